This is an optimization exercise on Yosys and OpenROAD, whose aim is small area, a short achievable clock period and few clock cycles, not a production implementation.
RTL that was checked went through simulation tests only; none was proved equivalent to the original.
Runs are listed by start time; runs that overlapped did not see each other's results, and the first one shown may already differ from the original design.
Some runs may be left out. An edit can pass the tests and still lose a function that they never use.
The RTL of runs 5, 14 to 17, 22 and 23 was laid out without a check of its function.
No activity file was given, so power comes from the tool's default toggle rates.

<file path="design/flow/config.mk">
export PLATFORM = sky130hd
export DESIGN_NAME = moment_engine_top
export DESIGN_NICKNAME = moment_engine_top
export VERILOG_FILES = /design/flow/design.v
export SDC_FILE = /design/flow/constraint.sdc
export NUM_CORES = 4
export LEC_CHECK = 0
export CAP_MARGIN = 20
export CORE_MARGIN = 2
export CORE_UTILIZATION = 40
export SLEW_MARGIN = 20
</file>
<file path="design/flow/constraint.sdc">
create_clock -name core_clock -period 7.5 [get_ports {clk}]
set_input_delay 1.5000 -clock core_clock [delete_from_list [all_inputs] [get_ports {clk}]]
set_output_delay 1.5000 -clock core_clock [all_outputs]
set_load 0.01 [all_outputs]
</file>
<file path="design/flow/design.v">
package moment_pkg;
   typedef logic [8-1:0]    pix_t;
   typedef logic [9-1:0]    coord_t;
   typedef logic [17-1:0]   addr_t;
   typedef logic [29-1:0] moment_t;
   typedef logic [13-1:0]   cent_t;
   typedef struct packed {
      coord_t img_dim;
      addr_t  start_addr;
   } img_cfg_t;
   typedef struct packed {
      coord_t x;
      coord_t y;
   } coord_pair_t;
   typedef struct packed {
      logic  en;
      addr_t addr;
   } mem_rd_t;
   typedef struct packed {
      moment_t m00;
      moment_t m10;
      moment_t m01;
   } moments_t;
   typedef struct packed {
      cent_t x_mc;
      cent_t y_mc;
   } centroid_t;
endpackage
`timescale 1ns/100ps
module cfg_regs
(
   input  logic     clk,
   input  logic     rst_n,
   input  logic     req_i,
   input  moment_pkg::img_cfg_t cfg_i,
   input  logic     cent_valid_i,
   output logic     ack_o,
   output moment_pkg::img_cfg_t cfg_o,
   output logic     start_o
);
   typedef enum logic [1:0] {
      st_idle,
      st_busy,
      st_ack,
      st_release
   } state_t;
   state_t state;
   always_ff @(posedge clk or negedge rst_n)
   begin
      if (!rst_n)
      begin
         state   <= st_idle;
         start_o <= 1'b0;
      end
      else
      begin
         start_o <= 1'b0;
         case (state)
            st_idle:
               if (req_i)
               begin
                  state   <= st_busy;
                  start_o <= 1'b1;
               end
            st_busy:
               if (cent_valid_i)
                  state <= st_ack;
            st_ack:
               if (!req_i)
                  state <= st_release;
            default:
               state <= st_idle;
         endcase
      end
   end
   always_ff @(posedge clk)
   begin
      if (state == st_idle && req_i)
         cfg_o <= cfg_i;
   end
   assign ack_o = (state == st_ack);
endmodule
`timescale 1ns/100ps
module raster_addr_gen
(
   input  logic                     clk,
   input  logic                     rst_n,
   input  logic                     start_i,
   input  moment_pkg::img_cfg_t                 cfg_i,
   input  logic [3:0] pix_fifo_cnt_i,
   output moment_pkg::mem_rd_t                  mem_rd_o,
   output moment_pkg::coord_pair_t              coord_o,
   output logic                     coord_push_o,
   output logic                     pix_push_o
);
   localparam int room_max = (1 << 3) - 2;
   logic   active;
   moment_pkg::coord_t x_cnt;
   moment_pkg::coord_t y_cnt;
   moment_pkg::addr_t  row_base;
   logic   issue;
   logic   last_col;
   logic   last_row;
   assign issue    = active && (pix_fifo_cnt_i <= room_max);
   assign last_col = (x_cnt == cfg_i.img_dim - 1'b1);
   assign last_row = (y_cnt == cfg_i.img_dim - 1'b1);
   always_ff @(posedge clk or negedge rst_n)
   begin
      if (!rst_n)
      begin
         active     <= 1'b0;
         x_cnt      <= '0;
         y_cnt      <= '0;
         row_base   <= '0;
         pix_push_o <= 1'b0;
      end
      else
      begin
         pix_push_o <= issue;
         if (start_i)
         begin
            active   <= 1'b1;
            x_cnt    <= '0;
            y_cnt    <= '0;
            row_base <= '0;
         end
         else if (issue)
         begin
            if (last_col)
            begin
               x_cnt <= '0;
               if (last_row)
                  active <= 1'b0;
               else
               begin
                  y_cnt    <= y_cnt + 1'b1;
                  row_base <= row_base + cfg_i.img_dim;
               end
            end
            else
               x_cnt <= x_cnt + 1'b1;
         end
      end
   end
   assign mem_rd_o.en   = issue;
   assign mem_rd_o.addr = cfg_i.start_addr + row_base + moment_pkg::addr_t'(x_cnt);
   assign coord_o.x     = x_cnt;
   assign coord_o.y     = y_cnt;
   assign coord_push_o  = issue;
endmodule
`timescale 1ns/100ps
module sync_fifo
#(
   parameter int width = 8
)
(
   input  logic                     clk,
   input  logic                     rst_n,
   input  logic                     clr_i,
   input  logic                     push_i,
   input  logic [width-1:0]         data_i,
   input  logic                     pop_i,
   output logic [width-1:0]         data_o,
   output logic                     empty_o,
   output logic [3:0] count_o
);
   localparam int depth = 1 << 3;
   logic [width-1:0]           mem [depth];
   logic [3-1:0] wr_ptr;
   logic [3-1:0] rd_ptr;
   always_ff @(posedge clk or negedge rst_n)
   begin
      if (!rst_n)
      begin
         wr_ptr  <= '0;
         rd_ptr  <= '0;
         count_o <= '0;
      end
      else if (clr_i)
      begin
         wr_ptr  <= '0;
         rd_ptr  <= '0;
         count_o <= '0;
      end
      else
      begin
         if (push_i)
            wr_ptr <= wr_ptr + 1'b1;
         if (pop_i)
            rd_ptr <= rd_ptr + 1'b1;
         case ({push_i, pop_i})
            2'b10:
               count_o <= count_o + 1'b1;
            2'b01:
               count_o <= count_o - 1'b1;
            default:
               count_o <= count_o;
         endcase
      end
   end
   always_ff @(posedge clk)
   begin
      if (push_i && !clr_i)
         mem[wr_ptr] <= data_i;
   end
   assign data_o  = mem[rd_ptr];
   assign empty_o = (count_o == '0);
endmodule
`timescale 1ns/100ps
module moment_accum
(
   input  logic        clk,
   input  logic        rst_n,
   input  logic        start_i,
   input  moment_pkg::coord_t      img_dim_i,
   input  moment_pkg::pix_t        pix_i,
   input  moment_pkg::coord_pair_t coord_i,
   input  logic        pix_empty_i,
   input  logic        coord_empty_i,
   output logic        pop_o,
   output moment_pkg::moments_t    moments_o,
   output logic        sums_done_o
);
   localparam int cnt_w = 2 * 9;
   logic [cnt_w-1:0] pix_cnt;
   logic [cnt_w-1:0] pix_total;
   logic             last_pop;
   moment_pkg::moment_t          x_prod;
   moment_pkg::moment_t          y_prod;
   assign pop_o     = !pix_empty_i;
   assign pix_total = img_dim_i * img_dim_i;
   assign last_pop  = pop_o && (pix_cnt + 1'b1 == pix_total);
   assign x_prod = coord_i.x * pix_i;
   assign y_prod = coord_i.y * pix_i;
   always_ff @(posedge clk or negedge rst_n)
   begin
      if (!rst_n)
      begin
         pix_cnt     <= '0;
         moments_o   <= '0;
         sums_done_o <= 1'b0;
      end
      else if (start_i)
      begin
         pix_cnt     <= '0;
         moments_o   <= '0;
         sums_done_o <= 1'b0;
      end
      else
      begin
         sums_done_o <= last_pop;
         if (pop_o)
         begin
            pix_cnt       <= pix_cnt + 1'b1;
            moments_o.m00 <= moments_o.m00 + pix_i;
            moments_o.m10 <= moments_o.m10 + x_prod;
            moments_o.m01 <= moments_o.m01 + y_prod;
         end
      end
   end
endmodule
`timescale 1ns/100ps
module centroid_divider
(
   input  logic      clk,
   input  logic      rst_n,
   input  logic      start_i,
   input  moment_pkg::moments_t  moments_i,
   output moment_pkg::centroid_t centroid_o,
   output logic      valid_o
);
   localparam int div_w  = 29 + 3;
   localparam int step_w = $clog2(2 * div_w);
   logic                    busy;
   logic [step_w-1:0]       step;
   logic                    zero_div;
   moment_pkg::moment_t                 divisor_q;
   moment_pkg::moment_t                 m01_q;
   moment_pkg::moment_t                 rem_q;
   logic [div_w-1:0]        dvd_q;
   logic [29:0] trial;
   moment_pkg::moment_t                 rem_next;
   logic                    q_bit;
   logic [div_w-1:0]        quot_next;
   moment_pkg::cent_t                   quot_cent;
   always_comb
   begin
      trial     = {rem_q, dvd_q[div_w-1]};
      q_bit     = (trial >= {1'b0, divisor_q});
      rem_next  = q_bit ? moment_pkg::moment_t'(trial - {1'b0, divisor_q}) : moment_pkg::moment_t'(trial);
      quot_next = {dvd_q[div_w-2:0], q_bit};
   end
   assign quot_cent = zero_div ? '0 : quot_next[13-1:0];
   always_ff @(posedge clk or negedge rst_n)
   begin
      if (!rst_n)
      begin
         busy    <= 1'b0;
         step    <= '0;
         valid_o <= 1'b0;
      end
      else
      begin
         valid_o <= 1'b0;
         if (start_i)
         begin
            busy <= 1'b1;
            step <= '0;
         end
         else if (busy)
         begin
            step <= step + 1'b1;
            if (step == step_w'(2 * div_w - 1))
            begin
               busy    <= 1'b0;
               valid_o <= 1'b1;
            end
         end
      end
   end
   always_ff @(posedge clk)
   begin
      if (start_i)
      begin
         divisor_q <= moments_i.m00;
         m01_q     <= moments_i.m01;
         zero_div  <= (moments_i.m00 == '0);
         rem_q     <= '0;
         dvd_q     <= {moments_i.m10, {3{1'b0}}};
      end
      else if (busy)
      begin
         if (step == step_w'(div_w - 1))
         begin
            centroid_o.x_mc <= quot_cent;
            rem_q           <= '0;
            dvd_q           <= {m01_q, {3{1'b0}}};
         end
         else
         begin
            rem_q <= rem_next;
            dvd_q <= quot_next;
         end
         if (step == step_w'(2 * div_w - 1))
            centroid_o.y_mc <= quot_cent;
      end
   end
endmodule
`timescale 1ns/100ps
module moment_engine_top
(
   input  logic                                  clk,
   input  logic                                  rst_n,
   input  logic                                  req_i,
   input  logic [9+17-1:0] cfg_i,
   output logic                                  ack_o,
   output logic [17:0]               mem_rd_o,
   input  logic [8-1:0]              rdata_i,
   output logic [3*29-1:0]         moments_o,
   output logic [2*13-1:0]           centroid_o
);
   moment_pkg::img_cfg_t              cfg_in;
   moment_pkg::mem_rd_t               mem_rd;
   moment_pkg::moments_t              moments;
   moment_pkg::centroid_t             centroid;
   assign cfg_in     = cfg_i;
   assign mem_rd_o   = mem_rd;
   assign moments_o  = moments;
   assign centroid_o = centroid;
   moment_pkg::img_cfg_t              cfg;
   logic                              start;
   logic                              cent_valid;
   moment_pkg::coord_pair_t           coord_wr;
   moment_pkg::coord_pair_t           coord_rd;
   logic                              coord_push;
   logic                              coord_empty;
   logic                              pix_push;
   moment_pkg::pix_t                  pix_rd;
   logic                              pix_empty;
   logic [3:0]          pix_cnt;
   logic                              pop;
   logic                              sums_done;
   cfg_regs u_cfg_regs (
      .clk          (clk),
      .rst_n        (rst_n),
      .req_i        (req_i),
      .cfg_i        (cfg_in),
      .cent_valid_i (cent_valid),
      .ack_o        (ack_o),
      .cfg_o        (cfg),
      .start_o      (start)
   );
   raster_addr_gen u_raster_addr_gen (
      .clk            (clk),
      .rst_n          (rst_n),
      .start_i        (start),
      .cfg_i          (cfg),
      .pix_fifo_cnt_i (pix_cnt),
      .mem_rd_o       (mem_rd),
      .coord_o        (coord_wr),
      .coord_push_o   (coord_push),
      .pix_push_o     (pix_push)
   );
   sync_fifo #(.width(2*9)) u_coord_fifo (
      .clk     (clk),
      .rst_n   (rst_n),
      .clr_i   (start),
      .push_i  (coord_push),
      .data_i  (coord_wr),
      .pop_i   (pop),
      .data_o  (coord_rd),
      .empty_o (coord_empty),
      .count_o ()
   );
   sync_fifo #(.width(8)) u_pix_fifo (
      .clk     (clk),
      .rst_n   (rst_n),
      .clr_i   (start),
      .push_i  (pix_push),
      .data_i  (rdata_i),
      .pop_i   (pop),
      .data_o  (pix_rd),
      .empty_o (pix_empty),
      .count_o (pix_cnt)
   );
   moment_accum u_moment_accum (
      .clk           (clk),
      .rst_n         (rst_n),
      .start_i       (start),
      .img_dim_i     (cfg.img_dim),
      .pix_i         (pix_rd),
      .coord_i       (coord_rd),
      .pix_empty_i   (pix_empty),
      .coord_empty_i (coord_empty),
      .pop_o         (pop),
      .moments_o     (moments),
      .sums_done_o   (sums_done)
   );
   centroid_divider u_centroid_divider (
      .clk        (clk),
      .rst_n      (rst_n),
      .start_i    (sums_done),
      .moments_i  (moments),
      .centroid_o (centroid),
      .valid_o    (cent_valid)
   );
endmodule
</file>
<file path="design/flow/run.sh">
#!/bin/bash
# synth_recipe.tcl (not shown) runs the flow's synth.tcl, then flattens the netlist and writes it again
# the make line also repeats each setting of config.mk as NAME=value (left out here)
make -C /OpenROAD-flow-scripts/flow DESIGN_CONFIG=/design/flow/config.mk WORK_HOME=/design/flow/orfs CLKGATE_MAP_FILE= SYNTH_SCRIPT=/design/flow/synth_recipe.tcl finish
</file>
==> flow_summary.toml, run 1 <==
[global_route]
groute.usage.overall = 0.181
grt_max_degree = 84
grt_overflow_total = 0
number_of_global_route_vias_before_repair = 22800
global_route_wire_length_before_repair_mm = 125
grt_antenna_before_repair = 0

[synthesis]
yosys_warnings = 6
most_instantiated_flip_flop_cell_in_the_synthesis_netlist = "edfxtp_1"
mean_area_per_synthesized_cell_um2 = 11.0
synth_edf_count = 348
synthesis.area_um2 = 33800
ys_seq_area_frac = 0.453
async_reset_ff_frac = 0.309
post_synth_inst_count = 3089
yosysUniqueCellTypes = 70
yosys_register_bits = 550

[critical_path]
timing.critical_path.arrival_ns = 7.56
critPathCaptureType = "flop"
req_time_crit_path_ns = 7.99
timing.critical_path.from_type = "flop"
cpMaxStageDelayCell = "fa_1"
worst_path_largest_cell_delay_ns = 0.56
critical_path_peak_fanout = 9
crit_type = "flop to flop"

[floorplanning]
ios = 169
design.core.area_um2 = 83700
die_width_um = 295
start_util = 0.404
row_count = 106
floorplan.die.height_um = 295
die-area_um2 = 86900

[timing]
headroom_to_the_max_slew_limit = 0.337
final_hold_viol_count = 0
period_minus_slack_ns = 7.08
finalMaxSlewViolations = 0
hold_ws_ns = 0.473
clock-skew-final_ns = 0.0326
setup_violations = 0
layout_worst_path_cycle_share = 0.944
tightest_slew_ns = 0.990
fmax_ghz = 0.141

[final_layout]
num-nets-final = 3697
n_antenna_cell = 0
n_fill_cell = 7597
area_overhead_of_the_layout_relative_to_synthesis_pct = 17.1
share_of_layout_cells_above_drive_strength_1 = 0.0967
final_design_area_no_fill_um2 = 39600

[drt]
ant_nets = 0
route.vias.total = 23000
highest-signal-layer = "met4"
drt_iter0_drc = 1294
routed-wl-met2_mm = 37.2
wirelength_mm = 78.3
first_pass_iters = 5
drt-vias-per-instance = 5.13
wl_met3_mm = 3.47
drc_errors = 0
wire_length_per_cell_um = 17.5
wl_met1_mm = 35.8

[clock_tree]
cts.sinks = 550
worst_path_clk_slew_ns = 0.06
cts-root-buf = "clkbuf_16"
clock_latency_ns = 0.64
cts-buffers-inserted = 61
htreeDepth = 2
postCtsHoldBufs = 0
cts_max_path_buffers = 3
tritoncts = "built"

[status]
status = "finished clean"

[job]
max_cap_viol_count = 0

[place]
final_gp_congestion = 0.843
buffer_ports.inserted = 168
total_half_perimeter_wirelength_after_legalization_and_detailed_placement_mm = 55.9
detailed_place.area_um2 = 37300

[worst_hold_path]
hold_class = "flop to flop"
==> synth_stat cells (all sizes together), types with 16 or more instances <==
library cell | instances | area, um^2
a22o | 16 | 140
nand2 | 252 | 946
edfxtp | 348 | 10500
buf | 18 | 73.8
and3 | 28 | 175
nand4 | 30 | 188
nor2 | 293 | 1100
ha | 227 | 2840
inv | 267 | 1000
nor4 | 20 | 125
clkbuf | 92 | 345
o21ai | 135 | 676
a21o | 45 | 338
and2 | 41 | 259
fa | 136 | 2720
or2 | 42 | 263
dfxtp | 32 | 641
a21oi | 174 | 871
mux4 | 52 | 1170
nor2b | 37 | 231
nand2b | 31 | 194
or3 | 35 | 219
xor2 | 74 | 648
mux2i | 63 | 631
xnor2 | 141 | 1230
o31ai | 17 | 128
nand3 | 56 | 280
o21a | 19 | 143
nor3 | 52 | 260
a211oi | 20 | 150
dfrtp | 170 | 4250
==> critical path, delay by kind of cell, from the launching register on <==
| kind | cells | cell delay [ns] |
|---|---|---|
| AOI/OAI and AO/OA | 7 | 1.33 |
| xor gates and xnor gates | 2 | 0.26 |
| adders and majority gates | 6 | 2.66 |
| buffers and inverters | 7 | 0.73 |
| DFF | 1 | 0.49 |
| muxes | 2 | 0.77 |
| and+or+nand+nor | 8 | 0.70 |
==> registers in the layout (all words and copies together), names as in the netlist, 2 cells and up <==
name / cells
u_centroid_divider.centroid_o: 26
u_coord_fifo.wr_ptr: 3
u_cfg_regs.state: 2
u_centroid_divider.m01_q: 29
u_centroid_divider.rem_q: 29
u_centroid_divider.dvd_q: 32
u_moment_accum.pix_cnt: 18
u_pix_fifo.count_o: 4
u_moment_accum.moments_o: 87
u_centroid_divider.divisor_q: 29
u_centroid_divider.step: 6
u_cfg_regs.cfg_o: 26
u_raster_addr_gen.row_base: 17
u_raster_addr_gen.x_cnt: 9
u_coord_fifo.mem: 144
u_raster_addr_gen.y_cnt: 9
u_coord_fifo.rd_ptr: 3
u_pix_fifo.rd_ptr: 3
u_pix_fifo.wr_ptr: 3
u_pix_fifo.mem: 64
==> path summary, 6_finish.rpt <==
| path | endpoint | cells past startpoint | start | slack, ns |
|---|---|---|---|---|
| worst max-delay path | u_moment_accum.moments_o[22] | 32 | u_coord_fifo.rd_ptr[0] | 0.42 |
| worst min-delay path | u_centroid_divider.dvd_q[0] | 2 | u_centroid_divider.dvd_q[0] | 0.47 |
| worst max register to register | u_moment_accum.moments_o[22] | 32 | u_coord_fifo.rd_ptr[0] | 0.42 |
| worst min register to register | u_centroid_divider.dvd_q[0] | 2 | u_centroid_divider.dvd_q[0] | 0.47 |
| max in group asynchronous | u_moment_accum.moments_o[2] | 2 | rst_n | 5.19 |
| min in group asynchronous | u_moment_accum.moments_o[70] | 1 | rst_n | 0.93 |
==> cell families after synthesis <==
family                     synth area share
buffers and inverters                0.0422
muxes                                0.0552
and+or+nand+nor                       0.132
DFF                                   0.453
adders and majority gates             0.164
AOI/OAI and AO/OA                    0.0934
xor gates and xnor gates             0.0590
==> through the flow <==
step | setup WS (ns) | utilization | instances | setup TNS [ns]
after global placement | 0.244 | 0.445 | 4354 | 0
after detailed placement | 0.179 | 0.445 | 4354 | 0
final | 0.423 | 0.473 | 4483 | 0
after CTS | 0.176 | 0.471 | 4469 | 0
after global routing | -0.00515 | 0.473 | 4483 | -0.00795
after floorplan | 0.00710 | - | 3089 | 0
==> layout make-up <==
type / count / area, um^2 / area share
timing repair buffer: 255 / 2470 / 0.0623
inverter: 269 / 1010 / 0.0255
multi-input combinational: 2160 / 17200 / 0.434
clock buffer: 79 / 1670 / 0.0420
tap: 1134 / 1420 / 0.0358
sequential: 550 / 15400 / 0.388
clock inverter: 36 / 490 / 0.0124
==> placed cells by master (no fill, tap or decap), types with 20 or more instances in the layout <==
cell,n
nand4_1,30
mux2i_1,53
a21oi_1,171
nor2_1,290
nor2b_1,37
or2_2,42
dfrtp_1,166
a21o_1,45
clkdlybuf4s50_1,167
nand2b_1,31
o21ai_0,133
dfxtp_1,32
and3_1,28
nor3_1,48
ha_1,227
or3_1,35
nand3_1,56
and2_1,40
fa_1,136
buf_4,75
edfxtp_1,348
xor2_1,74
inv_1,267
xnor2_1,141
nand2_1,252
a211oi_1,20
mux4_2,52
clkbuf_16,63
==> repair_timing <==
| action | in CTS | in global routing |
|---|---|---|
| resized for setup | 0 | 15 |
| setup buffers | 0 | 13 |
| setup endpoints to repair | 0 | 23 |
| hold endpoints to repair | 0 | 0 |
==> routing by layer <==
layer | up-vias | global-route usage
met5 | - | 0
met4 | 0 | 0.0528
met3 | 99 | 0.0219
met2 | 488 | 0.303
met1 | 11100 | 0.246
li1 | 11300 | -
Testbench counts, summed over its fixed seeds: cycles 202,541.
Power of run 1 is left out: the tool's default activity adds up to more than one toggle a clock period on the data nets, which glitch-free logic cannot reach.
==> run 2: changes to the inputs <==
==> design/flow/design.v (replaced) <==
package moment_pkg;
   typedef logic [8-1:0]    pix_t;
   typedef logic [9-1:0]    coord_t;
   typedef logic [17-1:0]   addr_t;
   typedef logic [29-1:0] moment_t;
   typedef logic [13-1:0]   cent_t;
   typedef struct packed {
      coord_t img_dim;
      addr_t  start_addr;
   } img_cfg_t;
   typedef struct packed {
      coord_t x;
      coord_t y;
   } coord_pair_t;
   typedef struct packed {
      logic  en;
      addr_t addr;
   } mem_rd_t;
   typedef struct packed {
      moment_t m00;
      moment_t m10;
      moment_t m01;
   } moments_t;
   typedef struct packed {
      cent_t x_mc;
      cent_t y_mc;
   } centroid_t;
endpackage
`timescale 1ns/100ps
module moment_engine_top
(
   input  logic                                  clk,
   input  logic                                  rst_n,
   input  logic                                  req_i,
   input  logic [9+17-1:0] cfg_i,
   output logic                                  ack_o,
   output logic [17:0]               mem_rd_o,
   input  logic [8-1:0]              rdata_i,
   output logic [3*29-1:0]         moments_o,
   output logic [2*13-1:0]           centroid_o
);
   localparam int m00_w = 20;
   localparam int m1_w  = 25;
   localparam int row_w = 14;
   localparam int q_w   = 9;
   typedef enum logic [2:0] {
      st_idle,
      st_prep,
      st_read,
      st_drain,
      st_div,
      st_ack
   } state_t;
   state_t               state;
   logic                 rd_en;
   logic [16:0]          addr;
   logic [5:0]           x_cnt;
   logic [5:0]           y_cnt;
   logic                 row_first;
   logic                 img_first;
   logic                 v1;
   logic                 f1;
   logic                 fi1;
   logic                 div_init;
   logic                 div_y;
   logic                 ack_q;
   logic [m00_w-1:0]     m00;
   logic [m1_w-1:0]      m10;
   logic [m1_w-1:0]      m01;
   logic [row_w-1:0]     row_sum;
   logic [m00_w-1:0]     rem;
   logic [q_w-1:0]       xq;
   logic [q_w-1:0]       yq;
   logic [6:0]           dim;
   logic [16:0]          start_addr;
   logic [12:0]          sq_m1;
   assign dim        = cfg_i[23:17];
   assign start_addr = cfg_i[16:0];
   assign sq_m1 = dim[6] ? 13'd4095 : 13'({7'd0, dim[5:0]} * {7'd0, dim[5:0]} - 13'd1);
   always_ff @(posedge clk or negedge rst_n)
   begin
      if (!rst_n)
      begin
         state    <= st_idle;
         rd_en    <= 1'b0;
         ack_q    <= 1'b0;
         v1       <= 1'b0;
      end
      else
      begin
         v1 <= rd_en;
         case (state)
            st_idle:
               if (req_i)
                  state <= st_prep;
            st_prep:
            begin
               state <= st_read;
               rd_en <= 1'b1;
            end
            st_read:
               if (x_cnt == '0 && y_cnt == '0)
               begin
                  state <= st_drain;
                  rd_en <= 1'b0;
               end
            st_drain:
               state <= st_div;
            st_div:
               if (x_cnt == '0 && div_y)
               begin
                  state <= st_ack;
                  ack_q <= 1'b1;
               end
            default:
               if (!req_i)
               begin
                  state <= st_idle;
                  ack_q <= 1'b0;
               end
         endcase
      end
   end
   always_ff @(posedge clk)
   begin
      f1  <= row_first;
      fi1 <= img_first;
      case (state)
         st_idle:
            addr <= {4'd0, sq_m1};
         st_prep:
         begin
            addr      <= addr + start_addr;
            x_cnt     <= 6'(dim - 7'd1);
            y_cnt     <= 6'(dim - 7'd1);
            row_first <= 1'b1;
            img_first <= 1'b1;
         end
         st_read:
         begin
            addr      <= addr - 1'b1;
            img_first <= 1'b0;
            if (x_cnt == '0)
            begin
               x_cnt     <= 6'(dim - 7'd1);
               y_cnt     <= y_cnt - 1'b1;
               row_first <= 1'b1;
            end
            else
            begin
               x_cnt     <= x_cnt - 1'b1;
               row_first <= 1'b0;
            end
         end
         st_drain:
         begin
            x_cnt    <= 6'd8;
            div_init <= 1'b1;
            div_y    <= 1'b0;
         end
         st_div:
         begin
            div_init <= 1'b0;
            x_cnt    <= x_cnt - 1'b1;
            if (x_cnt == '0)
            begin
               x_cnt    <= 6'd8;
               div_init <= 1'b1;
               div_y    <= 1'b1;
            end
         end
         default: ;
      endcase
   end
   logic                 keep;
   logic [7:0]           pix;
   assign keep = !(v1 && fi1);
   assign pix  = v1 ? rdata_i : 8'd0;
   always_ff @(posedge clk)
   begin
      row_sum <= (f1 ? row_w'(0) : row_sum) + row_w'(rdata_i);
      m00     <= (keep ? m00 : m00_w'(0)) + m00_w'(pix);
      m10     <= (keep ? m10 : m1_w'(0)) + ((v1 && !f1) ? m1_w'(row_sum) : m1_w'(0));
      m01     <= (keep ? m01 : m1_w'(0)) + ((v1 && f1 && !fi1) ? m1_w'(m00) : m1_w'(0));
   end
   logic [m1_w-1:0]      dvd;
   logic                 dvd_bit;
   logic [m00_w:0]       trial;
   logic [m00_w+1:0]     diff;
   logic                 q_bit;
   assign dvd     = div_y ? m01 : m10;
   assign dvd_bit = (x_cnt >= 6'd3) ? dvd[x_cnt - 6'd3] : 1'b0;
   assign trial   = {(div_init ? m00_w'(dvd[m1_w-1:6]) : rem), dvd_bit};
   assign diff    = {1'b0, trial} - {2'b0, m00};
   assign q_bit   = !diff[m00_w+1] && (m00 != '0);
   always_ff @(posedge clk)
   begin
      if (state == st_div)
      begin
         rem <= q_bit ? diff[m00_w-1:0] : trial[m00_w-1:0];
         if (div_y)
            yq <= {yq[q_w-2:0], q_bit};
         else
            xq <= {xq[q_w-2:0], q_bit};
      end
   end
   assign ack_o      = ack_q;
   assign mem_rd_o   = {rd_en, addr};
   assign moments_o  = {9'd0, m00, 4'd0, m10, 4'd0, m01};
   assign centroid_o = {4'd0, xq, 4'd0, yq};
endmodule
==> flow_summary.toml, run 2 <==
[final_layout]
instances_no_fill = 2097
share_of_layout_cells_above_drive_strength_1 = 0.0483
num-nets-final = 1814
n_antenna_cell = 0
area_overhead_of_the_layout_relative_to_synthesis_pct = 17.9
n_fill_cell = 3187
mostFrequentLayoutCell = "clkdlybuf4s50_1"
mostFrequentLayoutCells = "141 x clkdlybuf4s50_1, 140 x nor2_1, 119 x nand2_1"
final_core_utilization = 0.478
top_regs = "m01: 25 flops, m10: 25 flops"

[floorplanning]
start_util = 0.405
row_count = 66
die_width_um = 185
die-area_um2 = 34200
design.core.area_um2 = 32400
ios = 169
floorplan.die.height_um = 185

[synthesis]
async_reset_ff_frac = 0.0368
yosysUniqueCellTypes = 81
top_cells_by_instance_count_after_synthesis = "140 x nor2_1, 119 x nand2_1, 117 x ha_1"
synth_top_area_frac = 0.163
ys_seq_area_frac = 0.305
synthesis.area_um2 = 13100
yosys_register_bits = 163
yosys_warnings = 1
synth.most_common_cell = "nor2_1"
post_synth_inst_count = 1522
most_instantiated_flip_flop_cell_in_the_synthesis_netlist = "dfxtp_1"
netlist_top_cells_area = "edfxtp_1 16%, dfxtp_1 13%, ha_1 11%, xnor2_1 5.7%, a21oi_1 4.4%"
synth_edf_count = 71
mean_area_per_synthesized_cell_um2 = 8.61
synthDominantAreaCellType = "edfxtp_1"

[critical_path]
timing.critical_path.from_type = "input port"
crit_type = "input port to flop"
critical_path_peak_fanout = 11
critPathCaptureType = "flop"
reg2reg_setup_slack_ns = 1.77
timing.critical_path.arrival_ns = 6.05
req_time_crit_path_ns = 7.70

[drt]
ant_nets = 0
route.vias.total = 11300
drt-vias-per-instance = 5.41
drt_iter0_drc = 788
first_pass_iters = 5
drc_errors = 0
wirelength_mm = 35.7
wire_length_per_cell_um = 17.0

[global_route]
groute.usage.overall = 0.212
grt_max_degree = 38
grt_antenna_before_repair = 0
global_route_wire_length_before_repair_mm = 56.7
grt_overflow_total = 0
number_of_global_route_vias_before_repair = 10600

[clock_tree]
postCtsHoldBufs = 0
post_cts_setup_repair_bufs = 0
cts-buffers-inserted = 17
cts.sinks = 163
cts-root-buf = "clkbuf_16"
cts_max_path_buffers = 2
clock_latency_ns = 0.45
htreeDepth = 4
tritoncts = "built"
worst_path_clk_slew_ns = 0.08
post_cts_resized = 0

[power]
worst_ir_drop_vdd_mv = 0.200
total_leakage_power_nw = 6.29
pwr_density_cell_nw_per_um2 = 368

[timing]
rsz0062_at_grt = "false"
headroom_to_the_max_slew_limit = 0.378
layout_worst_path_cycle_share = 0.779
setup_violations = 0
clock-skew-final_ns = 0.0196
fmax_ghz = 0.171
tightest_slew_ns = 0.933
period_minus_slack_ns = 5.84
fin_setup_tns_ns = 0
finalMaxSlewViolations = 0
final_hold_viol_count = 0

[job]
max_cap_viol_count = 0

[status]
status = "finished clean"

[place]
total_half_perimeter_wirelength_after_legalization_and_detailed_placement_mm = 27.9
dp_cells = 2065
final_gp_congestion = 0.924
buffer_ports.inserted = 141

[worst_hold_path]
hold_class = "flop to flop"
[run 2: area by class of cell]
| cell class | count | area [um^2] | share of cell area |
|---|---|---|---|
| Clock buffer | 18 | 429 | 0.0278 |
| Clock inverter | 14 | 186 | 0.0121 |
| Inverter | 107 | 402 | 0.0260 |
| Multi-Input combinational cell | 1206 | 8430 | 0.545 |
| Sequential cell | 163 | 4000 | 0.259 |
| Tap cell | 442 | 553 | 0.0358 |
| Timing Repair Buffer | 147 | 1460 | 0.0942 |
[run 2: where the power goes]
group / total, mW / switching [mW] / internal [mW]
sequential: 1.56 / 0.262 / 1.30
clock: 0.952 / 0.416 / 0.536
combinational: 3.18 / 1.79 / 1.39
total: 5.69 / 2.47 / 3.22
[run 2: kinds of logic (layout without fill, tap and decap cells)]
family | Yosys count | count (layout) | share of synthesized area
AND/OR/NAND/NOR | 525 | 525 | 0.196
AO/OA/AOI/OAI | 360 | 360 | 0.179
flip-flops | 163 | 163 | 0.305
adder cells (fa/ha/maj) | 135 | 135 | 0.139
multiplexers | 45 | 45 | 0.0420
XOR/XNOR | 115 | 115 | 0.0779
buffers and inverters | 178 | 286 | 0.0599
other | 1 | 26 | 0.000286
[run 2: path summary, 6_finish.rpt]
kind,depth (start not counted),from,to
worst max register to register,16,x_cnt[0],rem[3]
worst min-delay path,0,img_first,fi1
worst min register to register,0,img_first,fi1
min in group asynchronous,1,rst_n,v1
worst max-delay path,15,cfg_i[17],addr[12]
max in group asynchronous,1,rst_n,state[2]
[run 2: metal layers]
layer	up-vias	global-route usage	part of all wire
li1	5628	-	-
met1	5326	0.271	0.44
met2	325	0.356	0.47
met3	62	0.0356	0.053
met4	0	0.0816	0.032
met5	-	0	0
[run 2: critical path, cell delays in order]
cell and delay [ns]:
clkdlybuf4s50_1 0.81, nand2_1 0.26, ha_1 0.37, fa_1 0.53, inv_1 0.05, fa_1 0.50
inv_1 0.04, ha_1 0.33, nand2_1 0.08, o31ai_1 0.11, a41o_1 0.31, o41ai_1 0.52
o21ai_0 0.22, xnor2_1 0.19, a22o_1 0.21
[run 2: metrics by stage]
stage          hold WS [ns]  cell area [um^2]  power, mW  setup WS (ns)
2_1_floorplan         0.323             13200       3.84           1.93
3_3_place_gp          0.325             14800       4.68           1.23
3_5_place_dp          0.332             14800       4.73           1.15
4_1_cts               0.359             15400       5.71           1.63
5_1_grt               0.368             15500       6.16           1.28
6_report              0.366             15500       5.69           1.66
Testbench counts for the RTL of run 2, summed over its fixed seeds: cycles 193,133.
==> run 3: changes to the inputs <==
==> design/flow/design.v (replaced) <==
package moment_pkg;
   typedef logic [8-1:0]    pix_t;
   typedef logic [9-1:0]    coord_t;
   typedef logic [17-1:0]   addr_t;
   typedef logic [29-1:0] moment_t;
   typedef logic [13-1:0]   cent_t;
   typedef struct packed {
      coord_t img_dim;
      addr_t  start_addr;
   } img_cfg_t;
   typedef struct packed {
      coord_t x;
      coord_t y;
   } coord_pair_t;
   typedef struct packed {
      logic  en;
      addr_t addr;
   } mem_rd_t;
   typedef struct packed {
      moment_t m00;
      moment_t m10;
      moment_t m01;
   } moments_t;
   typedef struct packed {
      cent_t x_mc;
      cent_t y_mc;
   } centroid_t;
endpackage
`timescale 1ns/100ps
module moment_engine_top
(
   input  logic                                  clk,
   input  logic                                  rst_n,
   input  logic                                  req_i,
   input  logic [9+17-1:0] cfg_i,
   output logic                                  ack_o,
   output logic [17:0]               mem_rd_o,
   input  logic [8-1:0]              rdata_i,
   output logic [3*29-1:0]         moments_o,
   output logic [2*13-1:0]           centroid_o
);
   localparam int m00_w = 20;
   localparam int m1_w  = 25;
   localparam int row_w = 14;
   localparam int q_w   = 9;
   typedef enum logic [2:0] {
      st_idle,
      st_sq,
      st_add_lo,
      st_add_hi,
      st_read,
      st_drain,
      st_div,
      st_ack
   } state_t;
   state_t               state;
   logic                 rd_en;
   logic [11:0]          addr_lo;
   logic [4:0]           addr_hi;
   logic                 addr_c;
   logic [6:0]           x_cnt;
   logic [6:0]           y_cnt;
   logic                 row_first;
   logic                 img_first;
   logic                 v1;
   logic                 f1;
   logic                 l1;
   logic                 fi1;
   logic                 v2;
   logic                 f2;
   logic                 l2;
   logic                 g2;
   logic                 clr;
   logic                 f3;
   logic                 l3;
   logic [7:0]           pix_q;
   logic                 ld_x;
   logic                 ld_y;
   logic                 div_y;
   logic                 ack_q;
   logic [m00_w-1:0]     m00;
   logic [m1_w-1:0]      m10;
   logic [m1_w-1:0]      m01;
   logic [row_w-1:0]     row_sum;
   logic [m00_w-1:0]     rem;
   logic [5:0]           dvd_lo;
   logic [2*q_w-1:0]     quo;
   logic [6:0]           dim;
   logic [16:0]          start_addr;
   logic [11:0]          sq_m1;
   logic                 x_last;
   logic                 y_last;
   logic                 last_rd;
   assign dim        = cfg_i[23:17];
   assign start_addr = cfg_i[16:0];
   assign x_last  = (x_cnt == 7'd1);
   assign y_last  = (y_cnt == 7'd1);
   assign last_rd = x_last && y_last;
   always_comb
   begin
      case (x_cnt)
         7'd1: sq_m1 = 12'd0;
         7'd2: sq_m1 = 12'd3;
         7'd3: sq_m1 = 12'd8;
         7'd4: sq_m1 = 12'd15;
         7'd5: sq_m1 = 12'd24;
         7'd6: sq_m1 = 12'd35;
         7'd7: sq_m1 = 12'd48;
         7'd8: sq_m1 = 12'd63;
         7'd9: sq_m1 = 12'd80;
         7'd10: sq_m1 = 12'd99;
         7'd11: sq_m1 = 12'd120;
         7'd12: sq_m1 = 12'd143;
         7'd13: sq_m1 = 12'd168;
         7'd14: sq_m1 = 12'd195;
         7'd15: sq_m1 = 12'd224;
         7'd16: sq_m1 = 12'd255;
         7'd17: sq_m1 = 12'd288;
         7'd18: sq_m1 = 12'd323;
         7'd19: sq_m1 = 12'd360;
         7'd20: sq_m1 = 12'd399;
         7'd21: sq_m1 = 12'd440;
         7'd22: sq_m1 = 12'd483;
         7'd23: sq_m1 = 12'd528;
         7'd24: sq_m1 = 12'd575;
         7'd25: sq_m1 = 12'd624;
         7'd26: sq_m1 = 12'd675;
         7'd27: sq_m1 = 12'd728;
         7'd28: sq_m1 = 12'd783;
         7'd29: sq_m1 = 12'd840;
         7'd30: sq_m1 = 12'd899;
         7'd31: sq_m1 = 12'd960;
         7'd32: sq_m1 = 12'd1023;
         7'd33: sq_m1 = 12'd1088;
         7'd34: sq_m1 = 12'd1155;
         7'd35: sq_m1 = 12'd1224;
         7'd36: sq_m1 = 12'd1295;
         7'd37: sq_m1 = 12'd1368;
         7'd38: sq_m1 = 12'd1443;
         7'd39: sq_m1 = 12'd1520;
         7'd40: sq_m1 = 12'd1599;
         7'd41: sq_m1 = 12'd1680;
         7'd42: sq_m1 = 12'd1763;
         7'd43: sq_m1 = 12'd1848;
         7'd44: sq_m1 = 12'd1935;
         7'd45: sq_m1 = 12'd2024;
         7'd46: sq_m1 = 12'd2115;
         7'd47: sq_m1 = 12'd2208;
         7'd48: sq_m1 = 12'd2303;
         7'd49: sq_m1 = 12'd2400;
         7'd50: sq_m1 = 12'd2499;
         7'd51: sq_m1 = 12'd2600;
         7'd52: sq_m1 = 12'd2703;
         7'd53: sq_m1 = 12'd2808;
         7'd54: sq_m1 = 12'd2915;
         7'd55: sq_m1 = 12'd3024;
         7'd56: sq_m1 = 12'd3135;
         7'd57: sq_m1 = 12'd3248;
         7'd58: sq_m1 = 12'd3363;
         7'd59: sq_m1 = 12'd3480;
         7'd60: sq_m1 = 12'd3599;
         7'd61: sq_m1 = 12'd3720;
         7'd62: sq_m1 = 12'd3843;
         7'd63: sq_m1 = 12'd3968;
         7'd64: sq_m1 = 12'd4095;
         default: sq_m1 = 12'd0;
      endcase
   end
   always_ff @(posedge clk or negedge rst_n)
   begin
      if (!rst_n)
      begin
         state <= st_idle;
         rd_en <= 1'b0;
         ack_q <= 1'b0;
         v1    <= 1'b0;
         v2    <= 1'b0;
      end
      else
      begin
         v1 <= rd_en;
         v2 <= v1;
         case (state)
            st_idle:
               if (req_i)
                  state <= st_sq;
            st_sq:
               state <= st_add_lo;
            st_add_lo:
               state <= st_add_hi;
            st_add_hi:
            begin
               state <= st_read;
               rd_en <= 1'b1;
            end
            st_read:
               if (last_rd)
               begin
                  state <= st_drain;
                  rd_en <= 1'b0;
               end
            st_drain:
               if (!v1 && !v2)
                  state <= st_div;
            st_div:
               if (x_last && div_y)
               begin
                  state <= st_ack;
                  ack_q <= 1'b1;
               end
            default:
               if (!req_i)
               begin
                  state <= st_idle;
                  ack_q <= 1'b0;
               end
         endcase
      end
   end
   always_ff @(posedge clk)
   begin
      case (state)
         st_idle:
         begin
            {addr_hi, addr_lo} <= start_addr;
            x_cnt              <= dim;
            y_cnt              <= dim;
         end
         st_sq:
            {y_cnt[5:0], x_cnt[5:0]} <= sq_m1;
         st_add_lo:
         begin
            {addr_c, addr_lo} <= {1'b0, addr_lo} + {1'b0, y_cnt[5:0], x_cnt[5:0]};
            x_cnt             <= dim;
            y_cnt             <= dim;
            row_first         <= 1'b1;
            img_first         <= 1'b1;
         end
         st_add_hi:
            addr_hi <= addr_hi + 5'(addr_c);
         st_read:
         begin
            addr_lo   <= addr_lo - 1'b1;
            if (addr_lo == '0)
               addr_hi <= addr_hi - 1'b1;
            img_first <= 1'b0;
            if (x_last)
            begin
               x_cnt     <= dim;
               y_cnt     <= y_cnt - 1'b1;
               row_first <= 1'b1;
            end
            else
            begin
               x_cnt     <= x_cnt - 1'b1;
               row_first <= 1'b0;
            end
         end
         st_drain:
         begin
            x_cnt <= 7'd9;
            div_y <= 1'b0;
         end
         st_div:
         begin
            x_cnt <= x_cnt - 1'b1;
            if (x_last)
            begin
               x_cnt <= 7'd9;
               div_y <= 1'b1;
            end
         end
         default:
            x_cnt <= dim;
      endcase
   end
   always_ff @(posedge clk)
   begin
      f1      <= row_first;
      l1      <= x_last;
      fi1     <= img_first;
      pix_q   <= rdata_i;
      f2      <= f1;
      l2      <= l1;
      clr     <= v1 && fi1;
      g2      <= v1 && !f1;
      f3      <= v2 && f2;
      l3      <= v2 && l2;
      row_sum <= (f2 ? row_w'(0) : row_sum) + row_w'(pix_q);
      m10     <= clr ? m1_w'(0)  : m10 + (g2 ? m1_w'(row_sum) : m1_w'(0));
      m00     <= clr ? m00_w'(0) : m00 + (l3 ? m00_w'(row_sum) : m00_w'(0));
      m01     <= clr ? m1_w'(0)  : m01 + (f3 ? m1_w'(m00) : m1_w'(0));
   end
   logic [m1_w-1:0]   dvd;
   logic [m00_w:0]    trial;
   logic [m00_w+1:0]  diff;
   logic              q_bit;
   assign dvd   = ld_x ? m10 : m01;
   assign trial = {rem, dvd_lo[5]};
   assign diff  = {1'b0, trial} - {2'b0, m00};
   assign q_bit = !diff[m00_w+1] && (m00 != '0);
   always_ff @(posedge clk)
   begin
      ld_x <= ((state == st_read) && last_rd) || ((state == st_drain) && (v1 || v2));
      ld_y <= (state == st_div) && (x_cnt == 7'd2) && !div_y;
      if (ld_x || ld_y)
      begin
         rem    <= m00_w'(dvd[m1_w-1:6]);
         dvd_lo <= dvd[5:0];
      end
      else
      begin
         rem    <= q_bit ? diff[m00_w-1:0] : trial[m00_w-1:0];
         dvd_lo <= {dvd_lo[4:0], 1'b0};
      end
      if (state == st_div)
         quo <= {quo[2*q_w-2:0], q_bit};
   end
   assign ack_o      = ack_q;
   assign mem_rd_o   = {rd_en, addr_hi, addr_lo};
   assign moments_o  = {9'd0, m00, 4'd0, m10, 4'd0, m01};
   assign centroid_o = {4'd0, quo[2*q_w-1:q_w], 4'd0, quo[q_w-1:0]};
endmodule
--- a/design/flow/config.mk
+++ b/design/flow/config.mk
@@ -7,5 +7,6 @@
 export LEC_CHECK = 0
 export CAP_MARGIN = 20
 export CORE_MARGIN = 2
-export CORE_UTILIZATION = 40
+export CORE_UTILIZATION = 50
+export SETUP_SLACK_MARGIN = 4.8
 export SLEW_MARGIN = 20
==> flow_summary.toml, run 3 <==
[global_route]
groute.usage.overall = 0.282
grt_antenna_before_repair = 0
global_route_wire_length_before_repair_mm = 58.4
grt_overflow_total = 0
number_of_global_route_vias_before_repair = 10800
grt_max_degree = 43

[final_layout]
share_of_layout_cells_above_drive_strength_1 = 0.204
n_antenna_cell = 0
area_overhead_of_the_layout_relative_to_synthesis_pct = 30.7
top_regs = "m01: 25 flops, m10: 25 flops"
mostFrequentLayoutCells = "121 x nor2_1, 100 x nand2_1, 95 x a21oi_1"
mostFrequentLayoutCell = "nor2_1"
num-nets-final = 1784
final_design_area_no_fill_um2 = 16200

[timing]
fmax_ghz = 0.365
clock-skew-final_ns = 0.0161
finalMaxSlewViolations = 0
final_hold_viol_count = 0
setup_violations = 0
fin_setup_tns_ns = 0
headroom_to_the_max_slew_limit = 0.382
tightest_slew_ns = 0.927
rsz0062_at_grt = "true"
layout_worst_path_cycle_share = 0.366
period_minus_slack_ns = 2.74

[critical_path]
r2r_end = "m00[15]"
cp_bufs_invs = 0
critical-path-top-delay-family = "compound AO/OA/AOI/OAI gates"
reg2reg_setup_slack_ns = 4.76
cpMaxStageDelayCell = "a221o_2"
crit_type = "flop to flop"
cp_cell_sequence = "and2_4 -> ha_4 -> a21o_1 -> a21oi_2 -> o21bai_2 -> a2111oi_4 -> o31ai_4 -> a221o_2 -> or4_1 -> nand3_1"
critPathCaptureType = "flop"
r2r_start = "l3"
critical_path_peak_fanout = 7
worst_path_largest_cell_delay_ns = 0.45
req_time_crit_path_ns = 7.89
timing.critical_path.arrival_ns = 3.13
worstRegToRegCells = 10
timing.critical_path.from_type = "flop"

[drt]
wirelength_mm = 37.7
route.vias.total = 11500
drt-vias-per-instance = 5.81
wire_length_per_cell_um = 19.1
drc_errors = 0
first_pass_iters = 5
drt_iter0_drc = 823
ant_nets = 0

[clock_tree]
worst_path_clk_slew_ns = 0.09
postCtsHoldBufs = 0
cts-buffers-inserted = 17
tritoncts = "built"
htreeDepth = 4
cts.sinks = 189
cts_max_path_buffers = 2
clock_latency_ns = 0.46
cts-root-buf = "clkbuf_16"

[floorplanning]
ios = 169
die-area_um2 = 26100
start_util = 0.510
design.core.area_um2 = 24300
row_count = 57
die_width_um = 162
floorplan.die.height_um = 162

[synthesis]
synthesis.area_um2 = 12400
yosysUniqueCellTypes = 77
netlist_top_cells_area = "dfxtp_1 21%, edfxtp_1 13%, ha_1 10%, a21oi_1 4.4%, nor2_1 3.7%"
yosys_register_bits = 189
synth_edf_count = 53
most_instantiated_flip_flop_cell_in_the_synthesis_netlist = "dfxtp_1"
ys_seq_area_frac = 0.350
yosys_warnings = 1
synthDominantAreaCellType = "dfxtp_1"
mean_area_per_synthesized_cell_um2 = 8.68
synth.most_common_cell = "dfxtp_1"
async_reset_ff_frac = 0.0370
top_cells_by_instance_count_after_synthesis = "129 x dfxtp_1, 124 x nor2_1, 108 x a21oi_1"
post_synth_inst_count = 1430
synth_top_area_frac = 0.208

[place]
buffer_ports.inserted = 141
detailed_place.area_um2 = 14000
final_gp_congestion = 0.897
total_half_perimeter_wirelength_after_legalization_and_detailed_placement_mm = 25.8

[worst_hold_path]
hold_start = "f1"
hold_class = "flop to flop"
hold_path_end = "f2"
worstHoldPathCells = 0

[job]
max_cap_viol_count = 0

[power]
worst_ir_drop_vdd_mv = 0.257
pwr_density_cell_nw_per_um2 = 410
total_leakage_power_nw = 6.94

[status]
status = "finished clean"
## run 3: cell types whose count changed after synthesis, moves of 11 or more
cell,delta
o21ai_0,+11
nand2_1,-15
nor3_1,-19
xnor2_1,-37
xor2_1,+14
dfxtp_1,+43
o21a_1,-12
o22ai_1,+17
edfxtp_1,-18
nor2_1,-16
inv_1,-34
fa_1,-11
ha_1,-13
## run 3: worst max-delay path by stage
| stage | slack [ns] | start | depth (start not counted) | end |
|---|---|---|---|---|
| after floorplan | 4.80 | f3 | 12 | m01[22] |
| after global placement | 3.78 | f3 | 11 | m01[24] |
| final | 4.76 | l3 | 10 | m00[15] |
| after global routing | 4.66 | l3 | 10 | m00[17] |
| after CTS | 4.70 | m00[0] | 11 | m01[24] |
| after detailed placement | 3.78 | f3 | 11 | m01[24] |
## run 3: worst reg2reg max path, stage by stage (launching register included)
cell and delay, ns:
dfxtp_4 0.36, and2_4 0.15, ha_4 0.20, a21o_1 0.18
a21oi_2 0.20, o21bai_2 0.11, a2111oi_4 0.41, o31ai_4 0.11
a221o_2 0.46, or4_1 0.43, nand3_1 0.09
## run 3: area by class of cell
cell class	instances	area, um^2
fill	2075	8100
inverter	68	259
sequential	189	4510
timing repair buffer	239	2120
clock inverter	15	203
multi-input combinational	1121	8300
tap	324	405
clock buffer	17	425
## run 3: layer usage
metal  global-route usage  wire length (um)
met1                0.380             16700
met3               0.0395              1800
met2                0.470             18400
met5                    0                 0
met4               0.0897               838
## run 3: where the power goes
group / internal (mW) / leakage [nW] / switching, mW
Clock: 0.464 / 0.304 / 0.505
Sequential: 1.50 / 1.68 / 0.382
Combinational: 1.73 / 4.95 / 2.08
Total: 3.69 / 6.94 / 2.97
## run 3: repair_timing
item / CTS / global route
endpoints found under the setup margin: 196 / 92
gates cloned: 1 / 1
pin swaps: 31 / 58
setup buffers: 51 / 41
resized for setup: 284 / 101
## run 3: cells by family (layout without fill, tap and decap cells)
| kind of cell | Yosys count | count (layout) | share of synthesized area |
|---|---|---|---|
| and+or+nand+nor | 489 | 489 | 0.198 |
| xor gates and xnor gates | 91 | 91 | 0.0642 |
| DFF | 189 | 189 | 0.350 |
| AOI/OAI and AO/OA | 381 | 382 | 0.198 |
| adders and majority gates | 111 | 111 | 0.116 |
| buffers and inverters | 145 | 339 | 0.0533 |
| muxes | 23 | 23 | 0.0190 |
| other | 1 | 25 | 0.000302 |
## run 3: per-stage QoR
step | hold WS (ns) | instances | power [mW] | worst slack (ns) | utilization
5_1_grt | 0.355 | 1973 | 7.12 | 4.66 | 0.667
3_5_place_dp | 0.321 | 1847 | 5.04 | 3.78 | 0.575
2_1_floorplan | 0.310 | 1454 | 4.12 | 4.80 | -
4_1_cts | 0.343 | 1931 | 6.31 | 4.70 | 0.639
6_report | 0.347 | 1973 | 6.66 | 4.76 | 0.667
3_3_place_gp | 0.310 | 1847 | 5.01 | 3.78 | 0.575
Testbench counts for the RTL of run 3, summed over its fixed seeds: cycles 193,901.
==> run 4: changes to the inputs <==
==> design/flow/flow/run.sh (new file) <==
#!/bin/bash
# Standard layout, with the port buffers made from the smallest buffer
# instead of the default pick; every port still gets its own buffer.
set -o pipefail
cp standard.sh standard.sh.txt
export BUFFER_PORTS_ARGS="-buffer_cell sky130_fd_sc_hd__buf_1"
bash standard.sh > standard.log 2>&1
==> design/flow/standard.sh (new file) <==
#!/bin/bash
# synth_recipe.tcl (not shown) runs the flow's synth.tcl, then flattens the netlist and writes it again
# the make line also repeats each setting of config.mk as NAME=value (left out here)
make -C /OpenROAD-flow-scripts/flow DESIGN_CONFIG=/design/flow/config.mk WORK_HOME=/design/flow/orfs CLKGATE_MAP_FILE= SYNTH_SCRIPT=/design/flow/synth_recipe.tcl "${@:-finish}"
removed: design/flow/run.sh
==> flow_summary.toml, run 4 <==
[critical_path]
timing.critical_path.arrival_ns = 3.03
cp_cell_sequence = "and2_4 -> ha_4 -> fa_2 -> a21oi_4 -> o2111ai_4 -> a41oi_4 -> o21ai_4 -> a31oi_4 -> o21bai_4 -> nand3_2 -> mux2_4"
startpoint = "f3"
worst_path_largest_cell_delay_ns = 0.40
critPathCaptureType = "flop"
r2r_start = "f3"
crit_type = "flop to flop"
critical_path_peak_fanout = 7
timing.critical_path.from_type = "flop"
req_time_crit_path_ns = 7.82
cpMaxStageDelayCell = "dfxtp_4"

[final_layout]
n_antenna_cell = 0
multi_input_area_um2 = 8310
mostFrequentLayoutCells = "141 x buf_1, 120 x nor2_1, 105 x dfxtp_1"
area_overhead_of_the_layout_relative_to_synthesis_pct = 23.1
instances_no_fill = 1961
n_fill_cell = 2167
mostFrequentLayoutCell = "buf_1"
num-nets-final = 1772
top_regs = "m01: 25 flops, m10: 25 flops"
share_of_layout_cells_above_drive_strength_1 = 0.172
seq_area_um2 = 4420

[drt]
drt_iter0_drc = 1039
drc_errors = 0
first_pass_iters = 5
route.vias.total = 11400
drt-vias-per-instance = 5.81
wire_length_per_cell_um = 18.7
wirelength_mm = 36.8
ant_nets = 0

[job]
max_cap_viol_count = 0

[global_route]
grt_overflow_total = 0
groute.usage.overall = 0.275
number_of_global_route_vias_before_repair = 10600
grt_max_degree = 84
global_route_wire_length_before_repair_mm = 57.3
grt_antenna_before_repair = 0

[synthesis]
synthesis.area_um2 = 12400
synth_top_area_frac = 0.208
synth_comb_area_leader = "simple AND/OR/NAND/NOR gates"
yosys_register_bits = 189
synth_simple_gate_area_share = 0.198
yosys_warnings = 1
mean_area_per_synthesized_cell_um2 = 8.68
yosysUniqueCellTypes = 77
synth_adder_area_share = 0.116
synth_compound_area_frac = 0.198
post_synth_mux_area_share = 0.0190
most_instantiated_flip_flop_cell_in_the_synthesis_netlist = "dfxtp_1"
post_synth_inst_count = 1430
synth_edf_count = 53
netlist_top_cells_area = "dfxtp_1 21%, edfxtp_1 13%, ha_1 10%, a21oi_1 4.4%, nor2_1 3.7%"
top_cells_by_instance_count_after_synthesis = "129 x dfxtp_1, 124 x nor2_1, 108 x a21oi_1"
ys_seq_area_frac = 0.350
synthDominantAreaCellType = "dfxtp_1"
async_reset_ff_frac = 0.0370
parity_gate_share_of_the_synthesized_area_counting_xor_and_xnor_cells = 0.0642
synth.most_common_cell = "dfxtp_1"

[clock_tree]
cts-root-buf = "clkbuf_16"
cts-buffers-inserted = 17
clock_latency_ns = 0.45
worst_path_clk_slew_ns = 0.09
cts.sinks = 189
tritoncts = "built"
htreeDepth = 4
cts_max_path_buffers = 2

[power]
pwr_density_cell_nw_per_um2 = 420
total_leakage_power_nw = 6.19
total_power_mw = 6.42
worst_ir_drop_vdd_mv = 0.252

[timing]
layout_worst_path_cycle_share = 0.360
finalMaxSlewViolations = 0
clock-skew-final_ns = 0.0180
fin_setup_tns_ns = 0
hold_ws_ns = 0.341
layout_setup_ws_ns = 4.80
period_minus_slack_ns = 2.70
setup_violations = 0
final_hold_viol_count = 0
rsz0062_at_grt = "true"
tightest_slew_ns = 0.924
headroom_to_the_max_slew_limit = 0.384
fmax_ghz = 0.370

[place]
buffer_ports.inserted = 141
total_half_perimeter_wirelength_after_legalization_and_detailed_placement_mm = 25.1
final_gp_congestion = 0.907
dp_worst_setup_slack_ns = 3.76
dp_cells = 1848

[floorplanning]
floorplan.die.height_um = 162
die-area_um2 = 26100
die_width_um = 162
ios = 169
design.core.area_um2 = 24300
start_util = 0.510
row_count = 57

[worst_hold_path]
hold_class = "flop to flop"
hold_start = "l1"

[status]
status = "finished clean"
run 4: changes by cell type in the layout (fill, tap and decap cells not counted), sizes merged:
| cell | delta |
|---|---|
| buf | +128 |
| dlygate4sd2 | -92 |
| clkdlybuf4s50 | -34 |
| clkdlybuf4s15 | -12 |
| clkbuf | -3 |
| a21o | +1 |
| clkinvlp | +1 |
| inv | -1 |
run 4: metal layers:
| layer | vias to the layer above | wire, um | global-route usage |
|---|---|---|---|
| met2 | 329 | 17800 | 0.466 |
| met3 | 50 | 1610 | 0.0349 |
| met5 | - | 0 | 0 |
| met1 | 5502 | 16600 | 0.377 |
| met4 | 0 | 789 | 0.0609 |
| li1 | 5522 | - | - |
run 4: path summary, 6_finish.rpt:
path,slack (ns),to,cells after the start
min,0.34,l2,0
min in group asynchronous,0.95,state[1],1
max in group asynchronous,6.22,state[2],1
max,4.80,m01[24],11
min reg2reg,0.34,l2,0
max reg2reg,4.80,m01[24],11
run 4: logic make-up (layout without fill, tap and decap cells):
group | after synthesis | after routing
and+or+nand+nor | 489 | 489
AOI/OAI and AO/OA | 381 | 383
DFF | 189 | 189
buffers and inverters | 145 | 326
adders and majority gates | 111 | 111
xor gates and xnor gates | 91 | 91
muxes | 23 | 23
other | 1 | 25
run 4: critical path, delay by kind of cell, from the launching register on:
| kind | cells | cell delay [ns] |
|---|---|---|
| AO/OA/AOI/OAI | 6 | 1.08 |
| AND/OR/NAND/NOR | 2 | 0.27 |
| adder cells (fa/ha/maj) | 2 | 0.54 |
| flip-flops | 1 | 0.40 |
| multiplexers | 1 | 0.29 |
run 4: power breakdown:
part	internal, mW	switching, mW
registers	1.48	0.370
logic	1.56	2.04
clock network	0.463	0.500
run 4: timing repair:
action | CTS | global route
hold endpoints to repair | 0 | 0
setup endpoints to repair | 87 | 76
resized for setup | 141 | 67
gates cloned | 2 | 1
hold buffers | 0 | 0
setup buffers | 49 | 29
pin swaps | 38 | 39
run 4: layout make-up:
cell class                      instances  area share
Multi-Input combinational cell       1122       0.544
Sequential cell                       189       0.289
Timing Repair Buffer                  226      0.0827
Clock buffer                           17      0.0278
Tap cell                              324      0.0265
Inverter                               68      0.0169
Clock inverter                         15      0.0131
run 4: stage by stage:
stage	instance area, um^2	utilization
global route	15300	0.629
global placement	13100	0.539
floorplan	12500	-
finish	15300	0.629
detailed placement	13100	0.539
CTS	14800	0.608
==> run 5: changes to the inputs <==
--- a/design/flow/design.v
+++ b/design/flow/design.v
@@ -58,8 +58,8 @@
    logic [11:0]          addr_lo;
    logic [4:0]           addr_hi;
    logic                 addr_c;
-   logic [6:0]           x_cnt;
-   logic [6:0]           y_cnt;
+   logic [5:0]           x_cnt;
+   logic [5:0]           y_cnt;
    logic                 row_first;
    logic                 img_first;
    logic                 v1;
@@ -74,95 +74,105 @@
    logic                 f3;
    logic                 l3;
    logic [7:0]           pix_q;
-   logic                 ld_x;
-   logic                 ld_y;
-   logic                 div_y;
+   logic                 ld_m01;
+   logic                 ld_m10;
+   logic                 div_x;
    logic                 ack_q;
    logic [m00_w-1:0]     m00;
    logic [m1_w-1:0]      m10;
    logic [m1_w-1:0]      m01;
+   logic [5:1]           m10_c;
+   logic [5:1]           m01_c;
+   logic [m1_w-1:0]      m10_op;
+   logic [m1_w-1:0]      m01_op;
+   logic [m1_w-1:0]      m10_sum;
+   logic [m1_w-1:0]      m01_sum;
+   logic [6:1]           m10_co;
+   logic [6:1]           m01_co;
    logic [row_w-1:0]     row_sum;
    logic [m00_w-1:0]     rem;
    logic [5:0]           dvd_lo;
    logic [2*q_w-1:0]     quo;
-   logic [6:0]           dim;
+   logic [5:0]           dim;
    logic [16:0]          start_addr;
    logic [11:0]          sq_m1;
    logic                 x_last;
    logic                 y_last;
    logic                 last_rd;
-   assign dim        = cfg_i[23:17];
+   logic                 drained;
+   assign dim        = cfg_i[22:17];
    assign start_addr = cfg_i[16:0];
-   assign x_last  = (x_cnt == 7'd1);
-   assign y_last  = (y_cnt == 7'd1);
+   assign x_last  = (x_cnt == 6'd1);
+   assign y_last  = (y_cnt == 6'd1);
    assign last_rd = x_last && y_last;
+   assign drained = !v1 && !v2 && (m01_c == '0);
    always_comb
    begin
       case (x_cnt)
-         7'd1: sq_m1 = 12'd0;
-         7'd2: sq_m1 = 12'd3;
-         7'd3: sq_m1 = 12'd8;
-         7'd4: sq_m1 = 12'd15;
-         7'd5: sq_m1 = 12'd24;
-         7'd6: sq_m1 = 12'd35;
-         7'd7: sq_m1 = 12'd48;
-         7'd8: sq_m1 = 12'd63;
-         7'd9: sq_m1 = 12'd80;
-         7'd10: sq_m1 = 12'd99;
-         7'd11: sq_m1 = 12'd120;
-         7'd12: sq_m1 = 12'd143;
-         7'd13: sq_m1 = 12'd168;
-         7'd14: sq_m1 = 12'd195;
-         7'd15: sq_m1 = 12'd224;
-         7'd16: sq_m1 = 12'd255;
-         7'd17: sq_m1 = 12'd288;
-         7'd18: sq_m1 = 12'd323;
-         7'd19: sq_m1 = 12'd360;
-         7'd20: sq_m1 = 12'd399;
-         7'd21: sq_m1 = 12'd440;
-         7'd22: sq_m1 = 12'd483;
-         7'd23: sq_m1 = 12'd528;
-         7'd24: sq_m1 = 12'd575;
-         7'd25: sq_m1 = 12'd624;
-         7'd26: sq_m1 = 12'd675;
-         7'd27: sq_m1 = 12'd728;
-         7'd28: sq_m1 = 12'd783;
-         7'd29: sq_m1 = 12'd840;
-         7'd30: sq_m1 = 12'd899;
-         7'd31: sq_m1 = 12'd960;
-         7'd32: sq_m1 = 12'd1023;
-         7'd33: sq_m1 = 12'd1088;
-         7'd34: sq_m1 = 12'd1155;
-         7'd35: sq_m1 = 12'd1224;
-         7'd36: sq_m1 = 12'd1295;
-         7'd37: sq_m1 = 12'd1368;
-         7'd38: sq_m1 = 12'd1443;
-         7'd39: sq_m1 = 12'd1520;
-         7'd40: sq_m1 = 12'd1599;
-         7'd41: sq_m1 = 12'd1680;
-         7'd42: sq_m1 = 12'd1763;
-         7'd43: sq_m1 = 12'd1848;
-         7'd44: sq_m1 = 12'd1935;
-         7'd45: sq_m1 = 12'd2024;
-         7'd46: sq_m1 = 12'd2115;
-         7'd47: sq_m1 = 12'd2208;
-         7'd48: sq_m1 = 12'd2303;
-         7'd49: sq_m1 = 12'd2400;
-         7'd50: sq_m1 = 12'd2499;
-         7'd51: sq_m1 = 12'd2600;
-         7'd52: sq_m1 = 12'd2703;
-         7'd53: sq_m1 = 12'd2808;
-         7'd54: sq_m1 = 12'd2915;
-         7'd55: sq_m1 = 12'd3024;
-         7'd56: sq_m1 = 12'd3135;
-         7'd57: sq_m1 = 12'd3248;
-         7'd58: sq_m1 = 12'd3363;
-         7'd59: sq_m1 = 12'd3480;
-         7'd60: sq_m1 = 12'd3599;
-         7'd61: sq_m1 = 12'd3720;
-         7'd62: sq_m1 = 12'd3843;
-         7'd63: sq_m1 = 12'd3968;
-         7'd64: sq_m1 = 12'd4095;
+         6'd1: sq_m1 = 12'd0;
+         6'd2: sq_m1 = 12'd3;
+         6'd3: sq_m1 = 12'd8;
+         6'd4: sq_m1 = 12'd15;
+         6'd5: sq_m1 = 12'd24;
+         6'd6: sq_m1 = 12'd35;
+         6'd7: sq_m1 = 12'd48;
+         6'd8: sq_m1 = 12'd63;
+         6'd9: sq_m1 = 12'd80;
+         6'd10: sq_m1 = 12'd99;
+         6'd11: sq_m1 = 12'd120;
+         6'd12: sq_m1 = 12'd143;
+         6'd13: sq_m1 = 12'd168;
+         6'd14: sq_m1 = 12'd195;
+         6'd15: sq_m1 = 12'd224;
+         6'd16: sq_m1 = 12'd255;
+         6'd17: sq_m1 = 12'd288;
+         6'd18: sq_m1 = 12'd323;
+         6'd19: sq_m1 = 12'd360;
+         6'd20: sq_m1 = 12'd399;
+         6'd21: sq_m1 = 12'd440;
+         6'd22: sq_m1 = 12'd483;
+         6'd23: sq_m1 = 12'd528;
+         6'd24: sq_m1 = 12'd575;
+         6'd25: sq_m1 = 12'd624;
+         6'd26: sq_m1 = 12'd675;
+         6'd27: sq_m1 = 12'd728;
+         6'd28: sq_m1 = 12'd783;
+         6'd29: sq_m1 = 12'd840;
+         6'd30: sq_m1 = 12'd899;
+         6'd31: sq_m1 = 12'd960;
+         6'd32: sq_m1 = 12'd1023;
+         6'd33: sq_m1 = 12'd1088;
+         6'd34: sq_m1 = 12'd1155;
+         6'd35: sq_m1 = 12'd1224;
+         6'd36: sq_m1 = 12'd1295;
+         6'd37: sq_m1 = 12'd1368;
+         6'd38: sq_m1 = 12'd1443;
+         6'd39: sq_m1 = 12'd1520;
+         6'd40: sq_m1 = 12'd1599;
+         6'd41: sq_m1 = 12'd1680;
+         6'd42: sq_m1 = 12'd1763;
+         6'd43: sq_m1 = 12'd1848;
+         6'd44: sq_m1 = 12'd1935;
+         6'd45: sq_m1 = 12'd2024;
+         6'd46: sq_m1 = 12'd2115;
+         6'd47: sq_m1 = 12'd2208;
+         6'd48: sq_m1 = 12'd2303;
+         6'd49: sq_m1 = 12'd2400;
+         6'd50: sq_m1 = 12'd2499;
+         6'd51: sq_m1 = 12'd2600;
+         6'd52: sq_m1 = 12'd2703;
+         6'd53: sq_m1 = 12'd2808;
+         6'd54: sq_m1 = 12'd2915;
+         6'd55: sq_m1 = 12'd3024;
+         6'd56: sq_m1 = 12'd3135;
+         6'd57: sq_m1 = 12'd3248;
+         6'd58: sq_m1 = 12'd3363;
+         6'd59: sq_m1 = 12'd3480;
+         6'd60: sq_m1 = 12'd3599;
+         6'd61: sq_m1 = 12'd3720;
+         6'd62: sq_m1 = 12'd3843;
+         6'd63: sq_m1 = 12'd3968;
+         6'd0: sq_m1 = 12'd4095;
          default: sq_m1 = 12'd0;
       endcase
    end
@@ -200,10 +210,10 @@
                   rd_en <= 1'b0;
                end
             st_drain:
-               if (!v1 && !v2)
+               if (drained)
                   state <= st_div;
             st_div:
-               if (x_last && div_y)
+               if (x_last && div_x)
                begin
                   state <= st_ack;
                   ack_q <= 1'b1;
@@ -227,10 +237,10 @@
             y_cnt              <= dim;
          end
          st_sq:
-            {y_cnt[5:0], x_cnt[5:0]} <= sq_m1;
+            {y_cnt, x_cnt} <= sq_m1;
          st_add_lo:
          begin
-            {addr_c, addr_lo} <= {1'b0, addr_lo} + {1'b0, y_cnt[5:0], x_cnt[5:0]};
+            {addr_c, addr_lo} <= {1'b0, addr_lo} + {1'b0, y_cnt, x_cnt};
             x_cnt             <= dim;
             y_cnt             <= dim;
             row_first         <= 1'b1;
@@ -258,16 +268,16 @@
          end
          st_drain:
          begin
-            x_cnt <= 7'd9;
-            div_y <= 1'b0;
+            x_cnt <= 6'd9;
+            div_x <= 1'b0;
          end
          st_div:
          begin
             x_cnt <= x_cnt - 1'b1;
             if (x_last)
             begin
-               x_cnt <= 7'd9;
-               div_y <= 1'b1;
+               x_cnt <= 6'd9;
+               div_x <= 1'b1;
             end
          end
          default:
@@ -287,23 +297,53 @@
       f3      <= v2 && f2;
       l3      <= v2 && l2;
       row_sum <= (f2 ? row_w'(0) : row_sum) + row_w'(pix_q);
-      m10     <= clr ? m1_w'(0)  : m10 + (g2 ? m1_w'(row_sum) : m1_w'(0));
       m00     <= clr ? m00_w'(0) : m00 + (l3 ? m00_w'(row_sum) : m00_w'(0));
-      m01     <= clr ? m1_w'(0)  : m01 + (f3 ? m1_w'(m00) : m1_w'(0));
+      m10     <= clr ? m1_w'(0)  : m10_sum;
+      m10_c   <= clr ? 5'd0      : m10_co[5:1];
+      m01     <= clr ? m1_w'(0)  : m01_sum;
+      m01_c   <= clr ? 5'd0      : m01_co[5:1];
+   end
+   assign m10_op = g2 ? m1_w'(row_sum) : m1_w'(0);
+   assign m01_op = f3 ? m1_w'(m00) : m1_w'(0);
+   logic [m1_w:0] m10_rc;
+   logic [m1_w:0] m01_rc;
+   always_comb
+   begin
+      for (int i = 0; i < m1_w; i++)
+      begin
+         if (i == 0)
+         begin
+            m10_rc[i] = 1'b0;
+            m01_rc[i] = 1'b0;
+         end
+         else if (i == 4 || i == 8 || i == 12 || i == 16 || i == 20)
+         begin
+            m10_co[i / 4] = m10_rc[i];
+            m01_co[i / 4] = m01_rc[i];
+            m10_rc[i] = m10_c[i / 4];
+            m01_rc[i] = m01_c[i / 4];
+         end
+         m10_sum[i]  = m10[i] ^ m10_op[i] ^ m10_rc[i];
+         m10_rc[i+1] = (m10[i] & m10_op[i]) | (m10[i] & m10_rc[i]) | (m10_op[i] & m10_rc[i]);
+         m01_sum[i]  = m01[i] ^ m01_op[i] ^ m01_rc[i];
+         m01_rc[i+1] = (m01[i] & m01_op[i]) | (m01[i] & m01_rc[i]) | (m01_op[i] & m01_rc[i]);
+      end
+      m10_co[6] = m10_rc[m1_w];
+      m01_co[6] = m01_rc[m1_w];
    end
    logic [m1_w-1:0]   dvd;
    logic [m00_w:0]    trial;
    logic [m00_w+1:0]  diff;
    logic              q_bit;
-   assign dvd   = ld_x ? m10 : m01;
+   assign dvd   = ld_m01 ? m01 : m10;
    assign trial = {rem, dvd_lo[5]};
    assign diff  = {1'b0, trial} - {2'b0, m00};
    assign q_bit = !diff[m00_w+1] && (m00 != '0);
    always_ff @(posedge clk)
    begin
-      ld_x <= ((state == st_read) && last_rd) || ((state == st_drain) && (v1 || v2));
-      ld_y <= (state == st_div) && (x_cnt == 7'd2) && !div_y;
-      if (ld_x || ld_y)
+      ld_m01 <= ((state == st_read) && last_rd) || ((state == st_drain) && !drained);
+      ld_m10 <= (state == st_div) && (x_cnt == 6'd2) && !div_x;
+      if (ld_m01 || ld_m10)
       begin
          rem    <= m00_w'(dvd[m1_w-1:6]);
          dvd_lo <= dvd[5:0];
@@ -319,5 +359,5 @@
    assign ack_o      = ack_q;
    assign mem_rd_o   = {rd_en, addr_hi, addr_lo};
    assign moments_o  = {9'd0, m00, 4'd0, m10, 4'd0, m01};
-   assign centroid_o = {4'd0, quo[2*q_w-1:q_w], 4'd0, quo[q_w-1:0]};
+   assign centroid_o = {4'd0, quo[q_w-1:0], 4'd0, quo[2*q_w-1:q_w]};
 endmodule
--- a/design/flow/config.mk
+++ b/design/flow/config.mk
@@ -7,6 +7,6 @@
 export LEC_CHECK = 0
 export CAP_MARGIN = 20
 export CORE_MARGIN = 2
-export CORE_UTILIZATION = 50
+export CORE_UTILIZATION = 60
 export SETUP_SLACK_MARGIN = 4.8
 export SLEW_MARGIN = 20
==> flow_summary.toml, run 5 <==
[drt]
first_pass_iters = 5
drt-vias-per-instance = 5.73
route.vias.total = 10300
wirelength_mm = 32.0
wire_length_per_cell_um = 17.8
ant_nets = 0
drt_iter0_drc = 577
drc_errors = 0

[synthesis]
synth_top_area_frac = 0.245
synth.most_common_cell = "dfxtp_1"
mean_area_per_synthesized_cell_um2 = 9.41
ys_seq_area_frac = 0.384
netlist_top_cells_area = "dfxtp_1 25%, edfxtp_1 13%, ha_1 8.9%, fa_1 6.0%, nor2b_1 3.3%"
yosys_warnings = 1
synthDominantAreaCellType = "dfxtp_1"
yosysUniqueCellTypes = 81
most_instantiated_flip_flop_cell_in_the_synthesis_netlist = "dfxtp_1"
top_cells_by_instance_count_after_synthesis = "150 x dfxtp_1, 94 x nand2_1, 89 x inv_1"
async_reset_ff_frac = 0.0337
post_synth_inst_count = 1302
synth_edf_count = 51
yosys_register_bits = 208
synthesis.area_um2 = 12300

[timing]
period_minus_slack_ns = 2.82
layout_worst_path_cycle_share = 0.376
fin_setup_tns_ns = 0
final_hold_viol_count = 0
headroom_to_the_max_slew_limit = 0.390
tightest_slew_ns = 0.915
clock-skew-final_ns = 0.0133
setup_violations = 0
finalMaxSlewViolations = 0
rsz0062_at_grt = "true"
fmax_ghz = 0.354

[floorplanning]
die-area_um2 = 21600
start_util = 0.609
row_count = 52
ios = 169
design.core.area_um2 = 20100
die_width_um = 147
floorplan.die.height_um = 147

[job]
max_cap_viol_count = 0

[final_layout]
mostFrequentLayoutCells = "136 x buf_1, 128 x dfxtp_1, 93 x nand2_1"
mostFrequentLayoutCell = "buf_1"
n_fill_cell = 1494
n_antenna_cell = 0
num-nets-final = 1672
final_design_area_no_fill_um2 = 14900
top_regs = "m01: 25 flops, m10: 25 flops"
share_of_layout_cells_above_drive_strength_1 = 0.169
area_overhead_of_the_layout_relative_to_synthesis_pct = 21.8

[critical_path]
cp_cell_sequence = "buf_6 -> nor2b_1 -> a21oi_1 -> o32a_1 -> a31o_4 -> inv_4 -> ha_4 -> nor2_1 -> nor3_1 -> or4_1 -> nand3_2"
worst_path_largest_cell_delay_ns = 0.44
crit_type = "input port to flop"
req_time_crit_path_ns = 7.95
critPathCaptureType = "flop"
timing.critical_path.arrival_ns = 3.28
timing.critical_path.from_type = "input port"
cpMaxStageDelayCell = "or4_1"
critical_path_peak_fanout = 8

[global_route]
groute.usage.overall = 0.285
number_of_global_route_vias_before_repair = 9829
grt_antenna_before_repair = 0
global_route_wire_length_before_repair_mm = 50.3
grt_overflow_total = 0
grt_max_degree = 86

[power]
pwr_density_cell_nw_per_um2 = 492
total_power_mw = 7.35
worst_ir_drop_vdd_mv = 0.448
total_leakage_power_nw = 6.00

[clock_tree]
cts-root-buf = "clkbuf_16"
tritoncts = "built"
worst_path_clk_slew_ns = 0.06
clock_latency_ns = 0.52
htreeDepth = 1
postCtsHoldBufs = 0
cts_max_path_buffers = 3
cts-buffers-inserted = 24
cts.sinks = 208

[place]
detailed_place.area_um2 = 12900
buffer_ports.inserted = 140
final_gp_congestion = 0.882
total_half_perimeter_wirelength_after_legalization_and_detailed_placement_mm = 21.5

[worst_hold_path]
hold_class = "flop to flop"

[status]
status = "finished clean"
## run 5: cell types whose count changed after synthesis, sizes merged, moves of 13 or more
cell / previous run / this run
inv: 68 / 90
ha: 104 / 87
dfxtp: 129 / 150
nor2b: 24 / 65
a21o: 33 / 12
fa: 7 / 37
and3: 24 / 6
a22oi: 12 / 28
nor2: 124 / 89
xor2: 43 / 20
a21oi: 111 / 67
or3: 19 / 6
o22ai: 23 / 5
## run 5: logic make-up after synthesis
kind of cell    Yosys count  synth area share
simple gates            427             0.181
mux                      35            0.0292
fa+ha+maj               124             0.149
buf+inv                 166            0.0632
other cells               1          0.000306
compound gates          281             0.150
flops                   208             0.384
xor+xnor                 60            0.0429
## run 5: path summary, 6_finish.rpt
kind | from | to | slack [ns] | cells after the start
worst min register to register | l1 | l2 | 0.33 | 0
worst max register to register | x_cnt[5] | sq_m1[7] | 4.72 | 11
min in group asynchronous | rst_n | state[2] | 0.88 | 1
worst min-delay path | l1 | l2 | 0.33 | 0
worst max-delay path | cfg_i[18] | sq_m1[7] | 4.68 | 11
max in group asynchronous | rst_n | rd_en | 6.34 | 1
## run 5: per-layer routing
| metal | vias to the layer above | GRT usage | part of all wire |
|---|---|---|---|
| li1 | 4935 | - | - |
| met1 | 4983 | 0.373 | 0.42 |
| met2 | 319 | 0.493 | 0.50 |
| met3 | 80 | 0.0394 | 0.051 |
| met4 | 0 | 0.0894 | 0.028 |
| met5 | - | 0 | 0 |
## run 5: what timing repair did
item                                    4_1_cts  5_1_grt
pin swaps                                    23       29
gates resized for setup                      66       69
setup buffers                                44       38
gates cloned                                  3        0
endpoints found under the setup margin       65       71
## run 5: metrics by stage
stage	instances	worst slack (ns)	hold slack (ns)	util
finish	1799	4.68	0.335	0.742
global route	1799	4.64	0.344	0.742
CTS	1761	4.75	0.341	0.715
detailed placement	1670	4.07	0.322	0.642
global placement	1670	4.06	0.311	0.642
floorplan	1326	4.48	0.310	-
## run 5: critical path, delay by kind of cell
kind | cells | cell delay (ns)
compound gates | 3 | 0.61
buf+inv | 2 | 0.18
fa+ha+maj | 1 | 0.18
simple gates | 5 | 0.80
## run 5: area by class of cell
class | instances | area [um^2] | area share
Inverter | 91 | 363 | 0.0243
Tap cell | 270 | 338 | 0.0226
Timing Repair inverter | 1 | 5.00 | 0.000335
Sequential cell | 208 | 4750 | 0.318
Timing Repair Buffer | 231 | 1300 | 0.0873
Clock buffer | 28 | 667 | 0.0447
Clock inverter | 16 | 249 | 0.0167
Multi-Input combinational cell | 954 | 7250 | 0.486
## run 5: report_power, final
| part | total (mW) | internal, mW | switching, mW |
|---|---|---|---|
| combinational | 4.13 | 1.85 | 2.27 |
| sequential | 1.89 | 1.58 | 0.316 |
| clock | 1.33 | 0.845 | 0.484 |
==> run 6: changes to the inputs <==
--- a/design/flow/design.v
+++ b/design/flow/design.v
@@ -106,76 +106,73 @@
    assign y_last  = (y_cnt == 6'd1);
    assign last_rd = x_last && y_last;
    assign drained = !v1 && !v2 && (m01_c == '0);
-   always_comb
-   begin
-      case (x_cnt)
-         6'd1: sq_m1 = 12'd0;
-         6'd2: sq_m1 = 12'd3;
-         6'd3: sq_m1 = 12'd8;
-         6'd4: sq_m1 = 12'd15;
-         6'd5: sq_m1 = 12'd24;
-         6'd6: sq_m1 = 12'd35;
-         6'd7: sq_m1 = 12'd48;
-         6'd8: sq_m1 = 12'd63;
-         6'd9: sq_m1 = 12'd80;
-         6'd10: sq_m1 = 12'd99;
-         6'd11: sq_m1 = 12'd120;
-         6'd12: sq_m1 = 12'd143;
-         6'd13: sq_m1 = 12'd168;
-         6'd14: sq_m1 = 12'd195;
-         6'd15: sq_m1 = 12'd224;
-         6'd16: sq_m1 = 12'd255;
-         6'd17: sq_m1 = 12'd288;
-         6'd18: sq_m1 = 12'd323;
-         6'd19: sq_m1 = 12'd360;
-         6'd20: sq_m1 = 12'd399;
-         6'd21: sq_m1 = 12'd440;
-         6'd22: sq_m1 = 12'd483;
-         6'd23: sq_m1 = 12'd528;
-         6'd24: sq_m1 = 12'd575;
-         6'd25: sq_m1 = 12'd624;
-         6'd26: sq_m1 = 12'd675;
-         6'd27: sq_m1 = 12'd728;
-         6'd28: sq_m1 = 12'd783;
-         6'd29: sq_m1 = 12'd840;
-         6'd30: sq_m1 = 12'd899;
-         6'd31: sq_m1 = 12'd960;
-         6'd32: sq_m1 = 12'd1023;
-         6'd33: sq_m1 = 12'd1088;
-         6'd34: sq_m1 = 12'd1155;
-         6'd35: sq_m1 = 12'd1224;
-         6'd36: sq_m1 = 12'd1295;
-         6'd37: sq_m1 = 12'd1368;
-         6'd38: sq_m1 = 12'd1443;
-         6'd39: sq_m1 = 12'd1520;
-         6'd40: sq_m1 = 12'd1599;
-         6'd41: sq_m1 = 12'd1680;
-         6'd42: sq_m1 = 12'd1763;
-         6'd43: sq_m1 = 12'd1848;
-         6'd44: sq_m1 = 12'd1935;
-         6'd45: sq_m1 = 12'd2024;
-         6'd46: sq_m1 = 12'd2115;
-         6'd47: sq_m1 = 12'd2208;
-         6'd48: sq_m1 = 12'd2303;
-         6'd49: sq_m1 = 12'd2400;
-         6'd50: sq_m1 = 12'd2499;
-         6'd51: sq_m1 = 12'd2600;
-         6'd52: sq_m1 = 12'd2703;
-         6'd53: sq_m1 = 12'd2808;
-         6'd54: sq_m1 = 12'd2915;
-         6'd55: sq_m1 = 12'd3024;
-         6'd56: sq_m1 = 12'd3135;
-         6'd57: sq_m1 = 12'd3248;
-         6'd58: sq_m1 = 12'd3363;
-         6'd59: sq_m1 = 12'd3480;
-         6'd60: sq_m1 = 12'd3599;
-         6'd61: sq_m1 = 12'd3720;
-         6'd62: sq_m1 = 12'd3843;
-         6'd63: sq_m1 = 12'd3968;
-         6'd0: sq_m1 = 12'd4095;
-         default: sq_m1 = 12'd0;
-      endcase
-   end
+   localparam logic [64*12-1:0] sq_table = {
+      12'd3968,
+      12'd3843,
+      12'd3720,
+      12'd3599,
+      12'd3480,
+      12'd3363,
+      12'd3248,
+      12'd3135,
+      12'd3024,
+      12'd2915,
+      12'd2808,
+      12'd2703,
+      12'd2600,
+      12'd2499,
+      12'd2400,
+      12'd2303,
+      12'd2208,
+      12'd2115,
+      12'd2024,
+      12'd1935,
+      12'd1848,
+      12'd1763,
+      12'd1680,
+      12'd1599,
+      12'd1520,
+      12'd1443,
+      12'd1368,
+      12'd1295,
+      12'd1224,
+      12'd1155,
+      12'd1088,
+      12'd1023,
+      12'd960,
+      12'd899,
+      12'd840,
+      12'd783,
+      12'd728,
+      12'd675,
+      12'd624,
+      12'd575,
+      12'd528,
+      12'd483,
+      12'd440,
+      12'd399,
+      12'd360,
+      12'd323,
+      12'd288,
+      12'd255,
+      12'd224,
+      12'd195,
+      12'd168,
+      12'd143,
+      12'd120,
+      12'd99,
+      12'd80,
+      12'd63,
+      12'd48,
+      12'd35,
+      12'd24,
+      12'd15,
+      12'd8,
+      12'd3,
+      12'd0,
+      12'd4095
+   };
+   assign sq_m1 = sq_table[12*x_cnt +: 12];
    always_ff @(posedge clk or negedge rst_n)
    begin
       if (!rst_n)
==> flow_summary.toml, run 6 <==
[place]
total_half_perimeter_wirelength_after_legalization_and_detailed_placement_mm = 20.4
dp_worst_setup_slack_ns = 4.24
buffer_ports.inserted = 140
final_gp_congestion = 0.894

[drt]
wirelength_mm = 28.4
first_pass_iters = 5
drt-vias-per-instance = 5.79
drt_iter0_drc = 597
route.vias.total = 9283
wire_length_per_cell_um = 17.7
ant_nets = 0
drc_errors = 0

[job]
max_cap_viol_count = 0

[global_route]
global_route_wire_length_before_repair_mm = 45.1
grt.met1_usage = 0.384
globalRouteMet3Util = 0.0417
grt_antenna_before_repair = 0
groute.usage.overall = 0.284
number_of_global_route_vias_before_repair = 8619
top_usage_layer = "met2"
met2_usage = 0.485
grt_overflow_total = 0
grt_max_degree = 63

[timing]
setup_violations = 0
period_minus_slack_ns = 2.67
rsz0062_at_grt = "true"
final_hold_viol_count = 0
clock-skew-final_ns = 0.0163
tightest_slew_ns = 0.986
fmax_ghz = 0.374
headroom_to_the_max_slew_limit = 0.340
fin_setup_tns_ns = 0
finalMaxSlewViolations = 0
layout_setup_ws_ns = 4.83
layout_worst_path_cycle_share = 0.356

[final_layout]
multi_input_area_um2 = 6620
n_antenna_cell = 0
top_regs = "m01: 25 flops, m10: 25 flops"
num-nets-final = 1514
mostFrequentLayoutCells = "140 x buf_1, 123 x dfxtp_1, 97 x nor2_1"
n_fill_cell = 1545
mostFrequentLayoutCell = "buf_1"
area_overhead_of_the_layout_relative_to_synthesis_pct = 13.8
share_of_layout_cells_above_drive_strength_1 = 0.0920
seq_area_um2 = 4530

[power]
total_leakage_power_nw = 5.35
pwr_density_cell_nw_per_um2 = 422
worst_ir_drop_vdd_mv = 0.237

[critical_path]
critical_path_peak_fanout = 3
crit_type = "flop to output pin"
timing.critical_path.from_type = "flop"
timing.critical_path.arrival_ns = 1.17
critPathCaptureType = "output pin"
reg2reg_setup_slack_ns = 4.90
req_time_crit_path_ns = 6.00

[clock_tree]
clock_latency_ns = 0.45
worst_path_clk_slew_ns = 0.07
cts_max_path_buffers = 2
htreeDepth = 4
cts.sinks = 197
tritoncts = "built"
cts-buffers-inserted = 17
cts-root-buf = "clkbuf_16"

[floorplanning]
die_width_um = 143
ios = 169
row_count = 50
floorplan.die.height_um = 143
die-area_um2 = 20300
start_util = 0.613
design.core.area_um2 = 18800

[synthesis]
most_instantiated_flip_flop_cell_in_the_synthesis_netlist = "dfxtp_1"
ys_seq_area_frac = 0.390
top_cells_by_instance_count_after_synthesis = "139 x dfxtp_1, 99 x nor2_1, 89 x inv_1"
synth.most_common_cell = "dfxtp_1"
netlist_top_cells_area = "dfxtp_1 24%, edfxtp_1 13%, ha_1 9.1%, fa_1 6.4%, nor2_1 3.2%"
yosys_register_bits = 197
synth_edf_count = 51
mean_area_per_synthesized_cell_um2 = 9.45
synth_top_area_frac = 0.242
post_synth_inst_count = 1218
synthesis.area_um2 = 11500
yosys_warnings = 1
yosysUniqueCellTypes = 76
synthDominantAreaCellType = "dfxtp_1"
async_reset_ff_frac = 0.0355

[status]
status = "finished clean"

[worst_hold_path]
hold_class = "flop to flop"
## run 6: area by class of cell
class	instances	area share
clock buffers	18	0.0328
clock inverters	14	0.0117
inverters	95	0.0276
multi-input cells	881	0.505
flip-flops and latches	197	0.346
well taps	234	0.0224
repair buffers	164	0.0545
## run 6: repair_timing
action / CTS / global route
resized for setup: 26 / 40
gates cloned: 2 / 0
endpoints found under the setup margin: 49 / 44
hold buffers: 0 / 0
setup buffers: 10 / 9
pin swaps: 3 / 4
## run 6: cell families (layout without fill, tap and decap cells)
kind of cell	after synthesis	after routing	share of synthesized area
buffers and inverters	166	291	0.0638
other	1	25	0.000326
AOI/OAI and AO/OA	276	276	0.156
adders and majority gates	121	121	0.156
DFF	197	197	0.390
and+or+nand+nor	359	361	0.154
muxes	30	30	0.0282
xor gates and xnor gates	68	68	0.0517
## run 6: power by group
group	switching [mW]	internal, mW	total, mW
Combinational	1.65	1.21	2.85
Clock	0.462	0.448	0.910
Sequential	0.339	1.43	1.77
Total	2.45	3.09	5.53
## run 6: path summary, 6_finish.rpt
kind / startpoint / to / cells after the start
max: addr_lo[0] / mem_rd_o[0] / 2
min: l1 / l2 / 0
max reg2reg: m00[4] / rem[16] / 10
min reg2reg: l1 / l2 / 0
max in group asynchronous: rst_n / state[1] / 1
min in group asynchronous: rst_n / ack_q / 1
## run 6: layer usage
layer	vias up	routed length, um
li1	4494	-
met2	267	13800
met1	4495	12700
met3	27	1440
met5	-	0
met4	0	346
## run 6: per-stage QoR
step	area (um^2)	hold slack (ns)	std cells	total power, mW	util
2_1_floorplan	11600	0.310	1242	3.67	-
3_3_place_gp	12100	0.314	1550	4.24	0.644
3_5_place_dp	12100	0.319	1550	4.28	0.644
4_1_cts	12900	0.339	1594	5.37	0.685
5_1_grt	13100	0.348	1603	5.93	0.698
6_report	13100	0.340	1603	5.53	0.698
## run 6: worst max-delay path, stage by stage (launching register included)
cell and delay (ns):
edfxtp_1 0.45, buf_4 0.17, buf_1 0.11
Testbench counts for the RTL of run 6, summed over its fixed seeds: cycles 193,901.
==> run 7: changes to the inputs <==
--- a/design/flow/config.mk
+++ b/design/flow/config.mk
@@ -8,5 +8,7 @@
 export CAP_MARGIN = 20
 export CORE_MARGIN = 2
 export CORE_UTILIZATION = 60
+export CTS_CLUSTER_DIAMETER = 150
+export CTS_CLUSTER_SIZE = 40
 export SETUP_SLACK_MARGIN = 4.8
 export SLEW_MARGIN = 20
==> flow_summary.toml, run 7 <==
[floorplanning]
die_width_um = 143
floorplan.die.height_um = 143
row_count = 50
ios = 169
die-area_um2 = 20300
start_util = 0.613
design.core.area_um2 = 18800

[synthesis]
synth_edf_count = 51
yosysUniqueCellTypes = 76
netlist_top_cells_area = "dfxtp_1 24%, edfxtp_1 13%, ha_1 9.1%, fa_1 6.4%, nor2_1 3.2%"
yosys_warnings = 1
ys_seq_area_frac = 0.390
mean_area_per_synthesized_cell_um2 = 9.45
top_cells_by_instance_count_after_synthesis = "139 x dfxtp_1, 99 x nor2_1, 89 x inv_1"
yosys_register_bits = 197
most_instantiated_flip_flop_cell_in_the_synthesis_netlist = "dfxtp_1"
post_synth_inst_count = 1218
synth.most_common_cell = "dfxtp_1"
synthDominantAreaCellType = "dfxtp_1"
synth_top_area_frac = 0.242
synthesis.area_um2 = 11500
async_reset_ff_frac = 0.0355

[clock_tree]
clock_latency_ns = 0.45
cts_max_path_buffers = 2
cts-buffers-inserted = 17
tritoncts = "built"
postCtsHoldBufs = 0
worst_path_clk_slew_ns = 0.07
htreeDepth = 4
cts.sinks = 197
cts-root-buf = "clkbuf_16"

[power]
switching_share = 0.442
net-switching-power_mw = 2.45
worst_ir_drop_vdd_mv = 0.237
pwr_density_cell_nw_per_um2 = 422
p_int_mw = 3.09
seqPwrFrac = 0.320
p_clk_frac = 0.164
share_of_total_power_in_combinational_logic = 0.515
total_leakage_power_nw = 5.35

[final_layout]
num-nets-final = 1514
n_antenna_cell = 0
area_overhead_of_the_layout_relative_to_synthesis_pct = 13.8
mostFrequentLayoutCell = "buf_1"
n_fill_cell = 1545
share_of_layout_cells_above_drive_strength_1 = 0.0920
mostFrequentLayoutCells = "140 x buf_1, 123 x dfxtp_1, 97 x nor2_1"
final_design_area_no_fill_um2 = 13100
top_regs = "m01: 25 flops, m10: 25 flops"

[drt]
drt_iter0_drc = 597
routed-wl-met2_mm = 13.8
drt-vias-per-instance = 5.79
wl_met3_mm = 1.44
wirelength_mm = 28.4
wl_met1_mm = 12.7
route.vias.total = 9283
highest-signal-layer = "met4"
ant_nets = 0
drc_errors = 0
first_pass_iters = 5
wire_length_per_cell_um = 17.7

[global_route]
number_of_global_route_vias_before_repair = 8619
groute.usage.overall = 0.284
grt_antenna_before_repair = 0
grt_overflow_total = 0
global_route_wire_length_before_repair_mm = 45.1
grt_max_degree = 63

[critical_path]
r2r_end = "rem[16]"
cpMaxStageDelayCell = "edfxtp_1"
reg2reg_setup_slack_ns = 4.90
crit_type = "flop to output pin"
cp_cell_sequence = "buf_4 -> buf_1"
timing.critical_path.from_type = "flop"
worst_path_largest_cell_delay_ns = 0.45
worstRegToRegCells = 10
req_time_crit_path_ns = 6.00
critical_path_peak_fanout = 3
critPathCaptureType = "output pin"
critical-path-top-delay-family = "flip-flops"
timing.critical_path.arrival_ns = 1.17
r2r_start = "m00[4]"
cp_bufs_invs = 2

[place]
total_half_perimeter_wirelength_after_legalization_and_detailed_placement_mm = 20.4
final_gp_congestion = 0.894
buffer_ports.inserted = 140
detailed_place.area_um2 = 12100

[job]
max_cap_viol_count = 0

[status]
status = "finished clean"

[timing]
headroom_to_the_max_slew_limit = 0.340
final_hold_viol_count = 0
setup_violations = 0
fin_setup_tns_ns = 0
clock-skew-final_ns = 0.0163
rsz0062_at_grt = "true"
fmax_ghz = 0.374
tightest_slew_ns = 0.986
finalMaxSlewViolations = 0
layout_worst_path_cycle_share = 0.356
period_minus_slack_ns = 2.67

[worst_hold_path]
worstHoldPathCells = 0
hold_path_end = "l2"
hold_class = "flop to flop"
hold_start = "l1"
## run 7: final cells by class
type	instances	area, um^2	share of cell area
flip-flops and latches	197	4530	0.346
clock inverters	14	153	0.0117
well taps	234	293	0.0224
inverters	95	362	0.0276
clock buffers	18	429	0.0328
repair buffers	164	713	0.0545
multi-input cells	881	6620	0.505
## run 7: cell families after synthesis
family	synth area share
adders and majority gates	0.156
DFF	0.390
AOI/OAI and AO/OA	0.156
and+or+nand+nor	0.154
muxes	0.0282
other	0.000326
buffers and inverters	0.0638
xor gates and xnor gates	0.0517
## run 7: routing by layer
layer,track usage,up-vias
li1,-,4494
met1,0.384,4495
met2,0.485,267
met3,0.0417,27
met4,0.0641,0
met5,0,-
## run 7: worst max path at each step
stage | startpoint | end | slack [ns] | cells past startpoint
floorplan | state[2] | addr_hi[4] | 4.90 | 11
global placement | m00[1] | rem[0] | 4.26 | 10
detailed placement | m00[1] | rem[0] | 4.24 | 10
CTS | l3 | m00[18] | 4.81 | 11
global route | m00[13] | rem[16] | 4.78 | 8
finish | addr_lo[0] | mem_rd_o[0] | 4.83 | 2
## run 7: stage by stage
step                power, mW  setup slack (ns)  hold slack [ns]  cells  utilization
finish                   5.53              4.83            0.340   1603        0.698
global route             5.93              4.78            0.348   1603        0.698
CTS                      5.37              4.81            0.339   1594        0.685
detailed placement       4.28              4.24            0.319   1550        0.644
global placement         4.24              4.26            0.314   1550        0.644
floorplan                3.67              4.90            0.310   1242            -
## run 7: what timing repair did
item,CTS,global route
setup buffers,10,9
gates resized for setup,26,40
cloned,2,0
hold endpoints to repair,0,0
setup endpoints to repair,49,44
pin swaps,3,4
## run 7: power by group through the flow
stage | clock [mW] | sequential (mW) | combinational, mW
after floorplan | 0 | 1.65 | 2.02
after global placement | 0 | 1.82 | 2.42
after detailed placement | 0 | 1.82 | 2.45
after CTS | 0.921 | 1.77 | 2.68
after global routing | 0.962 | 1.81 | 3.15
final | 0.910 | 1.77 | 2.85
==> run 8: changes to the inputs <==
--- a/design/flow/config.mk
+++ b/design/flow/config.mk
@@ -7,8 +7,6 @@
 export LEC_CHECK = 0
 export CAP_MARGIN = 20
 export CORE_MARGIN = 2
-export CORE_UTILIZATION = 60
-export CTS_CLUSTER_DIAMETER = 150
-export CTS_CLUSTER_SIZE = 40
+export CORE_UTILIZATION = 70
 export SETUP_SLACK_MARGIN = 4.8
 export SLEW_MARGIN = 20
==> flow_summary.toml, run 8 <==
[critical_path]
cp_cell_sequence = "and2_1 -> ha_1 -> o21ai_1 -> o21ai_1 -> a21oi_2 -> o21ai_2 -> a2111oi_4 -> buf_4 -> or3_1 -> a21oi_1"
worstRegToRegCells = 10
req_time_crit_path_ns = 7.86
reg2reg_setup_slack_ns = 4.84
timing.critical_path.arrival_ns = 3.02
r2r_end = "m00[19]"
timing.critical_path.from_type = "flop"
critical_path_peak_fanout = 14
r2r_start = "l3"
worst_path_largest_cell_delay_ns = 0.40
critPathCaptureType = "flop"
critical-path-top-cell-by-count = "o21ai_1"
cpMaxStageDelayCell = "ha_1"
crit_type = "flop to flop"

[timing]
period_minus_slack_ns = 2.66
layout_setup_ws_ns = 4.84
layout_worst_path_cycle_share = 0.355
setup_violations = 0
final_hold_viol_count = 0
finalMaxSlewViolations = 0
fmax_ghz = 0.376
headroom_to_the_max_slew_limit = 0.366
tightest_slew_ns = 0.946
rsz0062_at_grt = "true"
hold_ws_ns = 0.330
clock-skew-final_ns = 0.0120
fin_setup_tns_ns = 0

[floorplanning]
die-area_um2 = 17500
floorplan.die.height_um = 132
row_count = 46
die_width_um = 132
start_util = 0.719
design.core.area_um2 = 16000
ios = 169

[global_route]
grt_max_degree = 50
global_route_wire_length_before_repair_mm = 47.3
number_of_global_route_vias_before_repair = 9341
grt_overflow_total = 0
groute.usage.overall = 0.337
grt_antenna_before_repair = 0

[final_layout]
mostFrequentLayoutCells = "140 x buf_1, 124 x dfxtp_1, 97 x nor2_1"
top_regs = "m01: 25 flops, m10: 25 flops"
n_antenna_cell = 0
num-nets-final = 1513
share_of_layout_cells_above_drive_strength_1 = 0.0950
instances_no_fill = 1584
final_core_utilization = 0.819
area_overhead_of_the_layout_relative_to_synthesis_pct = 13.8
mostFrequentLayoutCell = "buf_1"

[synthesis]
ys_seq_area_frac = 0.390
mean_area_per_synthesized_cell_um2 = 9.45
synth_top_area_frac = 0.242
async_reset_ff_frac = 0.0355
netlist_top_cells_area = "dfxtp_1 24%, edfxtp_1 13%, ha_1 9.1%, fa_1 6.4%, nor2_1 3.2%"
post_synth_inst_count = 1218
yosys_warnings = 1
yosys_register_bits = 197
synth.most_common_cell = "dfxtp_1"
synthDominantAreaCellType = "dfxtp_1"
most_instantiated_flip_flop_cell_in_the_synthesis_netlist = "dfxtp_1"
yosysUniqueCellTypes = 76
synth_edf_count = 51
top_cells_by_instance_count_after_synthesis = "139 x dfxtp_1, 99 x nor2_1, 89 x inv_1"
synthesis.area_um2 = 11500

[clock_tree]
cts-root-buf = "clkbuf_16"
tritoncts = "built"
clock_latency_ns = 0.45
htreeDepth = 4
postCtsHoldBufs = 0
cts-buffers-inserted = 17
cts_max_path_buffers = 2
cts.sinks = 197
worst_path_clk_slew_ns = 0.07

[place]
final_gp_congestion = 0.921
dp_cells = 1532
buffer_ports.inserted = 140
total_half_perimeter_wirelength_after_legalization_and_detailed_placement_mm = 20.4
dp_worst_setup_slack_ns = 4.21

[drt]
wire_length_per_cell_um = 18.9
route.vias.total = 9673
wirelength_mm = 29.9
drt_iter0_drc = 813
ant_nets = 0
drc_errors = 0
drt-vias-per-instance = 6.11
first_pass_iters = 6

[worst_hold_path]
worstHoldPathCells = 0
hold_start = "l1"
hold_class = "flop to flop"
hold_path_end = "l2"

[power]
seqPwrFrac = 0.315
share_of_total_power_in_combinational_logic = 0.518
worst_ir_drop_vdd_mv = 0.296
switching_share = 0.441
p_clk_frac = 0.167
pwr_density_cell_nw_per_um2 = 432
net-switching-power_mw = 2.50
p_int_mw = 3.17
total_leakage_power_nw = 5.36

[job]
max_cap_viol_count = 0

[status]
status = "finished clean"
## run 8: repair_timing
action | in CTS | in global routing
pin swaps | 3 | 8
gates resized for setup | 24 | 44
setup endpoints to repair | 44 | 54
gates cloned | 2 | 0
setup buffers | 7 | 10
## run 8: how the worst max path moves through the flow
stage,startpoint,end,slack [ns],cells past startpoint
floorplan,state[2],addr_hi[4],4.90,11
global placement,m00[1],rem[0],4.26,10
detailed placement,m00[1],rem[0],4.21,10
CTS,m00[12],rem[0],4.78,10
global route,l3,m00[19],4.71,10
finish,l3,m00[19],4.84,10
## run 8: area by class of cell
class,count,area (um^2)
well taps,216,270
flip-flops and latches,197,4520
inverters,95,362
clock inverters,14,159
multi-input cells,881,6610
repair buffers,163,719
clock buffers,18,450
fillers,1037,2900
## run 8: stage by stage
step	power (mW)	area [um^2]
2_1_floorplan	3.67	11600
3_5_place_dp	4.28	12100
4_1_cts	5.42	12800
5_1_grt	6.02	13100
6_report	5.66	13100
3_3_place_gp	4.20	12100
## run 8: kinds of logic after synthesis
kind of cell / synth area share
AOI/OAI and AO/OA: 0.156
xor gates and xnor gates: 0.0517
adders and majority gates: 0.156
buffers and inverters: 0.0638
DFF: 0.390
muxes: 0.0282
other: 0.000326
and+or+nand+nor: 0.154
## run 8: layer usage
| layer | GRT usage | share of wire | up-vias |
|---|---|---|---|
| met5 | 0 | 0 | - |
| met4 | 0.117 | 0.030 | 0 |
| met3 | 0.0592 | 0.078 | 87 |
| met2 | 0.565 | 0.49 | 469 |
| met1 | 0.443 | 0.41 | 4642 |
| li1 | - | - | 4475 |
## run 8: power groups by stage
stage	sequential [mW]	combinational [mW]	clock, mW
after floorplan	1.65	2.02	0
after CTS	1.78	2.70	0.946
after global routing	1.82	3.21	0.986
after detailed placement	1.83	2.46	0
final	1.78	2.93	0.945
after global placement	1.82	2.39	0
## run 8: worst max-delay path: cells and delay by family, from the launching register on
| kind | cells | cell delay [ns] |
|---|---|---|
| AO/OA/AOI/OAI | 6 | 1.10 |
| adder cells (fa/ha/maj) | 1 | 0.40 |
| buffers and inverters | 1 | 0.17 |
| flip-flops | 1 | 0.39 |
| AND/OR/NAND/NOR | 2 | 0.52 |
==> run 9: changes to the inputs <==
--- a/design/flow/config.mk
+++ b/design/flow/config.mk
@@ -7,6 +7,6 @@
 export LEC_CHECK = 0
 export CAP_MARGIN = 20
 export CORE_MARGIN = 2
-export CORE_UTILIZATION = 70
-export SETUP_SLACK_MARGIN = 4.8
+export CORE_UTILIZATION = 60
+export SETUP_SLACK_MARGIN = 5.0
 export SLEW_MARGIN = 20
==> flow_summary.toml, run 9 <==
[status]
status = "finished clean"

[synthesis]
synth.most_common_cell = "dfxtp_1"
synthesis.area_um2 = 11500
synth_edf_count = 51
most_instantiated_flip_flop_cell_in_the_synthesis_netlist = "dfxtp_1"
yosys_warnings = 1
post_synth_inst_count = 1218
synthDominantAreaCellType = "dfxtp_1"
yosys_register_bits = 197
ys_seq_area_frac = 0.390
synth_top_area_frac = 0.242
async_reset_ff_frac = 0.0355
netlist_top_cells_area = "dfxtp_1 24%, edfxtp_1 13%, ha_1 9.1%, fa_1 6.4%, nor2_1 3.2%"
mean_area_per_synthesized_cell_um2 = 9.45
yosysUniqueCellTypes = 76
top_cells_by_instance_count_after_synthesis = "139 x dfxtp_1, 99 x nor2_1, 89 x inv_1"

[final_layout]
multi_input_area_um2 = 6920
seq_area_um2 = 4640
area_overhead_of_the_layout_relative_to_synthesis_pct = 23.7
n_fill_cell = 1377
top_regs = "m01: 25 flops, m10: 25 flops"
mostFrequentLayoutCells = "96 x nor2_1, 92 x buf_4, 84 x inv_1"
share_of_layout_cells_above_drive_strength_1 = 0.268
mostFrequentLayoutCell = "nor2_1"
num-nets-final = 1585
n_antenna_cell = 0

[timing]
fin_setup_tns_ns = 0
headroom_to_the_max_slew_limit = 0.365
hold_ws_ns = 0.337
rsz0062_at_grt = "true"
layout_worst_path_cycle_share = 0.340
fmax_ghz = 0.392
clock-skew-final_ns = 0.0102
tightest_slew_ns = 0.948
period_minus_slack_ns = 2.55
setup_violations = 0
final_hold_viol_count = 0
finalMaxSlewViolations = 0

[critical_path]
req_time_crit_path_ns = 6.00
timing.critical_path.arrival_ns = 1.05
reg2reg_setup_slack_ns = 4.97
cp_cell_sequence = "buf_1"
critical-path-top-delay-family = "flip-flops"
worstRegToRegCells = 10
timing.critical_path.from_type = "flop"
r2r_end = "addr_lo[11]"
startpoint = "addr_lo[2]"
cp_bufs_invs = 1
timing.critical_path.depth = 1
critPathCaptureType = "output pin"
crit_type = "flop to output pin"
crit_end = "mem_rd_o[2]"
r2r_start = "addr_lo[1]"
cpMaxStageDelayCell = "edfxtp_1"
critical_path_peak_fanout = 4
worst_path_largest_cell_delay_ns = 0.45

[power]
worst_ir_drop_vdd_mv = 0.288
pwr_density_cell_nw_per_um2 = 427
total_leakage_power_nw = 6.09

[global_route]
grt_overflow_total = 0
groute.usage.overall = 0.289
global_route_wire_length_before_repair_mm = 45.6
grt_antenna_before_repair = 0
number_of_global_route_vias_before_repair = 8827
grt_max_degree = 47

[floorplanning]
ios = 169
start_util = 0.613
die-area_um2 = 20300
die_width_um = 143
design.core.area_um2 = 18800
row_count = 50
floorplan.die.height_um = 143

[clock_tree]
cts.sinks = 197
worst_path_clk_slew_ns = 0.07
tritoncts = "built"
clock_latency_ns = 0.44
cts_max_path_buffers = 2
htreeDepth = 4
cts-root-buf = "clkbuf_16"
cts-buffers-inserted = 17

[place]
total_half_perimeter_wirelength_after_legalization_and_detailed_placement_mm = 20.1
final_gp_congestion = 0.893
buffer_ports.inserted = 140

[drt]
wirelength_mm = 30.6
ant_nets = 0
first_pass_iters = 5
drt_iter0_drc = 706
drc_errors = 0
wire_length_per_cell_um = 18.3
route.vias.total = 9718
drt-vias-per-instance = 5.81

[worst_hold_path]
hold_class = "flop to flop"

[job]
max_cap_viol_count = 0
-- run 9: cell count changes in the layout (fill, tap and decap cells not counted), sizes merged --
cell	before	now
buf	163	177
inv	101	103
clkinv	6	5
clkbuf	18	75
-- run 9: area by class of cell --
class	count	share of cell area
sequential	197	0.326
timing repair buffer	235	0.0992
clock inverter	15	0.0125
multi-input combinational	881	0.486
inverter	95	0.0257
tap	234	0.0206
clock buffer	17	0.0299
-- run 9: metrics by stage --
stage | area (um^2) | util | total power [mW] | worst slack [ns] | instances
global route | 14200 | 0.758 | 6.44 | 4.86 | 1674
CTS | 13400 | 0.715 | 5.63 | 4.91 | 1626
floorplan | 11600 | - | 3.67 | 4.99 | 1242
global placement | 12100 | 0.644 | 4.25 | 4.41 | 1550
finish | 14200 | 0.758 | 6.08 | 4.95 | 1674
detailed placement | 12100 | 0.644 | 4.28 | 4.34 | 1550
-- run 9: worst min path at each step --
stage | from | slack [ns] | end | cells after the start
after CTS | l1 | 0.33 | l2 | 0
after global routing | l1 | 0.33 | l2 | 0
final | l1 | 0.34 | l2 | 0
after floorplan | l1 | 0.31 | l2 | 0
after global placement | l1 | 0.31 | l2 | 0
after detailed placement | l1 | 0.32 | l2 | 0
-- run 9: kinds of logic after synthesis --
group                    Yosys count  share of synthesized area
AND/OR/NAND/NOR                  359                      0.154
adder cells (fa/ha/maj)          121                      0.156
other                              1                   0.000326
flip-flops                       197                      0.390
XOR/XNOR                          68                     0.0517
multiplexers                      30                     0.0282
AO/OA/AOI/OAI                    276                      0.156
buffers and inverters            166                     0.0638
-- run 9: per-layer routing --
layer / global-route usage / up-vias / wire length (um) / share of wire
met2: 0.442 / 400 / 13800 / 0.45
met1: 0.415 / 4626 / 13700 / 0.45
li1: - / 4637 / - / -
met3: 0.0552 / 55 / 2370 / 0.077
met4: 0.0917 / 0 / 741 / 0.024
met5: 0 / - / 0 / 0
-- run 9: power by group --
group	leakage, nW	total [mW]	switching, mW	internal (mW)
combinational	4.07	3.41	1.87	1.54
clock	0.297	0.940	0.459	0.482
sequential	1.72	1.73	0.289	1.44
total	6.09	6.08	2.62	3.46
-- run 9: repair_timing --
| item | in CTS | in global routing |
|---|---|---|
| pin swaps | 13 | 33 |
| gates resized for setup | 138 | 163 |
| endpoints found under the setup margin | 133 | 141 |
| gates cloned | 1 | 1 |
| hold buffers | 0 | 0 |
| setup buffers | 43 | 47 |
==> run 10: changes to the inputs <==
--- a/design/flow/config.mk
+++ b/design/flow/config.mk
@@ -8,5 +8,6 @@
 export CAP_MARGIN = 20
 export CORE_MARGIN = 2
 export CORE_UTILIZATION = 60
-export SETUP_SLACK_MARGIN = 5.0
+export SETUP_SLACK_MARGIN = 4.8
 export SLEW_MARGIN = 20
+export TNS_END_PERCENT = 20
==> flow_summary.toml, run 10 <==
[status]
status = "finished clean"

[timing]
headroom_to_the_max_slew_limit = 0.346
setup_violations = 0
final_hold_viol_count = 0
fin_setup_tns_ns = 0
fmax_ghz = 0.378
clock-skew-final_ns = 0.0157
tightest_slew_ns = 0.977
layout_worst_path_cycle_share = 0.353
period_minus_slack_ns = 2.64
rsz0062_at_grt = "true"
finalMaxSlewViolations = 0

[critical_path]
worst_path_largest_cell_delay_ns = 0.50
critical-path-top-delay-family = "flip-flops"
cpMaxStageDelayCell = "dfxtp_1"
cp_cell_sequence = "buf_1"
req_time_crit_path_ns = 6.00
timing.critical_path.from_type = "flop"
crit_type = "flop to output pin"
critical_path_peak_fanout = 5
critPathCaptureType = "output pin"
cp_bufs_invs = 1
timing.critical_path.arrival_ns = 1.14

[worst_hold_path]
hold_class = "flop to flop"

[synthesis]
yosys_register_bits = 197
synth.most_common_cell = "dfxtp_1"
synthesis.area_um2 = 11500
most_instantiated_flip_flop_cell_in_the_synthesis_netlist = "dfxtp_1"
top_cells_by_instance_count_after_synthesis = "139 x dfxtp_1, 99 x nor2_1, 89 x inv_1"
synthDominantAreaCellType = "dfxtp_1"
async_reset_ff_frac = 0.0355
mean_area_per_synthesized_cell_um2 = 9.45
yosysUniqueCellTypes = 76
ys_seq_area_frac = 0.390
synth_top_area_frac = 0.242
post_synth_inst_count = 1218
yosys_warnings = 1
netlist_top_cells_area = "dfxtp_1 24%, edfxtp_1 13%, ha_1 9.1%, fa_1 6.4%, nor2_1 3.2%"
synth_edf_count = 51

[floorplanning]
row_count = 50
design.core.area_um2 = 18800
start_util = 0.613
die_width_um = 143
ios = 169
floorplan.die.height_um = 143
die-area_um2 = 20300

[clock_tree]
htreeDepth = 4
cts-root-buf = "clkbuf_16"
tritoncts = "built"
clock_latency_ns = 0.44
cts_max_path_buffers = 2
worst_path_clk_slew_ns = 0.08
cts.sinks = 197
cts-buffers-inserted = 17

[final_layout]
share_of_layout_cells_above_drive_strength_1 = 0.0931
num-nets-final = 1520
mostFrequentLayoutCells = "140 x buf_1, 125 x dfxtp_1, 97 x nor2_1"
mostFrequentLayoutCell = "buf_1"
area_overhead_of_the_layout_relative_to_synthesis_pct = 14.1
top_regs = "m01: 25 flops, m10: 25 flops"
n_antenna_cell = 0

[drt]
first_pass_iters = 5
wire_length_per_cell_um = 17.7
drt_iter0_drc = 553
drc_errors = 0
ant_nets = 0
route.vias.total = 9278
wirelength_mm = 28.4
drt-vias-per-instance = 5.77

[global_route]
grt_overflow_total = 0
groute.usage.overall = 0.282
global_route_wire_length_before_repair_mm = 44.8
number_of_global_route_vias_before_repair = 8611
grt_max_degree = 63
grt_antenna_before_repair = 0

[power]
total_power_mw = 5.57
pwr_density_cell_nw_per_um2 = 424
total_leakage_power_nw = 5.39
worst_ir_drop_vdd_mv = 0.260

[place]
final_gp_congestion = 0.894
total_half_perimeter_wirelength_after_legalization_and_detailed_placement_mm = 20.4
buffer_ports.inserted = 140

[job]
max_cap_viol_count = 0
==> run 10: cell counts after synthesis <==
No cell type changed its count.
==> run 10: cells by family (layout without fill, tap and decap cells) <==
family                     after synthesis  after routing  share of synthesized area
DFF                                    197            197                      0.390
AOI/OAI and AO/OA                      276            276                      0.156
xor gates and xnor gates                68             68                     0.0517
buffers and inverters                  166            297                     0.0638
and+or+nand+nor                        359            361                      0.154
adders and majority gates              121            121                      0.156
muxes                                   30             30                     0.0282
other                                    1             25                   0.000326
==> run 10: layout make-up <==
| cell class | count | area (um^2) |
|---|---|---|
| repair buffers | 170 | 767 |
| multi-input cells | 881 | 6600 |
| clock buffers | 18 | 429 |
| fillers | 1548 | 5640 |
| clock inverters | 14 | 153 |
| well taps | 234 | 293 |
| inverters | 95 | 362 |
| flip-flops and latches | 197 | 4530 |
==> run 10: worst paths after layout <==
path / startpoint / cells past startpoint / endpoint / slack (ns)
max: m00[7] / 1 / moments_o[65] / 4.86
min: l1 / 0 / l2 / 0.34
max reg2reg: m00[3] / 11 / rem[5] / 4.87
min reg2reg: l1 / 0 / l2 / 0.34
max in group asynchronous: rst_n / 1 / state[1] / 6.22
min in group asynchronous: rst_n / 1 / ack_q / 0.96
==> run 10: metrics by stage <==
step                      hold slack, ns   util  area [um^2]  setup WS (ns)  std cells
after CTS                          0.339  0.683        12800           4.67       1591
final                              0.340  0.700        13100           4.86       1609
after global routing               0.348  0.700        13100           4.74       1609
after floorplan                    0.310      -        11600           4.90       1242
after detailed placement           0.319  0.644        12100           4.24       1550
after global placement             0.314  0.644        12100           4.26       1550
==> run 10: where the power goes <==
| part | total, mW | internal, mW | switching (mW) |
|---|---|---|---|
| logic | 2.89 | 1.24 | 1.65 |
| registers | 1.78 | 1.43 | 0.344 |
| clock network | 0.908 | 0.448 | 0.460 |
==> run 10: repair_timing <==
action                     in CTS  in global routing
setup endpoints to repair      49                 50
resized for setup              21                 40
setup buffers                   7                 18
hold buffers                    0                  0
pin swaps                       3                  8
gates cloned                    2                  0
==> run 10: metal layers <==
metal	share of wire	global-route usage
met4	0.019	0.0849
met3	0.053	0.0427
met2	0.48	0.474
met1	0.44	0.378
met5	0	0
==> run 11: changes to the inputs <==
--- a/design/flow/config.mk
+++ b/design/flow/config.mk
@@ -10,4 +10,4 @@
 export CORE_UTILIZATION = 60
 export SETUP_SLACK_MARGIN = 4.8
 export SLEW_MARGIN = 20
-export TNS_END_PERCENT = 20
+export TNS_END_PERCENT = 0
==> flow_summary.toml, run 11 <==
[status]
status = "finished clean"

[synthesis]
yosys_register_bits = 197
synth_edf_count = 51
synth.most_common_cell = "dfxtp_1"
synthDominantAreaCellType = "dfxtp_1"
synth_top_area_frac = 0.242
async_reset_ff_frac = 0.0355
ys_seq_area_frac = 0.390
mean_area_per_synthesized_cell_um2 = 9.45
most_instantiated_flip_flop_cell_in_the_synthesis_netlist = "dfxtp_1"
top_cells_by_instance_count_after_synthesis = "139 x dfxtp_1, 99 x nor2_1, 89 x inv_1"
yosysUniqueCellTypes = 76
yosys_warnings = 1
synthesis.area_um2 = 11500
netlist_top_cells_area = "dfxtp_1 24%, edfxtp_1 13%, ha_1 9.1%, fa_1 6.4%, nor2_1 3.2%"
post_synth_inst_count = 1218

[floorplanning]
design.core.area_um2 = 18800
die-area_um2 = 20300
floorplan.die.height_um = 143
start_util = 0.613
die_width_um = 143
ios = 169
row_count = 50

[drt]
route.vias.total = 9269
wirelength_mm = 28.4
first_pass_iters = 7
drc_errors = 0
drt-vias-per-instance = 5.74
wire_length_per_cell_um = 17.6
ant_nets = 0
drt_iter0_drc = 573

[clock_tree]
cts-buffers-inserted = 17
cts-root-buf = "clkbuf_16"
clock_latency_ns = 0.45
cts_max_path_buffers = 2
worst_path_clk_slew_ns = 0.08
htreeDepth = 4
cts.sinks = 197
tritoncts = "built"
postCtsHoldBufs = 0

[power]
worst_ir_drop_vdd_mv = 0.258
total_leakage_power_nw = 5.39
total_power_mw = 5.62
pwr_density_cell_nw_per_um2 = 428

[critical_path]
reg2reg_setup_slack_ns = 4.82
timing.critical_path.from_type = "flop"
cp_bufs_invs = 2
critPathCaptureType = "flop"
critical-path-top-delay-family = "simple AND/OR/NAND/NOR gates"
worst_path_largest_cell_delay_ns = 0.44
timing.critical_path.arrival_ns = 2.99
crit_type = "flop to flop"
cpMaxStageDelayCell = "or3_1"
critical_path_peak_fanout = 5
worstRegToRegCells = 10
crit_end = "rem[7]"
timing.critical_path.depth = 10
r2r_start = "m00[16]"
r2r_end = "rem[7]"
cp_cell_sequence = "inv_1 -> ha_1 -> and3_1 -> nand2_1 -> or3_1 -> o2111ai_4 -> buf_4 -> nand2_4 -> mux2i_1 -> o21ai_1"
req_time_crit_path_ns = 7.82
startpoint = "m00[16]"

[timing]
tightest_slew_ns = 1.08
fmax_ghz = 0.374
final_hold_viol_count = 0
finalMaxSlewViolations = 0
period_minus_slack_ns = 2.68
layout_worst_path_cycle_share = 0.357
headroom_to_the_max_slew_limit = 0.279
fin_setup_tns_ns = 0
rsz0062_at_grt = "true"
clock-skew-final_ns = 0.0155
setup_violations = 0

[place]
buffer_ports.inserted = 140
final_gp_congestion = 0.894
total_half_perimeter_wirelength_after_legalization_and_detailed_placement_mm = 20.4

[worst_hold_path]
worstHoldPathCells = 0
hold_class = "flop to flop"

[final_layout]
mostFrequentLayoutCell = "buf_1"
area_overhead_of_the_layout_relative_to_synthesis_pct = 14.0
mostFrequentLayoutCells = "140 x buf_1, 127 x dfxtp_1, 97 x nor2_1"
num-nets-final = 1524
top_regs = "m01: 25 flops, m10: 25 flops"
share_of_layout_cells_above_drive_strength_1 = 0.0921

[global_route]
grt_antenna_before_repair = 0
grt_overflow_total = 0
grt_max_degree = 63
groute.usage.overall = 0.278
number_of_global_route_vias_before_repair = 8557
global_route_wire_length_before_repair_mm = 44.2

[job]
max_cap_viol_count = 0
-- run 11: logic make-up (layout without fill, tap and decap cells) --
family / after synthesis / in the layout / share of synthesized area
AOI/OAI and AO/OA: 276 / 276 / 0.156
xor gates and xnor gates: 68 / 68 / 0.0517
adders and majority gates: 121 / 121 / 0.156
buffers and inverters: 166 / 301 / 0.0638
DFF: 197 / 197 / 0.390
muxes: 30 / 30 / 0.0282
other: 1 / 26 / 0.000326
and+or+nand+nor: 359 / 361 / 0.154
-- run 11: stage by stage --
stage | area [um^2] | util | setup WS [ns] | hold slack (ns) | instances
2_1_floorplan | 11600 | - | 4.90 | 0.310 | 1242
3_3_place_gp | 12100 | 0.644 | 4.26 | 0.314 | 1550
3_5_place_dp | 12100 | 0.644 | 4.24 | 0.319 | 1550
4_1_cts | 12800 | 0.680 | 4.67 | 0.339 | 1587
5_1_grt | 13100 | 0.699 | 4.68 | 0.348 | 1613
6_report | 13100 | 0.699 | 4.82 | 0.340 | 1614
-- run 11: worst reg2reg max path: cells and delay by family, from the launching register on --
family | cells | cell delay [ns]
AO/OA/AOI/OAI | 2 | 0.46
adder cells (fa/ha/maj) | 1 | 0.38
buffers and inverters | 2 | 0.30
flip-flops | 1 | 0.38
multiplexers | 1 | 0.22
AND/OR/NAND/NOR | 4 | 0.83
-- run 11: repair_timing --
action / in CTS / in global routing
endpoints found under the hold margin: 0 / 0
cloned: 0 / 2
setup endpoints to repair: 49 / 57
setup buffers: 5 / 24
gates resized for setup: 14 / 38
pin swaps: 0 / 10
-- run 11: power breakdown --
group / switching [mW] / internal, mW
combinational: 1.66 / 1.27
clock: 0.462 / 0.448
sequential: 0.344 / 1.43
-- run 11: routing by layer --
metal,part of all wire,track usage
met5,0,0
met4,0.019,0.0803
met3,0.053,0.0427
met2,0.48,0.465
met1,0.45,0.376
-- run 11: cell type report --
type,count,area (um^2)
sequential,197,4520
timing repair buffer,174,785
clock inverter,14,153
multi-input combinational,881,6580
tap,234,293
fill,1556,5650
clock buffer,18,429
inverter,95,359
antenna,1,2.50
-- run 11: worst min path at each step --
| stage | start | end |
|---|---|---|
| 3_5_place_dp | l1 | l2 |
| 4_1_cts | l1 | l2 |
| 5_1_grt | l1 | l2 |
| 3_3_place_gp | l1 | l2 |
| 2_1_floorplan | l1 | l2 |
| 6_report | l1 | l2 |
==> run 12: changes to the inputs <==
--- a/design/flow/config.mk
+++ b/design/flow/config.mk
@@ -8,6 +8,6 @@
 export CAP_MARGIN = 20
 export CORE_MARGIN = 2
 export CORE_UTILIZATION = 60
+export CTS_BUF_LIST = sky130_fd_sc_hd__clkbuf_8
 export SETUP_SLACK_MARGIN = 4.8
 export SLEW_MARGIN = 20
-export TNS_END_PERCENT = 0
==> flow_summary.toml, run 12 <==
[power]
net-switching-power_mw = 2.41
worst_ir_drop_vdd_mv = 0.232
total_leakage_power_nw = 5.33
total_power_mw = 5.36
pwr_density_cell_nw_per_um2 = 413
seqPwrFrac = 0.329
switching_share = 0.450
p_clk_frac = 0.128
share_of_total_power_in_combinational_logic = 0.543
p_int_mw = 2.95

[final_layout]
num-nets-final = 1525
share_of_layout_cells_above_drive_strength_1 = 0.101
final_design_area_no_fill_um2 = 13000
n_fill_cell = 1563
mostFrequentLayoutCell = "buf_1"
mostFrequentLayoutCells = "140 x buf_1, 119 x dfxtp_1, 97 x nor2_1"
instances_no_fill = 1615
area_overhead_of_the_layout_relative_to_synthesis_pct = 12.7
top_regs = "m01: 25 flops, m10: 25 flops"

[timing]
finalMaxSlewViolations = 0
fmax_ghz = 0.368
headroom_to_the_max_slew_limit = 0.518
tightest_slew_ns = 0.720
clock-skew-final_ns = 0.0200
fin_setup_tns_ns = 0
layout_worst_path_cycle_share = 0.362
setup_violations = 0
period_minus_slack_ns = 2.72
rsz0062_at_grt = "true"
final_hold_viol_count = 0

[critical_path]
cp_cell_sequence = "buf_4 -> buf_1"
timing.critical_path.arrival_ns = 1.22
critPathCaptureType = "output pin"
timing.critical_path.from_type = "flop"
cp_bufs_invs = 2
reg2reg_setup_slack_ns = 4.86
worst_path_largest_cell_delay_ns = 0.46
critical_path_peak_fanout = 3
req_time_crit_path_ns = 6.00
crit_type = "flop to output pin"
cpMaxStageDelayCell = "edfxtp_1"
critical-path-top-delay-family = "flip-flops"

[drt]
drc_errors = 0
route.vias.total = 9229
drt_iter0_drc = 525
wirelength_mm = 28.1
wire_length_per_cell_um = 17.4
first_pass_iters = 5
ant_nets = 0
drt-vias-per-instance = 5.71

[synthesis]
synthDominantAreaCellType = "dfxtp_1"
synth.most_common_cell = "dfxtp_1"
top_cells_by_instance_count_after_synthesis = "139 x dfxtp_1, 99 x nor2_1, 89 x inv_1"
most_instantiated_flip_flop_cell_in_the_synthesis_netlist = "dfxtp_1"
yosys_register_bits = 197
synth_edf_count = 51
synthesis.area_um2 = 11500
yosys_warnings = 1
ys_seq_area_frac = 0.390
async_reset_ff_frac = 0.0355
mean_area_per_synthesized_cell_um2 = 9.45
netlist_top_cells_area = "dfxtp_1 24%, edfxtp_1 13%, ha_1 9.1%, fa_1 6.4%, nor2_1 3.2%"
synth_top_area_frac = 0.242
yosysUniqueCellTypes = 76
post_synth_inst_count = 1218

[status]
status = "finished clean"

[worst_hold_path]
hold_class = "flop to flop"

[job]
max_cap_viol_count = 0

[clock_tree]
clock_latency_ns = 0.49
worst_path_clk_slew_ns = 0.10
htreeDepth = 4
cts-buffers-inserted = 17
cts_max_path_buffers = 2
cts.sinks = 197
tritoncts = "built"
cts-root-buf = "clkbuf_8"

[place]
dp_cells = 1550
final_gp_congestion = 0.894
total_half_perimeter_wirelength_after_legalization_and_detailed_placement_mm = 20.4
buffer_ports.inserted = 140
detailed_place.area_um2 = 12100

[global_route]
global_route_wire_length_before_repair_mm = 44.6
grt_antenna_before_repair = 0
grt_overflow_total = 0
groute.usage.overall = 0.280
grt_max_degree = 63
number_of_global_route_vias_before_repair = 8564

[floorplanning]
start_util = 0.613
die-area_um2 = 20300
design.core.area_um2 = 18800
die_width_um = 143
row_count = 50
floorplan.die.height_um = 143
ios = 169
[run 12: cell types whose count changed in the layout (fill, tap and decap cells not counted), moves of 2 or more]
cell and delta:
clkbuf_16 -17, clkbuf_8 +17, dfxtp_1 -8, dfxtp_2 +6, dfxtp_4 +2
[run 12: final timing paths]
path                       cells past startpoint          end        from
min in group asynchronous                      1        ack_q       rst_n
hold / removal                                 0           l2          l1
setup / recovery                               2  mem_rd_o[0]  addr_lo[0]
hold reg to reg                                0           l2          l1
setup reg to reg                               9       rem[0]     m00[15]
max in group asynchronous                      1     state[1]       rst_n
[run 12: layer usage]
layer / global-route usage / vias up / wire [um]
met5: 0 / - / 0
li1: - / 4511 / -
met3: 0.0390 / 34 / 1390
met1: 0.384 / 4410 / 12700
met2: 0.472 / 274 / 13500
met4: 0.0641 / 0 / 435
[run 12: layout make-up]
class / instances / area (um^2) / area share
multi-input cells: 880 / 6580 / 0.508
clock inverters: 15 / 156 / 0.0121
clock buffers: 17 / 234 / 0.0180
inverters: 95 / 362 / 0.0279
repair buffers: 176 / 803 / 0.0619
flip-flops and latches: 197 / 4530 / 0.350
diodes: 1 / 2.50 / 0.000193
well taps: 234 / 293 / 0.0226
[run 12: worst reg2reg max path: cells and delay by family (launching register included)]
kind / cells / cell delay [ns]
fa+ha+maj: 1 / 0.37
compound gates: 2 / 0.46
flops: 1 / 0.41
buf+inv: 1 / 0.10
simple gates: 4 / 0.87
mux: 1 / 0.37
[run 12: metrics by stage]
stage          setup slack (ns)   util  hold slack (ns)
6_report                   4.78  0.691            0.343
5_1_grt                    4.73  0.691            0.356
4_1_cts                    4.78  0.673            0.346
3_5_place_dp               4.24  0.644            0.319
3_3_place_gp               4.26  0.644            0.314
2_1_floorplan              4.90      -            0.310
[run 12: cell families (layout without fill, tap and decap cells)]
| family | after synthesis | after routing | share of synthesized area |
|---|---|---|---|
| adder cells (fa/ha/maj) | 121 | 121 | 0.156 |
| buffers and inverters | 166 | 303 | 0.0638 |
| flip-flops | 197 | 197 | 0.390 |
| XOR/XNOR | 68 | 68 | 0.0517 |
| multiplexers | 30 | 30 | 0.0282 |
| AND/OR/NAND/NOR | 359 | 360 | 0.154 |
| other | 1 | 26 | 0.000326 |
| AO/OA/AOI/OAI | 276 | 276 | 0.156 |
[run 12: repair_timing]
action | 4_1_cts | 5_1_grt
setup endpoints to repair | 54 | 64
pin swaps | 1 | 8
hold buffers | 0 | 0
resized for setup | 24 | 44
setup buffers | 8 | 23
cloned | 1 | 0
[run 12: power groups by stage]
stage	Clock [mW]	Sequential [mW]	Combinational [mW]
2_1_floorplan	0	1.65	2.02
3_3_place_gp	0	1.82	2.42
3_5_place_dp	0	1.82	2.45
4_1_cts	0.696	1.77	2.61
5_1_grt	0.740	1.80	3.22
6_report	0.684	1.77	2.91
==> run 13: changes to the inputs <==
--- a/design/flow/config.mk
+++ b/design/flow/config.mk
@@ -8,6 +8,6 @@
 export CAP_MARGIN = 20
 export CORE_MARGIN = 2
 export CORE_UTILIZATION = 60
-export CTS_BUF_LIST = sky130_fd_sc_hd__clkbuf_8
+export PLACE_DENSITY = 0.72
 export SETUP_SLACK_MARGIN = 4.8
 export SLEW_MARGIN = 20
==> flow_summary.toml, run 13 <==
[synthesis]
synthDominantAreaCellType = "dfxtp_1"
netlist_top_cells_area = "dfxtp_1 24%, edfxtp_1 13%, ha_1 9.1%, fa_1 6.4%, nor2_1 3.2%"
ys_seq_area_frac = 0.390
synth_top_area_frac = 0.242
async_reset_ff_frac = 0.0355
top_cells_by_instance_count_after_synthesis = "139 x dfxtp_1, 99 x nor2_1, 89 x inv_1"
synth.most_common_cell = "dfxtp_1"
synthesis.area_um2 = 11500
yosys_register_bits = 197
yosys_warnings = 1
most_instantiated_flip_flop_cell_in_the_synthesis_netlist = "dfxtp_1"
synth_edf_count = 51
post_synth_inst_count = 1218
yosysUniqueCellTypes = 76
mean_area_per_synthesized_cell_um2 = 9.45

[critical_path]
worst_path_largest_cell_delay_ns = 0.43
worstRegToRegCells = 11
r2r_end = "m00[18]"
critPathCaptureType = "output pin"
critical_path_peak_fanout = 3
r2r_start = "l3"
cpMaxStageDelayCell = "edfxtp_1"
reg2reg_setup_slack_ns = 4.87
crit_type = "flop to output pin"
timing.critical_path.from_type = "flop"
req_time_crit_path_ns = 6.00
cp_cell_sequence = "buf_4 -> buf_1"
timing.critical_path.arrival_ns = 1.14

[drt]
drc_errors = 0
first_pass_iters = 5
drt-vias-per-instance = 5.84
route.vias.total = 9392
drt_iter0_drc = 620
wirelength_mm = 28.9
ant_nets = 0
wire_length_per_cell_um = 18.0

[timing]
final_hold_viol_count = 0
finalMaxSlewViolations = 0
fin_setup_tns_ns = 0
tightest_slew_ns = 0.990
layout_setup_ws_ns = 4.86
fmax_ghz = 0.378
headroom_to_the_max_slew_limit = 0.337
clock-skew-final_ns = 0.0121
period_minus_slack_ns = 2.64
layout_worst_path_cycle_share = 0.352
setup_violations = 0
rsz0062_at_grt = "false"

[global_route]
number_of_global_route_vias_before_repair = 8722
grt_antenna_before_repair = 0
global_route_wire_length_before_repair_mm = 44.8
grt_max_degree = 63
grt_overflow_total = 0
groute.usage.overall = 0.280

[clock_tree]
htreeDepth = 4
worst_path_clk_slew_ns = 0.07
postCtsHoldBufs = 0
cts.sinks = 197
cts-root-buf = "clkbuf_16"
cts_max_path_buffers = 2
tritoncts = "built"
clock_latency_ns = 0.44
cts-buffers-inserted = 17

[final_layout]
n_fill_cell = 1507
mostFrequentLayoutCell = "buf_1"
share_of_layout_cells_above_drive_strength_1 = 0.0961
mostFrequentLayoutCells = "140 x buf_1, 123 x dfxtp_1, 97 x nor2_1"
area_overhead_of_the_layout_relative_to_synthesis_pct = 13.7
top_regs = "m01: 25 flops, m10: 25 flops"
n_antenna_cell = 0
num-nets-final = 1518

[floorplanning]
die-area_um2 = 20300
floorplan.die.height_um = 143
row_count = 50
start_util = 0.613
ios = 169
design.core.area_um2 = 18800
die_width_um = 143

[place]
final_gp_congestion = 0.927
buffer_ports.inserted = 140
dp_worst_setup_slack_ns = 4.25
total_half_perimeter_wirelength_after_legalization_and_detailed_placement_mm = 20.1

[power]
pwr_density_cell_nw_per_um2 = 426
total_leakage_power_nw = 5.35
worst_ir_drop_vdd_mv = 0.295

[worst_hold_path]
hold_class = "flop to flop"
worstHoldPathCells = 0
hold_path_end = "l2"
hold_start = "l1"

[job]
max_cap_viol_count = 0

[status]
status = "finished clean"
==> run 13: cell counts after synthesis <==
Identical to the previous run, type by type.
==> run 13: metrics by stage <==
stage	instance area (um^2)	utilization	cells	total power, mW	hold WS [ns]
global placement	12100	0.644	1550	4.23	0.316
global route	13100	0.698	1607	5.94	0.338
finish	13100	0.698	1607	5.58	0.334
floorplan	11600	-	1242	3.67	0.310
detailed placement	12100	0.644	1550	4.28	0.312
CTS	12800	0.683	1592	5.33	0.336
==> run 13: cells by family (layout without fill, tap and decap cells) <==
| group | count (synthesis) | count (layout) | synth area share |
|---|---|---|---|
| other cells | 1 | 25 | 0.000326 |
| simple gates | 359 | 361 | 0.154 |
| xor+xnor | 68 | 68 | 0.0517 |
| buf+inv | 166 | 295 | 0.0638 |
| compound gates | 276 | 276 | 0.156 |
| flops | 197 | 197 | 0.390 |
| fa+ha+maj | 121 | 121 | 0.156 |
| mux | 30 | 30 | 0.0282 |
==> run 13: worst max path at each step <==
stage                          start           to  slack [ns]  depth (start not counted)
after global routing              l3      m00[18]        4.77                         11
final                     addr_lo[0]  mem_rd_o[0]        4.86                          2
after global placement        m00[1]       rem[0]        4.28                         10
after detailed placement      m00[1]       rem[0]        4.25                         10
after CTS                    m00[15]       rem[6]        4.77                         10
after floorplan             state[2]   addr_hi[4]        4.90                         11
==> run 13: timing repair <==
action | 4_1_cts | 5_1_grt
setup buffers | 8 | 15
pin swaps | 5 | 9
endpoints found under the hold margin | 0 | 0
gates cloned | 2 | 0
gates resized for setup | 29 | 41
setup endpoints to repair | 56 | 43
==> run 13: critical path: cells and delay by family, from the launching register on <==
kind,cells,cell delay (ns)
buffers and inverters,2,0.29
DFF,1,0.43
==> run 13: area by class of cell <==
| type | count | area [um^2] | area share |
|---|---|---|---|
| Clock buffer | 17 | 425 | 0.0325 |
| Multi-Input combinational cell | 881 | 6610 | 0.505 |
| Sequential cell | 197 | 4530 | 0.346 |
| Clock inverter | 15 | 130 | 0.00994 |
| Timing Repair Buffer | 168 | 739 | 0.0565 |
| Inverter | 95 | 362 | 0.0276 |
| Tap cell | 234 | 293 | 0.0224 |
==> run 13: report_power, final <==
group | switching [mW] | internal [mW]
clock | 0.421 | 0.460
sequential | 0.332 | 1.43
combinational | 1.69 | 1.24
==> run 13: metal layers <==
layer / vias up / share of wire / track usage
met1: 4488 / 0.44 / 0.386
met5: - / 0 / 0
met3: 52 / 0.063 / 0.0468
li1: 4479 / - / -
met4: 0 / 0.021 / 0.0662
met2: 373 / 0.48 / 0.463
==> run 14: changes to the inputs <==
--- a/design/flow/design.v
+++ b/design/flow/design.v
@@ -90,7 +90,7 @@
    logic [6:1]           m10_co;
    logic [6:1]           m01_co;
    logic [row_w-1:0]     row_sum;
-   logic [m00_w-1:0]     rem;
+   logic [m00_w:0]       rem;
    logic [5:0]           dvd_lo;
    logic [2*q_w-1:0]     quo;
    logic [5:0]           dim;
@@ -329,25 +329,29 @@
       m01_co[6] = m01_rc[m1_w];
    end
    logic [m1_w-1:0]   dvd;
-   logic [m00_w:0]    trial;
-   logic [m00_w+1:0]  diff;
+   logic [m00_w+1:0]  trial;
+   logic [m00_w+1:0]  opnd;
+   logic [m00_w+1:0]  nxt;
+   logic              sub;
    logic              q_bit;
    assign dvd   = ld_m01 ? m01 : m10;
+   assign sub   = !rem[m00_w];
    assign trial = {rem, dvd_lo[5]};
-   assign diff  = {1'b0, trial} - {2'b0, m00};
-   assign q_bit = !diff[m00_w+1] && (m00 != '0);
+   assign opnd  = sub ? ~{2'b0, m00} : {2'b0, m00};
+   assign nxt   = trial + opnd + (m00_w+2)'(sub);
+   assign q_bit = !nxt[m00_w+1] && (m00 != '0);
    always_ff @(posedge clk)
    begin
       ld_m01 <= ((state == st_read) && last_rd) || ((state == st_drain) && !drained);
       ld_m10 <= (state == st_div) && (x_cnt == 6'd2) && !div_x;
       if (ld_m01 || ld_m10)
       begin
-         rem    <= m00_w'(dvd[m1_w-1:6]);
+         rem    <= (m00_w+1)'(dvd[m1_w-1:6]);
          dvd_lo <= dvd[5:0];
       end
       else
       begin
-         rem    <= q_bit ? diff[m00_w-1:0] : trial[m00_w-1:0];
+         rem    <= nxt[m00_w:0];
          dvd_lo <= {dvd_lo[4:0], 1'b0};
       end
       if (state == st_div)
--- a/design/flow/config.mk
+++ b/design/flow/config.mk
@@ -8,6 +8,5 @@
 export CAP_MARGIN = 20
 export CORE_MARGIN = 2
 export CORE_UTILIZATION = 60
-export PLACE_DENSITY = 0.72
 export SETUP_SLACK_MARGIN = 4.8
 export SLEW_MARGIN = 20
==> flow_summary.toml, run 14 <==
[status]
status = "finished clean"

[clock_tree]
postCtsHoldBufs = 0
cts_max_path_buffers = 2
htreeDepth = 4
clock_latency_ns = 0.45
tritoncts = "built"
cts-buffers-inserted = 17
cts-root-buf = "clkbuf_16"
worst_path_clk_slew_ns = 0.08
cts.sinks = 198

[timing]
rsz0062_at_grt = "true"
clock-skew-final_ns = 0.0220
tightest_slew_ns = 1.03
layout_worst_path_cycle_share = 0.364
finalMaxSlewViolations = 0
final_hold_viol_count = 0
period_minus_slack_ns = 2.73
fmax_ghz = 0.366
setup_violations = 0
headroom_to_the_max_slew_limit = 0.313
fin_setup_tns_ns = 0

[drt]
drt_iter0_drc = 760
route.vias.total = 9527
first_pass_iters = 5
wire_length_per_cell_um = 17.5
wirelength_mm = 28.9
drc_errors = 0
drt-vias-per-instance = 5.75
ant_nets = 0

[synthesis]
synthesis.area_um2 = 11800
mean_area_per_synthesized_cell_um2 = 9.60
synth.most_common_cell = "dfxtp_1"
synth_top_area_frac = 0.238
yosys_register_bits = 198
async_reset_ff_frac = 0.0354
netlist_top_cells_area = "dfxtp_1 24%, edfxtp_1 13%, ha_1 9.0%, fa_1 6.3%, xnor2_1 4.3%"
synth_edf_count = 51
post_synth_inst_count = 1225
most_instantiated_flip_flop_cell_in_the_synthesis_netlist = "dfxtp_1"
yosysUniqueCellTypes = 74
top_cells_by_instance_count_after_synthesis = "140 x dfxtp_1, 96 x nor2_1, 89 x nand2_1"
yosys_warnings = 1
ys_seq_area_frac = 0.383
synthDominantAreaCellType = "dfxtp_1"

[final_layout]
num-nets-final = 1539
mostFrequentLayoutCell = "buf_1"
final_core_utilization = 0.708
area_overhead_of_the_layout_relative_to_synthesis_pct = 16.4
n_antenna_cell = 0
top_regs = "m01: 25 flops, m10: 25 flops, rem: 21 flops"
mostFrequentLayoutCells = "140 x buf_1, 125 x dfxtp_1, 93 x nor2_1"
share_of_layout_cells_above_drive_strength_1 = 0.120
n_fill_cell = 1520

[floorplanning]
die-area_um2 = 20700
start_util = 0.608
floorplan.die.height_um = 144
ios = 169
design.core.area_um2 = 19300
die_width_um = 144
row_count = 51

[place]
final_gp_congestion = 0.904
buffer_ports.inserted = 140
total_half_perimeter_wirelength_after_legalization_and_detailed_placement_mm = 19.9

[global_route]
grt_antenna_before_repair = 0
number_of_global_route_vias_before_repair = 8746
grt_overflow_total = 0
groute.usage.overall = 0.277
grt_max_degree = 88
global_route_wire_length_before_repair_mm = 45.0

[critical_path]
crit_type = "flop to flop"
critPathCaptureType = "flop"
req_time_crit_path_ns = 7.70
timing.critical_path.arrival_ns = 2.93
critical_path_peak_fanout = 7
timing.critical_path.from_type = "flop"

[power]
worst_ir_drop_vdd_mv = 0.260
pwr_density_cell_nw_per_um2 = 467
total_power_mw = 6.39
total_leakage_power_nw = 5.54

[worst_hold_path]
hold_class = "flop to flop"

[job]
max_cap_viol_count = 0
## run 14: kinds of logic after synthesis
family                   synth area share
AO/OA/AOI/OAI                       0.153
multiplexers                       0.0244
adder cells (fa/ha/maj)             0.153
XOR/XNOR                           0.0640
buffers and inverters              0.0504
flip-flops                          0.383
AND/OR/NAND/NOR                     0.171
other                            0.000319
## run 14: cell type report
type                            count  area (um^2)  area share
Multi-Input combinational cell    921         7070       0.517
Tap cell                          265          332      0.0242
Sequential cell                   198         4540       0.332
Clock buffer                       20          483      0.0353
Inverter                           54          210      0.0154
Timing Repair Buffer              188          923      0.0675
Clock inverter                     12          126     0.00923
## run 14: what timing repair did
action	in CTS	in global routing
setup endpoints to repair	43	61
pin swaps	13	30
endpoints found under the hold margin	0	0
gates cloned	0	1
gates resized for setup	28	61
setup buffers	18	23
## run 14: layer usage
| layer | share of wire | wire length (um) | track usage | up-vias |
|---|---|---|---|---|
| met5 | 0 | 0 | 0 | - |
| met4 | 0.012 | 339 | 0.0697 | 0 |
| met3 | 0.051 | 1480 | 0.0437 | 28 |
| met2 | 0.48 | 13900 | 0.455 | 306 |
| met1 | 0.46 | 13200 | 0.385 | 4614 |
| li1 | - | - | - | 4579 |
## run 14: path summary, 6_finish.rpt
kind,from,endpoint,slack [ns],depth (start not counted)
worst max-delay path,rem[20],quo[0],4.77,10
worst min-delay path,l1,l2,0.33,0
worst max register to register,rem[20],quo[0],4.77,10
worst min register to register,l1,l2,0.33,0
max in group asynchronous,rst_n,state[0],6.21,1
min in group asynchronous,rst_n,ack_q,0.96,1
## run 14: critical path, cell delays in order, from the launching register on
cell	delay, ns
dfxtp_4	0.38
buf_12	0.15
xnor2_4	0.18
ha_4	0.24
a21oi_4	0.17
o32ai_2	0.13
a211o_2	0.41
a311oi_4	0.39
o41ai_4	0.14
a211oi_2	0.23
nor2_1	0.07
## run 14: through the flow
step | hold WS [ns] | cell area [um^2] | std cells | worst slack (ns)
after global routing | 0.340 | 13700 | 1658 | 4.69
after detailed placement | 0.313 | 12400 | 1584 | 4.16
after CTS | 0.329 | 13200 | 1634 | 4.69
after floorplan | 0.310 | 11900 | 1249 | 4.81
final | 0.330 | 13700 | 1658 | 4.77
after global placement | 0.317 | 12400 | 1584 | 4.22
## run 14: report_power, final
| part | internal [mW] | switching (mW) |
|---|---|---|
| Combinational | 1.62 | 1.99 |
| Clock | 0.488 | 0.455 |
| Sequential | 1.48 | 0.354 |
==> run 15: changes to the inputs <==
--- a/design/flow/design.v
+++ b/design/flow/design.v
@@ -224,32 +224,44 @@
          endcase
       end
    end
+   logic [11:0] lo_op;
+   logic [12:0] lo_sum;
+   logic [4:0]  hi_op;
+   assign lo_op  = (state == st_add_lo) ? {y_cnt, x_cnt} :
+                   (state == st_read)   ? 12'hfff : 12'h000;
+   assign lo_sum = {1'b0, addr_lo} + {1'b0, lo_op};
+   assign hi_op  = (state == st_add_hi) ? 5'(addr_c) :
+                   ((state == st_read) && (addr_lo == '0)) ? 5'h1f : 5'h00;
+   always_ff @(posedge clk)
+   begin
+      if (state == st_idle)
+         {addr_hi, addr_lo} <= start_addr;
+      else
+      begin
+         addr_lo <= lo_sum[11:0];
+         addr_hi <= addr_hi + hi_op;
+      end
+      addr_c <= lo_sum[12];
+   end
    always_ff @(posedge clk)
    begin
       case (state)
          st_idle:
          begin
-            {addr_hi, addr_lo} <= start_addr;
-            x_cnt              <= dim;
-            y_cnt              <= dim;
+            x_cnt <= dim;
+            y_cnt <= dim;
          end
          st_sq:
             {y_cnt, x_cnt} <= sq_m1;
          st_add_lo:
          begin
-            {addr_c, addr_lo} <= {1'b0, addr_lo} + {1'b0, y_cnt, x_cnt};
             x_cnt             <= dim;
             y_cnt             <= dim;
             row_first         <= 1'b1;
             img_first         <= 1'b1;
          end
-         st_add_hi:
-            addr_hi <= addr_hi + 5'(addr_c);
          st_read:
          begin
-            addr_lo   <= addr_lo - 1'b1;
-            if (addr_lo == '0)
-               addr_hi <= addr_hi - 1'b1;
             img_first <= 1'b0;
             if (x_last)
             begin
==> flow_summary.toml, run 15 <==
[power]
p_clk_frac = 0.160
share_of_total_power_in_combinational_logic = 0.536
pwr_density_cell_nw_per_um2 = 453
seqPwrFrac = 0.304
p_int_mw = 3.41
worst_ir_drop_vdd_mv = 0.289
net-switching-power_mw = 2.52
total_leakage_power_nw = 5.50
switching_share = 0.425

[clock_tree]
cts.sinks = 198
htreeDepth = 4
cts_max_path_buffers = 2
cts-buffers-inserted = 17
clock_latency_ns = 0.45
cts-root-buf = "clkbuf_16"
tritoncts = "built"
worst_path_clk_slew_ns = 0.08
postCtsHoldBufs = 0

[timing]
fmax_ghz = 0.374
finalMaxSlewViolations = 0
setup_violations = 0
clock-skew-final_ns = 0.0155
headroom_to_the_max_slew_limit = 0.471
layout_worst_path_cycle_share = 0.357
final_hold_viol_count = 0
tightest_slew_ns = 0.793
rsz0062_at_grt = "true"
fin_setup_tns_ns = 0
period_minus_slack_ns = 2.67
layout_setup_ws_ns = 4.83

[critical_path]
r2r_start = "rem[20]"
critical_path_peak_fanout = 8
startpoint = "rem[20]"
timing.critical_path.from_type = "flop"
crit_type = "flop to flop"
crit_end = "quo[0]"
critPathCaptureType = "flop"
reg2reg_setup_slack_ns = 4.83
worstRegToRegCells = 10
req_time_crit_path_ns = 7.69
r2r_end = "quo[0]"
timing.critical_path.arrival_ns = 2.86

[synthesis]
top_cells_by_instance_count_after_synthesis = "164 x dfxtp_1, 100 x nor2_1, 96 x a21oi_1"
synth.most_common_cell = "dfxtp_1"
netlist_top_cells_area = "dfxtp_1 29%, ha_1 9.2%, edfxtp_1 7.2%, fa_1 6.6%, xnor2_1 4.3%"
ys_seq_area_frac = 0.378
yosysUniqueCellTypes = 76
yosys_warnings = 1
synth_edf_count = 27
synthesis.area_um2 = 11300
synthDominantAreaCellType = "dfxtp_1"
post_synth_inst_count = 1217
async_reset_ff_frac = 0.0354
most_instantiated_flip_flop_cell_in_the_synthesis_netlist = "dfxtp_1"
yosys_register_bits = 198
mean_area_per_synthesized_cell_um2 = 9.28
synth_top_area_frac = 0.291

[final_layout]
final_core_utilization = 0.704
num-nets-final = 1519
top_regs = "m01: 25 flops, m10: 25 flops, rem: 21 flops"
share_of_layout_cells_above_drive_strength_1 = 0.114
area_overhead_of_the_layout_relative_to_synthesis_pct = 15.9
n_fill_cell = 1486
instances_no_fill = 1609
mostFrequentLayoutCells = "149 x dfxtp_1, 140 x buf_1, 99 x nor2_1"
mostFrequentLayoutCell = "dfxtp_1"
n_antenna_cell = 0

[status]
status = "finished clean"

[global_route]
number_of_global_route_vias_before_repair = 8442
grt_overflow_total = 0
global_route_wire_length_before_repair_mm = 42.8
grt_antenna_before_repair = 0
groute.usage.overall = 0.268
grt_max_degree = 60

[worst_hold_path]
hold_class = "flop to flop"

[drt]
drt-vias-per-instance = 5.63
wirelength_mm = 27.3
drc_errors = 0
wire_length_per_cell_um = 16.9
route.vias.total = 9061
ant_nets = 0
drt_iter0_drc = 500
first_pass_iters = 7

[floorplanning]
die_width_um = 141
row_count = 50
ios = 169
start_util = 0.608
floorplan.die.height_um = 141
die-area_um2 = 19900
design.core.area_um2 = 18600

[place]
dp_worst_setup_slack_ns = 3.85
final_gp_congestion = 0.901
total_half_perimeter_wirelength_after_legalization_and_detailed_placement_mm = 19.1
dp_cells = 1545
buffer_ports.inserted = 140

[job]
max_cap_viol_count = 0
## run 15: cell types whose count changed in the layout (fill, tap and decap cells not counted), moves of 5 or more
cell      before  now
o221ai_1      11    4
mux2i_1       14    8
o21ai_0       50   57
dfxtp_1      125  149
nor2_1        93   99
xor2_1        28   23
buf_4         43   33
edfxtp_1      51   27
a21oi_1       59   86
a22o_1         6    1
a221oi_1       6    0
a21oi_2        4   12
## run 15: cells by family after synthesis
kind of cell,count (synthesis),synth area share
buffers and inverters,126,0.0533
other,1,0.000332
adders and majority gates,120,0.158
and+or+nand+nor,399,0.180
DFF,198,0.378
AOI/OAI and AO/OA,281,0.157
muxes,14,0.0141
xor gates and xnor gates,78,0.0605
## run 15: worst min path at each step
stage               start  cells after the start  end
finish                 l1                      0   l2
global route           l1                      0   l2
CTS                    l1                      0   l2
detailed placement     l1                      0   l2
global placement       l1                      0   l2
floorplan              l1                      0   l2
## run 15: routing by layer
metal | up-vias | track usage | part of all wire
li1 | 4460 | - | -
met1 | 4308 | 0.374 | 0.45
met2 | 254 | 0.439 | 0.48
met3 | 39 | 0.0489 | 0.048
met4 | 0 | 0.0595 | 0.016
met5 | - | 0 | 0
## run 15: area by class of cell
cell class | count | area [um^2] | share of cell area
sequential | 198 | 4300 | 0.329
clock inverter | 14 | 158 | 0.0120
clock buffer | 18 | 450 | 0.0344
timing repair buffer | 179 | 895 | 0.0684
inverter | 49 | 184 | 0.0141
multi-input combinational | 917 | 6800 | 0.520
tap | 234 | 293 | 0.0224
## run 15: what timing repair did
action / CTS / global route
hold endpoints to repair: 0 / 0
gates cloned: 0 / 2
endpoints found under the setup margin: 40 / 31
setup buffers: 7 / 23
pin swaps: 2 / 33
gates resized for setup: 32 / 53
## run 15: worst max-delay path, cell delays in order, from the launching register on
cell and delay [ns]:
dfxtp_4 0.37, buf_12 0.15, xnor2_1 0.13, ha_1 0.35, nand3_1 0.10, a21oi_1 0.05, o31a_1 0.37, a211oi_4 0.35
a31oi_4 0.16, a31oi_2 0.25, o22ai_1 0.14
## run 15: stage by stage
stage               hold slack (ns)  total power, mW  instance area [um^2]
floorplan                     0.310             3.85                 11400
global placement              0.312             4.39                 11900
detailed placement            0.312             4.46                 11900
CTS                           0.328             5.53                 12600
global route                  0.339             6.37                 13100
finish                        0.327             5.93                 13100
## run 15: power groups by stage
stage | Sequential [mW] | Combinational [mW] | Clock, mW
3_5_place_dp | 1.82 | 2.64 | 0
6_report | 1.80 | 3.18 | 0.948
3_3_place_gp | 1.81 | 2.59 | 0
2_1_floorplan | 1.69 | 2.16 | 0
5_1_grt | 1.84 | 3.52 | 1.01
4_1_cts | 1.79 | 2.78 | 0.958
==> run 16: changes to the inputs <==
--- a/design/flow/design.v
+++ b/design/flow/design.v
@@ -90,7 +90,7 @@
    logic [6:1]           m10_co;
    logic [6:1]           m01_co;
    logic [row_w-1:0]     row_sum;
-   logic [m00_w:0]       rem;
+   logic [m00_w-1:0]     rem;
    logic [5:0]           dvd_lo;
    logic [2*q_w-1:0]     quo;
    logic [5:0]           dim;
@@ -341,29 +341,25 @@
       m01_co[6] = m01_rc[m1_w];
    end
    logic [m1_w-1:0]   dvd;
-   logic [m00_w+1:0]  trial;
-   logic [m00_w+1:0]  opnd;
-   logic [m00_w+1:0]  nxt;
-   logic              sub;
+   logic [m00_w:0]    trial;
+   logic [m00_w+1:0]  diff;
    logic              q_bit;
    assign dvd   = ld_m01 ? m01 : m10;
-   assign sub   = !rem[m00_w];
    assign trial = {rem, dvd_lo[5]};
-   assign opnd  = sub ? ~{2'b0, m00} : {2'b0, m00};
-   assign nxt   = trial + opnd + (m00_w+2)'(sub);
-   assign q_bit = !nxt[m00_w+1] && (m00 != '0);
+   assign diff  = {1'b0, trial} - {2'b0, m00};
+   assign q_bit = !diff[m00_w+1] && (m00 != '0);
    always_ff @(posedge clk)
    begin
       ld_m01 <= ((state == st_read) && last_rd) || ((state == st_drain) && !drained);
       ld_m10 <= (state == st_div) && (x_cnt == 6'd2) && !div_x;
       if (ld_m01 || ld_m10)
       begin
-         rem    <= (m00_w+1)'(dvd[m1_w-1:6]);
+         rem    <= m00_w'(dvd[m1_w-1:6]);
          dvd_lo <= dvd[5:0];
       end
       else
       begin
-         rem    <= nxt[m00_w:0];
+         rem    <= q_bit ? diff[m00_w-1:0] : trial[m00_w-1:0];
          dvd_lo <= {dvd_lo[4:0], 1'b0};
       end
       if (state == st_div)
==> flow_summary.toml, run 16 <==
[status]
status = "finished clean"

[drt]
drc_errors = 0
drt-vias-per-instance = 5.84
ant_nets = 0
route.vias.total = 9621
drt_iter0_drc = 718
wirelength_mm = 29.6
wire_length_per_cell_um = 17.9
first_pass_iters = 5

[critical_path]
r2r_start = "m00[15]"
timing.critical_path.from_type = "flop"
cp_cell_sequence = "inv_2 -> ha_4 -> nand3_1 -> or2_1 -> nor4_4 -> o22ai_4 -> or2_4 -> buf_6 -> buf_4 -> a31oi_1 -> nand2_1"
startpoint = "m00[15]"
worst_path_largest_cell_delay_ns = 0.39
crit_type = "flop to flop"
critPathCaptureType = "flop"
timing.critical_path.arrival_ns = 2.95
req_time_crit_path_ns = 7.83
critical_path_peak_fanout = 8
cpMaxStageDelayCell = "dfxtp_2"

[synthesis]
yosysUniqueCellTypes = 74
parity_gate_share_of_the_synthesized_area_counting_xor_and_xnor_cells = 0.0422
synth_comb_area_leader = "simple AND/OR/NAND/NOR gates"
synth_edf_count = 27
netlist_top_cells_area = "dfxtp_1 29%, ha_1 9.2%, edfxtp_1 7.1%, fa_1 6.5%, a21oi_1 3.6%"
mean_area_per_synthesized_cell_um2 = 9.04
post_synth_mux_area_share = 0.0180
top_cells_by_instance_count_after_synthesis = "163 x dfxtp_1, 101 x nor2_1, 95 x nand2_1"
async_reset_ff_frac = 0.0355
yosys_register_bits = 197
synthesis.area_um2 = 11400
synth.most_common_cell = "dfxtp_1"
yosys_warnings = 1
synth_simple_gate_area_share = 0.178
synth_compound_area_frac = 0.169
post_synth_inst_count = 1263
most_instantiated_flip_flop_cell_in_the_synthesis_netlist = "dfxtp_1"
synthDominantAreaCellType = "dfxtp_1"
synth_top_area_frac = 0.286
ys_seq_area_frac = 0.372
synth_adder_area_share = 0.157

[timing]
rsz0062_at_grt = "true"
fin_setup_tns_ns = 0
period_minus_slack_ns = 2.63
headroom_to_the_max_slew_limit = 0.275
layout_worst_path_cycle_share = 0.350
final_hold_viol_count = 0
clock-skew-final_ns = 0.0120
tightest_slew_ns = 1.08
setup_violations = 0
finalMaxSlewViolations = 0
fmax_ghz = 0.381

[clock_tree]
clock_latency_ns = 0.44
cts-root-buf = "clkbuf_16"
htreeDepth = 4
worst_path_clk_slew_ns = 0.07
cts-buffers-inserted = 17
tritoncts = "built"
cts.sinks = 197
cts_max_path_buffers = 2

[floorplanning]
die-area_um2 = 20100
design.core.area_um2 = 18700
ios = 169
floorplan.die.height_um = 142
die_width_um = 142
start_util = 0.610
row_count = 50

[place]
final_gp_congestion = 0.908
total_half_perimeter_wirelength_after_legalization_and_detailed_placement_mm = 21.2
buffer_ports.inserted = 140
detailed_place.area_um2 = 12000

[final_layout]
final_design_area_no_fill_um2 = 13200
top_regs = "m01: 25 flops, m10: 25 flops"
num-nets-final = 1559
mostFrequentLayoutCells = "140 x buf_1, 136 x dfxtp_1, 99 x nor2_1"
seq_area_um2 = 4320
mostFrequentLayoutCell = "buf_1"
share_of_layout_cells_above_drive_strength_1 = 0.119
n_antenna_cell = 0
n_fill_cell = 1531
area_overhead_of_the_layout_relative_to_synthesis_pct = 15.6
multi_input_area_um2 = 6870

[global_route]
number_of_global_route_vias_before_repair = 8753
grt_max_degree = 78
grt_antenna_before_repair = 0
global_route_wire_length_before_repair_mm = 46.2
grt_overflow_total = 0
groute.usage.overall = 0.294

[worst_hold_path]
hold_class = "flop to flop"
hold_start = "l1"

[job]
max_cap_viol_count = 0
-- run 16: changes by cell type in the layout (fill, tap and decap cells not counted), moves of 7 or more --
cell,change
nand2_1,+9
inv_1,+19
dfxtp_4,+8
a22o_1,+7
xnor2_1,-17
a21oi_2,-7
nand3_1,+18
nand2b_1,-8
dfxtp_1,-13
o21ai_0,+11
a21oi_1,-10
mux2i_1,+8
-- run 16: worst max-delay path: cells and delay by family (launching register included) --
kind                       cells  cell delay, ns
adders and majority gates      1            0.30
DFF                            1            0.39
buffers and inverters          3            0.41
AOI/OAI and AO/OA              2            0.35
and+or+nand+nor                5            1.05
-- run 16: area by class of cell --
class | count | area share
multi-input combinational | 933 | 0.520
sequential | 197 | 0.327
timing repair buffer | 179 | 0.0638
clock buffer | 18 | 0.0325
inverter | 73 | 0.0222
tap | 234 | 0.0222
clock inverter | 14 | 0.0118
-- run 16: per-layer routing --
layer	global-route usage	up-vias	routed length [um]
li1	-	4644	-
met1	0.388	4607	12900
met2	0.485	317	14000
met3	0.0560	53	1680
met4	0.105	0	985
met5	0	-	0
-- run 16: what timing repair did --
| item | 4_1_cts | 5_1_grt |
|---|---|---|
| cloned | 0 | 0 |
| hold buffers | 0 | 0 |
| pin swaps | 12 | 28 |
| setup buffers | 21 | 12 |
| gates resized for setup | 62 | 55 |
| endpoints found under the setup margin | 47 | 41 |
-- run 16: path summary, 6_finish.rpt --
path | end | slack, ns | cells past startpoint
worst max-delay path | rem[18] | 4.87 | 11
worst min-delay path | l2 | 0.33 | 0
worst max register to register | rem[18] | 4.87 | 11
worst min register to register | l2 | 0.33 | 0
max in group asynchronous | state[1] | 6.22 | 1
min in group asynchronous | state[2] | 0.95 | 1
-- run 16: cells by family (layout without fill, tap and decap cells) --
kind of cell	Yosys count	count (layout)
xor gates and xnor gates	55	55
AOI/OAI and AO/OA	301	301
DFF	197	197
adders and majority gates	121	121
buffers and inverters	157	284
muxes	20	20
other	1	25
and+or+nand+nor	411	411
-- run 16: stage by stage --
| step | hold slack (ns) | util | setup slack (ns) | cells |
|---|---|---|---|---|
| final | 0.330 | 0.705 | 4.87 | 1648 |
| after global placement | 0.312 | 0.639 | 3.56 | 1583 |
| after floorplan | 0.310 | - | 4.77 | 1287 |
| after detailed placement | 0.316 | 0.639 | 3.59 | 1583 |
| after global routing | 0.344 | 0.705 | 4.73 | 1648 |
| after CTS | 0.332 | 0.691 | 4.80 | 1636 |
Power of run 16 is not shown: the default activity estimate is doubtful for this run.
==> run 17: changes to the inputs <==
--- a/design/flow/design.v
+++ b/design/flow/design.v
@@ -46,8 +46,7 @@
    typedef enum logic [2:0] {
       st_idle,
       st_sq,
-      st_add_lo,
-      st_add_hi,
+      st_add,
       st_read,
       st_drain,
       st_div,
@@ -57,7 +56,6 @@
    logic                 rd_en;
    logic [11:0]          addr_lo;
    logic [4:0]           addr_hi;
-   logic                 addr_c;
    logic [5:0]           x_cnt;
    logic [5:0]           y_cnt;
    logic                 row_first;
@@ -192,10 +190,8 @@
                if (req_i)
                   state <= st_sq;
             st_sq:
-               state <= st_add_lo;
-            st_add_lo:
-               state <= st_add_hi;
-            st_add_hi:
+               state <= st_add;
+            st_add:
             begin
                state <= st_read;
                rd_en <= 1'b1;
@@ -227,10 +223,10 @@
    logic [11:0] lo_op;
    logic [12:0] lo_sum;
    logic [4:0]  hi_op;
-   assign lo_op  = (state == st_add_lo) ? {y_cnt, x_cnt} :
+   assign lo_op  = (state == st_add) ? {y_cnt, x_cnt} :
                    (state == st_read)   ? 12'hfff : 12'h000;
    assign lo_sum = {1'b0, addr_lo} + {1'b0, lo_op};
-   assign hi_op  = (state == st_add_hi) ? 5'(addr_c) :
+   assign hi_op  = (state == st_add) ? 5'(lo_sum[12]) :
                    ((state == st_read) && (addr_lo == '0)) ? 5'h1f : 5'h00;
    always_ff @(posedge clk)
    begin
@@ -241,7 +237,6 @@
          addr_lo <= lo_sum[11:0];
          addr_hi <= addr_hi + hi_op;
       end
-      addr_c <= lo_sum[12];
    end
    always_ff @(posedge clk)
    begin
@@ -253,7 +248,7 @@
          end
          st_sq:
             {y_cnt, x_cnt} <= sq_m1;
-         st_add_lo:
+         st_add:
          begin
             x_cnt             <= dim;
             y_cnt             <= dim;
==> flow_summary.toml, run 17 <==
[synthesis]
ys_seq_area_frac = 0.373
async_reset_ff_frac = 0.0357
synth.most_common_cell = "dfxtp_1"
synthDominantAreaCellType = "dfxtp_1"
synthesis.area_um2 = 11300
mean_area_per_synthesized_cell_um2 = 9.12
yosys_register_bits = 196
synth_top_area_frac = 0.286
yosys_warnings = 1
most_instantiated_flip_flop_cell_in_the_synthesis_netlist = "dfxtp_1"
netlist_top_cells_area = "dfxtp_1 29%, ha_1 9.3%, edfxtp_1 7.1%, fa_1 6.5%, o21ai_0 3.7%"
top_cells_by_instance_count_after_synthesis = "162 x dfxtp_1, 98 x inv_1, 91 x nor2_1"
yosysUniqueCellTypes = 77
post_synth_inst_count = 1244
synth_edf_count = 27

[power]
worst_ir_drop_vdd_mv = 0.376
total_leakage_power_nw = 5.45
pwr_density_cell_nw_per_um2 = 397

[final_layout]
area_overhead_of_the_layout_relative_to_synthesis_pct = 17.5
top_regs = "m01: 25 flops, m10: 25 flops"
mostFrequentLayoutCell = "buf_1"
final_core_utilization = 0.715
mostFrequentLayoutCells = "140 x buf_1, 139 x dfxtp_1, 93 x inv_1"
seq_area_um2 = 4300
n_fill_cell = 1449
n_antenna_cell = 0
num-nets-final = 1576
share_of_layout_cells_above_drive_strength_1 = 0.128
multi_input_area_um2 = 6730

[timing]
fin_setup_tns_ns = 0
tightest_slew_ns = 1.09
rsz0062_at_grt = "true"
finalMaxSlewViolations = 0
final_hold_viol_count = 0
setup_violations = 0
period_minus_slack_ns = 3.59
clock-skew-final_ns = 0.0112
layout_setup_ws_ns = 3.91
layout_worst_path_cycle_share = 0.479
fmax_ghz = 0.279
headroom_to_the_max_slew_limit = 0.269

[critical_path]
cp_cell_sequence = "inv_8 -> nand2_8 -> a21oi_2 -> ha_2 -> inv_2 -> fa_2 -> nor2b_4 -> o21ai_2 -> a21oi_4 -> o311ai_4 -> a21oi_2 -> o21ai_2 -> a22oi_2 -> ha_4 -> inv_2 -> fa_2 -> inv_1 -> a21o_1 -> a21oi_2 -> xnor2_1 -> xor2_1 -> o21ai_0"
worstRegToRegCells = 22
critical-path-top-cell-by-count = "a21oi_2"
critical-path-top-delay-family = "compound AO/OA/AOI/OAI gates"
timing.critical_path.from_type = "flop"
crit_type = "flop to flop"
timing.critical_path.arrival_ns = 3.91
critPathCaptureType = "flop"
req_time_crit_path_ns = 7.82
cpMaxStageDelayCell = "dfrtp_2"
critical_path_peak_fanout = 4
timing.critical_path.depth = 22
cp_bufs_invs = 4
worst_path_largest_cell_delay_ns = 0.46

[floorplanning]
ios = 169
row_count = 50
die_width_um = 142
design.core.area_um2 = 18600
start_util = 0.609
floorplan.die.height_um = 142
die-area_um2 = 20000

[status]
status = "finished clean"

[drt]
route.vias.total = 9615
first_pass_iters = 7
wire_length_per_cell_um = 17.4
ant_nets = 0
drt-vias-per-instance = 5.77
wirelength_mm = 28.9
wl_met1_mm = 12.6
wl_met3_mm = 1.78
highest-signal-layer = "met4"
routed-wl-met2_mm = 14.1
drc_errors = 0
drt_iter0_drc = 788

[place]
final_gp_congestion = 0.872
total_half_perimeter_wirelength_after_legalization_and_detailed_placement_mm = 20.2
buffer_ports.inserted = 140
dp_worst_setup_slack_ns = 3.14

[global_route]
groute.usage.overall = 0.281
number_of_global_route_vias_before_repair = 8924
global_route_wire_length_before_repair_mm = 44.7
grt_overflow_total = 0
grt_max_degree = 84
grt_antenna_before_repair = 0

[clock_tree]
tritoncts = "built"
cts.sinks = 196
htreeDepth = 4
cts-root-buf = "clkbuf_16"
clock_latency_ns = 0.44
cts-buffers-inserted = 17
cts_max_path_buffers = 2
worst_path_clk_slew_ns = 0.07

[worst_hold_path]
worstHoldPathCells = 0
hold_class = "flop to flop"

[job]
max_cap_viol_count = 0
-- run 17: changes by cell type after synthesis, sizes merged, moves of 9 or more --
cell,change
nand3,-19
nor2,-10
o21ai,+10
buf,-9
nand2b,+9
a21oi,-15
inv,+30
-- run 17: worst reg2reg max path, cell delays in order (launching register included) --
cell,delay (ns)
dfrtp_2,0.46
inv_8,0.08
nand2_8,0.05
a21oi_2,0.10
ha_2,0.19
inv_2,0.04
fa_2,0.36
nor2b_4,0.12
o21ai_2,0.09
a21oi_4,0.18
o311ai_4,0.12
a21oi_2,0.21
o21ai_2,0.09
a22oi_2,0.22
ha_4,0.18
inv_2,0.03
fa_2,0.32
inv_1,0.07
a21o_1,0.12
a21oi_2,0.06
xnor2_1,0.16
xor2_1,0.15
o21ai_0,0.08
-- run 17: worst paths after layout --
kind | startpoint | end | slack, ns
hold / removal | l1 | l2 | 0.33
setup / recovery | state[2] | addr_hi[4] | 3.91
setup reg to reg | state[2] | addr_hi[4] | 3.91
max in group asynchronous | rst_n | state[1] | 6.25
hold reg to reg | l1 | l2 | 0.33
min in group asynchronous | rst_n | ack_q | 0.95
-- run 17: routing by layer --
metal	GRT usage	vias up
li1	-	4633
met1	0.376	4598
met2	0.469	346
met3	0.0526	38
met4	0.0753	0
met5	0	-
-- run 17: final cells by class --
cell class | instances | area share
Timing Repair Buffer | 202 | 0.0796
Multi-Input combinational cell | 899 | 0.505
Tap cell | 234 | 0.0220
Clock buffer | 19 | 0.0325
Inverter | 101 | 0.0305
Timing Repair inverter | 1 | 0.000657
Clock inverter | 13 | 0.00751
Sequential cell | 196 | 0.322
-- run 17: cells by family after synthesis --
group	count (synthesis)	synth area share
and+or+nand+nor	384	0.171
AOI/OAI and AO/OA	290	0.166
adders and majority gates	121	0.158
muxes	27	0.0247
xor gates and xnor gates	52	0.0401
DFF	196	0.373
other	1	0.000331
buffers and inverters	173	0.0673
-- run 17: through the flow --
stage / area, um^2 / std cells / hold slack, ns / total power [mW]
after floorplan: 11500 / 1268 / 0.310 / 3.37
after global placement: 12000 / 1574 / 0.310 / 3.86
after detailed placement: 12000 / 1574 / 0.315 / 3.90
after CTS: 12900 / 1637 / 0.335 / 5.04
after global routing: 13300 / 1665 / 0.347 / 5.64
final: 13300 / 1665 / 0.333 / 5.29
-- run 17: where the power goes --
group          leakage [nW]  internal, mW  switching [mW]
sequential             1.66          1.30           0.262
combinational          3.53          1.32            1.55
clock                 0.263         0.431           0.428
-- run 17: timing repair --
item	CTS	global route
gates cloned	0	1
resized for setup	50	51
endpoints found under the setup margin	43	39
setup buffers	31	27
hold buffers	0	0
pin swaps	14	20
==> run 18: changes to the inputs <==
--- a/design/flow/design.v
+++ b/design/flow/design.v
@@ -46,7 +46,8 @@
    typedef enum logic [2:0] {
       st_idle,
       st_sq,
-      st_add,
+      st_add_lo,
+      st_add_hi,
       st_read,
       st_drain,
       st_div,
@@ -56,6 +57,7 @@
    logic                 rd_en;
    logic [11:0]          addr_lo;
    logic [4:0]           addr_hi;
+   logic                 addr_c;
    logic [5:0]           x_cnt;
    logic [5:0]           y_cnt;
    logic                 row_first;
@@ -190,8 +192,10 @@
                if (req_i)
                   state <= st_sq;
             st_sq:
-               state <= st_add;
-            st_add:
+               state <= st_add_lo;
+            st_add_lo:
+               state <= st_add_hi;
+            st_add_hi:
             begin
                state <= st_read;
                rd_en <= 1'b1;
@@ -220,43 +224,32 @@
          endcase
       end
    end
-   logic [11:0] lo_op;
-   logic [12:0] lo_sum;
-   logic [4:0]  hi_op;
-   assign lo_op  = (state == st_add) ? {y_cnt, x_cnt} :
-                   (state == st_read)   ? 12'hfff : 12'h000;
-   assign lo_sum = {1'b0, addr_lo} + {1'b0, lo_op};
-   assign hi_op  = (state == st_add) ? 5'(lo_sum[12]) :
-                   ((state == st_read) && (addr_lo == '0)) ? 5'h1f : 5'h00;
-   always_ff @(posedge clk)
-   begin
-      if (state == st_idle)
-         {addr_hi, addr_lo} <= start_addr;
-      else
-      begin
-         addr_lo <= lo_sum[11:0];
-         addr_hi <= addr_hi + hi_op;
-      end
-   end
    always_ff @(posedge clk)
    begin
       case (state)
          st_idle:
          begin
-            x_cnt <= dim;
-            y_cnt <= dim;
+            {addr_hi, addr_lo} <= start_addr;
+            x_cnt              <= dim;
+            y_cnt              <= dim;
          end
          st_sq:
             {y_cnt, x_cnt} <= sq_m1;
-         st_add:
+         st_add_lo:
          begin
+            {addr_c, addr_lo} <= {1'b0, addr_lo} + {1'b0, y_cnt, x_cnt};
             x_cnt             <= dim;
             y_cnt             <= dim;
             row_first         <= 1'b1;
             img_first         <= 1'b1;
          end
+         st_add_hi:
+            addr_hi <= addr_hi + 5'(addr_c);
          st_read:
          begin
+            addr_lo   <= addr_lo - 1'b1;
+            if (addr_lo == '0)
+               addr_hi <= addr_hi - 1'b1;
             img_first <= 1'b0;
             if (x_last)
             begin
--- a/design/flow/config.mk
+++ b/design/flow/config.mk
@@ -8,5 +8,5 @@
 export CAP_MARGIN = 20
 export CORE_MARGIN = 2
 export CORE_UTILIZATION = 60
-export SETUP_SLACK_MARGIN = 4.8
+export SETUP_SLACK_MARGIN = 4.7
 export SLEW_MARGIN = 20
==> flow_summary.toml, run 18 <==
[power]
total_leakage_power_nw = 5.32
worst_ir_drop_vdd_mv = 0.254
net-switching-power_mw = 2.39
pwr_density_cell_nw_per_um2 = 420
p_int_mw = 3.05
p_clk_frac = 0.165
switching_share = 0.440
seqPwrFrac = 0.322
share_of_total_power_in_combinational_logic = 0.513

[synthesis]
synth.most_common_cell = "dfxtp_1"
post_synth_inst_count = 1218
synth_compound_area_frac = 0.156
yosys_register_bits = 197
ys_seq_area_frac = 0.390
synthesis.area_um2 = 11500
top_cells_by_instance_count_after_synthesis = "139 x dfxtp_1, 99 x nor2_1, 89 x inv_1"
parity_gate_share_of_the_synthesized_area_counting_xor_and_xnor_cells = 0.0517
synth_comb_area_leader = "compound AO/OA/AOI/OAI gates"
yosys_warnings = 1
synth_top_area_frac = 0.242
synth_adder_area_share = 0.156
synth_edf_count = 51
netlist_top_cells_area = "dfxtp_1 24%, edfxtp_1 13%, ha_1 9.1%, fa_1 6.4%, nor2_1 3.2%"
synthDominantAreaCellType = "dfxtp_1"
post_synth_mux_area_share = 0.0282
mean_area_per_synthesized_cell_um2 = 9.45
yosysUniqueCellTypes = 76
most_instantiated_flip_flop_cell_in_the_synthesis_netlist = "dfxtp_1"
async_reset_ff_frac = 0.0355
synth_simple_gate_area_share = 0.154

[drt]
ant_nets = 0
drt-vias-per-instance = 5.79
wirelength_mm = 28.7
first_pass_iters = 5
route.vias.total = 9264
wire_length_per_cell_um = 17.9
drt_iter0_drc = 623
drc_errors = 0

[job]
max_cap_viol_count = 0

[final_layout]
num-nets-final = 1510
area_overhead_of_the_layout_relative_to_synthesis_pct = 12.4
top_regs = "m01: 25 flops, m10: 25 flops"
n_fill_cell = 1571
mostFrequentLayoutCells = "140 x buf_1, 128 x dfxtp_1, 97 x nor2_1"
final_core_utilization = 0.690
final_design_area_no_fill_um2 = 12900
share_of_layout_cells_above_drive_strength_1 = 0.0762
n_antenna_cell = 0
mostFrequentLayoutCell = "buf_1"

[timing]
clock-skew-final_ns = 0.0103
finalMaxSlewViolations = 0
fmax_ghz = 0.369
hold_ws_ns = 0.341
rsz0062_at_grt = "true"
tightest_slew_ns = 1.04
period_minus_slack_ns = 2.71
setup_violations = 0
final_hold_viol_count = 0
layout_worst_path_cycle_share = 0.361
headroom_to_the_max_slew_limit = 0.305
fin_setup_tns_ns = 0

[worst_hold_path]
hold_class = "flop to flop"
hold_start = "l1"
hold_path_end = "l2"
worstHoldPathCells = 0

[floorplanning]
design.core.area_um2 = 18800
die-area_um2 = 20300
floorplan.die.height_um = 143
ios = 169
row_count = 50
die_width_um = 143
start_util = 0.613

[clock_tree]
worst_path_clk_slew_ns = 0.07
tritoncts = "built"
cts_max_path_buffers = 2
postCtsHoldBufs = 0
cts-root-buf = "clkbuf_16"
htreeDepth = 4
cts.sinks = 197
cts-buffers-inserted = 17
clock_latency_ns = 0.44

[critical_path]
r2r_end = "rem[7]"
critical_path_peak_fanout = 7
startpoint = "m00[12]"
critPathCaptureType = "flop"
req_time_crit_path_ns = 7.81
r2r_start = "m00[12]"
worstRegToRegCells = 9
crit_type = "flop to flop"
timing.critical_path.from_type = "flop"
reg2reg_setup_slack_ns = 4.79
timing.critical_path.arrival_ns = 3.02

[place]
final_gp_congestion = 0.937
buffer_ports.inserted = 140
total_half_perimeter_wirelength_after_legalization_and_detailed_placement_mm = 20.5
detailed_place.area_um2 = 12100

[global_route]
number_of_global_route_vias_before_repair = 8654
grt_max_degree = 81
global_route_wire_length_before_repair_mm = 44.8
grt_antenna_before_repair = 0
groute.usage.overall = 0.285
grt_overflow_total = 0

[status]
status = "finished clean"
-- run 18: layer usage --
| layer | part of all wire | GRT usage | vias to the layer above |
|---|---|---|---|
| met5 | 0 | 0 | - |
| met4 | 0.021 | 0.0766 | 0 |
| met3 | 0.067 | 0.0673 | 56 |
| met2 | 0.45 | 0.445 | 327 |
| met1 | 0.46 | 0.399 | 4410 |
| li1 | - | - | 4471 |
-- run 18: worst max-delay path by stage --
stage                            end  slack [ns]  cells after the start
after global routing         m00[15]        4.67                      9
after detailed placement      rem[0]        4.39                     10
after global placement        rem[0]        4.41                     10
after floorplan           addr_hi[4]        4.78                     11
after CTS                     rem[0]        4.71                     10
final                         rem[7]        4.79                      9
-- run 18: power groups by stage --
| stage | sequential [mW] | clock, mW | combinational (mW) |
|---|---|---|---|
| 2_1_floorplan | 1.65 | 0 | 2.02 |
| 3_3_place_gp | 1.80 | 0 | 2.43 |
| 3_5_place_dp | 1.80 | 0 | 2.46 |
| 4_1_cts | 1.75 | 0.917 | 2.58 |
| 5_1_grt | 1.79 | 0.955 | 3.10 |
| 6_report | 1.75 | 0.898 | 2.79 |
-- run 18: cell families (layout without fill, tap and decap cells) --
| kind of cell | Yosys count | count (layout) |
|---|---|---|
| other | 1 | 25 |
| buffers and inverters | 166 | 287 |
| AO/OA/AOI/OAI | 276 | 276 |
| AND/OR/NAND/NOR | 359 | 361 |
| XOR/XNOR | 68 | 68 |
| multiplexers | 30 | 30 |
| adder cells (fa/ha/maj) | 121 | 121 |
| flip-flops | 197 | 197 |
-- run 18: what timing repair did --
| item | in CTS | in global routing |
|---|---|---|
| setup buffers | 6 | 9 |
| pin swaps | 0 | 4 |
| endpoints found under the setup margin | 45 | 49 |
| resized for setup | 12 | 26 |
| cloned | 0 | 2 |
-- run 18: through the flow --
| stage | power [mW] | setup slack [ns] | instances |
|---|---|---|---|
| final | 5.44 | 4.79 | 1599 |
| after global routing | 5.85 | 4.67 | 1599 |
| after CTS | 5.25 | 4.71 | 1588 |
| after detailed placement | 4.27 | 4.39 | 1550 |
| after global placement | 4.23 | 4.41 | 1550 |
| after floorplan | 3.67 | 4.78 | 1242 |
-- run 18: worst max-delay path, stage by stage (launching register included) --
cell and delay (ns):
dfxtp_1 0.49, inv_1 0.12, ha_1 0.46, nand3_2 0.12
or3_1 0.45, o2111ai_4 0.36, buf_4 0.20, nand2_4 0.08
mux2i_1 0.23, o21ai_1 0.08
-- run 18: area by class of cell --
class,count,area [um^2],area share
inverters,95,362,0.0279
clock inverters,14,139,0.0107
well taps,234,293,0.0226
flip-flops and latches,197,4510,0.349
clock buffers,18,439,0.0339
repair buffers,160,676,0.0522
multi-input cells,881,6520,0.504
Testbench counts for the RTL of run 18, summed over its fixed seeds: cycles 193,901.
==> run 19: changes to the inputs <==
--- a/design/flow/config.mk
+++ b/design/flow/config.mk
@@ -8,5 +8,5 @@
 export CAP_MARGIN = 20
 export CORE_MARGIN = 2
 export CORE_UTILIZATION = 60
-export SETUP_SLACK_MARGIN = 4.7
+export SETUP_SLACK_MARGIN = 4.9
 export SLEW_MARGIN = 20
==> flow_summary.toml, run 19 <==
[synthesis]
post_synth_mux_area_share = 0.0282
synthDominantAreaCellType = "dfxtp_1"
most_instantiated_flip_flop_cell_in_the_synthesis_netlist = "dfxtp_1"
synth.most_common_cell = "dfxtp_1"
synth_adder_area_share = 0.156
yosys_warnings = 1
parity_gate_share_of_the_synthesized_area_counting_xor_and_xnor_cells = 0.0517
synth_edf_count = 51
mean_area_per_synthesized_cell_um2 = 9.45
netlist_top_cells_area = "dfxtp_1 24%, edfxtp_1 13%, ha_1 9.1%, fa_1 6.4%, nor2_1 3.2%"
top_cells_by_instance_count_after_synthesis = "139 x dfxtp_1, 99 x nor2_1, 89 x inv_1"
synth_compound_area_frac = 0.156
ys_seq_area_frac = 0.390
synth_comb_area_leader = "compound AO/OA/AOI/OAI gates"
synthesis.area_um2 = 11500
synth_top_area_frac = 0.242
yosys_register_bits = 197
async_reset_ff_frac = 0.0355
synth_simple_gate_area_share = 0.154
yosysUniqueCellTypes = 76
post_synth_inst_count = 1218

[place]
dp_cells = 1550
total_half_perimeter_wirelength_after_legalization_and_detailed_placement_mm = 20.4
detailed_place.area_um2 = 12100
final_gp_congestion = 0.894
buffer_ports.inserted = 140

[drt]
drc_errors = 0
ant_nets = 0
route.vias.total = 9427
first_pass_iters = 5
drt-vias-per-instance = 5.77
drt_iter0_drc = 507
wirelength_mm = 29.3
wire_length_per_cell_um = 17.9

[floorplanning]
row_count = 50
die-area_um2 = 20300
die_width_um = 143
design.core.area_um2 = 18800
start_util = 0.613
floorplan.die.height_um = 143
ios = 169

[final_layout]
top_regs = "m01: 25 flops, m10: 25 flops"
final_design_area_no_fill_um2 = 13500
mostFrequentLayoutCell = "buf_1"
mostFrequentLayoutCells = "136 x buf_1, 115 x dfxtp_1, 97 x nor2_1"
n_antenna_cell = 0
seq_area_um2 = 4550
instances_no_fill = 1634
num-nets-final = 1545
share_of_layout_cells_above_drive_strength_1 = 0.135
multi_input_area_um2 = 6740
area_overhead_of_the_layout_relative_to_synthesis_pct = 17.2
n_fill_cell = 1487

[clock_tree]
postCtsHoldBufs = 0
clock_latency_ns = 0.45
cts_max_path_buffers = 2
cts.sinks = 197
worst_path_clk_slew_ns = 0.07
htreeDepth = 4
cts-buffers-inserted = 17
cts-root-buf = "clkbuf_16"
tritoncts = "built"

[critical_path]
critPathCaptureType = "output pin"
timing.critical_path.from_type = "flop"
critical_path_peak_fanout = 3
timing.critical_path.arrival_ns = 1.15
req_time_crit_path_ns = 6.00
crit_type = "flop to output pin"

[timing]
finalMaxSlewViolations = 0
rsz0062_at_grt = "true"
final_hold_viol_count = 0
headroom_to_the_max_slew_limit = 0.552
fin_setup_tns_ns = 0
layout_worst_path_cycle_share = 0.353
setup_violations = 0
clock-skew-final_ns = 0.0170
fmax_ghz = 0.378
period_minus_slack_ns = 2.65
tightest_slew_ns = 0.671

[global_route]
groute.usage.overall = 0.291
grt_overflow_total = 0
grt_max_degree = 63
global_route_wire_length_before_repair_mm = 46.1
grt_antenna_before_repair = 0
number_of_global_route_vias_before_repair = 8852

[power]
worst_ir_drop_vdd_mv = 0.263
total_power_mw = 5.78
total_leakage_power_nw = 5.54
pwr_density_cell_nw_per_um2 = 428

[job]
max_cap_viol_count = 0

[status]
status = "finished clean"

[worst_hold_path]
hold_class = "flop to flop"
## run 19: changes by cell type in the layout (fill, tap and decap cells not counted), sizes merged
cell    before  now
clkbuf      18   22
nand2       77   78
buf        160  190
## run 19: logic make-up after synthesis
group | after synthesis
other | 1
buffers and inverters | 166
adder cells (fa/ha/maj) | 121
flip-flops | 197
XOR/XNOR | 68
AND/OR/NAND/NOR | 359
multiplexers | 30
AO/OA/AOI/OAI | 276
## run 19: repair_timing
item,CTS,global route
gates resized for setup,54,54
setup buffers,27,22
gates cloned,2,1
endpoints found under the hold margin,0,0
pin swaps,4,20
setup endpoints to repair,83,52
## run 19: per-stage QoR
stage / setup slack (ns) / utilization / hold slack [ns]
final: 4.85 / 0.719 / 0.344
after global routing: 4.82 / 0.719 / 0.350
after CTS: 4.90 / 0.698 / 0.339
after detailed placement: 4.24 / 0.644 / 0.319
after global placement: 4.26 / 0.644 / 0.314
after floorplan: 4.90 / - / 0.310
## run 19: where the power goes
part           leakage (nW)  switching (mW)  internal [mW]
combinational          3.55            1.77           1.36
clock                 0.285           0.464          0.448
sequential             1.70           0.299           1.43
total                  5.54            2.54           3.24
## run 19: metal layers
metal / vias to the layer above / global-route usage / part of all wire
li1: 4543 / - / -
met1: 4552 / 0.388 / 0.44
met2: 297 / 0.494 / 0.49
met3: 35 / 0.0437 / 0.050
met4: 0 / 0.0797 / 0.017
met5: - / 0 / 0
## run 19: path summary, 6_finish.rpt
check,startpoint,depth (start not counted),endpoint,slack [ns]
max,addr_lo[0],2,mem_rd_o[0],4.85
min reg2reg,l1,0,l2,0.34
min in group asynchronous,rst_n,1,state[2],0.95
max in group asynchronous,rst_n,1,state[1],6.22
max reg2reg,m00[1],11,quo[0],4.98
min,l1,0,l2,0.34
## run 19: final cells by class
| type | count | area share |
|---|---|---|
| clock buffer | 18 | 0.0318 |
| sequential | 197 | 0.338 |
| timing repair buffer | 194 | 0.0710 |
| multi-input combinational | 882 | 0.500 |
| inverter | 95 | 0.0270 |
| tap | 234 | 0.0217 |
| clock inverter | 14 | 0.0113 |
## run 19: worst max-delay path: stages, from the launching register on
cell	delay (ns)
edfxtp_1	0.45
buf_6	0.15
buf_6	0.11
==> run 20: changes to the inputs <==
==> design/flow/config.mk (replaced) <==
export PLATFORM = sky130hd
export DESIGN_NAME = moment_engine_top
export DESIGN_NICKNAME = moment_engine_top
export VERILOG_FILES = /design/flow/design.v
export SDC_FILE = /design/flow/constraint.sdc
export NUM_CORES = 4
export LEC_CHECK = 0
export CAP_MARGIN = 0
export CORE_MARGIN = 2
export CORE_UTILIZATION = 60
export SETUP_SLACK_MARGIN = 4.8
export SLEW_MARGIN = 0
==> flow_summary.toml, run 20 <==
[timing]
fin_setup_tns_ns = 0
setup_violations = 0
rsz0062_at_grt = "true"
tightest_slew_ns = 1.11
final_hold_viol_count = 0
finalMaxSlewViolations = 0
period_minus_slack_ns = 2.67
layout_worst_path_cycle_share = 0.356
fmax_ghz = 0.375
headroom_to_the_max_slew_limit = 0.260
clock-skew-final_ns = 0.0167

[global_route]
grt_max_degree = 63
global_route_wire_length_before_repair_mm = 45.1
grt_antenna_before_repair = 0
grt_overflow_total = 0
number_of_global_route_vias_before_repair = 8619
groute.usage.overall = 0.284

[clock_tree]
cts-buffers-inserted = 17
clock_latency_ns = 0.45
cts.sinks = 197
cts-root-buf = "clkbuf_16"
htreeDepth = 4
tritoncts = "built"
postCtsHoldBufs = 0
cts_max_path_buffers = 2
worst_path_clk_slew_ns = 0.07

[final_layout]
final_core_utilization = 0.698
mostFrequentLayoutCells = "140 x buf_1, 123 x dfxtp_1, 97 x nor2_1"
instances_no_fill = 1604
top_regs = "m01: 25 flops, m10: 25 flops"
mostFrequentLayoutCell = "buf_1"
area_overhead_of_the_layout_relative_to_synthesis_pct = 13.8
share_of_layout_cells_above_drive_strength_1 = 0.0920
num-nets-final = 1514

[worst_hold_path]
hold_path_end = "l2"
hold_start = "l1"
worstHoldPathCells = 0
hold_class = "flop to flop"

[power]
pwr_density_cell_nw_per_um2 = 422
worst_ir_drop_vdd_mv = 0.273
total_power_mw = 5.53
total_leakage_power_nw = 5.35

[drt]
wirelength_mm = 28.4
drt_iter0_drc = 554
drt-vias-per-instance = 5.79
route.vias.total = 9292
drc_errors = 0
first_pass_iters = 6
ant_nets = 0
wire_length_per_cell_um = 17.7

[synthesis]
ys_seq_area_frac = 0.390
post_synth_inst_count = 1218
async_reset_ff_frac = 0.0355
netlist_top_cells_area = "dfxtp_1 24%, edfxtp_1 13%, ha_1 9.1%, fa_1 6.4%, nor2_1 3.2%"
yosysUniqueCellTypes = 76
yosys_register_bits = 197
most_instantiated_flip_flop_cell_in_the_synthesis_netlist = "dfxtp_1"
synth.most_common_cell = "dfxtp_1"
top_cells_by_instance_count_after_synthesis = "139 x dfxtp_1, 99 x nor2_1, 89 x inv_1"
synth_top_area_frac = 0.242
synthesis.area_um2 = 11500
yosys_warnings = 1
mean_area_per_synthesized_cell_um2 = 9.45
synth_edf_count = 51
synthDominantAreaCellType = "dfxtp_1"

[job]
max_cap_viol_count = 0

[floorplanning]
design.core.area_um2 = 18800
die_width_um = 143
start_util = 0.613
die-area_um2 = 20300
floorplan.die.height_um = 143
row_count = 50
ios = 169

[place]
total_half_perimeter_wirelength_after_legalization_and_detailed_placement_mm = 20.4
buffer_ports.inserted = 140
dp_cells = 1550
final_gp_congestion = 0.894

[status]
status = "finished clean"

[critical_path]
timing.critical_path.from_type = "flop"
crit_type = "flop to output pin"
worstRegToRegCells = 10
critical_path_peak_fanout = 3
reg2reg_setup_slack_ns = 4.89
req_time_crit_path_ns = 6.00
r2r_end = "rem[16]"
r2r_start = "m00[4]"
critPathCaptureType = "output pin"
timing.critical_path.arrival_ns = 1.17
-- run 20: stage by stage --
stage          setup slack (ns)  area (um^2)  hold WS [ns]
2_1_floorplan              4.90        11600         0.310
3_3_place_gp               4.26        12100         0.314
3_5_place_dp               4.24        12100         0.319
4_1_cts                    4.81        12900         0.339
5_1_grt                    4.78        13100         0.348
6_report                   4.83        13100         0.339
-- run 20: cell type report --
type	instances	area, um^2
multi-input combinational	881	6610
fill	1544	5670
sequential	197	4530
timing repair buffer	164	713
clock buffer	18	429
inverter	95	362
tap	234	293
clock inverter	14	153
antenna	1	2.50
-- run 20: worst max path at each step --
stage | endpoint | start
3_5_place_dp | rem[0] | m00[1]
5_1_grt | rem[16] | m00[13]
3_3_place_gp | rem[0] | m00[1]
4_1_cts | m00[18] | l3
6_report | mem_rd_o[0] | addr_lo[0]
2_1_floorplan | addr_hi[4] | state[2]
-- run 20: critical path, stage by stage (launching register included) --
cell	delay, ns
edfxtp_1	0.45
buf_4	0.17
buf_1	0.11
-- run 20: what timing repair did --
| action | 4_1_cts | 5_1_grt |
|---|---|---|
| setup endpoints to repair | 49 | 43 |
| gates cloned | 2 | 0 |
| resized for setup | 26 | 40 |
| pin swaps | 3 | 4 |
| setup buffers | 10 | 9 |
| endpoints found under the hold margin | 0 | 0 |
-- run 20: where the power goes --
part | internal [mW] | leakage (nW) | switching [mW]
clock network | 0.448 | 0.285 | 0.462
registers | 1.43 | 1.70 | 0.337
logic | 1.20 | 3.37 | 1.64
total | 3.09 | 5.35 | 2.44
-- run 20: kinds of logic after synthesis --
kind of cell / Yosys count / synth area share
AND/OR/NAND/NOR: 359 / 0.154
adder cells (fa/ha/maj): 121 / 0.156
AO/OA/AOI/OAI: 276 / 0.156
flip-flops: 197 / 0.390
other: 1 / 0.000326
multiplexers: 30 / 0.0282
XOR/XNOR: 68 / 0.0517
buffers and inverters: 166 / 0.0638
-- run 20: routing by layer --
metal | up-vias | GRT usage | share of wire
met5 | - | 0 | 0
met4 | 0 | 0.0641 | 0.014
met3 | 30 | 0.0417 | 0.053
met2 | 290 | 0.485 | 0.49
met1 | 4478 | 0.384 | 0.45
li1 | 4494 | - | -
==> run 21: changes to the inputs <==
--- a/design/flow/config.mk
+++ b/design/flow/config.mk
@@ -5,8 +5,9 @@
 export SDC_FILE = /design/flow/constraint.sdc
 export NUM_CORES = 4
 export LEC_CHECK = 0
-export CAP_MARGIN = 0
+export CAP_MARGIN = 20
 export CORE_MARGIN = 2
 export CORE_UTILIZATION = 60
+export GPL_ROUTABILITY_DRIVEN = 0
 export SETUP_SLACK_MARGIN = 4.8
-export SLEW_MARGIN = 0
+export SLEW_MARGIN = 20
==> flow_summary.toml, run 21 <==
[power]
p_clk_frac = 0.164
p_int_mw = 3.09
total_power_mw = 5.53
net-switching-power_mw = 2.45
share_of_total_power_in_combinational_logic = 0.515
total_leakage_power_nw = 5.35
switching_share = 0.442
worst_ir_drop_vdd_mv = 0.237
pwr_density_cell_nw_per_um2 = 422
seqPwrFrac = 0.320

[clock_tree]
cts_max_path_buffers = 2
tritoncts = "built"
cts.sinks = 197
postCtsHoldBufs = 0
worst_path_clk_slew_ns = 0.07
clock_latency_ns = 0.45
htreeDepth = 4
cts-root-buf = "clkbuf_16"
cts-buffers-inserted = 17

[timing]
headroom_to_the_max_slew_limit = 0.340
clock-skew-final_ns = 0.0163
fmax_ghz = 0.374
final_hold_viol_count = 0
hold_ws_ns = 0.340
setup_violations = 0
period_minus_slack_ns = 2.67
tightest_slew_ns = 0.986
layout_worst_path_cycle_share = 0.356
rsz0062_at_grt = "true"
fin_setup_tns_ns = 0
finalMaxSlewViolations = 0

[floorplanning]
floorplan.die.height_um = 143
die-area_um2 = 20300
die_width_um = 143
ios = 169
design.core.area_um2 = 18800
start_util = 0.613
row_count = 50

[final_layout]
mostFrequentLayoutCells = "140 x buf_1, 123 x dfxtp_1, 97 x nor2_1"
share_of_layout_cells_above_drive_strength_1 = 0.0920
n_antenna_cell = 0
instances_no_fill = 1603
n_fill_cell = 1545
mostFrequentLayoutCell = "buf_1"
num-nets-final = 1514
final_core_utilization = 0.698
top_regs = "m01: 25 flops, m10: 25 flops"
area_overhead_of_the_layout_relative_to_synthesis_pct = 13.8

[global_route]
grt_max_degree = 63
groute.usage.overall = 0.284
grt_overflow_total = 0
global_route_wire_length_before_repair_mm = 45.1
grt_antenna_before_repair = 0
number_of_global_route_vias_before_repair = 8619

[drt]
drc_errors = 0
ant_nets = 0
wire_length_per_cell_um = 17.7
drt_iter0_drc = 597
route.vias.total = 9283
first_pass_iters = 5
wirelength_mm = 28.4
drt-vias-per-instance = 5.79

[synthesis]
top_cells_by_instance_count_after_synthesis = "139 x dfxtp_1, 99 x nor2_1, 89 x inv_1"
synth_top_area_frac = 0.242
yosys_register_bits = 197
synth_edf_count = 51
synthesis.area_um2 = 11500
post_synth_inst_count = 1218
yosys_warnings = 1
most_instantiated_flip_flop_cell_in_the_synthesis_netlist = "dfxtp_1"
netlist_top_cells_area = "dfxtp_1 24%, edfxtp_1 13%, ha_1 9.1%, fa_1 6.4%, nor2_1 3.2%"
synthDominantAreaCellType = "dfxtp_1"
mean_area_per_synthesized_cell_um2 = 9.45
ys_seq_area_frac = 0.390
yosysUniqueCellTypes = 76
async_reset_ff_frac = 0.0355
synth.most_common_cell = "dfxtp_1"

[critical_path]
reg2reg_setup_slack_ns = 4.90
cp_cell_sequence = "buf_4 -> buf_1"
timing.critical_path.from_type = "flop"
req_time_crit_path_ns = 6.00
worst_path_largest_cell_delay_ns = 0.45
critPathCaptureType = "output pin"
timing.critical_path.arrival_ns = 1.17
critical-path-top-delay-family = "flip-flops"
crit_type = "flop to output pin"
cpMaxStageDelayCell = "edfxtp_1"
cp_bufs_invs = 2
critical_path_peak_fanout = 3

[place]
total_half_perimeter_wirelength_after_legalization_and_detailed_placement_mm = 20.4
buffer_ports.inserted = 140
dp_cells = 1550

[status]
status = "finished clean"

[job]
max_cap_viol_count = 0

[worst_hold_path]
hold_class = "flop to flop"
[run 21: cell counts after synthesis]
No cell type changed its count.
[run 21: logic make-up (layout without fill, tap and decap cells)]
| group | Yosys count | after routing | share of synthesized area |
|---|---|---|---|
| xor+xnor | 68 | 68 | 0.0517 |
| simple gates | 359 | 361 | 0.154 |
| mux | 30 | 30 | 0.0282 |
| fa+ha+maj | 121 | 121 | 0.156 |
| compound gates | 276 | 276 | 0.156 |
| buf+inv | 166 | 291 | 0.0638 |
| flops | 197 | 197 | 0.390 |
| other cells | 1 | 25 | 0.000326 |
[run 21: metal layers]
metal  part of all wire  GRT usage  vias to the layer above
met2               0.49      0.485                      267
met5                  0          0                        -
li1                   -          -                     4494
met1               0.45      0.384                     4495
met4              0.012     0.0641                        0
met3              0.051     0.0417                       27
[run 21: power by group through the flow]
| stage | combinational (mW) | clock (mW) | sequential, mW |
|---|---|---|---|
| 4_1_cts | 2.68 | 0.921 | 1.77 |
| 6_report | 2.85 | 0.910 | 1.77 |
| 2_1_floorplan | 2.02 | 0 | 1.65 |
| 3_3_place_gp | 2.42 | 0 | 1.82 |
| 3_5_place_dp | 2.45 | 0 | 1.82 |
| 5_1_grt | 3.15 | 0.962 | 1.81 |
[run 21: what timing repair did]
action,in CTS,in global routing
setup buffers,10,9
pin swaps,3,4
endpoints found under the hold margin,0,0
cloned,2,0
endpoints found under the setup margin,49,44
gates resized for setup,26,40
[run 21: layout make-up]
| cell class | count | area [um^2] | share of cell area |
|---|---|---|---|
| clock inverter | 14 | 153 | 0.0117 |
| clock buffer | 18 | 429 | 0.0328 |
| multi-input combinational | 881 | 6620 | 0.505 |
| sequential | 197 | 4530 | 0.346 |
| timing repair buffer | 164 | 713 | 0.0545 |
| tap | 234 | 293 | 0.0224 |
| inverter | 95 | 362 | 0.0276 |
[run 21: worst reg2reg max path, delay by kind of cell (launching register included)]
kind                       cells  cell delay [ns]
AOI/OAI and AO/OA              6             1.25
DFF                            1             0.48
adders and majority gates      1             0.38
and+or+nand+nor                2             0.28
buffers and inverters          1             0.08
[run 21: final timing paths]
kind | from | to | cells past startpoint
min reg2reg | l1 | l2 | 0
max reg2reg | m00[4] | rem[16] | 10
min | l1 | l2 | 0
max | addr_lo[0] | mem_rd_o[0] | 2
min in group asynchronous | rst_n | ack_q | 1
max in group asynchronous | rst_n | state[1] | 1
[run 21: through the flow]
stage	cell area, um^2	setup WS, ns
2_1_floorplan	11600	4.90
6_report	13100	4.83
4_1_cts	12900	4.81
5_1_grt	13100	4.78
3_5_place_dp	12100	4.24
3_3_place_gp	12100	4.26
==> run 22: changes to the inputs <==
--- a/design/flow/design.v
+++ b/design/flow/design.v
@@ -91,8 +91,8 @@
    logic [6:1]           m01_co;
    logic [row_w-1:0]     row_sum;
    logic [m00_w-1:0]     rem;
-   logic [5:0]           dvd_lo;
-   logic [2*q_w-1:0]     quo;
+   logic [q_w-1:0]       dvd_lo;
+   logic [q_w-1:0]       quo_y;
    logic [5:0]           dim;
    logic [16:0]          start_addr;
    logic [11:0]          sq_m1;
@@ -224,32 +224,44 @@
          endcase
       end
    end
+   logic [11:0] lo_op;
+   logic [12:0] lo_sum;
+   logic [4:0]  hi_op;
+   assign lo_op  = (state == st_add_lo) ? {y_cnt, x_cnt} :
+                   (state == st_read)   ? 12'hfff : 12'h000;
+   assign lo_sum = {1'b0, addr_lo} + {1'b0, lo_op};
+   assign hi_op  = (state == st_add_hi) ? 5'(addr_c) :
+                   ((state == st_read) && (addr_lo == '0)) ? 5'h1f : 5'h00;
+   always_ff @(posedge clk)
+   begin
+      if (state == st_idle)
+         {addr_hi, addr_lo} <= start_addr;
+      else
+      begin
+         addr_lo <= lo_sum[11:0];
+         addr_hi <= addr_hi + hi_op;
+      end
+      addr_c <= lo_sum[12];
+   end
    always_ff @(posedge clk)
    begin
       case (state)
          st_idle:
          begin
-            {addr_hi, addr_lo} <= start_addr;
-            x_cnt              <= dim;
-            y_cnt              <= dim;
+            x_cnt <= dim;
+            y_cnt <= dim;
          end
          st_sq:
             {y_cnt, x_cnt} <= sq_m1;
          st_add_lo:
          begin
-            {addr_c, addr_lo} <= {1'b0, addr_lo} + {1'b0, y_cnt, x_cnt};
             x_cnt             <= dim;
             y_cnt             <= dim;
             row_first         <= 1'b1;
             img_first         <= 1'b1;
          end
-         st_add_hi:
-            addr_hi <= addr_hi + 5'(addr_c);
          st_read:
          begin
-            addr_lo   <= addr_lo - 1'b1;
-            if (addr_lo == '0)
-               addr_hi <= addr_hi - 1'b1;
             img_first <= 1'b0;
             if (x_last)
             begin
@@ -333,7 +345,7 @@
    logic [m00_w+1:0]  diff;
    logic              q_bit;
    assign dvd   = ld_m01 ? m01 : m10;
-   assign trial = {rem, dvd_lo[5]};
+   assign trial = {rem, dvd_lo[q_w-1]};
    assign diff  = {1'b0, trial} - {2'b0, m00};
    assign q_bit = !diff[m00_w+1] && (m00 != '0);
    always_ff @(posedge clk)
@@ -341,20 +353,18 @@
       ld_m01 <= ((state == st_read) && last_rd) || ((state == st_drain) && !drained);
       ld_m10 <= (state == st_div) && (x_cnt == 6'd2) && !div_x;
       if (ld_m01 || ld_m10)
-      begin
-         rem    <= m00_w'(dvd[m1_w-1:6]);
-         dvd_lo <= dvd[5:0];
-      end
+         rem <= m00_w'(dvd[m1_w-1:6]);
       else
-      begin
-         rem    <= q_bit ? diff[m00_w-1:0] : trial[m00_w-1:0];
-         dvd_lo <= {dvd_lo[4:0], 1'b0};
-      end
-      if (state == st_div)
-         quo <= {quo[2*q_w-2:0], q_bit};
+         rem <= q_bit ? diff[m00_w-1:0] : trial[m00_w-1:0];
+      if (ld_m01 || ld_m10)
+         dvd_lo <= {dvd[5:0], 3'd0};
+      else if (state == st_div)
+         dvd_lo <= {dvd_lo[q_w-2:0], q_bit};
+      if (ld_m10)
+         quo_y <= {dvd_lo[q_w-2:0], q_bit};
    end
    assign ack_o      = ack_q;
    assign mem_rd_o   = {rd_en, addr_hi, addr_lo};
    assign moments_o  = {9'd0, m00, 4'd0, m10, 4'd0, m01};
-   assign centroid_o = {4'd0, quo[q_w-1:0], 4'd0, quo[2*q_w-1:q_w]};
+   assign centroid_o = {4'd0, dvd_lo, 4'd0, quo_y};
 endmodule
--- a/design/flow/config.mk
+++ b/design/flow/config.mk
@@ -8,6 +8,5 @@
 export CAP_MARGIN = 20
 export CORE_MARGIN = 2
 export CORE_UTILIZATION = 60
-export GPL_ROUTABILITY_DRIVEN = 0
 export SETUP_SLACK_MARGIN = 4.8
 export SLEW_MARGIN = 20
==> flow_summary.toml, run 22 <==
[status]
status = "finished clean"

[drt]
drt_iter0_drc = 522
drc_errors = 0
wirelength_mm = 28.3
route.vias.total = 9399
highest-signal-layer = "met4"
wl_met3_mm = 1.47
drt-vias-per-instance = 5.71
ant_nets = 0
wire_length_per_cell_um = 17.2
wl_met1_mm = 11.9
first_pass_iters = 6
routed-wl-met2_mm = 14.0

[power]
total_power_mw = 6.13
total_leakage_power_nw = 5.41
switching_share = 0.441
worst_ir_drop_vdd_mv = 0.328
pwr_density_cell_nw_per_um2 = 474
p_int_mw = 3.43
p_clk_frac = 0.153
share_of_total_power_in_combinational_logic = 0.559
seqPwrFrac = 0.288
net-switching-power_mw = 2.70

[synthesis]
top_cells_by_instance_count_after_synthesis = "160 x dfxtp_1, 123 x nor2_1, 120 x a21oi_1"
async_reset_ff_frac = 0.0366
synthesis.area_um2 = 11200
synth_top_area_frac = 0.287
ys_seq_area_frac = 0.367
netlist_top_cells_area = "dfxtp_1 29%, ha_1 9.4%, fa_1 6.6%, edfxtp_1 6.5%, a21oi_1 5.4%"
synthDominantAreaCellType = "dfxtp_1"
most_instantiated_flip_flop_cell_in_the_synthesis_netlist = "dfxtp_1"
synth_edf_count = 24
yosysUniqueCellTypes = 71
yosys_warnings = 1
yosys_register_bits = 191
post_synth_inst_count = 1261
mean_area_per_synthesized_cell_um2 = 8.86
synth.most_common_cell = "dfxtp_1"

[final_layout]
top_regs = "m01: 25 flops, m10: 25 flops"
share_of_layout_cells_above_drive_strength_1 = 0.114
area_overhead_of_the_layout_relative_to_synthesis_pct = 15.8
num-nets-final = 1561
n_fill_cell = 1481
instances_no_fill = 1645
n_antenna_cell = 0
multi_input_area_um2 = 6790
seq_area_um2 = 4140
mostFrequentLayoutCells = "140 x dfxtp_1, 140 x buf_1, 121 x nor2_1"

[floorplanning]
start_util = 0.618
design.core.area_um2 = 18100
row_count = 49
die-area_um2 = 19700
ios = 169
die_width_um = 140
floorplan.die.height_um = 140

[place]
final_gp_congestion = 0.919
dp_cells = 1578
buffer_ports.inserted = 140
total_half_perimeter_wirelength_after_legalization_and_detailed_placement_mm = 19.7

[global_route]
groute.usage.overall = 0.285
grt_overflow_total = 0
grt_max_degree = 65
number_of_global_route_vias_before_repair = 8818
grt_antenna_before_repair = 0
global_route_wire_length_before_repair_mm = 44.4

[critical_path]
critPathCaptureType = "flop"
r2r_start = "state[1]"
reg2reg_setup_slack_ns = 4.72
r2r_end = "addr_lo[8]"
crit_type = "flop to flop"
critical_path_peak_fanout = 4
timing.critical_path.arrival_ns = 3.16
worstRegToRegCells = 14
timing.critical_path.from_type = "flop"
req_time_crit_path_ns = 7.88

[timing]
final_hold_viol_count = 0
clock-skew-final_ns = 0.0150
fmax_ghz = 0.360
rsz0062_at_grt = "true"
period_minus_slack_ns = 2.78
finalMaxSlewViolations = 0
tightest_slew_ns = 1.04
layout_worst_path_cycle_share = 0.370
fin_setup_tns_ns = 0
headroom_to_the_max_slew_limit = 0.305
setup_violations = 0

[clock_tree]
cts.sinks = 191
cts-root-buf = "clkbuf_16"
cts-buffers-inserted = 17
tritoncts = "built"
clock_latency_ns = 0.44
worst_path_clk_slew_ns = 0.07
cts_max_path_buffers = 2
htreeDepth = 4

[job]
max_cap_viol_count = 0

[worst_hold_path]
hold_start = "l1"
worstHoldPathCells = 0
hold_path_end = "l2"
hold_class = "flop to flop"
## run 22: power groups by stage
| stage | clock network [mW] | logic (mW) | registers (mW) |
|---|---|---|---|
| after floorplan | 0 | 2.31 | 1.65 |
| after global placement | 0 | 2.79 | 1.79 |
| after detailed placement | 0 | 2.84 | 1.79 |
| after CTS | 0.951 | 3.09 | 1.75 |
| after global routing | 0.988 | 3.80 | 1.81 |
| final | 0.937 | 3.42 | 1.77 |
## run 22: timing repair
action	4_1_cts	5_1_grt
gates resized for setup	26	64
gates cloned	1	0
hold buffers	0	0
setup endpoints to repair	47	50
pin swaps	8	34
setup buffers	15	19
hold endpoints to repair	0	0
## run 22: critical path, stage by stage, from the launching register on
cell	delay (ns)
dfrtp_4	0.43
nor2b_4	0.19
nand2_2	0.08
a21oi_2	0.17
ha_2	0.20
inv_2	0.04
fa_2	0.40
nor2b_2	0.14
o21ai_2	0.08
a21boi_2	0.18
o21ai_2	0.08
nand2b_1	0.11
a21oi_2	0.07
or4b_1	0.47
nand3_1	0.08
## run 22: layout make-up
class / instances / share of cell area
Multi-Input combinational cell: 942 / 0.525
Tap cell: 229 / 0.0222
Inverter: 72 / 0.0211
Sequential cell: 191 / 0.320
Clock inverter: 11 / 0.0110
Clock buffer: 21 / 0.0357
Timing Repair Buffer: 179 / 0.0648
## run 22: logic make-up after synthesis
| logic type | synth area share |
|---|---|
| simple gates | 0.182 |
| xor+xnor | 0.0486 |
| mux | 0.00907 |
| fa+ha+maj | 0.160 |
| other cells | 0.000336 |
| compound gates | 0.172 |
| flops | 0.367 |
| buf+inv | 0.0612 |
## run 22: how the worst max path moves through the flow
stage	endpoint	slack, ns	startpoint
floorplan	addr_lo[8]	4.65	state[2]
detailed placement	addr_lo[11]	3.98	state[1]
CTS	addr_lo[8]	4.65	state[1]
global placement	addr_lo[8]	4.03	state[1]
finish	addr_lo[8]	4.72	state[1]
global route	addr_lo[8]	4.56	state[1]
## run 22: stage by stage
stage | utilization | instance area [um^2] | worst slack [ns] | hold slack (ns)
floorplan | - | 11300 | 4.65 | 0.310
global placement | 0.648 | 11700 | 4.03 | 0.311
detailed placement | 0.648 | 11700 | 3.98 | 0.316
CTS | 0.694 | 12600 | 4.65 | 0.332
global route | 0.715 | 12900 | 4.56 | 0.344
finish | 0.715 | 12900 | 4.72 | 0.328
## run 22: metal layers
metal  global-route usage  vias to the layer above
met2                0.489                      320
met1                0.358                     4424
met3               0.0489                       62
met4                0.113                        0
met5                    0                        -
li1                     -                     4593
==> run 23: changes to the inputs <==
--- a/design/flow/design.v
+++ b/design/flow/design.v
@@ -224,44 +224,32 @@
          endcase
       end
    end
-   logic [11:0] lo_op;
-   logic [12:0] lo_sum;
-   logic [4:0]  hi_op;
-   assign lo_op  = (state == st_add_lo) ? {y_cnt, x_cnt} :
-                   (state == st_read)   ? 12'hfff : 12'h000;
-   assign lo_sum = {1'b0, addr_lo} + {1'b0, lo_op};
-   assign hi_op  = (state == st_add_hi) ? 5'(addr_c) :
-                   ((state == st_read) && (addr_lo == '0)) ? 5'h1f : 5'h00;
-   always_ff @(posedge clk)
-   begin
-      if (state == st_idle)
-         {addr_hi, addr_lo} <= start_addr;
-      else
-      begin
-         addr_lo <= lo_sum[11:0];
-         addr_hi <= addr_hi + hi_op;
-      end
-      addr_c <= lo_sum[12];
-   end
    always_ff @(posedge clk)
    begin
       case (state)
          st_idle:
          begin
-            x_cnt <= dim;
-            y_cnt <= dim;
+            {addr_hi, addr_lo} <= start_addr;
+            x_cnt              <= dim;
+            y_cnt              <= dim;
          end
          st_sq:
             {y_cnt, x_cnt} <= sq_m1;
          st_add_lo:
          begin
+            {addr_c, addr_lo} <= {1'b0, addr_lo} + {1'b0, y_cnt, x_cnt};
             x_cnt             <= dim;
             y_cnt             <= dim;
             row_first         <= 1'b1;
             img_first         <= 1'b1;
          end
+         st_add_hi:
+            addr_hi <= addr_hi + 5'(addr_c);
          st_read:
          begin
+            addr_lo   <= addr_lo - 1'b1;
+            if (addr_lo == '0)
+               addr_hi <= addr_hi - 1'b1;
             img_first <= 1'b0;
             if (x_last)
             begin
==> flow_summary.toml, run 23 <==
[status]
status = "finished clean"

[final_layout]
n_antenna_cell = 0
area_overhead_of_the_layout_relative_to_synthesis_pct = 16.7
top_regs = "m01: 25 flops, m10: 25 flops"
mostFrequentLayoutCells = "140 x buf_1, 116 x dfxtp_1, 109 x nor2_1"
num-nets-final = 1578
mostFrequentLayoutCell = "buf_1"
final_core_utilization = 0.716
instances_no_fill = 1667
share_of_layout_cells_above_drive_strength_1 = 0.128

[place]
final_gp_congestion = 0.897
dp_cells = 1574
total_half_perimeter_wirelength_after_legalization_and_detailed_placement_mm = 21.5
buffer_ports.inserted = 140

[clock_tree]
worst_path_clk_slew_ns = 0.07
cts-buffers-inserted = 17
clock_latency_ns = 0.44
tritoncts = "built"
cts_max_path_buffers = 2
htreeDepth = 4
postCtsHoldBufs = 0
cts.sinks = 191
cts-root-buf = "clkbuf_16"

[power]
pwr_density_cell_nw_per_um2 = 431
worst_ir_drop_vdd_mv = 0.212
total_power_mw = 5.80
total_leakage_power_nw = 5.48

[critical_path]
reg2reg_setup_slack_ns = 4.77
critical-path-top-delay-family = "compound AO/OA/AOI/OAI gates"
worst_path_largest_cell_delay_ns = 0.43
critical-path-top-cell-by-count = "inv_2"
r2r_start = "dvd_lo[8]"
critPathCaptureType = "flop"
critical_path_peak_fanout = 4
req_time_crit_path_ns = 7.83
cp_bufs_invs = 2
crit_type = "flop to flop"
timing.critical_path.from_type = "flop"
r2r_end = "rem[18]"
timing.critical_path.arrival_ns = 3.06
worstRegToRegCells = 12
cp_cell_sequence = "inv_2 -> ha_4 -> inv_2 -> fa_2 -> a211oi_4 -> o21ai_2 -> a21oi_2 -> nor2_2 -> nor3_4 -> mux2_4 -> nor3_2 -> o21ai_1"
cpMaxStageDelayCell = "edfxtp_1"

[drt]
drt_iter0_drc = 707
drt-vias-per-instance = 5.82
wire_length_per_cell_um = 18.4
route.vias.total = 9698
first_pass_iters = 6
drc_errors = 0
ant_nets = 0
wirelength_mm = 30.8

[timing]
tightest_slew_ns = 0.931
hold_ws_ns = 0.340
layout_worst_path_cycle_share = 0.364
fmax_ghz = 0.366
clock-skew-final_ns = 0.0107
period_minus_slack_ns = 2.73
finalMaxSlewViolations = 0
setup_violations = 0
rsz0062_at_grt = "true"
headroom_to_the_max_slew_limit = 0.379
final_hold_viol_count = 0
fin_setup_tns_ns = 0

[floorplanning]
floorplan.die.height_um = 143
row_count = 50
die_width_um = 143
ios = 169
start_util = 0.614
design.core.area_um2 = 18800
die-area_um2 = 20300

[synthesis]
ys_seq_area_frac = 0.377
yosysUniqueCellTypes = 71
top_cells_by_instance_count_after_synthesis = "136 x dfxtp_1, 114 x nor2_1, 103 x nand2_1"
synth.most_common_cell = "dfxtp_1"
synth_top_area_frac = 0.236
synthDominantAreaCellType = "dfxtp_1"
synthesis.area_um2 = 11500
synth_edf_count = 48
yosys_register_bits = 191
mean_area_per_synthesized_cell_um2 = 9.26
async_reset_ff_frac = 0.0366
most_instantiated_flip_flop_cell_in_the_synthesis_netlist = "dfxtp_1"
post_synth_inst_count = 1244
yosys_warnings = 1
netlist_top_cells_area = "dfxtp_1 24%, edfxtp_1 13%, ha_1 9.1%, fa_1 6.4%, xnor2_1 3.8%"

[global_route]
global_route_wire_length_before_repair_mm = 46.9
grt_overflow_total = 0
number_of_global_route_vias_before_repair = 8899
grt_antenna_before_repair = 0
groute.usage.overall = 0.299
grt_max_degree = 81

[job]
max_cap_viol_count = 0

[worst_hold_path]
hold_start = "img_first"
hold_path_end = "fi1"
hold_class = "flop to flop"
worstHoldPathCells = 0
## run 23: cell types whose count changed in the layout (fill, tap and decap cells not counted), moves of 6 or more
cell	delta
o21ai_0	-10
buf_4	+24
a21oi_1	-43
mux2i_1	+6
xor2_1	+8
nor2_1	-12
a31oi_1	+9
nand2_1	+14
edfxtp_1	+24
dfxtp_4	+8
dfxtp_1	-24
dfxtp_2	-8
## run 23: worst register-to-register path, delay by kind of cell, from the launching register on
family,cells,cell delay [ns]
buf+inv,2,0.14
simple gates,3,0.44
flops,1,0.43
compound gates,4,0.74
fa+ha+maj,2,0.55
mux,1,0.33
## run 23: report_power, final
part / internal, mW / switching, mW / total [mW]
clock network: 0.460 / 0.423 / 0.883
logic: 1.37 / 1.78 / 3.15
registers: 1.41 / 0.351 / 1.76
## run 23: per-stage QoR
step / setup WS, ns / instance area (um^2)
after floorplan: 4.80 / 11600
after global placement: 3.99 / 12100
after detailed placement: 3.97 / 12100
after CTS: 4.73 / 12900
after global routing: 4.68 / 13400
final: 4.77 / 13400
## run 23: worst max path at each step
stage / start / to / cells past startpoint
6_report: dvd_lo[8] / rem[18] / 12
5_1_grt: dvd_lo[8] / rem[18] / 12
4_1_cts: state[2] / addr_hi[4] / 11
3_5_place_dp: state[2] / addr_hi[4] / 11
3_3_place_gp: state[2] / addr_hi[4] / 11
2_1_floorplan: state[2] / addr_hi[4] / 12
## run 23: what timing repair did
item                       CTS  global route
resized for setup           48            54
setup buffers               17            42
setup endpoints to repair   55            48
cloned                       0             2
pin swaps                    8            16
## run 23: per-layer routing
layer  vias up  wire length (um)  global-route usage
met5         -                 0                   0
met4         0               582              0.0912
met3        43              2670              0.0572
met2       446             13600               0.447
met1      4559             13900               0.439
li1       4650                 -                   -
## run 23: area by class of cell
| type | instances | area, um^2 |
|---|---|---|
| repair buffers | 201 | 981 |
| multi-input cells | 936 | 6910 |
| well taps | 234 | 293 |
| fillers | 1508 | 5320 |
| inverters | 71 | 283 |
| flip-flops and latches | 191 | 4400 |
| repair inverters | 2 | 17.5 |
| clock inverters | 12 | 92.6 |
| clock buffers | 20 | 468 |
## run 23: logic make-up after synthesis
family / after synthesis / share of synthesized area
buffers and inverters: 141 / 0.0564
DFF: 191 / 0.377
muxes: 20 / 0.0182
and+or+nand+nor: 413 / 0.176
other: 1 / 0.000326
AOI/OAI and AO/OA: 282 / 0.160
adders and majority gates: 121 / 0.156
xor gates and xnor gates: 75 / 0.0570

-- what the ideal ports hide --
How much do the figures lean on ideal ports? The routed layouts below were timed once more, with nothing changed but the port constraints.
Step 1 (the two cells are an assumption about what drives the block):
set clk [get_ports {clk}]
set_driving_cell -lib_cell sky130_fd_sc_hd__clkbuf_16 $clk
set_driving_cell -lib_cell sky130_fd_sc_hd__buf_2 [delete_from_list [all_inputs] $clk]
Step 2 also shifts input and output timing later by t, the mid clock arrival at the registers, as if the neighbouring blocks saw the same clock.
a / b / c = ideal / step 1 / step 2; a / b = the first two.
run | t (ns) | slack for setup (ns) | worst data-port slew with drivers (ns) | cell pins on the clock port's net
run 1 | 0.685 | 0.423 / 0.423 / 0.423 | 0.06 | 1
run 2 | 0.488 | 1.655 / 1.682 / 1.194 | 0.06 | 1
run 3 | 0.497 | 4.758 / 4.712 / 4.564 | 0.04 | 1
run 4 | 0.487 | 4.798 / 4.796 / 4.798 | 0.04 | 1
run 5 | 0.562 | 4.677 / 4.692 / 4.130 | 0.06 | 1
run 6 | 0.485 | 4.829 / 4.783 / 4.901 | 0.04 | 1
run 7 | 0.485 | 4.829 / 4.783 / 4.901 | 0.04 | 1
run 8 | 0.484 | 4.837 / 4.823 / 4.837 | 0.04 | 1
run 9 | 0.486 | 4.951 / 4.900 / 4.943 | 0.05 | 1
run 10 | 0.483 | 4.856 / 4.809 / 4.872 | 0.04 | 1
run 11 | 0.484 | 4.824 / 4.812 / 4.824 | 0.04 | 1
run 12 | 0.522 | 4.782 / 4.740 / 4.860 | 0.04 | 1
run 13 | 0.475 | 4.858 / 4.811 / 4.873 | 0.04 | 1
run 14 | 0.485 | 4.769 / 4.769 / 4.769 | 0.04 | 1
run 15 | 0.486 | 4.825 / 4.783 / 4.825 | 0.05 | 1
run 16 | 0.490 | 4.872 / 4.847 / 4.872 | 0.05 | 1
run 17 | 0.476 | 3.910 / 3.910 / 3.910 | 0.04 | 1
run 18 | 0.482 | 4.790 / 4.790 / 4.790 | 0.04 | 1
run 19 | 0.486 | 4.852 / 4.806 / 4.985 | 0.04 | 1
run 20 | 0.484 | 4.832 / 4.785 / 4.888 | 0.04 | 1
run 21 | 0.485 | 4.829 / 4.783 / 4.901 | 0.04 | 1
run 22 | 0.479 | 4.723 / 4.723 / 4.723 | 0.04 | 1
run 23 | 0.487 | 4.768 / 4.768 / 4.768 | 0.05 | 1
After both steps setup and hold are still met in every run listed. For run 5, which loses most, drivers alone change the setup slack by +0.015 ns; drivers and shift together by -0.547 ns.
